What follows belongs to an exercise in optimizing a design on an open flow for a short achievable clock period and few clock cycles per item; a production flow would make more cautious choices.
Only simulation tests tie the RTL to the original design; equivalence was not proved.
Runs are listed by start time; runs that overlapped did not see each other's results, and the first one shown may already differ from the original design.
Some runs may be left out. An edit can pass the tests and still lose a function that they never use.
Power and IR drop assume default switching activity.

$ cat flow/config.mk
export PLATFORM = sky130hd
export DESIGN_NAME = alu_arbiter
export DESIGN_NICKNAME = alu_arbiter
export VERILOG_FILES = /design/flow/design.v
export SDC_FILE = /design/flow/constraint.sdc
export NUM_CORES = 4
export LEC_CHECK = 0
export CAP_MARGIN = 20
export CORE_MARGIN = 2
export CORE_UTILIZATION = 40
export SLEW_MARGIN = 20
$ cat flow/constraint.sdc
create_clock -name core_clock -period 9.0 [get_ports {clk_i}]
set_input_delay 1.8000 -clock core_clock [delete_from_list [all_inputs] [get_ports {clk_i}]]
set_output_delay 1.8000 -clock core_clock [all_outputs]
set_load 0.01 [all_outputs]
$ cat flow/design.v
package alu_pkg;
    localparam logic [2:0] ALU_AND = 3'b000;
    localparam logic [2:0] ALU_OR  = 3'b001;
    localparam logic [2:0] ALU_ADD = 3'b010;
    localparam logic [2:0] ALU_SUB = 3'b110;
    localparam logic [2:0] ALU_MUL = 3'b111;
    typedef enum logic [1:0] {
        IDLE = 2'b00,
        EXEC = 2'b01,
        DONE = 2'b10
    } state_t;
    function automatic logic is_zero32(input logic [31:0] value);
        is_zero32 = (value == 32'd0);
    endfunction
endpackage
module alu_arbiter_alu
(
    input  logic [31:0] data1_i,
    input  logic [31:0] data2_i,
    input  logic [2:0]  ALUCtrl_i,
    output logic [31:0] data_o,
    output logic        Zero_o
);
    always_comb begin
        data_o = 32'd0;
        case (ALUCtrl_i)
            alu_pkg::ALU_AND: data_o = data1_i & data2_i;
            alu_pkg::ALU_OR:  data_o = data1_i | data2_i;
            alu_pkg::ALU_ADD: data_o = data1_i + data2_i;
            alu_pkg::ALU_SUB: data_o = data1_i - data2_i;
            alu_pkg::ALU_MUL: data_o = data1_i * data2_i;
            default: data_o = 32'd0;
        endcase
    end
    assign Zero_o = alu_pkg::is_zero32(data_o);
endmodule
module alu_arbiter
#(
    parameter int MUL_LAT = 4
) (
    input  logic        clk_i,
    input  logic        rst_i,
    input  logic        req0_valid_i,
    output logic        req0_ready_o,
    input  logic [31:0] req0_data1_i,
    input  logic [31:0] req0_data2_i,
    input  logic [2:0]  req0_ctrl_i,
    input  logic        req1_valid_i,
    output logic        req1_ready_o,
    input  logic [31:0] req1_data1_i,
    input  logic [31:0] req1_data2_i,
    input  logic [2:0]  req1_ctrl_i,
    output logic        resp_valid_o,
    input  logic        resp_ready_i,
    output logic        resp_id_o,
    output logic [31:0] resp_data_o,
    output logic        resp_zero_o
);
    localparam logic [3:0] MUL_CNT = 4'(MUL_LAT - 1);
    alu_pkg::state_t      state_q, state_d;
    logic        last_grant_q, last_grant_d;
    logic [3:0]  cnt_q, cnt_d;
    logic [31:0] op_a_q, op_a_d;
    logic [31:0] op_b_q, op_b_d;
    logic [2:0]  ctrl_q, ctrl_d;
    logic        id_q, id_d;
    logic        resp_valid_q, resp_valid_d;
    logic        resp_id_q, resp_id_d;
    logic [31:0] resp_data_q, resp_data_d;
    logic        resp_zero_q, resp_zero_d;
    logic        gnt0_s, gnt1_s;
    logic [31:0] alu_data_s;
    logic        alu_zero_s;
    assign gnt0_s = req0_valid_i & (~req1_valid_i | last_grant_q);
    assign gnt1_s = req1_valid_i & (~req0_valid_i | ~last_grant_q);
    assign req0_ready_o = (state_q == alu_pkg::IDLE) & gnt0_s & ~rst_i;
    assign req1_ready_o = (state_q == alu_pkg::IDLE) & gnt1_s & ~rst_i;
    assign resp_valid_o = resp_valid_q;
    assign resp_id_o    = resp_id_q;
    assign resp_data_o  = resp_data_q;
    assign resp_zero_o  = resp_zero_q;
    alu_arbiter_alu u_alu (
        .data1_i   (op_a_q),
        .data2_i   (op_b_q),
        .ALUCtrl_i (ctrl_q),
        .data_o    (alu_data_s),
        .Zero_o    (alu_zero_s)
    );
    always_ff @(posedge clk_i or posedge rst_i) begin
        if (rst_i) begin
            state_q      <= alu_pkg::IDLE;
            last_grant_q <= 1'b1;
            cnt_q        <= 4'd0;
            op_a_q       <= 32'd0;
            op_b_q       <= 32'd0;
            ctrl_q       <= 3'b000;
            id_q         <= 1'b0;
            resp_valid_q <= 1'b0;
            resp_id_q    <= 1'b0;
            resp_data_q  <= 32'd0;
            resp_zero_q  <= 1'b0;
        end else begin
            state_q      <= state_d;
            last_grant_q <= last_grant_d;
            cnt_q        <= cnt_d;
            op_a_q       <= op_a_d;
            op_b_q       <= op_b_d;
            ctrl_q       <= ctrl_d;
            id_q         <= id_d;
            resp_valid_q <= resp_valid_d;
            resp_id_q    <= resp_id_d;
            resp_data_q  <= resp_data_d;
            resp_zero_q  <= resp_zero_d;
        end
    end
    always_comb begin
        state_d = state_q;
        case (state_q)
            alu_pkg::IDLE: begin
                if (gnt0_s || gnt1_s) begin
                    state_d = alu_pkg::EXEC;
                end else begin
                    state_d = alu_pkg::IDLE;
                end
            end
            alu_pkg::EXEC: begin
                if (cnt_q == 4'd0) begin
                    state_d = alu_pkg::DONE;
                end else begin
                    state_d = alu_pkg::EXEC;
                end
            end
            alu_pkg::DONE: begin
                if (resp_ready_i) begin
                    state_d = alu_pkg::IDLE;
                end else begin
                    state_d = alu_pkg::DONE;
                end
            end
            default: state_d = alu_pkg::IDLE;
        endcase
    end
    always_comb begin
        last_grant_d = last_grant_q;
        cnt_d        = cnt_q;
        op_a_d       = op_a_q;
        op_b_d       = op_b_q;
        ctrl_d       = ctrl_q;
        id_d         = id_q;
        resp_valid_d = resp_valid_q;
        resp_id_d    = resp_id_q;
        resp_data_d  = resp_data_q;
        resp_zero_d  = resp_zero_q;
        case (state_q)
            alu_pkg::IDLE: begin
                if (gnt0_s) begin
                    op_a_d       = req0_data1_i;
                    op_b_d       = req0_data2_i;
                    ctrl_d       = req0_ctrl_i;
                    id_d         = 1'b0;
                    last_grant_d = 1'b0;
                    cnt_d        = (req0_ctrl_i == alu_pkg::ALU_MUL) ? MUL_CNT : 4'd0;
                end else if (gnt1_s) begin
                    op_a_d       = req1_data1_i;
                    op_b_d       = req1_data2_i;
                    ctrl_d       = req1_ctrl_i;
                    id_d         = 1'b1;
                    last_grant_d = 1'b1;
                    cnt_d        = (req1_ctrl_i == alu_pkg::ALU_MUL) ? MUL_CNT : 4'd0;
                end else begin
                    cnt_d        = 4'd0;
                end
            end
            alu_pkg::EXEC: begin
                if (cnt_q != 4'd0) begin
                    cnt_d = cnt_q - 4'd1;
                end else begin
                    resp_valid_d = 1'b1;
                    resp_id_d    = id_q;
                    resp_data_d  = alu_data_s;
                    resp_zero_d  = alu_zero_s;
                end
            end
            alu_pkg::DONE: begin
                if (resp_ready_i) begin
                    resp_valid_d = 1'b0;
                end else begin
                    resp_valid_d = 1'b1;
                end
            end
            default: begin
                resp_valid_d = 1'b0;
            end
        endcase
    end
endmodule
$ cat flow/run.sh
#!/bin/bash
# synth_recipe.tcl (not shown) runs the flow's synth.tcl, then flattens the netlist and writes it again
# the make line also repeats each setting of config.mk as NAME=value (left out here)
make -C /OpenROAD-flow-scripts/flow DESIGN_CONFIG=/design/flow/config.mk WORK_HOME=/design/flow/orfs CLKGATE_MAP_FILE= SYNTH_SCRIPT=/design/flow/synth_recipe.tcl finish
==> results.json, run 1 <==
{
  "cp_cell_sequence": "buf_4, nand2_1, fa_1, inv_1, fa_1, fa_1, inv_1, fa_1, inv_1, fa_1, fa_1, fa_1, fa_1, ha_1, a21oi_1, a21boi_0, a311oi_1, o21ai_0, xor2_1, a221oi_1, nand4_1, nor4_1, nand4_1, o41ai_2",
  "hpwl_um": 63700,
  "synth_area_leaders": "fa_1 34%, dfrtp_1 11%, ha_1 8.5%",
  "met3_usage": 0.0468,
  "synth_edf_count": 0,
  "async_reset_ff_frac": 1.00,
  "endpoint_kind": "register",
  "gp_congestion": 0.925,
  "start_kind": "register",
  "firstDrtPassIters": 5,
  "synth.most_common_cell": "fa_1",
  "ctsLongestPathBuffers": 2,
  "cp_slowest_cell": "dfrtp_1",
  "setup-tns-final_ns": 0,
  "dieHeight_um": 248,
  "grt_pass1_wl_um": 122000,
  "rsz0062_at_grt": "false",
  "ys_ff_latch": 110,
  "synthDistinctLibCells": 84,
  "grt_overflow": 0,
  "yosysTopAreaCell": "fa_1",
  "fin_util": 0.454,
  "cts_buffers": 9,
  "setup-violations-final": 0,
  "use_met2": 0.416,
  "worst-path-stages": 24,
  "yosysTopAreaCellShare": 0.344,
  "ys_seq_area_frac": 0.116,
  "cp_top_family": "adder cells",
  "reg2regPathDepth": 24,
  "grt_max_degree": 70,
  "track_usage": 0.265,
  "route.detailed.drc": 0,
  "fmax_ghz": 0.118,
  "root_buffer": "clkbuf_16",
  "antenna_left": 0,
  "fillers": 5721,
  "outcome": "finished clean",
  "post_cts_buffers": 0,
  "critPathMaxFanout": 14,
  "max_stage_delay_ns": 0.80,
  "drv_slew": 0,
  "yosysWarnings": 2,
  "hold_violations": 0,
  "cts_tree": "done",
  "rows": 89,
  "fin_crit_ns": 8.51,
  "holdWs_ns": 0.514,
  "grt_pass1_vias": 20400,
  "clock_latency_ns": 0.39,
  "post-route-period-util": 0.945,
  "synthCells": 2697,
  "wl_um": 79000,
  "path_clk_slew_ns": 0.09,
  "cap_violations": 0,
  "vias": 19400,
  "ios": 176,
  "skew_ns": 0.0172,
  "drt_iter0_markers": 1582,
  "worst_pin_slew_ns": 1.13,
  "crit_top_cell": "fa_1",
  "grt_util_met1": 0.380,
  "required_ns": 9.29,
  "cp_num_buf_inv": 4,
  "port_buffers": 175,
  "start_util": 0.405,
  "layout-drive-gt1-share": 0.0413,
  "wire_per_inst_um": 22.2,
  "syn_nets": 3407,
  "via_per_inst": 5.44,
  "areaGrowthSynthToFinish_pct": 12.3,
  "antenna_found_initial": 2,
  "hold_depth": 1,
  "die_area_um2": 61500,
  "synth_ff_type": "dfrtp_1",
  "relSlewSlack": 0.246,
  "hold_buffers": 0,
  "grt_busiest_layer": "met2",
  "worstHoldPathType": "register to register",
  "fp.coreArea_um2": 58900,
  "die_w_um": 248,
  "ctsResizeCount": 0,
  "layout.nets": 3489,
  "critical_path_arrival_ns": 8.80,
  "syn_area_per_cell_um2": 8.84,
  "ctsHtreeMaxLevel": 3,
  "synth_area_um2": 23800,
  "synth_commonest_cells": "409 x fa_1, 397 x inv_1, 345 x nand2_1, 313 x and2_1, 162 x ha_1",
  "clock_sinks": 110,
  "critPathKind": "register to register"
}
==> registers in the layout (all words and copies together), names as in the netlist <==
name and flops:
op_a_q 32, op_b_q 32, resp_data_q 32, cnt_q 4, ctrl_q 3, state_q 2, id_q 1, last_grant_q 1
resp_id_q 1, resp_valid_q 1, resp_zero_q 1
==> worst register-to-register path: stages, from the launching register on <==
cell      delay [ns]
dfrtp_1         0.80
buf_4           0.36
nand2_1         0.10
fa_1            0.39
inv_1           0.07
fa_1            0.43
fa_1            0.52
inv_1           0.05
fa_1            0.49
inv_1           0.06
fa_1            0.48
fa_1            0.57
fa_1            0.46
fa_1            0.47
ha_1            0.40
a21oi_1         0.35
a21boi_0        0.14
a311oi_1        0.39
o21ai_0         0.18
xor2_1          0.18
a221oi_1        0.41
nand4_1         0.16
nor4_1          0.44
nand4_1         0.16
o41ai_2         0.34
==> per-stage QoR <==
| step | instances | setup slack (ns) | instance area (µm²) |
|---|---|---|---|
| 2_1_floorplan | 2697 | 1.39 | 23800 |
| 3_3_place_gp | 3540 | 0.688 | 26400 |
| 3_5_place_dp | 3541 | 0.581 | 26400 |
| 4_1_cts | 3557 | 0.490 | 26700 |
| 5_1_grt | 3557 | 0.0598 | 26700 |
| 6_report | 3560 | 0.491 | 26800 |
==> layer usage <==
layer	vias to the layer above	wire (µm)
met1	9835	35800
met4	0	1930
met2	770	35200
met5	-	0
met3	130	6110
li1	8647	-
==> path summary, 6_finish.rpt <==
check / from / endpoint / slack (ns)
worst max-delay path: op_a_q[9] / resp_zero_q / 0.49
max in group asynchronous: rst_i / op_b_q[30] / 5.77
worst min-delay path: cnt_q[0] / cnt_q[0] / 0.51
worst min register to register: cnt_q[0] / cnt_q[0] / 0.51
min in group asynchronous: rst_i / op_a_q[6] / 1.89
worst max register to register: op_a_q[9] / resp_zero_q / 0.49
==> layout make-up <==
class,count,area [µm²],area share
multi-input combinational,2021,19000,0.709
sequential,110,2760,0.103
timing repair buffer,240,2250,0.0840
inverter,397,1490,0.0558
tap,773,967,0.0362
clock buffer,10,229,0.00856
clock inverter,6,76.3,0.00285
antenna,3,7.51,0.000281
==> logic make-up (layout without fill, tap and decap cells) <==
kind of cell	after synthesis	in the layout	synth area share
compound gates	380	380	0.101
xor+xnor	134	134	0.0492
buf+inv	566	653	0.0893
flops	110	110	0.116
mux	80	80	0.0340
fa+ha+maj	585	585	0.435
other cells	0	3	0
simple gates	842	842	0.177
==> layout by cell type (no fill, tap or decap), types with 7 or more instances in the layout <==
master           count
xnor2_1             85
a221oi_1             8
mux2_2               7
ha_1               162
clkbuf_16            9
a31oi_1             14
nand2_1            345
and2_1             313
a21o_1              14
a211o_1              9
mux2i_1             73
maj3_1              14
nand4_1              9
xor2_1              49
dfrtp_1            107
nor2b_1              8
clkdlybuf4s50_1    175
o21a_1              12
inv_1              396
nor2_1              80
fa_1               409
nand3_1             12
o21ai_0            123
o31ai_1             12
nor4_1               7
nor3_1              18
buf_4               64
nand2b_1             7
and3_1              15
a21oi_1            104
Testbench counts, summed over its fixed seeds: cycles 9,294, items 2,560.
Power of run 1 is not shown: default switching activity piles up to over one toggle a cycle in this logic, so the estimate is an artifact.
==> inputs of run 2 (changes only) <==
==> flow/design.v (replaced) <==
package alu_pkg;
    localparam logic [2:0] ALU_AND = 3'b000;
    localparam logic [2:0] ALU_OR  = 3'b001;
    localparam logic [2:0] ALU_ADD = 3'b010;
    localparam logic [2:0] ALU_SUB = 3'b110;
    localparam logic [2:0] ALU_MUL = 3'b111;
    function automatic logic is_zero32(input logic [31:0] value);
        is_zero32 = (value == 32'd0);
    endfunction
endpackage
module alu_arbiter_alu
(
    input  logic        clk_i,
    input  logic [31:0] data1_i,
    input  logic [31:0] data2_i,
    input  logic [2:0]  ALUCtrl_i,
    output logic [31:0] data_o,
    output logic        Zero_o
);
    logic [31:0] pp [32];
    logic [31:0] l1 [22];
    logic [31:0] l2 [15];
    logic [31:0] l3 [10];
    logic [31:0] l4 [7];
    always_comb begin
        for (int i = 0; i < 32; i++)
            pp[i] = (data1_i << i) & {32{data2_i[i]}};
        for (int k = 0; k < 10; k++) begin
            l1[2*k]   = pp[3*k] ^ pp[3*k+1] ^ pp[3*k+2];
            l1[2*k+1] = ((pp[3*k] & pp[3*k+1]) | (pp[3*k] & pp[3*k+2]) | (pp[3*k+1] & pp[3*k+2])) << 1;
        end
        l1[20] = pp[30];
        l1[21] = pp[31];
        for (int k = 0; k < 7; k++) begin
            l2[2*k]   = l1[3*k] ^ l1[3*k+1] ^ l1[3*k+2];
            l2[2*k+1] = ((l1[3*k] & l1[3*k+1]) | (l1[3*k] & l1[3*k+2]) | (l1[3*k+1] & l1[3*k+2])) << 1;
        end
        l2[14] = l1[21];
        for (int k = 0; k < 5; k++) begin
            l3[2*k]   = l2[3*k] ^ l2[3*k+1] ^ l2[3*k+2];
            l3[2*k+1] = ((l2[3*k] & l2[3*k+1]) | (l2[3*k] & l2[3*k+2]) | (l2[3*k+1] & l2[3*k+2])) << 1;
        end
        for (int k = 0; k < 3; k++) begin
            l4[2*k]   = l3[3*k] ^ l3[3*k+1] ^ l3[3*k+2];
            l4[2*k+1] = ((l3[3*k] & l3[3*k+1]) | (l3[3*k] & l3[3*k+2]) | (l3[3*k+1] & l3[3*k+2])) << 1;
        end
        l4[6] = l3[9];
    end
    logic [31:0] s1_row [7];
    logic [31:0] s1_a, s1_b;
    logic [2:0]  s1_ctrl;
    always_ff @(posedge clk_i) begin
        for (int i = 0; i < 7; i++) s1_row[i] <= l4[i];
        s1_a    <= data1_i;
        s1_b    <= data2_i;
        s1_ctrl <= ALUCtrl_i;
    end
    logic [31:0] l5 [5];
    logic [31:0] l6 [4];
    logic [31:0] l7 [3];
    logic [31:0] l8 [2];
    logic [31:0] x_d, y_d;
    logic        cin_d;
    always_comb begin
        for (int k = 0; k < 2; k++) begin
            l5[2*k]   = s1_row[3*k] ^ s1_row[3*k+1] ^ s1_row[3*k+2];
            l5[2*k+1] = ((s1_row[3*k] & s1_row[3*k+1]) | (s1_row[3*k] & s1_row[3*k+2]) | (s1_row[3*k+1] & s1_row[3*k+2])) << 1;
        end
        l5[4] = s1_row[6];
        l6[0] = l5[0] ^ l5[1] ^ l5[2];
        l6[1] = ((l5[0] & l5[1]) | (l5[0] & l5[2]) | (l5[1] & l5[2])) << 1;
        l6[2] = l5[3];
        l6[3] = l5[4];
        l7[0] = l6[0] ^ l6[1] ^ l6[2];
        l7[1] = ((l6[0] & l6[1]) | (l6[0] & l6[2]) | (l6[1] & l6[2])) << 1;
        l7[2] = l6[3];
        l8[0] = l7[0] ^ l7[1] ^ l7[2];
        l8[1] = ((l7[0] & l7[1]) | (l7[0] & l7[2]) | (l7[1] & l7[2])) << 1;
        cin_d = 1'b0;
        case (s1_ctrl)
            alu_pkg::ALU_AND: begin x_d = s1_a & s1_b; y_d = 32'd0; end
            alu_pkg::ALU_OR:  begin x_d = s1_a | s1_b; y_d = 32'd0; end
            alu_pkg::ALU_ADD: begin x_d = s1_a;        y_d = s1_b;  end
            alu_pkg::ALU_SUB: begin x_d = s1_a;        y_d = ~s1_b; cin_d = 1'b1; end
            alu_pkg::ALU_MUL: begin x_d = l8[0];       y_d = l8[1]; end
            default:          begin x_d = 32'd0;       y_d = 32'd0; end
        endcase
    end
    logic [31:0] s2_x, s2_y;
    logic        s2_cin;
    always_ff @(posedge clk_i) begin
        s2_x   <= x_d;
        s2_y   <= y_d;
        s2_cin <= cin_d;
    end
    logic [32:0] sum_s;
    assign sum_s  = {s2_x, s2_cin} + {s2_y, s2_cin};
    assign data_o = sum_s[32:1];
    assign Zero_o = alu_pkg::is_zero32(data_o);
endmodule
module alu_arbiter
#(
    parameter int MUL_LAT = 4
) (
    input  logic        clk_i,
    input  logic        rst_i,
    input  logic        req0_valid_i,
    output logic        req0_ready_o,
    input  logic [31:0] req0_data1_i,
    input  logic [31:0] req0_data2_i,
    input  logic [2:0]  req0_ctrl_i,
    input  logic        req1_valid_i,
    output logic        req1_ready_o,
    input  logic [31:0] req1_data1_i,
    input  logic [31:0] req1_data2_i,
    input  logic [2:0]  req1_ctrl_i,
    output logic        resp_valid_o,
    input  logic        resp_ready_i,
    output logic        resp_id_o,
    output logic [31:0] resp_data_o,
    output logic        resp_zero_o
);
    localparam int DEPTH = 8;    
    logic        last_grant_q;    
    logic        can_q;           
    logic [3:0]  out_cnt_q;       
    logic        gnt0_s, gnt1_s, acc_s, hand_s;
    assign req0_ready_o = can_q & (last_grant_q | ~req1_valid_i);
    assign req1_ready_o = can_q & (~last_grant_q | ~req0_valid_i);
    assign gnt0_s = req0_valid_i & req0_ready_o;
    assign gnt1_s = req1_valid_i & req1_ready_o;
    assign acc_s  = gnt0_s | gnt1_s;
    logic [3:0] out_cnt_d;
    always_comb begin
        out_cnt_d = out_cnt_q + {3'd0, acc_s} - {3'd0, hand_s};
    end
    always_ff @(posedge clk_i or posedge rst_i) begin
        if (rst_i) begin
            last_grant_q <= 1'b1;
            out_cnt_q    <= 4'd0;
            can_q        <= 1'b1;
        end else begin
            if (acc_s) last_grant_q <= gnt1_s;
            out_cnt_q <= out_cnt_d;
            can_q     <= (out_cnt_d < 4'(DEPTH));
        end
    end
    logic [31:0] s0_a, s0_b;
    logic [2:0]  s0_ctrl;
    logic        s0_id, s1_id, s2_id;
    logic        s0_v, s1_v, s2_v;
    logic        sel1_s;
    assign sel1_s = req1_valid_i & (~last_grant_q | ~req0_valid_i);
    always_ff @(posedge clk_i) begin
        s0_a    <= sel1_s ? req1_data1_i : req0_data1_i;
        s0_b    <= sel1_s ? req1_data2_i : req0_data2_i;
        s0_ctrl <= sel1_s ? req1_ctrl_i  : req0_ctrl_i;
        s0_id   <= sel1_s;
        s1_id   <= s0_id;
        s2_id   <= s1_id;
    end
    always_ff @(posedge clk_i or posedge rst_i) begin
        if (rst_i) begin
            s0_v <= 1'b0;
            s1_v <= 1'b0;
            s2_v <= 1'b0;
        end else begin
            s0_v <= acc_s;
            s1_v <= s0_v;
            s2_v <= s1_v;
        end
    end
    logic [31:0] alu_data_s;
    logic        alu_zero_s;
    alu_arbiter_alu u_alu (
        .clk_i     (clk_i),
        .data1_i   (s0_a),
        .data2_i   (s0_b),
        .ALUCtrl_i (s0_ctrl),
        .data_o    (alu_data_s),
        .Zero_o    (alu_zero_s)
    );
    logic        resp_valid_q;
    logic        resp_id_q;
    logic [31:0] resp_data_q;
    logic        resp_zero_q;
    logic [33:0] fifo_q [DEPTH];
    logic [2:0]  rd_ptr_q, wr_ptr_q;
    logic [3:0]  fifo_cnt_q;
    logic        out_free_s, fifo_empty_s, bypass_s, push_s, pop_s;
    logic [33:0] in_word_s, head_word_s;
    assign hand_s       = resp_valid_q & resp_ready_i;
    assign out_free_s   = ~resp_valid_q | resp_ready_i;
    assign fifo_empty_s = (fifo_cnt_q == 4'd0);
    assign bypass_s     = out_free_s & fifo_empty_s;
    assign push_s       = s2_v & ~bypass_s;
    assign pop_s        = out_free_s & ~fifo_empty_s;
    assign in_word_s    = {s2_id, alu_zero_s, alu_data_s};
    assign head_word_s  = fifo_q[rd_ptr_q];
    always_ff @(posedge clk_i) begin
        if (push_s) fifo_q[wr_ptr_q] <= in_word_s;
        if (pop_s) begin
            resp_id_q   <= head_word_s[33];
            resp_zero_q <= head_word_s[32];
            resp_data_q <= head_word_s[31:0];
        end else if (bypass_s) begin
            resp_id_q   <= in_word_s[33];
            resp_zero_q <= in_word_s[32];
            resp_data_q <= in_word_s[31:0];
        end
    end
    always_ff @(posedge clk_i or posedge rst_i) begin
        if (rst_i) begin
            resp_valid_q <= 1'b0;
            rd_ptr_q     <= 3'd0;
            wr_ptr_q     <= 3'd0;
            fifo_cnt_q   <= 4'd0;
        end else begin
            if (out_free_s) resp_valid_q <= ~fifo_empty_s | s2_v;
            if (push_s) wr_ptr_q <= wr_ptr_q + 3'd1;
            if (pop_s)  rd_ptr_q <= rd_ptr_q + 3'd1;
            fifo_cnt_q <= fifo_cnt_q + {3'd0, push_s} - {3'd0, pop_s};
        end
    end
    assign resp_valid_o = resp_valid_q;
    assign resp_id_o    = resp_id_q;
    assign resp_data_o  = resp_data_q;
    assign resp_zero_o  = resp_zero_q;
endmodule
==> run 2 against run 1 <==
Net effect: synthesized cell count increased by 19%; area after synthesis increased by 62%; maximum frequency increased by 76%; setup slack improved by 3.7 ns; non-clock buffer count decreased by 15; global-route usage decreased by 7.4 points; final area increased by 66%; still clean on timing, DRC and antenna; sequential share of layout area increased by 26 points; via count increased by 19%; first-iteration DRC count decreased by 1.0%; critical path depth decreased by 21; die area increased by 61%.
==> results.json, run 2 <==
{
  "outcome": "finished clean",
  "reg2reg_slack_ns": 5.01,
  "endpoint_kind": "output port",
  "max_stage_delay_ns": 0.55,
  "dieHeight_um": 315,
  "die_area_um2": 99000,
  "port_buffers": 175,
  "final_common_cell": "inv_1",
  "critical_path_arrival_ns": 3.04,
  "crit_top_cell": "clkdlybuf4s50_1",
  "relSlewSlack": 0.235,
  "wire_per_inst_um": 19.5,
  "antenna_found_initial": 5,
  "async_reset_ff_frac": 0.0310,
  "drt_iter0_markers": 1566,
  "ctsHtreeMaxLevel": 3,
  "regArea_um2": 16100,
  "synthCells": 3215,
  "hold_depth": 0,
  "holdPathEnd": "u_alu.s1_ctrl[1]",
  "track_usage": 0.191,
  "rsz0062_at_grt": "false",
  "start_kind": "primary input",
  "grt_pass1_vias": 25200,
  "hpwl_um": 62900,
  "start_util": 0.405,
  "layout-drive-gt1-share": 0.106,
  "post_cts_buffers": 0,
  "cp_top_family": "buffers and inverters",
  "cts_buffers": 75,
  "gp_congestion": 0.819,
  "path_clk_slew_ns": 0.05,
  "reg2reg_from": "u_alu.s2_y[9]",
  "cp_cell_sequence": "clkdlybuf4s50_1, a21boi_0, clkdlybuf4s50_1",
  "firstDrtPassIters": 7,
  "cp_num_buf_inv": 2,
  "wl_um": 91500,
  "worst-path-stages": 3,
  "worst_pin_slew_ns": 1.15,
  "yosysTopAreaCellShare": 0.238,
  "root_buffer": "clkbuf_16",
  "critPathKind": "primary input to output port",
  "cts_tree": "done",
  "drv_slew": 0,
  "multi_input_area_um2": 20200,
  "critPathMaxFanout": 4,
  "grt_pass1_wl_um": 145000,
  "synth_area_um2": 38600,
  "syn_area_per_cell_um2": 12.0,
  "synth_area_leaders": "edfxtp_1 24%, fa_1 22%, dfxtp_1 17%",
  "grt_max_degree": 73,
  "r2r-end": "fifo_q[3][32]",
  "yosysWarnings": 12,
  "fin_crit_ns": 4.84,
  "layout.nets": 4047,
  "hold_buffers": 0,
  "fp.coreArea_um2": 95300,
  "clock_latency_ns": 0.65,
  "total_power_mw": 16.3,
  "ctsResizeCount": 0,
  "areaGrowthSynthToFinish_pct": 15.1,
  "synth_ff_type": "dfxtp_1",
  "route.detailed.drc": 0,
  "antenna_left": 0,
  "syn_nets": 3907,
  "ir_drop_mv": 0.216,
  "synthDistinctLibCells": 78,
  "rows": 113,
  "skew_ns": 0.0333,
  "grt_overflow": 0,
  "final_cell_mix": "463 x inv_1, 416 x fa_1, 399 x and2_1",
  "p_leak_nw": 18.3,
  "vias": 23100,
  "ios": 176,
  "ys_ff_latch": 645,
  "via_per_inst": 4.94,
  "ctsLongestPathBuffers": 3,
  "fillers": 8732,
  "reg2regPathDepth": 10,
  "hold_violations": 0,
  "synth_edf_count": 306,
  "fmax_ghz": 0.207,
  "synth_commonest_cells": "463 x inv_1, 416 x fa_1, 399 x and2_1, 319 x dfxtp_1, 306 x edfxtp_1",
  "powerDensity_nw_per_um2": 367,
  "setup-tns-final_ns": 0,
  "die_w_um": 315,
  "ys_seq_area_frac": 0.417,
  "setup-violations-final": 0,
  "worstHoldPathType": "register to register",
  "min_from": "s0_ctrl[1]",
  "clock_sinks": 645,
  "required_ns": 7.20,
  "regMostFlops": "fifo_q",
  "post-route-period-util": 0.538,
  "cap_violations": 0,
  "largest_reg_flops": 272,
  "yosysTopAreaCell": "edfxtp_1",
  "synth.most_common_cell": "inv_1",
  "cp_slowest_cell": "clkdlybuf4s50_1"
}
## run 2: routing by layer
layer | part of all wire | vias to the layer above | GRT usage
li1 | - | 10700 | -
met5 | 0 | - | 0
met2 | 0.48 | 521 | 0.317
met1 | 0.45 | 11800 | 0.257
met3 | 0.049 | 139 | 0.0335
met4 | 0.025 | 0 | 0.0534
## run 2: through the flow
stage	hold slack, ns	cells	instance area (µm²)	utilization	worst slack (ns)
after global routing	0.332	4681	44400	0.466	4.10
after CTS	0.324	4681	44400	0.466	4.15
final	0.325	4684	44400	0.466	4.16
after global placement	0.311	4542	41700	0.438	3.96
after detailed placement	0.312	4543	41800	0.438	4.03
after floorplan	0.310	3215	38600	-	2.24
## run 2: worst max-delay path by stage
stage	start	endpoint	slack (ns)
finish	req0_valid_i	req1_ready_o	4.16
global route	req0_valid_i	req1_ready_o	4.10
CTS	req0_valid_i	req1_ready_o	4.15
detailed placement	resp_ready_i	fifo_cnt_q[1]	4.03
global placement	resp_ready_i	fifo_q[7][21]	3.96
floorplan	resp_ready_i	fifo_q[0][0]	2.24
## run 2: final cells by class
type / instances / share of cell area
multi-input combinational: 1945 / 0.455
sequential: 645 / 0.362
timing repair buffer: 225 / 0.0483
clock buffer: 98 / 0.0474
inverter: 463 / 0.0391
tap: 1265 / 0.0356
clock inverter: 40 / 0.0117
antenna: 3 / 0.000169
## run 2: power by group
part           switching [mW]  internal, mW  total, mW
clock                    1.29          1.87       3.16
combinational            4.76          3.62       8.37
sequential              0.508          4.26       4.77
total                    6.55          9.75       16.3
## run 2: logic make-up (layout without fill, tap and decap cells)
kind of cell | count (synthesis) | count (layout) | synth area share
flops | 645 | 645 | 0.417
compound gates | 271 | 271 | 0.0469
mux | 176 | 176 | 0.0700
other cells | 0 | 3 | 0
xor+xnor | 118 | 118 | 0.0268
buf+inv | 625 | 826 | 0.0620
simple gates | 795 | 795 | 0.109
fa+ha+maj | 585 | 585 | 0.269
## run 2: worst register-to-register path, cell delays in order (launching register included)
cell      delay (ns)
dfxtp_1         0.30
ha_1            0.47
nand4_1         0.23
a211oi_1        0.36
a211oi_2        0.12
xnor2_1         0.32
or4b_1          0.55
nor4_1          0.49
nand4_1         0.18
nor4_2          0.43
and2_1          0.35
Testbench counts for the RTL of run 2, summed over its fixed seeds: cycles 2,592, items 2,560.
==> inputs of run 3 (changes only) <==
--- a/flow/config.mk
+++ b/flow/config.mk
@@ -5,7 +5,10 @@
 export SDC_FILE = /design/flow/constraint.sdc
 export NUM_CORES = 4
 export LEC_CHECK = 0
+export ABC_AREA = 0
+export ABC_CLOCK_PERIOD_IN_PS = 3500
 export CAP_MARGIN = 20
 export CORE_MARGIN = 2
 export CORE_UTILIZATION = 40
+export SETUP_SLACK_MARGIN = 5
 export SLEW_MARGIN = 20
==> run 3 against run 2 <==
Net effect: highest routed layer unchanged; wire length fell by 1.9%; setup slack improved by 0.88 ns; core utilization barely moved; critical path type unchanged; final area barely moved; total power fell by 1.0%; sequential cell count did not move; maximum frequency rose by 22%; die area did not move; non-clock buffer count rose by 2; final cell count barely moved.
==> results.json, run 3 <==
{
  "outcome": "finished clean",
  "dpl_cell_area_um2": 41800,
  "critPathKind": "primary input to output port",
  "crit_path_end": "req0_ready_o",
  "switchingPower_mw": 6.45,
  "hold_buffers": 0,
  "cp_slowest_cell": "buf_2",
  "p_leak_nw": 18.3,
  "p_int_mw": 9.68,
  "antenna_found_initial": 3,
  "start_kind": "primary input",
  "synthMuxAreaShare": 0.0700,
  "yosysTopAreaCell": "edfxtp_1",
  "firstDrtPassIters": 5,
  "fp.coreArea_um2": 95300,
  "ios": 176,
  "route.detailed.drc": 0,
  "cts_buffers": 74,
  "synthXorXnorAreaFrac": 0.0268,
  "ctsLongestPathBuffers": 3,
  "final_common_cell": "inv_1",
  "ys_seq_area_frac": 0.417,
  "required_ns": 7.20,
  "drv_slew": 0,
  "post-route-period-util": 0.440,
  "layout.nets": 4048,
  "crit_path_start": "req1_valid_i",
  "fillers": 8682,
  "syn_area_per_cell_um2": 12.0,
  "rows": 113,
  "yosysTopAreaCellShare": 0.238,
  "synthCells": 3215,
  "place_inst": 4540,
  "setup-tns-final_ns": 0,
  "crit_top_cell": "buf_2",
  "hold_violations": 0,
  "synthDistinctLibCells": 78,
  "ctsHtreeMaxLevel": 3,
  "antenna_left": 0,
  "switching_share": 0.400,
  "die_w_um": 315,
  "pwr-share-clk": 0.190,
  "final_cell_mix": "463 x inv_1, 416 x fa_1, 398 x and2_1",
  "dieHeight_um": 315,
  "synth_comb_area_leader": "adder cells",
  "async_reset_ff_frac": 0.0310,
  "worstHoldPathType": "register to register",
  "vias": 23000,
  "fin_crit_ns": 3.96,
  "grt_max_degree": 99,
  "wl_um": 89700,
  "root_buffer": "clkbuf_16",
  "diodes": 0,
  "reg2reg_slack_ns": 5.36,
  "gp_congestion": 0.804,
  "reg2regPathDepth": 10,
  "synth.most_common_cell": "inv_1",
  "drt_iter0_markers": 1671,
  "r2r-end": "fifo_q[7][32]",
  "regMostFlops": "fifo_q",
  "cp_cell_sequence": "buf_2, a21boi_2, buf_2",
  "ys_ff_latch": 645,
  "areaGrowthSynthToFinish_pct": 15.1,
  "reg2reg_from": "u_alu.s2_y[9]",
  "synth_compound_area_frac": 0.0469,
  "yosysWarnings": 12,
  "power_frac_seq": 0.297,
  "relSlewSlack": 0.327,
  "synth_simple_gate_area_frac": 0.109,
  "rsz0062_at_grt": "false",
  "largest_reg_flops": 272,
  "fin_cells": 4681,
  "powerDensity_nw_per_um2": 363,
  "final_area_um2": 44400,
  "ir_drop_mv": 0.194,
  "hold_depth": 0,
  "synth_ff_type": "dfxtp_1",
  "hpwl_um": 61900,
  "track_usage": 0.187,
  "fmax_ghz": 0.252,
  "die_area_um2": 99000,
  "cts_tree": "done",
  "max_stage_delay_ns": 0.13,
  "synth_edf_count": 306,
  "worst_pin_slew_ns": 1.01,
  "cap_violations": 0,
  "layout-drive-gt1-share": 0.111,
  "setup-violations-final": 0,
  "synth_commonest_cells": "463 x inv_1, 416 x fa_1, 399 x and2_1, 319 x dfxtp_1, 306 x edfxtp_1",
  "start_util": 0.405,
  "clock_latency_ns": 0.64,
  "port_buffers": 175,
  "grt_overflow": 0,
  "grt_pass1_vias": 24600,
  "wire_per_inst_um": 19.2,
  "combPwrFrac": 0.513,
  "syn_nets": 3907,
  "via_per_inst": 4.91,
  "synthAdderAreaFrac": 0.269,
  "skew_ns": 0.0390,
  "critPathMaxFanout": 4,
  "critical_path_arrival_ns": 2.16,
  "synth_area_um2": 38600,
  "path_clk_slew_ns": 0.06,
  "synth_area_leaders": "edfxtp_1 24%, fa_1 22%, dfxtp_1 17%",
  "endpoint_kind": "output port",
  "clock_sinks": 645,
  "grt_pass1_wl_um": 142000
}
==> run 3: area by class of cell <==
class / instances / area (µm²) / share of cell area
tap: 1265 / 1580 / 0.0356
clock buffer: 93 / 2000 / 0.0451
inverter: 463 / 1740 / 0.0391
timing repair buffer: 227 / 2130 / 0.0480
clock inverter: 43 / 519 / 0.0117
multi-input combinational: 1945 / 20300 / 0.458
sequential: 645 / 16100 / 0.362
==> run 3: worst max-delay path: cells and delay by family <==
family	cells	cell delay (ns)
buffers and inverters	2	0.26
AO/OA/AOI/OAI	1	0.11
==> run 3: routing by layer <==
layer	global-route usage	share of wire	vias up
li1	-	-	10700
met2	0.310	0.48	540
met4	0.0545	0.027	0
met3	0.0401	0.061	142
met1	0.248	0.44	11600
met5	0	0	-
==> run 3: cell families (layout without fill, tap and decap cells) <==
logic type                 after synthesis  count (layout)
buffers and inverters                  625             826
and+or+nand+nor                        795             795
adders and majority gates              585             585
xor gates and xnor gates               118             118
DFF                                    645             645
muxes                                  176             176
AOI/OAI and AO/OA                      271             271
==> run 3: power by group through the flow <==
stage | Sequential, mW | Combinational (mW) | Clock [mW]
floorplan | 4.60 | 5.87 | 0
global placement | 4.85 | 8.22 | 0
detailed placement | 4.87 | 8.32 | 0
CTS | 4.81 | 8.41 | 3.15
global route | 4.87 | 9.64 | 3.26
finish | 4.79 | 8.27 | 3.07
==> run 3: worst min path at each step <==
| stage | from | endpoint | slack (ns) |
|---|---|---|---|
| 2_1_floorplan | s0_id | s1_id | 0.31 |
| 5_1_grt | s0_ctrl[1] | u_alu.s1_ctrl[1] | 0.33 |
| 3_5_place_dp | s0_ctrl[0] | u_alu.s1_ctrl[0] | 0.31 |
| 4_1_cts | s0_ctrl[0] | u_alu.s1_ctrl[0] | 0.33 |
| 3_3_place_gp | s1_id | s2_id | 0.31 |
| 6_report | s0_ctrl[0] | u_alu.s1_ctrl[0] | 0.32 |
==> run 3: what timing repair did <==
| item | 4_1_cts | 5_1_grt |
|---|---|---|
| setup buffers | 0 | 5 |
| resized for setup | 19 | 10 |
| pin swaps | 1 | 3 |
| endpoints found under the setup margin | 20 | 29 |
==> run 3: metrics by stage <==
stage / setup WS [ns] / hold slack (ns) / power [mW] / util
floorplan: 5.01 / 0.310 / 10.5 / -
global placement: 4.18 / 0.311 / 13.1 / 0.439
detailed placement: 4.15 / 0.313 / 13.2 / 0.439
CTS: 5.01 / 0.327 / 16.4 / 0.465
global route: 5.00 / 0.331 / 17.8 / 0.466
finish: 5.04 / 0.324 / 16.1 / 0.466
==> inputs of run 4 (changes only) <==
--- a/flow/design.v
+++ b/flow/design.v
@@ -17,86 +17,91 @@
     output logic [31:0] data_o,
     output logic        Zero_o
 );
+    function automatic logic [31:0] csa_s(input logic [31:0] x, input logic [31:0] y,
+                                          input logic [31:0] z);
+        csa_s = x ^ y ^ z;
+    endfunction
+    function automatic logic [31:0] csa_c(input logic [31:0] x, input logic [31:0] y,
+                                          input logic [31:0] z);
+        csa_c = ((x & y) | (x & z) | (y & z)) << 1;
+    endfunction
     logic [31:0] pp [32];
     logic [31:0] l1 [22];
     logic [31:0] l2 [15];
     logic [31:0] l3 [10];
     logic [31:0] l4 [7];
+    logic [31:0] l5 [5];
+    logic [31:0] l6 [4];
+    logic [31:0] row_d [4];
+    logic        cin_d;
     always_comb begin
         for (int i = 0; i < 32; i++)
             pp[i] = (data1_i << i) & {32{data2_i[i]}};
         for (int k = 0; k < 10; k++) begin
-            l1[2*k]   = pp[3*k] ^ pp[3*k+1] ^ pp[3*k+2];
-            l1[2*k+1] = ((pp[3*k] & pp[3*k+1]) | (pp[3*k] & pp[3*k+2]) | (pp[3*k+1] & pp[3*k+2])) << 1;
+            l1[2*k]   = csa_s(pp[3*k], pp[3*k+1], pp[3*k+2]);
+            l1[2*k+1] = csa_c(pp[3*k], pp[3*k+1], pp[3*k+2]);
         end
         l1[20] = pp[30];
         l1[21] = pp[31];
         for (int k = 0; k < 7; k++) begin
-            l2[2*k]   = l1[3*k] ^ l1[3*k+1] ^ l1[3*k+2];
-            l2[2*k+1] = ((l1[3*k] & l1[3*k+1]) | (l1[3*k] & l1[3*k+2]) | (l1[3*k+1] & l1[3*k+2])) << 1;
+            l2[2*k]   = csa_s(l1[3*k], l1[3*k+1], l1[3*k+2]);
+            l2[2*k+1] = csa_c(l1[3*k], l1[3*k+1], l1[3*k+2]);
         end
         l2[14] = l1[21];
         for (int k = 0; k < 5; k++) begin
-            l3[2*k]   = l2[3*k] ^ l2[3*k+1] ^ l2[3*k+2];
-            l3[2*k+1] = ((l2[3*k] & l2[3*k+1]) | (l2[3*k] & l2[3*k+2]) | (l2[3*k+1] & l2[3*k+2])) << 1;
+            l3[2*k]   = csa_s(l2[3*k], l2[3*k+1], l2[3*k+2]);
+            l3[2*k+1] = csa_c(l2[3*k], l2[3*k+1], l2[3*k+2]);
         end
         for (int k = 0; k < 3; k++) begin
-            l4[2*k]   = l3[3*k] ^ l3[3*k+1] ^ l3[3*k+2];
-            l4[2*k+1] = ((l3[3*k] & l3[3*k+1]) | (l3[3*k] & l3[3*k+2]) | (l3[3*k+1] & l3[3*k+2])) << 1;
+            l4[2*k]   = csa_s(l3[3*k], l3[3*k+1], l3[3*k+2]);
+            l4[2*k+1] = csa_c(l3[3*k], l3[3*k+1], l3[3*k+2]);
         end
         l4[6] = l3[9];
-    end
-    logic [31:0] s1_row [7];
-    logic [31:0] s1_a, s1_b;
-    logic [2:0]  s1_ctrl;
-    always_ff @(posedge clk_i) begin
-        for (int i = 0; i < 7; i++) s1_row[i] <= l4[i];
-        s1_a    <= data1_i;
-        s1_b    <= data2_i;
-        s1_ctrl <= ALUCtrl_i;
-    end
-    logic [31:0] l5 [5];
-    logic [31:0] l6 [4];
-    logic [31:0] l7 [3];
-    logic [31:0] l8 [2];
-    logic [31:0] x_d, y_d;
-    logic        cin_d;
-    always_comb begin
         for (int k = 0; k < 2; k++) begin
-            l5[2*k]   = s1_row[3*k] ^ s1_row[3*k+1] ^ s1_row[3*k+2];
-            l5[2*k+1] = ((s1_row[3*k] & s1_row[3*k+1]) | (s1_row[3*k] & s1_row[3*k+2]) | (s1_row[3*k+1] & s1_row[3*k+2])) << 1;
-        end
-        l5[4] = s1_row[6];
-        l6[0] = l5[0] ^ l5[1] ^ l5[2];
-        l6[1] = ((l5[0] & l5[1]) | (l5[0] & l5[2]) | (l5[1] & l5[2])) << 1;
+            l5[2*k]   = csa_s(l4[3*k], l4[3*k+1], l4[3*k+2]);
+            l5[2*k+1] = csa_c(l4[3*k], l4[3*k+1], l4[3*k+2]);
+        end
+        l5[4] = l4[6];
+        l6[0] = csa_s(l5[0], l5[1], l5[2]);
+        l6[1] = csa_c(l5[0], l5[1], l5[2]);
         l6[2] = l5[3];
         l6[3] = l5[4];
-        l7[0] = l6[0] ^ l6[1] ^ l6[2];
-        l7[1] = ((l6[0] & l6[1]) | (l6[0] & l6[2]) | (l6[1] & l6[2])) << 1;
-        l7[2] = l6[3];
-        l8[0] = l7[0] ^ l7[1] ^ l7[2];
-        l8[1] = ((l7[0] & l7[1]) | (l7[0] & l7[2]) | (l7[1] & l7[2])) << 1;
-        cin_d = 1'b0;
-        case (s1_ctrl)
-            alu_pkg::ALU_AND: begin x_d = s1_a & s1_b; y_d = 32'd0; end
-            alu_pkg::ALU_OR:  begin x_d = s1_a | s1_b; y_d = 32'd0; end
-            alu_pkg::ALU_ADD: begin x_d = s1_a;        y_d = s1_b;  end
-            alu_pkg::ALU_SUB: begin x_d = s1_a;        y_d = ~s1_b; cin_d = 1'b1; end
-            alu_pkg::ALU_MUL: begin x_d = l8[0];       y_d = l8[1]; end
-            default:          begin x_d = 32'd0;       y_d = 32'd0; end
+        cin_d    = 1'b0;
+        row_d[2] = 32'd0;
+        row_d[3] = 32'd0;
+        case (ALUCtrl_i)
+            alu_pkg::ALU_AND: begin row_d[0] = data1_i & data2_i; row_d[1] = 32'd0; end
+            alu_pkg::ALU_OR:  begin row_d[0] = data1_i | data2_i; row_d[1] = 32'd0; end
+            alu_pkg::ALU_ADD: begin row_d[0] = data1_i;           row_d[1] = data2_i; end
+            alu_pkg::ALU_SUB: begin row_d[0] = data1_i;           row_d[1] = ~data2_i; cin_d = 1'b1; end
+            alu_pkg::ALU_MUL: begin
+                row_d[0] = l6[0];
+                row_d[1] = l6[1];
+                row_d[2] = l6[2];
+                row_d[3] = l6[3];
+            end
+            default:          begin row_d[0] = 32'd0;             row_d[1] = 32'd0; end
         endcase
     end
-    logic [31:0] s2_x, s2_y;
-    logic        s2_cin;
+    logic [31:0] s1_row [4];
+    logic        s1_cin;
     always_ff @(posedge clk_i) begin
-        s2_x   <= x_d;
-        s2_y   <= y_d;
-        s2_cin <= cin_d;
-    end
+        for (int i = 0; i < 4; i++) s1_row[i] <= row_d[i];
+        s1_cin <= cin_d;
+    end
+    logic [31:0] l7 [3];
+    logic [31:0] x_s, y_s;
     logic [32:0] sum_s;
-    assign sum_s  = {s2_x, s2_cin} + {s2_y, s2_cin};
+    always_comb begin
+        l7[0] = csa_s(s1_row[0], s1_row[1], s1_row[2]);
+        l7[1] = csa_c(s1_row[0], s1_row[1], s1_row[2]);
+        l7[2] = s1_row[3];
+        x_s   = csa_s(l7[0], l7[1], l7[2]);
+        y_s   = csa_c(l7[0], l7[1], l7[2]);
+    end
+    assign sum_s  = {x_s, s1_cin} + {y_s, s1_cin};
     assign data_o = sum_s[32:1];
-    assign Zero_o = alu_pkg::is_zero32(data_o);
+    assign Zero_o = alu_pkg::is_zero32((x_s ^ y_s) ^ {x_s[30:0] | y_s[30:0], s1_cin});
 endmodule
 module alu_arbiter
 #(
@@ -147,8 +152,8 @@
     end
     logic [31:0] s0_a, s0_b;
     logic [2:0]  s0_ctrl;
-    logic        s0_id, s1_id, s2_id;
-    logic        s0_v, s1_v, s2_v;
+    logic        s0_id, s1_id;
+    logic        s0_v, s1_v;
     logic        sel1_s;
     assign sel1_s = req1_valid_i & (~last_grant_q | ~req0_valid_i);
     always_ff @(posedge clk_i) begin
@@ -157,17 +162,14 @@
         s0_ctrl <= sel1_s ? req1_ctrl_i  : req0_ctrl_i;
         s0_id   <= sel1_s;
         s1_id   <= s0_id;
-        s2_id   <= s1_id;
     end
     always_ff @(posedge clk_i or posedge rst_i) begin
         if (rst_i) begin
             s0_v <= 1'b0;
             s1_v <= 1'b0;
-            s2_v <= 1'b0;
         end else begin
             s0_v <= acc_s;
             s1_v <= s0_v;
-            s2_v <= s1_v;
         end
     end
     logic [31:0] alu_data_s;
@@ -193,9 +195,9 @@
     assign out_free_s   = ~resp_valid_q | resp_ready_i;
     assign fifo_empty_s = (fifo_cnt_q == 4'd0);
     assign bypass_s     = out_free_s & fifo_empty_s;
-    assign push_s       = s2_v & ~bypass_s;
+    assign push_s       = s1_v & ~bypass_s;
     assign pop_s        = out_free_s & ~fifo_empty_s;
-    assign in_word_s    = {s2_id, alu_zero_s, alu_data_s};
+    assign in_word_s    = {s1_id, alu_zero_s, alu_data_s};
     assign head_word_s  = fifo_q[rd_ptr_q];
     always_ff @(posedge clk_i) begin
         if (push_s) fifo_q[wr_ptr_q] <= in_word_s;
@@ -216,7 +218,7 @@
             wr_ptr_q     <= 3'd0;
             fifo_cnt_q   <= 4'd0;
         end else begin
-            if (out_free_s) resp_valid_q <= ~fifo_empty_s | s2_v;
+            if (out_free_s) resp_valid_q <= ~fifo_empty_s | s1_v;
             if (push_s) wr_ptr_q <= wr_ptr_q + 3'd1;
             if (pop_s)  rd_ptr_q <= rd_ptr_q + 3'd1;
             fifo_cnt_q <= fifo_cnt_q + {3'd0, push_s} - {3'd0, pop_s};
==> run 4 against run 3 <==
Net effect: still clean on timing, DRC and antenna; sequential share of layout area decreased by 6.6 points; via count decreased by 0.43%; register-to-register slack got worse by 0.99 ns; final cell count decreased by 5.0%; wire length increased by 13%; hold slack improved by 0.0053 ns.
==> results.json, run 4 <==
{
  "outcome": "finished clean",
  "ys_seq_area_frac": 0.358,
  "wl_um": 101000,
  "crit_top_cell": "fa_2",
  "layout.nets": 3982,
  "cap_violations": 0,
  "synth_area_um2": 35100,
  "cp_cell_sequence": "buf_12, buf_4, buf_6, and2_4, fa_2, inv_2, fa_2, fa_2, fa_1, inv_2, fa_1, inv_2, fa_2, o22ai_2, a22o_1",
  "drt_iter0_markers": 1809,
  "synth.most_common_cell": "fa_1",
  "vias": 22900,
  "grt_pass1_vias": 24000,
  "track_usage": 0.218,
  "cp_slowest_cell": "fa_2",
  "dieHeight_um": 300,
  "regMostFlops": "fifo_q",
  "yosysTopAreaCell": "edfxtp_1",
  "post-route-period-util": 0.514,
  "grt_overflow": 0,
  "path_clk_slew_ns": 0.06,
  "worstHoldPathType": "register to register",
  "rows": 108,
  "cp_num_buf_inv": 6,
  "cts_tree": "done",
  "synth_area_leaders": "edfxtp_1 26%, fa_1 24%, dfxtp_1 8.3%",
  "layout-drive-gt1-share": 0.236,
  "routed.top_layer": "met4",
  "setup-violations-final": 0,
  "async_reset_ff_frac": 0.0404,
  "hold_buffers": 0,
  "hold_violations": 0,
  "antenna_left": 0,
  "synth_simple_gate_area_frac": 0.112,
  "synthDistinctLibCells": 61,
  "clock_sinks": 470,
  "syn_area_per_cell_um2": 11.7,
  "critPathMaxFanout": 5,
  "synthAdderAreaFrac": 0.310,
  "fp.coreArea_um2": 86900,
  "fmax_ghz": 0.216,
  "grt_max_degree": 68,
  "drv_slew": 0,
  "critical_path_arrival_ns": 5.14,
  "dpl_cell_area_um2": 38200,
  "worst_pin_slew_ns": 1.02,
  "start_util": 0.404,
  "synthXorXnorAreaFrac": 0.0338,
  "grt_pass1_wl_um": 147000,
  "synthCells": 3013,
  "critPathKind": "register to register",
  "rsz0062_at_grt": "true",
  "yosysWarnings": 12,
  "synthMuxAreaShare": 0.0794,
  "largest_reg_flops": 272,
  "synth_compound_area_frac": 0.0421,
  "cp_top_family": "adder cells",
  "syn_nets": 3748,
  "synth_ff_type": "edfxtp_1",
  "skew_ns": 0.0199,
  "port_buffers": 175,
  "relSlewSlack": 0.317,
  "gp_congestion": 0.844,
  "final_common_cell": "inv_1",
  "fillers": 7625,
  "dr_wl_met3_um": 6660,
  "setup-tns-final_ns": 0,
  "final_area_um2": 43000,
  "firstDrtPassIters": 6,
  "holdWs_ns": 0.330,
  "synth_edf_count": 306,
  "final_cell_mix": "350 x inv_1, 328 x fa_1, 306 x edfxtp_1",
  "route.detailed.drc": 0,
  "clock_latency_ns": 0.63,
  "ctsHtreeMaxLevel": 2,
  "areaGrowthSynthToFinish_pct": 22.4,
  "yosysTopAreaCellShare": 0.262,
  "antenna_found_initial": 4,
  "synth_commonest_cells": "415 x fa_1, 409 x inv_1, 325 x and2_1, 306 x edfxtp_1, 276 x nand2_1",
  "wire_per_inst_um": 22.8,
  "synth_comb_area_leader": "adder cells",
  "fin_util": 0.495,
  "fin_crit_ns": 4.63,
  "max_stage_delay_ns": 0.58,
  "ctsLongestPathBuffers": 3,
  "start_kind": "register",
  "hpwl_um": 61800,
  "ys_ff_latch": 470,
  "via_per_inst": 5.15,
  "root_buffer": "clkbuf_16",
  "wl_met2_um": 49000,
  "die_w_um": 300,
  "required_ns": 9.51,
  "wl_met1_um": 40600,
  "cts_buffers": 55,
  "die_area_um2": 90200,
  "ios": 176,
  "endpoint_kind": "register"
}
-- run 4: final timing paths --
path	slack (ns)	from	endpoint	cells after the start
max	4.37	s0_a[13]	u_alu.s1_row[0][27]	15
min	0.33	s0_id	s1_id	0
min in group asynchronous	1.60	rst_i	out_cnt_q[0]	2
max reg2reg	4.37	s0_a[13]	u_alu.s1_row[0][27]	15
min reg2reg	0.33	s0_id	s1_id	0
max in group asynchronous	6.84	rst_i	rd_ptr_q[0]	2
-- run 4: cells by family (layout without fill, tap and decap cells) --
kind of cell | after synthesis | after routing
AND/OR/NAND/NOR | 764 | 765
adder cells (fa/ha/maj) | 627 | 627
buffers and inverters | 606 | 883
flip-flops | 470 | 470
AO/OA/AOI/OAI | 227 | 227
multiplexers | 185 | 185
XOR/XNOR | 134 | 134
other | 0 | 2
-- run 4: cell type report --
cell class                 instances  area (µm²)  area share
timing repair buffer             372        4260      0.0991
antenna                            2        5.00    0.000116
clock inverter                    35         407     0.00946
inverter                         410        1540      0.0358
multi-input combinational       1938       21100       0.491
sequential                       470       12800       0.297
tap                             1155        1450      0.0336
clock buffer                      66        1440      0.0335
-- run 4: metrics by stage --
| step | instances | setup WS [ns] |
|---|---|---|
| detailed placement | 4192 | 4.12 |
| floorplan | 3013 | 4.58 |
| global placement | 4192 | 4.16 |
| CTS | 4361 | 4.51 |
| finish | 4448 | 4.37 |
| global route | 4446 | 4.26 |
-- run 4: per-layer routing --
layer | track usage | vias up
met5 | 0 | -
met4 | 0.0750 | 0
met3 | 0.0402 | 216
met2 | 0.370 | 809
met1 | 0.279 | 11600
li1 | - | 10200
-- run 4: what timing repair did --
item,4_1_cts,5_1_grt
setup endpoints to repair,156,156
cloned,13,13
pin swaps,90,207
setup buffers,55,72
gates resized for setup,249,238
hold endpoints to repair,0,0
Testbench counts for the RTL of run 4, summed over its fixed seeds: cycles 2,584, items 2,560.
Power of run 4 is not shown: the default activity estimate is doubtful for this run.
==> inputs of run 5 (changes only) <==
==> flow/flow/run.sh (new file) <==
#!/bin/bash
set -euo pipefail
sed -e 's/SETUP_SLACK_MARGIN=[0-9.]*/SETUP_SLACK_MARGIN=5.4/' standard.sh > my_standard.sh
bash my_standard.sh > standard.log 2>&1
==> flow/standard.sh (new file) <==
#!/bin/bash
# synth_recipe.tcl (not shown) runs the flow's synth.tcl, then flattens the netlist and writes it again
# the make line also repeats each setting of config.mk as NAME=value (left out here)
make -C /OpenROAD-flow-scripts/flow DESIGN_CONFIG=/design/flow/config.mk WORK_HOME=/design/flow/orfs CLKGATE_MAP_FILE= SYNTH_SCRIPT=/design/flow/synth_recipe.tcl "${@:-finish}"
removed: flow/run.sh
==> run 5 against run 4 <==
Net effect: sequential cell count did not move; die area did not move; clock skew rose by 0.023 ns; first-iteration DRC count fell by 7.9%; sequential share of layout area barely moved; critical endpoint is now u_alu.s1_row[0][31]; hold slack barely moved; final area rose by 0.12%; non-clock buffer count fell by 40; synthesized cell count did not move; highest routed layer unchanged.
==> results.json, run 5 <==
{
  "rows": 108,
  "required_ns": 9.47,
  "cp_slowest_cell": "fa_1",
  "clock_sinks": 470,
  "rsz0062_at_grt": "true",
  "syn_nets": 3748,
  "worst_pin_slew_ns": 0.999,
  "cap_violations": 0,
  "hold_violations": 0,
  "layout-drive-gt1-share": 0.230,
  "grt_pass1_wl_um": 148000,
  "cts_buffers": 55,
  "largest_reg_flops": 272,
  "drv_slew": 0,
  "areaGrowthSynthToFinish_pct": 22.5,
  "yosysTopAreaCell": "edfxtp_1",
  "antenna_left": 0,
  "synth.most_common_cell": "fa_1",
  "endpoint_kind": "register",
  "dieHeight_um": 300,
  "firstDrtPassIters": 6,
  "root_buffer": "clkbuf_16",
  "critPathKind": "register to register",
  "synth_area_um2": 35100,
  "die_area_um2": 90200,
  "regMostFlops": "fifo_q",
  "antenna_found_initial": 2,
  "vias": 22800,
  "fin_crit_ns": 4.55,
  "ys_seq_area_frac": 0.358,
  "syn_area_per_cell_um2": 11.7,
  "final_common_cell": "inv_1",
  "outcome": "finished clean",
  "synth_ff_type": "edfxtp_1",
  "synth_commonest_cells": "415 x fa_1, 409 x inv_1, 325 x and2_1, 306 x edfxtp_1, 276 x nand2_1",
  "cts_tree": "done",
  "start_util": 0.404,
  "relSlewSlack": 0.329,
  "ios": 176,
  "skew_ns": 0.0430,
  "place_inst": 4188,
  "grt_max_degree": 81,
  "grt_overflow": 0,
  "fp.coreArea_um2": 86900,
  "ys_ff_latch": 470,
  "yosysWarnings": 12,
  "yosysTopAreaCellShare": 0.262,
  "diodes": 0,
  "gp_congestion": 0.844,
  "synth_area_leaders": "edfxtp_1 26%, fa_1 24%, dfxtp_1 8.3%",
  "synthCells": 3013,
  "fin_cells": 4411,
  "critical_path_arrival_ns": 5.02,
  "path_clk_slew_ns": 0.06,
  "critPathMaxFanout": 12,
  "holdWs_ns": 0.330,
  "drt_iter0_markers": 1666,
  "route.detailed.drc": 0,
  "final_area_um2": 43000,
  "ctsHtreeMaxLevel": 2,
  "async_reset_ff_frac": 0.0404,
  "grt_pass1_vias": 24100,
  "setup-tns-final_ns": 0,
  "synth_edf_count": 306,
  "max_stage_delay_ns": 0.60,
  "hpwl_um": 61700,
  "wl_um": 99600,
  "start_kind": "register",
  "layout.nets": 3944,
  "dpl_cell_area_um2": 38300,
  "wire_per_inst_um": 22.6,
  "port_buffers": 175,
  "cp_cell_sequence": "and2_1, fa_1, inv_1, fa_1, fa_1, fa_1, fa_2, xnor2_2, xnor2_1, xnor2_1, xnor2_1, xnor2_1, xnor3_1, a31oi_1, o21ai_1",
  "die_w_um": 300,
  "ctsLongestPathBuffers": 3,
  "synthDistinctLibCells": 61,
  "setup-violations-final": 0,
  "via_per_inst": 5.18,
  "fmax_ghz": 0.220,
  "track_usage": 0.219,
  "post-route-period-util": 0.505,
  "hold_buffers": 0,
  "worstHoldPathType": "register to register",
  "clock_latency_ns": 0.64,
  "final_cell_mix": "372 x inv_1, 330 x fa_1, 306 x edfxtp_1"
}
==> run 5: cell counts after synthesis <==
Identical to the previous run, type by type.
==> run 5: cell families (layout without fill, tap and decap cells) <==
group | after synthesis | in the layout | share of synthesized area
compound gates | 227 | 227 | 0.0421
xor+xnor | 134 | 136 | 0.0338
fa+ha+maj | 627 | 627 | 0.310
buf+inv | 606 | 846 | 0.0651
flops | 470 | 470 | 0.358
mux | 185 | 185 | 0.0794
simple gates | 764 | 765 | 0.112
==> run 5: critical path: cells and delay by family, from the launching register on <==
| family | cells | cell delay [ns] |
|---|---|---|
| flops | 1 | 0.40 |
| simple gates | 1 | 0.17 |
| xor+xnor | 6 | 1.02 |
| fa+ha+maj | 5 | 2.49 |
| buf+inv | 1 | 0.05 |
| compound gates | 2 | 0.23 |
==> run 5: what timing repair did <==
item,4_1_cts,5_1_grt
pin swaps,111,157
setup endpoints to repair,391,177
cloned,13,8
gates resized for setup,293,150
setup buffers,66,32
==> run 5: metrics by stage <==
step                      setup slack (ns)  utilization
final                                 4.45        0.495
after global routing                  4.29        0.495
after CTS                             4.42        0.484
after detailed placement              3.86        0.441
after global placement                3.97        0.441
after floorplan                       4.58            -
==> run 5: layout make-up <==
cell class / count / area [µm²]
fillers: 7660 / 43900
multi-input cells: 1940 / 21600
flip-flops and latches: 470 / 12800
repair buffers: 332 / 3840
inverters: 410 / 1540
clock buffers: 75 / 1520
well taps: 1155 / 1450
clock inverters: 29 / 339
==> run 5: per-layer routing <==
metal	part of all wire	routed length (µm)	global-route usage	vias up
met5	0	0	0	-
met4	0.051	5060	0.0751	0
met3	0.064	6350	0.0368	199
met2	0.49	48400	0.377	735
met1	0.40	39800	0.278	11700
li1	-	-	-	10200
==> run 5: worst paths after layout <==
kind / startpoint / end / slack (ns) / depth (start not counted)
worst max-delay path: s0_a[13] / u_alu.s1_row[0][31] / 4.45 / 15
worst min-delay path: s0_id / s1_id / 0.33 / 0
worst max register to register: s0_a[13] / u_alu.s1_row[0][31] / 4.45 / 15
worst min register to register: s0_id / s1_id / 0.33 / 0
max in group asynchronous: rst_i / rd_ptr_q[0] / 6.83 / 2
min in group asynchronous: rst_i / wr_ptr_q[2] / 1.60 / 2
Power of run 5 is not shown: the default activity estimate is doubtful for this run.
==> inputs of run 6 (changes only) <==
--- a/flow/design.v
+++ b/flow/design.v
@@ -28,12 +28,8 @@
     logic [31:0] pp [32];
     logic [31:0] l1 [22];
     logic [31:0] l2 [15];
-    logic [31:0] l3 [10];
-    logic [31:0] l4 [7];
-    logic [31:0] l5 [5];
-    logic [31:0] l6 [4];
-    logic [31:0] row_d [4];
-    logic        cin_d;
+    logic [31:0] x_d, y_d;
+    logic        cin_d, mul_d;
     always_comb begin
         for (int i = 0; i < 32; i++)
             pp[i] = (data1_i << i) & {32{data2_i[i]}};
@@ -48,9 +44,36 @@
             l2[2*k+1] = csa_c(l1[3*k], l1[3*k+1], l1[3*k+2]);
         end
         l2[14] = l1[21];
+        cin_d = 1'b0;
+        mul_d = 1'b0;
+        case (ALUCtrl_i)
+            alu_pkg::ALU_AND: begin x_d = data1_i & data2_i; y_d = 32'd0; end
+            alu_pkg::ALU_OR:  begin x_d = data1_i | data2_i; y_d = 32'd0; end
+            alu_pkg::ALU_ADD: begin x_d = data1_i;           y_d = data2_i; end
+            alu_pkg::ALU_SUB: begin x_d = data1_i;           y_d = ~data2_i; cin_d = 1'b1; end
+            alu_pkg::ALU_MUL: begin x_d = 32'd0;             y_d = 32'd0; mul_d = 1'b1; end
+            default:          begin x_d = 32'd0;             y_d = 32'd0; end
+        endcase
+    end
+    logic [31:0] sa_row [15];
+    logic [31:0] sa_x, sa_y;
+    logic        sa_cin, sa_mul;
+    always_ff @(posedge clk_i) begin
+        for (int i = 0; i < 15; i++) sa_row[i] <= l2[i];
+        sa_x   <= x_d;
+        sa_y   <= y_d;
+        sa_cin <= cin_d;
+        sa_mul <= mul_d;
+    end
+    logic [31:0] l3 [10];
+    logic [31:0] l4 [7];
+    logic [31:0] l5 [5];
+    logic [31:0] l6 [4];
+    logic [31:0] rowb_d [4];
+    always_comb begin
         for (int k = 0; k < 5; k++) begin
-            l3[2*k]   = csa_s(l2[3*k], l2[3*k+1], l2[3*k+2]);
-            l3[2*k+1] = csa_c(l2[3*k], l2[3*k+1], l2[3*k+2]);
+            l3[2*k]   = csa_s(sa_row[3*k], sa_row[3*k+1], sa_row[3*k+2]);
+            l3[2*k+1] = csa_c(sa_row[3*k], sa_row[3*k+1], sa_row[3*k+2]);
         end
         for (int k = 0; k < 3; k++) begin
             l4[2*k]   = csa_s(l3[3*k], l3[3*k+1], l3[3*k+2]);
@@ -66,42 +89,34 @@
         l6[1] = csa_c(l5[0], l5[1], l5[2]);
         l6[2] = l5[3];
         l6[3] = l5[4];
-        cin_d    = 1'b0;
-        row_d[2] = 32'd0;
-        row_d[3] = 32'd0;
-        case (ALUCtrl_i)
-            alu_pkg::ALU_AND: begin row_d[0] = data1_i & data2_i; row_d[1] = 32'd0; end
-            alu_pkg::ALU_OR:  begin row_d[0] = data1_i | data2_i; row_d[1] = 32'd0; end
-            alu_pkg::ALU_ADD: begin row_d[0] = data1_i;           row_d[1] = data2_i; end
-            alu_pkg::ALU_SUB: begin row_d[0] = data1_i;           row_d[1] = ~data2_i; cin_d = 1'b1; end
-            alu_pkg::ALU_MUL: begin
-                row_d[0] = l6[0];
-                row_d[1] = l6[1];
-                row_d[2] = l6[2];
-                row_d[3] = l6[3];
-            end
-            default:          begin row_d[0] = 32'd0;             row_d[1] = 32'd0; end
-        endcase
-    end
-    logic [31:0] s1_row [4];
-    logic        s1_cin;
-    always_ff @(posedge clk_i) begin
-        for (int i = 0; i < 4; i++) s1_row[i] <= row_d[i];
-        s1_cin <= cin_d;
+        if (sa_mul) begin
+            for (int i = 0; i < 4; i++) rowb_d[i] = l6[i];
+        end else begin
+            rowb_d[0] = sa_x;
+            rowb_d[1] = sa_y;
+            rowb_d[2] = 32'd0;
+            rowb_d[3] = 32'd0;
+        end
+    end
+    logic [31:0] sb_row [4];
+    logic        sb_cin;
+    always_ff @(posedge clk_i) begin
+        for (int i = 0; i < 4; i++) sb_row[i] <= rowb_d[i];
+        sb_cin <= sa_cin;
     end
     logic [31:0] l7 [3];
     logic [31:0] x_s, y_s;
     logic [32:0] sum_s;
     always_comb begin
-        l7[0] = csa_s(s1_row[0], s1_row[1], s1_row[2]);
-        l7[1] = csa_c(s1_row[0], s1_row[1], s1_row[2]);
-        l7[2] = s1_row[3];
+        l7[0] = csa_s(sb_row[0], sb_row[1], sb_row[2]);
+        l7[1] = csa_c(sb_row[0], sb_row[1], sb_row[2]);
+        l7[2] = sb_row[3];
         x_s   = csa_s(l7[0], l7[1], l7[2]);
         y_s   = csa_c(l7[0], l7[1], l7[2]);
     end
-    assign sum_s  = {x_s, s1_cin} + {y_s, s1_cin};
+    assign sum_s  = {x_s, sb_cin} + {y_s, sb_cin};
     assign data_o = sum_s[32:1];
-    assign Zero_o = alu_pkg::is_zero32((x_s ^ y_s) ^ {x_s[30:0] | y_s[30:0], s1_cin});
+    assign Zero_o = alu_pkg::is_zero32((x_s ^ y_s) ^ {x_s[30:0] | y_s[30:0], sb_cin});
 endmodule
 module alu_arbiter
 #(
@@ -150,35 +165,30 @@
             can_q     <= (out_cnt_d < 4'(DEPTH));
         end
     end
-    logic [31:0] s0_a, s0_b;
-    logic [2:0]  s0_ctrl;
-    logic        s0_id, s1_id;
-    logic        s0_v, s1_v;
     logic        sel1_s;
+    logic        sa_id, sb_id;
+    logic        sa_v, sb_v;
     assign sel1_s = req1_valid_i & (~last_grant_q | ~req0_valid_i);
     always_ff @(posedge clk_i) begin
-        s0_a    <= sel1_s ? req1_data1_i : req0_data1_i;
-        s0_b    <= sel1_s ? req1_data2_i : req0_data2_i;
-        s0_ctrl <= sel1_s ? req1_ctrl_i  : req0_ctrl_i;
-        s0_id   <= sel1_s;
-        s1_id   <= s0_id;
+        sa_id <= sel1_s;
+        sb_id <= sa_id;
     end
     always_ff @(posedge clk_i or posedge rst_i) begin
         if (rst_i) begin
-            s0_v <= 1'b0;
-            s1_v <= 1'b0;
-        end else begin
-            s0_v <= acc_s;
-            s1_v <= s0_v;
+            sa_v <= 1'b0;
+            sb_v <= 1'b0;
+        end else begin
+            sa_v <= acc_s;
+            sb_v <= sa_v;
         end
     end
     logic [31:0] alu_data_s;
     logic        alu_zero_s;
     alu_arbiter_alu u_alu (
         .clk_i     (clk_i),
-        .data1_i   (s0_a),
-        .data2_i   (s0_b),
-        .ALUCtrl_i (s0_ctrl),
+        .data1_i   (sel1_s ? req1_data1_i : req0_data1_i),
+        .data2_i   (sel1_s ? req1_data2_i : req0_data2_i),
+        .ALUCtrl_i (sel1_s ? req1_ctrl_i  : req0_ctrl_i),
         .data_o    (alu_data_s),
         .Zero_o    (alu_zero_s)
     );
@@ -195,9 +205,9 @@
     assign out_free_s   = ~resp_valid_q | resp_ready_i;
     assign fifo_empty_s = (fifo_cnt_q == 4'd0);
     assign bypass_s     = out_free_s & fifo_empty_s;
-    assign push_s       = s1_v & ~bypass_s;
+    assign push_s       = sb_v & ~bypass_s;
     assign pop_s        = out_free_s & ~fifo_empty_s;
-    assign in_word_s    = {s1_id, alu_zero_s, alu_data_s};
+    assign in_word_s    = {sb_id, alu_zero_s, alu_data_s};
     assign head_word_s  = fifo_q[rd_ptr_q];
     always_ff @(posedge clk_i) begin
         if (push_s) fifo_q[wr_ptr_q] <= in_word_s;
@@ -218,7 +228,7 @@
             wr_ptr_q     <= 3'd0;
             fifo_cnt_q   <= 4'd0;
         end else begin
-            if (out_free_s) resp_valid_q <= ~fifo_empty_s | s1_v;
+            if (out_free_s) resp_valid_q <= ~fifo_empty_s | sb_v;
             if (push_s) wr_ptr_q <= wr_ptr_q + 3'd1;
             if (pop_s)  rd_ptr_q <= rd_ptr_q + 3'd1;
             fifo_cnt_q <= fifo_cnt_q + {3'd0, push_s} - {3'd0, pop_s};
==> flow/run.sh (new file) <==
#!/bin/bash
# synth_recipe.tcl (not shown) runs the flow's synth.tcl, then flattens the netlist and writes it again
# the make line also repeats each setting of config.mk as NAME=value (left out here)
make -C /OpenROAD-flow-scripts/flow DESIGN_CONFIG=/design/flow/config.mk WORK_HOME=/design/flow/orfs CLKGATE_MAP_FILE= SYNTH_SCRIPT=/design/flow/synth_recipe.tcl finish
removed: flow/flow/run.sh
removed: flow/standard.sh
==> run 6 against run 5 <==
Net effect: synthesized cell count is 9.2% higher; critical path type is now primary input to output port; first-iteration DRC count increased by 27%; core utilization decreased by 2.0 points; register-to-register slack gained 0.71 ns; clock skew shrank 0.019 ns; hold slack lost 0.0022 ns; non-clock buffer count is 66 lower.
==> results.json, run 6 <==
{
  "grt_overflow": 0,
  "endpoint_kind": "output port",
  "ys_ff_latch": 708,
  "ctsLongestPathBuffers": 3,
  "synth_area_um2": 40000,
  "cap_violations": 0,
  "critPathMaxFanout": 4,
  "worstHoldPathType": "register to register",
  "ys_seq_area_frac": 0.433,
  "drv_slew": 0,
  "via_per_inst": 5.23,
  "yosysWarnings": 13,
  "antenna_left": 0,
  "critPathKind": "primary input to output port",
  "wl_um": 108000,
  "route.detailed.drc": 0,
  "largest_reg_flops": 272,
  "critical_path_arrival_ns": 2.18,
  "die_w_um": 320,
  "final_cell_mix": "423 x nor2_1, 403 x fa_1, 382 x dfxtp_1",
  "grt_pass1_vias": 26400,
  "drt_iter0_markers": 2124,
  "hpwl_um": 73500,
  "clock_sinks": 708,
  "gp_congestion": 0.858,
  "root_buffer": "clkbuf_16",
  "cp_cell_sequence": "buf_6, a21boi_1, buf_2",
  "skew_ns": 0.0244,
  "synthDistinctLibCells": 79,
  "final_common_cell": "nor2_1",
  "start_util": 0.402,
  "antenna_found_initial": 5,
  "ios": 176,
  "synth_commonest_cells": "436 x nor2_1, 415 x fa_1, 383 x dfxtp_1, 358 x inv_1, 306 x edfxtp_1",
  "ctsHtreeMaxLevel": 3,
  "vias": 25300,
  "fin_cells": 4841,
  "fin_util": 0.475,
  "cts_tree": "done",
  "clock_latency_ns": 0.65,
  "async_reset_ff_frac": 0.0268,
  "synth_ff_type": "dfxtp_1",
  "yosysTopAreaCellShare": 0.230,
  "rows": 116,
  "die_area_um2": 103000,
  "hold_violations": 0,
  "yosysTopAreaCell": "edfxtp_1",
  "cp_slowest_cell": "buf_2",
  "synth.most_common_cell": "nor2_1",
  "firstDrtPassIters": 5,
  "place_inst": 4654,
  "worst_pin_slew_ns": 1.00,
  "layout.nets": 4217,
  "setup-violations-final": 0,
  "diodes": 0,
  "outcome": "finished clean",
  "layout-drive-gt1-share": 0.149,
  "synth_edf_count": 306,
  "port_buffers": 175,
  "dieHeight_um": 320,
  "syn_nets": 4026,
  "fp.coreArea_um2": 99600,
  "fmax_ghz": 0.251,
  "fin_crit_ns": 3.98,
  "synthCells": 3291,
  "cts_buffers": 79,
  "required_ns": 7.20,
  "hold_buffers": 0,
  "track_usage": 0.214,
  "relSlewSlack": 0.319,
  "path_clk_slew_ns": 0.06,
  "fillers": 8880,
  "max_stage_delay_ns": 0.14,
  "syn_area_per_cell_um2": 12.2,
  "regMostFlops": "fifo_q",
  "setup-tns-final_ns": 0,
  "grt_pass1_wl_um": 164000,
  "synth_area_leaders": "edfxtp_1 23%, fa_1 21%, dfxtp_1 19%",
  "post-route-period-util": 0.442,
  "areaGrowthSynthToFinish_pct": 18.3,
  "rsz0062_at_grt": "true",
  "grt_max_degree": 62,
  "start_kind": "primary input",
  "wire_per_inst_um": 22.4
}
run 6: changes by cell type in the layout (fill, tap and decap cells not counted), sizes merged, moves of 20 or more:
cell	change
inv	-47
o22ai	+25
mux2i	+47
a21oi	+51
mux2	+27
buf	-56
nor2	+370
nand2	-71
nand2b	+20
dfxtp	+238
and2	-305
clkbuf	+26
maj3	-31
a22oi	-22
run 6: what timing repair did:
item,in CTS,in global routing
pin swaps,3,3
resized for setup,75,11
setup buffers,37,1
cloned,7,0
setup endpoints to repair,336,54
run 6: cell families (layout without fill, tap and decap cells):
family          count (synthesis)  after routing  synth area share
xor+xnor                      145            145            0.0321
fa+ha+maj                     596            596             0.264
flops                         708            708             0.433
compound gates                282            282            0.0456
buf+inv                       518            767            0.0524
simple gates                  784            786            0.0822
mux                           258            259            0.0904
run 6: path summary, 6_finish.rpt:
check                                     from             to  slack, ns  depth (start not counted)
max                               req0_valid_i   req1_ready_o       5.02                          3
min                               u_alu.sa_cin   u_alu.sb_cin       0.33                          0
max reg2reg                u_alu.sb_row[2][23]  fifo_q[0][31]       5.16                         10
min reg2reg                       u_alu.sa_cin   u_alu.sb_cin       0.33                          0
max in group asynchronous                rst_i    rd_ptr_q[0]       6.82                          2
min in group asynchronous                rst_i   out_cnt_q[3]       1.61                          2
run 6: per-layer routing:
layer	vias to the layer above	global-route usage	part of all wire
met5	-	0	0.00025
met4	4	0.0710	0.035
met3	200	0.0380	0.074
met2	1014	0.346	0.46
met1	12800	0.291	0.43
li1	11200	-	-
run 6: per-stage QoR:
step	worst slack, ns	instance area, µm²	hold slack (ns)
after floorplan	4.81	40700	0.310
after global placement	3.02	43600	0.314
after detailed placement	3.05	43700	0.313
after CTS	5.00	47300	0.327
after global routing	5.00	47300	0.335
final	5.02	47300	0.327
run 6: critical path: cells and delay by family:
kind / cells / cell delay (ns)
AO/OA/AOI/OAI: 1 / 0.13
buffers and inverters: 2 / 0.25
run 6: final cells by class:
type | count | area, µm² | area share
Sequential cell | 708 | 17300 | 0.366
Timing Repair Buffer | 266 | 2900 | 0.0612
Multi-Input combinational cell | 2068 | 21400 | 0.453
Clock buffer | 110 | 2270 | 0.0479
Tap cell | 1298 | 1620 | 0.0343
Clock inverter | 32 | 412 | 0.00870
Inverter | 359 | 1350 | 0.0286
Testbench counts for the RTL of run 6, summed over its fixed seeds: cycles 2,584, items 2,560.
Power of run 6 is not shown: the default activity estimate is doubtful for this run.
==> inputs of run 7 (changes only) <==
==> flow/flow/run.sh (new file) <==
#!/bin/bash
set -euo pipefail
sed -e 's/SETUP_SLACK_MARGIN=[0-9.]*/SETUP_SLACK_MARGIN=5.4/' standard.sh > my_standard.sh
bash my_standard.sh > standard.log 2>&1
==> flow/standard.sh (new file) <==
#!/bin/bash
# synth_recipe.tcl (not shown) runs the flow's synth.tcl, then flattens the netlist and writes it again
# the make line also repeats each setting of config.mk as NAME=value (left out here)
make -C /OpenROAD-flow-scripts/flow DESIGN_CONFIG=/design/flow/config.mk WORK_HOME=/design/flow/orfs CLKGATE_MAP_FILE= SYNTH_SCRIPT=/design/flow/synth_recipe.tcl "${@:-finish}"
removed: flow/run.sh
==> run 7 against run 6 <==
Net effect: largest cell class unchanged; still clean on timing, DRC and antenna; maximum frequency decreased by 1.9%; first-iteration DRC count increased by 100%; final area increased by 18%; die area unchanged.
==> results.json, run 7 <==
{
  "final_common_cell": "dfxtp_1",
  "setup-tns-final_ns": 0,
  "via_per_inst": 5.89,
  "hold_violations": 0,
  "worst_pin_slew_ns": 0.933,
  "synth_edf_count": 306,
  "synth_area_leaders": "edfxtp_1 23%, fa_1 21%, dfxtp_1 19%",
  "ctsHtreeMaxLevel": 3,
  "fp.coreArea_um2": 99600,
  "reg2reg_from": "u_alu.sb_row[1][2]",
  "vias": 31000,
  "wl_um": 166000,
  "path_clk_slew_ns": 0.06,
  "wl_met1_um": 55000,
  "fin_util": 0.563,
  "synth_compound_area_frac": 0.0456,
  "relSlewSlack": 0.373,
  "ctsLongestPathBuffers": 3,
  "worstHoldPathType": "register to register",
  "yosysTopAreaCellShare": 0.230,
  "ir_drop_mv": 0.327,
  "critical_path_arrival_ns": 4.60,
  "die_w_um": 320,
  "synth_simple_gate_area_frac": 0.0822,
  "synthMuxAreaShare": 0.0904,
  "post-route-period-util": 0.451,
  "synthAdderAreaFrac": 0.264,
  "yosysTopAreaCell": "edfxtp_1",
  "grt_overflow": 0,
  "synth_area_um2": 40000,
  "route.detailed.drc": 0,
  "reg2regPathDepth": 10,
  "syn_area_per_cell_um2": 12.2,
  "dpl_cell_area_um2": 43700,
  "min_from": "sa_v",
  "synthDistinctLibCells": 79,
  "grt_max_degree": 67,
  "dr_wl_met3_um": 24700,
  "p_leak_nw": 23.1,
  "synth.most_common_cell": "nor2_1",
  "yosysWarnings": 13,
  "root_buffer": "clkbuf_16",
  "setup-violations-final": 0,
  "synth_ff_type": "dfxtp_1",
  "layout_setup_ws_ns": 4.94,
  "synthXorXnorAreaFrac": 0.0321,
  "fin_cells": 5261,
  "clock_sinks": 708,
  "clock_latency_ns": 0.68,
  "ys_seq_area_frac": 0.433,
  "total_power_mw": 22.3,
  "syn_nets": 4026,
  "holdWs_ns": 0.348,
  "async_reset_ff_frac": 0.0268,
  "largest_reg_flops": 272,
  "layout.nets": 4624,
  "dieHeight_um": 320,
  "rows": 116,
  "grt_pass1_wl_um": 212000,
  "ys_ff_latch": 708,
  "die_area_um2": 103000,
  "gp_congestion": 0.859,
  "critPathKind": "primary input to register",
  "reg2reg_slack_ns": 5.52,
  "antenna_left": 0,
  "synth_commonest_cells": "436 x nor2_1, 415 x fa_1, 383 x dfxtp_1, 358 x inv_1, 306 x edfxtp_1",
  "regMostFlops": "fifo_q",
  "final_cell_mix": "382 x dfxtp_1, 323 x inv_1, 306 x edfxtp_1",
  "final_area_um2": 56100,
  "cap_violations": 0,
  "powerDensity_nw_per_um2": 398,
  "cts_tree": "done",
  "rsz0062_at_grt": "true",
  "place_inst": 4651,
  "endpoint_kind": "register",
  "skew_ns": 0.0463,
  "cts_buffers": 81,
  "critPathMaxFanout": 11,
  "required_ns": 9.54,
  "ios": 176,
  "drv_slew": 0,
  "wl_met2_um": 68400,
  "crit_path_end": "u_alu.sa_row[2][23]",
  "outcome": "finished clean",
  "fmax_ghz": 0.246,
  "firstDrtPassIters": 13,
  "hold_buffers": 0,
  "routed.top_layer": "met5",
  "wire_per_inst_um": 31.6,
  "areaGrowthSynthToFinish_pct": 40.1,
  "drt_iter0_markers": 4240,
  "crit_path_start": "req0_valid_i",
  "hpwl_um": 73400,
  "synth_comb_area_leader": "adder cells",
  "start_kind": "primary input",
  "antenna_found_initial": 16,
  "fin_crit_ns": 4.06,
  "grt_pass1_vias": 30800,
  "r2r-end": "fifo_q[0][23]",
  "layout-drive-gt1-share": 0.363,
  "track_usage": 0.287,
  "preCtsSetupSlack_ns": 2.68,
  "port_buffers": 175,
  "start_util": 0.402,
  "synthCells": 3291
}
## run 7: cell counts after synthesis
No cell type changed its count.
## run 7: cell families (layout without fill, tap and decap cells)
kind of cell    after synthesis  after routing
simple gates                784            786
flops                       708            708
compound gates              282            282
buf+inv                     518           1164
xor+xnor                    145            145
fa+ha+maj                   596            596
mux                         258            274
other cells                   0              8
## run 7: critical path: stages
cell,delay (ns)
buf_8,0.11
a21boi_4,0.16
buf_12,0.15
buf_6,0.11
buf_12,0.13
buf_16,0.14
buf_12,0.12
buf_12,0.12
buf_4,0.12
mux2i_4,0.24
buf_12,0.20
nor2_2,0.07
fa_2,0.63
fa_1,0.46
## run 7: layer usage
metal / global-route usage / vias up
met1: 0.333 / 15100
li1: - / 12100
met4: 0.204 / 38
met3: 0.127 / 1141
met2: 0.424 / 2545
met5: 0.00898 / -
## run 7: how the worst min path moves through the flow
stage | cells past startpoint | to | slack (ns)
6_report | 0 | sb_v | 0.35
5_1_grt | 0 | u_alu.sb_cin | 0.35
4_1_cts | 0 | u_alu.sb_cin | 0.35
3_5_place_dp | 0 | u_alu.sb_cin | 0.34
3_3_place_gp | 0 | u_alu.sb_cin | 0.33
2_1_floorplan | 0 | sb_id | 0.31
## run 7: repair_timing
action | 4_1_cts | 5_1_grt
setup endpoints to repair | 466 | 341
pin swaps | 209 | 121
gates cloned | 76 | 8
setup buffers | 272 | 97
resized for setup | 752 | 261
## run 7: power by group
part | internal [mW] | switching, mW
Sequential | 4.75 | 0.541
Combinational | 5.76 | 7.85
Clock | 2.00 | 1.42
Total | 12.5 | 9.82
## run 7: cell type report
| cell class | instances | area [µm²] |
|---|---|---|
| tap | 1298 | 1620 |
| clock buffer | 105 | 2240 |
| antenna | 8 | 20.0 |
| timing repair buffer | 656 | 8790 |
| multi-input combinational | 2083 | 24200 |
| fill | 7465 | 43500 |
| sequential | 708 | 17300 |
| inverter | 359 | 1360 |
| clock inverter | 44 | 485 |
==> inputs of run 8 (changes only) <==
--- a/flow/design.v
+++ b/flow/design.v
@@ -11,9 +11,13 @@
 module alu_arbiter_alu
 (
     input  logic        clk_i,
-    input  logic [31:0] data1_i,
-    input  logic [31:0] data2_i,
-    input  logic [2:0]  ALUCtrl_i,
+    input  logic [31:0] req0_data1_i,
+    input  logic [31:0] req0_data2_i,
+    input  logic [2:0]  req0_ctrl_i,
+    input  logic [31:0] req1_data1_i,
+    input  logic [31:0] req1_data2_i,
+    input  logic [2:0]  req1_ctrl_i,
+    input  logic        sel1_q_i,     
     output logic [31:0] data_o,
     output logic        Zero_o
 );
@@ -25,55 +29,71 @@
                                           input logic [31:0] z);
         csa_c = ((x & y) | (x & z) | (y & z)) << 1;
     endfunction
-    logic [31:0] pp [32];
-    logic [31:0] l1 [22];
-    logic [31:0] l2 [15];
-    logic [31:0] x_d, y_d;
-    logic        cin_d, mul_d;
-    always_comb begin
-        for (int i = 0; i < 32; i++)
-            pp[i] = (data1_i << i) & {32{data2_i[i]}};
-        for (int k = 0; k < 10; k++) begin
-            l1[2*k]   = csa_s(pp[3*k], pp[3*k+1], pp[3*k+2]);
-            l1[2*k+1] = csa_c(pp[3*k], pp[3*k+1], pp[3*k+2]);
-        end
-        l1[20] = pp[30];
-        l1[21] = pp[31];
-        for (int k = 0; k < 7; k++) begin
-            l2[2*k]   = csa_s(l1[3*k], l1[3*k+1], l1[3*k+2]);
-            l2[2*k+1] = csa_c(l1[3*k], l1[3*k+1], l1[3*k+2]);
-        end
-        l2[14] = l1[21];
-        cin_d = 1'b0;
-        mul_d = 1'b0;
-        case (ALUCtrl_i)
-            alu_pkg::ALU_AND: begin x_d = data1_i & data2_i; y_d = 32'd0; end
-            alu_pkg::ALU_OR:  begin x_d = data1_i | data2_i; y_d = 32'd0; end
-            alu_pkg::ALU_ADD: begin x_d = data1_i;           y_d = data2_i; end
-            alu_pkg::ALU_SUB: begin x_d = data1_i;           y_d = ~data2_i; cin_d = 1'b1; end
-            alu_pkg::ALU_MUL: begin x_d = 32'd0;             y_d = 32'd0; mul_d = 1'b1; end
-            default:          begin x_d = 32'd0;             y_d = 32'd0; end
-        endcase
-    end
-    logic [31:0] sa_row [15];
-    logic [31:0] sa_x, sa_y;
-    logic        sa_cin, sa_mul;
-    always_ff @(posedge clk_i) begin
-        for (int i = 0; i < 15; i++) sa_row[i] <= l2[i];
-        sa_x   <= x_d;
-        sa_y   <= y_d;
-        sa_cin <= cin_d;
-        sa_mul <= mul_d;
-    end
+    logic [31:0] a_in [2];
+    logic [31:0] b_in [2];
+    logic [2:0]  c_in [2];
+    logic [31:0] sa_row [2][15];
+    logic [31:0] sa_x [2];
+    logic [31:0] sa_y [2];
+    logic        sa_cin [2];
+    logic        sa_mul [2];
+    assign a_in[0] = req0_data1_i;
+    assign b_in[0] = req0_data2_i;
+    assign c_in[0] = req0_ctrl_i;
+    assign a_in[1] = req1_data1_i;
+    assign b_in[1] = req1_data2_i;
+    assign c_in[1] = req1_ctrl_i;
+    for (genvar r = 0; r < 2; r++) begin : g_sa
+        logic [31:0] pp [32];
+        logic [31:0] l1 [22];
+        logic [31:0] l2 [15];
+        logic [31:0] x_d, y_d;
+        logic        cin_d, mul_d;
+        always_comb begin
+            for (int i = 0; i < 32; i++)
+                pp[i] = (a_in[r] << i) & {32{b_in[r][i]}};
+            for (int k = 0; k < 10; k++) begin
+                l1[2*k]   = csa_s(pp[3*k], pp[3*k+1], pp[3*k+2]);
+                l1[2*k+1] = csa_c(pp[3*k], pp[3*k+1], pp[3*k+2]);
+            end
+            l1[20] = pp[30];
+            l1[21] = pp[31];
+            for (int k = 0; k < 7; k++) begin
+                l2[2*k]   = csa_s(l1[3*k], l1[3*k+1], l1[3*k+2]);
+                l2[2*k+1] = csa_c(l1[3*k], l1[3*k+1], l1[3*k+2]);
+            end
+            l2[14] = l1[21];
+            cin_d = 1'b0;
+            mul_d = 1'b0;
+            case (c_in[r])
+                alu_pkg::ALU_AND: begin x_d = a_in[r] & b_in[r]; y_d = 32'd0; end
+                alu_pkg::ALU_OR:  begin x_d = a_in[r] | b_in[r]; y_d = 32'd0; end
+                alu_pkg::ALU_ADD: begin x_d = a_in[r];           y_d = b_in[r]; end
+                alu_pkg::ALU_SUB: begin x_d = a_in[r];           y_d = ~b_in[r]; cin_d = 1'b1; end
+                alu_pkg::ALU_MUL: begin x_d = 32'd0;             y_d = 32'd0; mul_d = 1'b1; end
+                default:          begin x_d = 32'd0;             y_d = 32'd0; end
+            endcase
+        end
+        always_ff @(posedge clk_i) begin
+            for (int i = 0; i < 15; i++) sa_row[r][i] <= l2[i];
+            sa_x[r]   <= x_d;
+            sa_y[r]   <= y_d;
+            sa_cin[r] <= cin_d;
+            sa_mul[r] <= mul_d;
+        end
+    end
+    logic [31:0] rs [15];
     logic [31:0] l3 [10];
     logic [31:0] l4 [7];
     logic [31:0] l5 [5];
     logic [31:0] l6 [4];
     logic [31:0] rowb_d [4];
+    logic        cinb_d;
     always_comb begin
+        for (int i = 0; i < 15; i++) rs[i] = sel1_q_i ? sa_row[1][i] : sa_row[0][i];
         for (int k = 0; k < 5; k++) begin
-            l3[2*k]   = csa_s(sa_row[3*k], sa_row[3*k+1], sa_row[3*k+2]);
-            l3[2*k+1] = csa_c(sa_row[3*k], sa_row[3*k+1], sa_row[3*k+2]);
+            l3[2*k]   = csa_s(rs[3*k], rs[3*k+1], rs[3*k+2]);
+            l3[2*k+1] = csa_c(rs[3*k], rs[3*k+1], rs[3*k+2]);
         end
         for (int k = 0; k < 3; k++) begin
             l4[2*k]   = csa_s(l3[3*k], l3[3*k+1], l3[3*k+2]);
@@ -89,11 +109,12 @@
         l6[1] = csa_c(l5[0], l5[1], l5[2]);
         l6[2] = l5[3];
         l6[3] = l5[4];
-        if (sa_mul) begin
+        cinb_d = sel1_q_i ? sa_cin[1] : sa_cin[0];
+        if (sel1_q_i ? sa_mul[1] : sa_mul[0]) begin
             for (int i = 0; i < 4; i++) rowb_d[i] = l6[i];
         end else begin
-            rowb_d[0] = sa_x;
-            rowb_d[1] = sa_y;
+            rowb_d[0] = sel1_q_i ? sa_x[1] : sa_x[0];
+            rowb_d[1] = sel1_q_i ? sa_y[1] : sa_y[0];
             rowb_d[2] = 32'd0;
             rowb_d[3] = 32'd0;
         end
@@ -102,7 +123,7 @@
     logic        sb_cin;
     always_ff @(posedge clk_i) begin
         for (int i = 0; i < 4; i++) sb_row[i] <= rowb_d[i];
-        sb_cin <= sa_cin;
+        sb_cin <= cinb_d;
     end
     logic [31:0] l7 [3];
     logic [31:0] x_s, y_s;
@@ -185,12 +206,16 @@
     logic [31:0] alu_data_s;
     logic        alu_zero_s;
     alu_arbiter_alu u_alu (
-        .clk_i     (clk_i),
-        .data1_i   (sel1_s ? req1_data1_i : req0_data1_i),
-        .data2_i   (sel1_s ? req1_data2_i : req0_data2_i),
-        .ALUCtrl_i (sel1_s ? req1_ctrl_i  : req0_ctrl_i),
-        .data_o    (alu_data_s),
-        .Zero_o    (alu_zero_s)
+        .clk_i        (clk_i),
+        .req0_data1_i (req0_data1_i),
+        .req0_data2_i (req0_data2_i),
+        .req0_ctrl_i  (req0_ctrl_i),
+        .req1_data1_i (req1_data1_i),
+        .req1_data2_i (req1_data2_i),
+        .req1_ctrl_i  (req1_ctrl_i),
+        .sel1_q_i     (sa_id),
+        .data_o       (alu_data_s),
+        .Zero_o       (alu_zero_s)
     );
     logic        resp_valid_q;
     logic        resp_id_q;
==> flow/run.sh (new file) <==
#!/bin/bash
# synth_recipe.tcl (not shown) runs the flow's synth.tcl, then flattens the netlist and writes it again
# the make line also repeats each setting of config.mk as NAME=value (left out here)
make -C /OpenROAD-flow-scripts/flow DESIGN_CONFIG=/design/flow/config.mk WORK_HOME=/design/flow/orfs CLKGATE_MAP_FILE= SYNTH_SCRIPT=/design/flow/synth_recipe.tcl finish
removed: flow/flow/run.sh
removed: flow/standard.sh
==> run 8 against run 7 <==
Net effect: still clean; sequential cell count rose by 305; clock power grew 46%; sequential share of layout area increased by 4.4 points; first-iteration DRC count is 38% lower; maximum frequency up 2.0%; synthesized cell count up 49%; total power shrank 11%; area after synthesis rose by 46%; wire length grew 6.8%; highest routed layer unchanged.
==> results.json, run 8 <==
{
  "outcome": "finished clean",
  "clock_latency_ns": 0.76,
  "synth_ff_type": "dfxtp_1",
  "rows": 140,
  "via_per_inst": 5.24,
  "start_kind": "primary input",
  "synthCells": 4902,
  "drt_iter0_markers": 2612,
  "syn_area_per_cell_um2": 11.9,
  "cap_violations": 0,
  "required_ns": 7.20,
  "multi_input_area_um2": 32400,
  "setup-violations-final": 0,
  "vias": 36600,
  "synth_commonest_cells": "704 x and2_1, 688 x dfxtp_1, 670 x fa_1, 451 x nand2_1, 395 x inv_1",
  "synth.most_common_cell": "and2_1",
  "layout.nets": 5964,
  "synth_area_leaders": "dfxtp_1 24%, fa_1 23%, edfxtp_1 16%",
  "dieHeight_um": 386,
  "final_common_cell": "and2_1",
  "cp_cell_sequence": "clkbuf_2, a21boi_1, buf_2",
  "worst_pin_slew_ns": 1.22,
  "hold_violations": 0,
  "ctsHtreeMaxLevel": 3,
  "power_frac_seq": 0.320,
  "hpwl_um": 117000,
  "gp_congestion": 0.861,
  "clock_sinks": 1013,
  "yosysTopAreaCell": "dfxtp_1",
  "wire_per_inst_um": 25.4,
  "ios": 176,
  "start_util": 0.402,
  "areaGrowthSynthToFinish_pct": 13.4,
  "cts_buffers": 114,
  "total_power_mw": 19.9,
  "hold_buffers": 0,
  "setup-tns-final_ns": 0,
  "skew_ns": 0.0330,
  "post-route-period-util": 0.442,
  "fin_crit_ns": 3.98,
  "ys_seq_area_frac": 0.401,
  "powerDensity_nw_per_um2": 301,
  "wl_um": 177000,
  "critical_path_arrival_ns": 2.18,
  "endpoint_kind": "output port",
  "fmax_ghz": 0.251,
  "antenna_left": 0,
  "regArea_um2": 23500,
  "rsz0062_at_grt": "true",
  "drv_slew": 0,
  "switching_share": 0.370,
  "port_buffers": 175,
  "root_buffer": "clkbuf_16",
  "die_w_um": 386,
  "max_stage_delay_ns": 0.14,
  "critPathMaxFanout": 4,
  "ctsLongestPathBuffers": 3,
  "pwr-share-clk": 0.250,
  "worstHoldPathType": "register to register",
  "synth_edf_count": 306,
  "relSlewSlack": 0.187,
  "layout-drive-gt1-share": 0.107,
  "cp_slowest_cell": "buf_2",
  "synthDistinctLibCells": 62,
  "final_cell_mix": "704 x and2_1, 687 x dfxtp_1, 670 x fa_1",
  "syn_nets": 5911,
  "p_int_mw": 12.5,
  "cts_tree": "done",
  "path_clk_slew_ns": 0.06,
  "layout_setup_ws_ns": 5.02,
  "route.detailed.drc": 0,
  "critPathKind": "primary input to output port",
  "yosysTopAreaCellShare": 0.236,
  "regMostFlops": "u_alu.sa_row",
  "synth_area_um2": 58400,
  "largest_reg_flops": 478,
  "p_leak_nw": 27.9,
  "ys_ff_latch": 1013,
  "fp.coreArea_um2": 145000,
  "async_reset_ff_frac": 0.0188,
  "firstDrtPassIters": 5,
  "grt_pass1_vias": 38700,
  "ir_drop_mv": 0.195,
  "switchingPower_mw": 7.39,
  "preCtsSetupSlack_ns": 4.21,
  "fillers": 13300,
  "yosysWarnings": 24,
  "antenna_found_initial": 23,
  "grt_pass1_wl_um": 260000,
  "combPwrFrac": 0.430,
  "track_usage": 0.240,
  "die_area_um2": 149000,
  "grt_max_degree": 82,
  "grt_overflow": 0
}
## run 8: changes by cell type in the layout (fill, tap and decap cells not counted), moves of 74 or more
cell	delta
and2_1	+684
buf_12	-134
buf_4	-106
buf_6	-74
dfxtp_1	+305
fa_1	+414
fa_2	-159
mux2i_1	+179
nand2_1	+315
nor2_1	-126
nor2_4	-125
xnor2_1	+101
## run 8: worst max-delay path, delay by kind of cell
kind,cells,cell delay (ns)
AOI/OAI and AO/OA,1,0.13
buffers and inverters,2,0.25
## run 8: logic make-up after synthesis
family                     synth area share
and+or+nand+nor                       0.118
DFF                                   0.401
adders and majority gates             0.283
buffers and inverters                0.0478
muxes                                0.0841
AOI/OAI and AO/OA                    0.0305
xor gates and xnor gates             0.0352
## run 8: power groups by stage
stage	clock (mW)	sequential, mW	combinational, mW
floorplan	0	6.33	5.63
global placement	0	6.48	8.29
detailed placement	0	6.50	8.44
CTS	5.06	6.38	8.53
global route	5.23	6.46	9.57
finish	4.99	6.38	8.57
## run 8: routing by layer
layer  wire, µm  GRT usage  vias to the layer above
met2      82200      0.387                     1350
met1      77200      0.330                    19100
li1           -          -                    15800
met5         73          0                        -
met4       5160     0.0634                       12
met3      12700     0.0462                      308
## run 8: layout make-up
class,count,area share
inverter,395,0.0224
timing repair buffer,270,0.0377
tap,1917,0.0362
clock buffer,151,0.0485
antenna,9,0.000340
clock inverter,64,0.0122
sequential,1013,0.354
multi-input combinational,3161,0.489
## run 8: repair_timing
action / CTS / global route
setup buffers: 7 / 6
pin swaps: 2 / 4
cloned: 0 / 5
resized for setup: 23 / 16
setup endpoints to repair: 51 / 25
## run 8: per-stage QoR
| stage | util | cells | hold WS (ns) | cell area (µm²) |
|---|---|---|---|---|
| after global routing | 0.456 | 6971 | 0.362 | 66300 |
| after CTS | 0.454 | 6960 | 0.356 | 66000 |
| after global placement | 0.426 | 6738 | 0.342 | 61900 |
| final | 0.456 | 6980 | 0.352 | 66300 |
| after detailed placement | 0.426 | 6738 | 0.341 | 61900 |
| after floorplan | - | 4902 | 0.326 | 58600 |
## run 8: path summary, 6_finish.rpt
check / from / endpoint / slack [ns] / depth (start not counted)
min in group asynchronous: rst_i / out_cnt_q[3] / 1.50 / 2
worst min-delay path: sa_v / sb_v / 0.35 / 0
worst max register to register: sa_id / u_alu.sb_row[0][18] / 5.11 / 11
worst max-delay path: req1_valid_i / req0_ready_o / 5.02 / 3
max in group asynchronous: rst_i / rd_ptr_q[0] / 6.94 / 2
worst min register to register: sa_v / sb_v / 0.35 / 0
Testbench counts for the RTL of run 8, summed over its fixed seeds: cycles 2,584, items 2,560.
==> inputs of run 9 (changes only) <==
==> flow/flow/run.sh (new file) <==
#!/bin/bash
set -euo pipefail
sed -e 's/SETUP_SLACK_MARGIN=[0-9.]*/SETUP_SLACK_MARGIN=5.1/' standard.sh > my_standard.sh
bash my_standard.sh > standard.log 2>&1
==> flow/standard.sh (new file) <==
#!/bin/bash
# synth_recipe.tcl (not shown) runs the flow's synth.tcl, then flattens the netlist and writes it again
# the make line also repeats each setting of config.mk as NAME=value (left out here)
make -C /OpenROAD-flow-scripts/flow DESIGN_CONFIG=/design/flow/config.mk WORK_HOME=/design/flow/orfs CLKGATE_MAP_FILE= SYNTH_SCRIPT=/design/flow/synth_recipe.tcl "${@:-finish}"
removed: flow/run.sh
==> run 9 against run 8 <==
Net effect: area after synthesis is the same; sequential share of layout area down 0.063 points; clock skew increased by 0.020 ns.
==> results.json, run 9 <==
{
  "switchingPower_mw": 7.35,
  "synth.most_common_cell": "and2_1",
  "port_buffers": 175,
  "yosysTopAreaCell": "dfxtp_1",
  "fillers": 13300,
  "dieHeight_um": 386,
  "reg2regPathDepth": 13,
  "syn_nets": 5911,
  "critical_path_arrival_ns": 2.16,
  "fin_util": 0.457,
  "worstHoldPathType": "register to register",
  "outcome": "finished clean",
  "endpoint_kind": "output port",
  "final_cell_mix": "704 x and2_1, 687 x dfxtp_1, 668 x fa_1",
  "synth_area_leaders": "dfxtp_1 24%, fa_1 23%, edfxtp_1 16%",
  "place_inst": 6736,
  "worst_pin_slew_ns": 1.25,
  "combPwrFrac": 0.442,
  "gp_congestion": 0.860,
  "wire_per_inst_um": 25.8,
  "grt_overflow": 0,
  "power_frac_seq": 0.322,
  "drv_slew": 0,
  "multi_input_area_um2": 32500,
  "antenna_found_initial": 20,
  "synthDistinctLibCells": 62,
  "grt_max_degree": 72,
  "preCtsSetupSlack_ns": 4.15,
  "min_from": "sa_v",
  "via_per_inst": 5.26,
  "clock_sinks": 1013,
  "ctsHtreeMaxLevel": 3,
  "holdWs_ns": 0.363,
  "cts_tree": "done",
  "crit_path_start": "req1_valid_i",
  "rows": 140,
  "powerDensity_nw_per_um2": 298,
  "switching_share": 0.372,
  "cap_violations": 0,
  "start_kind": "primary input",
  "fin_crit_ns": 3.96,
  "layout_setup_ws_ns": 5.04,
  "synth_area_um2": 58400,
  "relSlewSlack": 0.165,
  "skew_ns": 0.0532,
  "layout-drive-gt1-share": 0.109,
  "hpwl_um": 116000,
  "setup-tns-final_ns": 0,
  "largest_reg_flops": 478,
  "layout.nets": 5978,
  "ys_seq_area_frac": 0.401,
  "synth_ff_type": "dfxtp_1",
  "areaGrowthSynthToFinish_pct": 13.6,
  "fin_cells": 6984,
  "ir_drop_mv": 0.204,
  "cts_buffers": 110,
  "ios": 176,
  "firstDrtPassIters": 5,
  "ys_ff_latch": 1013,
  "critPathMaxFanout": 3,
  "die_w_um": 386,
  "post-route-period-util": 0.440,
  "die_area_um2": 149000,
  "path_clk_slew_ns": 0.06,
  "drt_iter0_markers": 2894,
  "required_ns": 7.20,
  "yosysWarnings": 24,
  "wl_um": 180000,
  "regArea_um2": 23500,
  "route.detailed.drc": 0,
  "synth_commonest_cells": "704 x and2_1, 688 x dfxtp_1, 670 x fa_1, 451 x nand2_1, 395 x inv_1",
  "async_reset_ff_frac": 0.0188,
  "p_int_mw": 12.4,
  "root_buffer": "clkbuf_16",
  "regMostFlops": "u_alu.sa_row",
  "hold_buffers": 0,
  "fp.coreArea_um2": 145000,
  "final_common_cell": "and2_1",
  "ctsLongestPathBuffers": 3,
  "hold_depth": 0,
  "hold_violations": 0,
  "track_usage": 0.244,
  "start_util": 0.402,
  "reg2reg_from": "sa_id",
  "grt_pass1_wl_um": 264000,
  "setup-violations-final": 0,
  "vias": 36800,
  "yosysTopAreaCellShare": 0.236,
  "syn_area_per_cell_um2": 11.9,
  "pwr-share-clk": 0.236,
  "fmax_ghz": 0.252,
  "antenna_left": 0,
  "p_leak_nw": 27.9,
  "synth_edf_count": 306,
  "rsz0062_at_grt": "true",
  "reg2reg_slack_ns": 5.18,
  "critPathKind": "primary input to output port",
  "grt_pass1_vias": 38900,
  "synthCells": 4902,
  "clock_latency_ns": 0.76
}
[run 9: cell counts after synthesis]
Identical to the previous run, type by type.
[run 9: path summary, 6_finish.rpt]
path,endpoint
setup / recovery,req0_ready_o
hold / removal,sb_v
setup reg to reg,u_alu.sb_row[0][29]
hold reg to reg,sb_v
max in group asynchronous,rd_ptr_q[0]
min in group asynchronous,out_cnt_q[3]
[run 9: area by class of cell]
class | count | share of cell area
Clock inverter | 54 | 0.00946
Inverter | 395 | 0.0224
Antenna cell | 8 | 0.000301
Clock buffer | 148 | 0.0462
Multi-Input combinational cell | 3161 | 0.489
Sequential cell | 1013 | 0.353
Tap cell | 1917 | 0.0361
Timing Repair Buffer | 288 | 0.0434
[run 9: metrics by stage]
stage | instance area, µm² | power (mW)
6_report | 66400 | 19.8
3_3_place_gp | 61900 | 14.8
4_1_cts | 66100 | 19.7
5_1_grt | 66400 | 21.1
3_5_place_dp | 61900 | 14.9
2_1_floorplan | 58600 | 12.0
[run 9: what timing repair did]
action | in CTS | in global routing
endpoints found under the hold margin | 0 | 0
setup buffers | 16 | 12
endpoints found under the setup margin | 48 | 51
pin swaps | 13 | 14
gates cloned | 6 | 3
gates resized for setup | 42 | 20
[run 9: worst max-delay path, cell delays in order]
cell	delay [ns]
buf_8	0.10
a21boi_2	0.12
buf_2	0.14
[run 9: power groups by stage]
stage	sequential [mW]	combinational (mW)	clock (mW)
6_report	6.36	8.73	4.67
5_1_grt	6.44	9.73	4.92
4_1_cts	6.37	8.65	4.72
3_5_place_dp	6.47	8.45	0
3_3_place_gp	6.46	8.36	0
2_1_floorplan	6.33	5.64	0
[run 9: cell families after synthesis]
kind of cell	count (synthesis)	synth area share
buffers and inverters	728	0.0478
muxes	392	0.0841
AOI/OAI and AO/OA	267	0.0305
adders and majority gates	934	0.283
xor gates and xnor gates	235	0.0352
and+or+nand+nor	1333	0.118
DFF	1013	0.401
[run 9: metal layers]
layer / part of all wire / vias up / track usage / routed length, µm
met5: 0.00023 / - / 0 / 41
met4: 0.032 / 8 / 0.0709 / 5710
met3: 0.076 / 332 / 0.0455 / 13600
met2: 0.46 / 1399 / 0.389 / 82600
met1: 0.43 / 19200 / 0.340 / 78200
li1: - / 15800 / - / -
==> inputs of run 10 (changes only) <==
==> flow/flow/run.sh (replaced) <==
#!/bin/bash
set -euo pipefail
sed -e 's/SETUP_SLACK_MARGIN=[0-9.]*/SETUP_SLACK_MARGIN=5.4/' standard.sh > my_standard.sh
bash my_standard.sh > standard.log 2>&1
==> run 10 against run 9 <==
Net effect: sequential share of layout area fell by 0.82 points; still clean; first-iteration DRC count rose by 5.2%; sequential cell count did not move; clock-buffer cell count rose by 8; maximum frequency rose by 0.66%; largest cell class unchanged; largest power group unchanged; critical endpoint is now req1_ready_o; final cell count rose by 0.59%; wire length rose by 2.3%; combinational power rose by 14%.
==> results.json, run 10 <==
{
  "die_w_um": 386,
  "dpl_cell_area_um2": 62000,
  "use_met2": 0.395,
  "regMostFlops": "u_alu.sa_row",
  "setup-tns-final_ns": 0,
  "hpwl_um": 118000,
  "synth_area_um2": 58400,
  "fillers": 13200,
  "gp_congestion": 0.860,
  "grt_busiest_layer": "met2",
  "synth_ff_type": "dfxtp_1",
  "async_reset_ff_frac": 0.0188,
  "drt_iter0_markers": 3045,
  "synthCells": 4902,
  "required_ns": 7.20,
  "syn_area_per_cell_um2": 11.9,
  "ir_drop_mv": 0.220,
  "worstHoldPathType": "register to register",
  "rows": 140,
  "skew_ns": 0.0403,
  "ys_ff_latch": 1013,
  "fin_crit_ns": 3.94,
  "root_buffer": "clkbuf_16",
  "ctsLongestPathBuffers": 3,
  "synthDistinctLibCells": 62,
  "path_clk_slew_ns": 0.06,
  "clock_latency_ns": 0.76,
  "endpoint_kind": "output port",
  "grt_max_degree": 93,
  "vias": 37300,
  "post-route-period-util": 0.437,
  "yosysWarnings": 24,
  "port_buffers": 175,
  "syn_nets": 5911,
  "rsz0062_at_grt": "true",
  "antenna_found_initial": 29,
  "regArea_um2": 23500,
  "route.detailed.drc": 0,
  "met3_usage": 0.0489,
  "cts_tree": "done",
  "hold_violations": 0,
  "worst_pin_slew_ns": 1.21,
  "final_common_cell": "and2_1",
  "ios": 176,
  "fp.coreArea_um2": 145000,
  "clock_sinks": 1013,
  "track_usage": 0.248,
  "multi_input_area_um2": 33400,
  "layout-drive-gt1-share": 0.142,
  "powerDensity_nw_per_um2": 310,
  "cap_violations": 0,
  "grt_overflow": 0,
  "start_util": 0.402,
  "final_cell_mix": "704 x and2_1, 687 x dfxtp_1, 644 x fa_1",
  "fin_util": 0.468,
  "yosysTopAreaCell": "dfxtp_1",
  "critical_path_arrival_ns": 2.14,
  "antenna_left": 0,
  "relSlewSlack": 0.195,
  "wl_um": 184000,
  "firstDrtPassIters": 6,
  "start_kind": "primary input",
  "layout.nets": 6015,
  "ctsHtreeMaxLevel": 3,
  "p_leak_nw": 28.4,
  "areaGrowthSynthToFinish_pct": 16.4,
  "yosysTopAreaCellShare": 0.236,
  "outcome": "finished clean",
  "critPathKind": "primary input to output port",
  "grt_util_met1": 0.339,
  "crit_path_start": "req0_valid_i",
  "reg2reg_from": "sa_id",
  "synth_commonest_cells": "704 x and2_1, 688 x dfxtp_1, 670 x fa_1, 451 x nand2_1, 395 x inv_1",
  "largest_reg_flops": 478,
  "wire_per_inst_um": 26.2,
  "synth.most_common_cell": "and2_1",
  "via_per_inst": 5.31,
  "drv_slew": 0,
  "cts_buffers": 113,
  "synth_area_leaders": "dfxtp_1 24%, fa_1 23%, edfxtp_1 16%",
  "ys_seq_area_frac": 0.401,
  "die_area_um2": 149000,
  "grt_pass1_wl_um": 267000,
  "min_from": "sa_v",
  "critPathMaxFanout": 4,
  "final_area_um2": 68000,
  "dieHeight_um": 386,
  "synth_edf_count": 306,
  "fmax_ghz": 0.254,
  "grt_pass1_vias": 39300,
  "setup-violations-final": 0
}
==> run 10: cell type report <==
cell class / count / area share
inverter: 395 / 0.0219
sequential: 1013 / 0.345
antenna: 13 / 0.000478
multi-input combinational: 3162 / 0.491
timing repair buffer: 321 / 0.0517
tap: 1917 / 0.0353
clock inverter: 48 / 0.00762
clock buffer: 156 / 0.0472
==> run 10: report_power, final <==
| part | switching (mW) | total, mW | internal, mW |
|---|---|---|---|
| sequential | 0.428 | 6.43 | 6.01 |
| combinational | 5.60 | 9.96 | 4.35 |
| clock | 2.00 | 4.68 | 2.67 |
==> run 10: worst paths after layout <==
kind | cells after the start | endpoint | slack (ns)
min | 0 | sb_v | 0.35
max in group asynchronous | 2 | rd_ptr_q[0] | 6.94
min in group asynchronous | 2 | fifo_cnt_q[3] | 1.49
max reg2reg | 13 | u_alu.sb_row[0][16] | 5.24
max | 3 | req1_ready_o | 5.06
min reg2reg | 0 | sb_v | 0.35
==> run 10: worst max-delay path, cell delays in order <==
cell and delay, ns:
buf_8 0.10, a21boi_4 0.10, buf_2 0.13
==> run 10: layer usage <==
layer  share of wire  vias to the layer above
met5         0.00050                        -
met4           0.032                       16
met3           0.081                      360
met2            0.46                     1603
met1            0.42                    19400
li1                -                    15900
==> run 10: logic make-up (layout without fill, tap and decap cells) <==
family | Yosys count | count (layout) | share of synthesized area
xor gates and xnor gates | 235 | 235 | 0.0352
buffers and inverters | 728 | 920 | 0.0478
AOI/OAI and AO/OA | 267 | 267 | 0.0305
and+or+nand+nor | 1333 | 1334 | 0.118
DFF | 1013 | 1013 | 0.401
adders and majority gates | 934 | 934 | 0.283
other | 0 | 13 | 0
muxes | 392 | 392 | 0.0841
==> run 10: per-stage QoR <==
stage	total power, mW	hold slack [ns]	instances	setup slack (ns)
6_report	21.1	0.351	7025	5.06
5_1_grt	22.3	0.357	7015	5.05
4_1_cts	20.4	0.355	6972	5.05
3_5_place_dp	15.3	0.342	6731	4.20
3_3_place_gp	15.2	0.339	6728	4.23
2_1_floorplan	12.0	0.331	4902	5.11
==> run 10: what timing repair did <==
action	in CTS	in global routing
setup buffers	23	30
pin swaps	25	65
cloned	14	8
setup endpoints to repair	230	187
hold buffers	0	0
resized for setup	125	191
==> inputs of run 11 (changes only) <==
==> flow/flow/run.sh (replaced) <==
#!/bin/bash
set -euo pipefail
sed -e 's/SETUP_SLACK_MARGIN=[0-9.]*/SETUP_SLACK_MARGIN=5.25/' standard.sh > my_standard.sh
bash my_standard.sh > standard.log 2>&1
==> run 11 against run 10 <==
Net effect: via count fell by 0.17%; wire length shrank 0.44%; synthesized cell count unchanged; final cell count grew 0.23%; clock skew is 0.012 ns lower.
==> results.json, run 11 <==
{
  "outcome": "finished clean",
  "cts_buffers": 111,
  "max_stage_delay_ns": 0.14,
  "grt_pass1_vias": 38400,
  "firstDrtPassIters": 6,
  "synth_edf_count": 306,
  "clock_latency_ns": 0.76,
  "synth_commonest_cells": "704 x and2_1, 688 x dfxtp_1, 670 x fa_1, 451 x nand2_1, 395 x inv_1",
  "hold_violations": 0,
  "cp_cell_sequence": "buf_8, a21boi_4, buf_2",
  "fp.coreArea_um2": 145000,
  "route.detailed.drc": 0,
  "track_usage": 0.244,
  "synthCells": 4902,
  "post-route-period-util": 0.438,
  "cp_slowest_cell": "buf_2",
  "ys_seq_area_frac": 0.401,
  "root_buffer": "clkbuf_16",
  "ctsLongestPathBuffers": 3,
  "gp_congestion": 0.887,
  "wire_per_inst_um": 26.1,
  "final_area_um2": 67800,
  "cts_tree": "done",
  "critPathMaxFanout": 2,
  "syn_nets": 5911,
  "antenna_left": 0,
  "worstHoldPathType": "register to register",
  "vias": 37200,
  "yosysWarnings": 24,
  "skew_ns": 0.0285,
  "yosysTopAreaCell": "dfxtp_1",
  "r2r-end": "u_alu.sb_row[0][19]",
  "path_clk_slew_ns": 0.06,
  "endpoint_kind": "output port",
  "required_ns": 7.20,
  "setup-tns-final_ns": 0,
  "antenna_found_initial": 15,
  "ir_drop_mv": 0.257,
  "largest_reg_flops": 478,
  "dpl_cell_area_um2": 62000,
  "ys_ff_latch": 1013,
  "die_area_um2": 149000,
  "grt_pass1_wl_um": 264000,
  "layout.nets": 6031,
  "ios": 176,
  "synth_area_leaders": "dfxtp_1 24%, fa_1 23%, edfxtp_1 16%",
  "powerDensity_nw_per_um2": 303,
  "preCtsSetupSlack_ns": 4.15,
  "areaGrowthSynthToFinish_pct": 15.9,
  "relSlewSlack": 0.197,
  "synth_area_um2": 58400,
  "critPathKind": "primary input to output port",
  "regMostFlops": "u_alu.sa_row",
  "dieHeight_um": 386,
  "rows": 140,
  "reg2reg_slack_ns": 5.17,
  "hold_buffers": 0,
  "p_leak_nw": 28.4,
  "fillers": 13200,
  "reg2reg_from": "sa_id",
  "hold_depth": 0,
  "drt_iter0_markers": 3116,
  "final_cell_mix": "704 x and2_1, 687 x dfxtp_1, 647 x fa_1",
  "setup-violations-final": 0,
  "fmax_ghz": 0.254,
  "start_kind": "primary input",
  "layout_setup_ws_ns": 5.06,
  "min_from": "sa_v",
  "fin_crit_ns": 3.94,
  "synth.most_common_cell": "and2_1",
  "via_per_inst": 5.29,
  "hpwl_um": 119000,
  "yosysTopAreaCellShare": 0.236,
  "holdWs_ns": 0.351,
  "reg2regPathDepth": 14,
  "port_buffers": 175,
  "synth_ff_type": "dfxtp_1",
  "holdPathEnd": "sb_v",
  "rsz0062_at_grt": "true",
  "clock_sinks": 1013,
  "worst-path-stages": 3,
  "wl_um": 184000,
  "syn_area_per_cell_um2": 11.9,
  "cap_violations": 0,
  "cp_num_buf_inv": 2,
  "synthDistinctLibCells": 62,
  "critical_path_arrival_ns": 2.14,
  "worst_pin_slew_ns": 1.20,
  "final_common_cell": "and2_1",
  "cp_top_family": "buffers and inverters",
  "layout-drive-gt1-share": 0.136,
  "async_reset_ff_frac": 0.0188,
  "die_w_um": 386,
  "ctsHtreeMaxLevel": 3,
  "grt_overflow": 0,
  "start_util": 0.402,
  "grt_max_degree": 86,
  "drv_slew": 0
}
## run 11: changes by cell type in the layout (fill, tap and decap cells not counted), sizes merged, moves of 5 or more
cell | previous run | this run
buf | 170 | 182
bufinv | 6 | 14
clkbuf | 163 | 158
clkdlybuf4s50 | 130 | 142
clkinv | 27 | 39
clkinvlp | 10 | 3
diode | 13 | 8
dlymetal6s2s | 8 | 2
## run 11: worst max-delay path by stage
stage,endpoint,startpoint
6_report,req0_ready_o,req1_valid_i
5_1_grt,req1_ready_o,req0_valid_i
4_1_cts,req1_ready_o,req0_valid_i
3_5_place_dp,u_alu.sb_row[0][31],sa_id
3_3_place_gp,req0_ready_o,req1_valid_i
2_1_floorplan,fifo_q[0][0],resp_ready_i
## run 11: area by class of cell
type	count	area, µm²	area share
tap	1917	2400	0.0354
multi-input combinational	3161	33000	0.487
timing repair buffer	340	3590	0.0530
antenna	8	20.0	0.000295
clock buffer	147	3040	0.0449
clock inverter	60	767	0.0113
sequential	1013	23500	0.346
inverter	395	1490	0.0219
## run 11: layer usage
layer | GRT usage | wire (µm) | vias to the layer above
met4 | 0.0613 | 5290 | 6
met2 | 0.393 | 84700 | 1451
li1 | - | - | 15900
met1 | 0.341 | 79700 | 19500
met3 | 0.0440 | 13800 | 346
met5 | 0 | 44 | -
## run 11: stage by stage
step | power (mW) | instances | utilization
2_1_floorplan | 12.0 | 4902 | -
3_3_place_gp | 15.0 | 6740 | 0.426
3_5_place_dp | 15.1 | 6742 | 0.427
4_1_cts | 20.1 | 6973 | 0.457
5_1_grt | 21.8 | 7033 | 0.466
6_report | 20.6 | 7041 | 0.466
## run 11: kinds of logic after synthesis
logic type	synth area share
and+or+nand+nor	0.118
DFF	0.401
xor gates and xnor gates	0.0352
AOI/OAI and AO/OA	0.0305
muxes	0.0841
buffers and inverters	0.0478
adders and majority gates	0.283
## run 11: power breakdown
| group | internal [mW] | switching (mW) |
|---|---|---|
| sequential | 6.01 | 0.409 |
| clock | 2.79 | 1.99 |
| combinational | 4.06 | 5.31 |
| total | 12.9 | 7.71 |
## run 11: worst register-to-register path, stage by stage (launching register included)
cell and delay (ns):
dfxtp_4 0.39, buf_6 0.13, buf_12 0.15, buf_6 0.13, buf_12 0.11, buf_16 0.14
mux2_4 0.31, fa_1 0.51, inv_1 0.06, fa_1 0.49, fa_2 0.54, inv_1 0.05
fa_2 0.53, nand2_1 0.06, o21ai_2 0.13
## run 11: repair_timing
item | 4_1_cts | 5_1_grt
gates cloned | 8 | 14
setup buffers | 16 | 45
gates resized for setup | 77 | 164
setup endpoints to repair | 119 | 131
pin swaps | 8 | 48
==> inputs of run 12 (changes only) <==
==> flow/flow/run.sh (replaced) <==
#!/bin/bash
set -euo pipefail
sed -e 's/SETUP_SLACK_MARGIN=[0-9.]*/SETUP_SLACK_MARGIN=5.4/' standard.sh > my_standard.sh
bash my_standard.sh > standard.log 2>&1
--- a/flow/config.mk
+++ b/flow/config.mk
@@ -9,6 +9,6 @@
 export ABC_CLOCK_PERIOD_IN_PS = 3500
 export CAP_MARGIN = 20
 export CORE_MARGIN = 2
-export CORE_UTILIZATION = 40
+export CORE_UTILIZATION = 25
 export SETUP_SLACK_MARGIN = 5
 export SLEW_MARGIN = 20
==> run 12 against run 11 <==
Net effect: still clean on timing, DRC and antenna; first-iteration DRC count fell by 11%; sequential power is essentially flat; core utilization fell by 17 points; final cell count increased by 16%; clock skew is 0.069 ns higher; critical path depth stayed put; sequential cell count stayed put; clock-buffer cell count increased by 14; setup slack got worse by 0.020 ns; hold slack about the same; final area rose by 2.5%; maximum frequency down 0.50%; largest power group unchanged.
==> results.json, run 12 <==
{
  "ys_seq_area_frac": 0.401,
  "antenna_found_initial": 32,
  "via_per_inst": 4.55,
  "layout-drive-gt1-share": 0.146,
  "multi_input_area_um2": 33300,
  "path_clk_slew_ns": 0.06,
  "critical_path_arrival_ns": 2.16,
  "synthDistinctLibCells": 62,
  "route.detailed.drc": 0,
  "setup-violations-final": 0,
  "setup-tns-final_ns": 0,
  "port_buffers": 175,
  "worstHoldPathType": "register to register",
  "required_ns": 7.20,
  "cts_tree": "done",
  "regArea_um2": 23500,
  "grt_pass1_vias": 39800,
  "async_reset_ff_frac": 0.0188,
  "synthCells": 4902,
  "areaGrowthSynthToFinish_pct": 18.8,
  "synth.most_common_cell": "and2_1",
  "r2r-end": "u_alu.sb_row[0][23]",
  "grt_pass1_wl_um": 266000,
  "grt_max_degree": 72,
  "yosysTopAreaCellShare": 0.236,
  "gp_congestion": 0.867,
  "regMostFlops": "u_alu.sa_row",
  "worst_pin_slew_ns": 1.11,
  "rsz0062_at_grt": "true",
  "pwr-share-clk": 0.225,
  "rows": 177,
  "power_frac_seq": 0.310,
  "reg2reg_slack_ns": 5.19,
  "crit_path_end": "req1_ready_o",
  "outcome": "finished clean",
  "clock_sinks": 1013,
  "ir_drop_mv": 0.177,
  "firstDrtPassIters": 5,
  "hpwl_um": 119000,
  "fillers": 23400,
  "clock_latency_ns": 0.77,
  "final_common_cell": "and2_1",
  "start_kind": "primary input",
  "layout.nets": 6039,
  "start_util": 0.251,
  "hold_violations": 0,
  "yosysWarnings": 24,
  "yosysTopAreaCell": "dfxtp_1",
  "synth_area_um2": 58400,
  "synth_commonest_cells": "704 x and2_1, 688 x dfxtp_1, 670 x fa_1, 451 x nand2_1, 395 x inv_1",
  "track_usage": 0.151,
  "cts_buffers": 109,
  "switching_share": 0.378,
  "die_w_um": 488,
  "ctsLongestPathBuffers": 3,
  "ctsHtreeMaxLevel": 3,
  "final_cell_mix": "704 x and2_1, 687 x dfxtp_1, 642 x fa_1",
  "post-route-period-util": 0.440,
  "reg2regPathDepth": 14,
  "fmax_ghz": 0.253,
  "endpoint_kind": "output port",
  "crit_path_start": "req0_valid_i",
  "total_power_mw": 20.6,
  "reg2reg_from": "sa_id",
  "die_area_um2": 238000,
  "syn_nets": 5911,
  "powerDensity_nw_per_um2": 296,
  "critPathMaxFanout": 2,
  "drv_slew": 0,
  "p_leak_nw": 28.5,
  "drt_iter0_markers": 2783,
  "fin_util": 0.299,
  "dieHeight_um": 488,
  "antenna_left": 0,
  "ys_ff_latch": 1013,
  "cap_violations": 0,
  "synth_area_leaders": "dfxtp_1 24%, fa_1 23%, edfxtp_1 16%",
  "fin_crit_ns": 3.96,
  "root_buffer": "clkbuf_16",
  "grt_overflow": 0,
  "vias": 37200,
  "wire_per_inst_um": 22.4,
  "critPathKind": "primary input to output port",
  "wl_um": 183000,
  "skew_ns": 0.0973,
  "syn_area_per_cell_um2": 11.9,
  "p_int_mw": 12.8,
  "synth_edf_count": 306,
  "ios": 176,
  "switchingPower_mw": 7.78,
  "relSlewSlack": 0.261,
  "combPwrFrac": 0.465,
  "largest_reg_flops": 478,
  "fp.coreArea_um2": 233000,
  "synth_ff_type": "dfxtp_1"
}
-- run 12: cell counts after synthesis --
Identical to the previous run, type by type.
-- run 12: kinds of logic after synthesis --
family | after synthesis | share of synthesized area
fa+ha+maj | 934 | 0.283
flops | 1013 | 0.401
mux | 392 | 0.0841
xor+xnor | 235 | 0.0352
simple gates | 1333 | 0.118
buf+inv | 728 | 0.0478
compound gates | 267 | 0.0305
-- run 12: worst min path at each step --
stage | cells after the start | slack [ns] | to | start
floorplan | 0 | 0.33 | sb_v | sa_v
global placement | 0 | 0.34 | sb_v | sa_v
detailed placement | 0 | 0.34 | sb_v | sa_v
CTS | 0 | 0.35 | sb_v | sa_v
global route | 0 | 0.36 | sb_v | sa_v
finish | 0 | 0.35 | sb_v | sa_v
-- run 12: metrics by stage --
step,cell area [µm²],setup WS (ns),hold WS [ns],std cells
floorplan,58700,5.11,0.331,4902
global placement,63400,4.21,0.342,7862
detailed placement,63500,4.17,0.340,7865
CTS,68200,5.03,0.354,8110
global route,69500,5.03,0.361,8175
finish,69500,5.04,0.351,8180
-- run 12: layout make-up --
| type | count | share of cell area |
|---|---|---|
| diodes | 14 | 0.000504 |
| repair buffers | 349 | 0.0528 |
| flip-flops and latches | 1013 | 0.338 |
| inverters | 395 | 0.0214 |
| clock inverters | 43 | 0.00686 |
| well taps | 3043 | 0.0548 |
| clock buffers | 161 | 0.0466 |
| multi-input cells | 3162 | 0.479 |
-- run 12: routing by layer --
layer  share of wire  track usage
met5         0.00058            0
met4           0.037       0.0558
met3           0.069       0.0298
met2            0.49        0.257
met1            0.41        0.189
-- run 12: what timing repair did --
action / 4_1_cts / 5_1_grt
setup buffers: 30 / 49
cloned: 11 / 7
hold buffers: 0 / 0
endpoints found under the setup margin: 136 / 204
pin swaps: 27 / 66
gates resized for setup: 123 / 189
-- run 12: worst max-delay path, stage by stage --
cell and delay [ns]:
buf_8 0.10, a21boi_4 0.13, buf_6 0.12
-- run 12: power groups by stage --
stage          clock, mW  sequential, mW  combinational, mW
2_1_floorplan          0            6.33               5.69
3_3_place_gp           0            6.44               8.49
3_5_place_dp           0            6.46               8.64
4_1_cts             4.70            6.37               9.06
5_1_grt             4.89            6.46               10.5
6_report            4.64            6.39               9.57
==> inputs of run 13 (changes only) <==
==> flow/design.v (replaced) <==
package alu_pkg;
    localparam logic [2:0] ALU_AND = 3'b000;
    localparam logic [2:0] ALU_OR  = 3'b001;
    localparam logic [2:0] ALU_ADD = 3'b010;
    localparam logic [2:0] ALU_SUB = 3'b110;
    localparam logic [2:0] ALU_MUL = 3'b111;
    function automatic logic is_zero32(input logic [31:0] value);
        is_zero32 = (value == 32'd0);
    endfunction
endpackage
module alu_arbiter_alu
(
    input  logic        clk_i,
    input  logic [31:0] req0_data1_i,
    input  logic [31:0] req0_data2_i,
    input  logic [2:0]  req0_ctrl_i,
    input  logic [31:0] req1_data1_i,
    input  logic [31:0] req1_data2_i,
    input  logic [2:0]  req1_ctrl_i,
    output logic [63:0] fast_data_o,     
    output logic [1:0]  fast_zero_o,
    output logic [63:0] slow_data_o,
    output logic [1:0]  slow_zero_o
);
    function automatic logic [31:0] csa_s(input logic [31:0] x, input logic [31:0] y,
                                          input logic [31:0] z);
        csa_s = x ^ y ^ z;
    endfunction
    function automatic logic [31:0] csa_c(input logic [31:0] x, input logic [31:0] y,
                                          input logic [31:0] z);
        csa_c = ((x & y) | (x & z) | (y & z)) << 1;
    endfunction
    logic [31:0] a_in [2];
    logic [31:0] b_in [2];
    logic [2:0]  c_in [2];
    assign a_in[0] = req0_data1_i;
    assign b_in[0] = req0_data2_i;
    assign c_in[0] = req0_ctrl_i;
    assign a_in[1] = req1_data1_i;
    assign b_in[1] = req1_data2_i;
    assign c_in[1] = req1_ctrl_i;
    for (genvar r = 0; r < 2; r++) begin : g_req
        logic [31:0] pp [32];
        logic [31:0] l1 [22];
        logic [31:0] l2 [15];
        logic [31:0] x_d, y_d;
        logic        cin_d;
        always_comb begin
            for (int i = 0; i < 32; i++)
                pp[i] = (a_in[r] << i) & {32{b_in[r][i]}};
            for (int k = 0; k < 10; k++) begin
                l1[2*k]   = csa_s(pp[3*k], pp[3*k+1], pp[3*k+2]);
                l1[2*k+1] = csa_c(pp[3*k], pp[3*k+1], pp[3*k+2]);
            end
            l1[20] = pp[30];
            l1[21] = pp[31];
            for (int k = 0; k < 7; k++) begin
                l2[2*k]   = csa_s(l1[3*k], l1[3*k+1], l1[3*k+2]);
                l2[2*k+1] = csa_c(l1[3*k], l1[3*k+1], l1[3*k+2]);
            end
            l2[14] = l1[21];
            cin_d = 1'b0;
            case (c_in[r])
                alu_pkg::ALU_AND: begin x_d = a_in[r] & b_in[r]; y_d = 32'd0; end
                alu_pkg::ALU_OR:  begin x_d = a_in[r] | b_in[r]; y_d = 32'd0; end
                alu_pkg::ALU_ADD: begin x_d = a_in[r];           y_d = b_in[r]; end
                alu_pkg::ALU_SUB: begin x_d = a_in[r];           y_d = ~b_in[r]; cin_d = 1'b1; end
                default:          begin x_d = 32'd0;             y_d = 32'd0; end
            endcase
        end
        logic [31:0] sa_row [15];
        logic [31:0] sa_x, sa_y;
        logic        sa_cin;
        always_ff @(posedge clk_i) begin
            for (int i = 0; i < 15; i++) sa_row[i] <= l2[i];
            sa_x   <= x_d;
            sa_y   <= y_d;
            sa_cin <= cin_d;
        end
        logic [32:0] fsum;
        assign fsum           = {sa_x, sa_cin} + {sa_y, sa_cin};
        assign fast_data_o[r*32 +: 32] = fsum[32:1];
        assign fast_zero_o[r] = alu_pkg::is_zero32((sa_x ^ sa_y) ^ {sa_x[30:0] | sa_y[30:0], sa_cin});
        logic [31:0] l3 [10];
        logic [31:0] l4 [7];
        logic [31:0] l5 [5];
        logic [31:0] l6 [4];
        always_comb begin
            for (int k = 0; k < 5; k++) begin
                l3[2*k]   = csa_s(sa_row[3*k], sa_row[3*k+1], sa_row[3*k+2]);
                l3[2*k+1] = csa_c(sa_row[3*k], sa_row[3*k+1], sa_row[3*k+2]);
            end
            for (int k = 0; k < 3; k++) begin
                l4[2*k]   = csa_s(l3[3*k], l3[3*k+1], l3[3*k+2]);
                l4[2*k+1] = csa_c(l3[3*k], l3[3*k+1], l3[3*k+2]);
            end
            l4[6] = l3[9];
            for (int k = 0; k < 2; k++) begin
                l5[2*k]   = csa_s(l4[3*k], l4[3*k+1], l4[3*k+2]);
                l5[2*k+1] = csa_c(l4[3*k], l4[3*k+1], l4[3*k+2]);
            end
            l5[4] = l4[6];
            l6[0] = csa_s(l5[0], l5[1], l5[2]);
            l6[1] = csa_c(l5[0], l5[1], l5[2]);
            l6[2] = l5[3];
            l6[3] = l5[4];
        end
        logic [31:0] sb_row [4];
        always_ff @(posedge clk_i) begin
            for (int i = 0; i < 4; i++) sb_row[i] <= l6[i];
        end
        logic [31:0] l7 [3];
        logic [31:0] x_s, y_s;
        logic [31:0] ssum;
        always_comb begin
            l7[0] = csa_s(sb_row[0], sb_row[1], sb_row[2]);
            l7[1] = csa_c(sb_row[0], sb_row[1], sb_row[2]);
            l7[2] = sb_row[3];
            x_s   = csa_s(l7[0], l7[1], l7[2]);
            y_s   = csa_c(l7[0], l7[1], l7[2]);
        end
        assign ssum           = x_s + y_s;
        assign slow_data_o[r*32 +: 32] = ssum;
        assign slow_zero_o[r] = alu_pkg::is_zero32((x_s ^ y_s) ^ {x_s[30:0] | y_s[30:0], 1'b0});
    end
endmodule
module alu_arbiter
#(
    parameter int MUL_LAT = 4
) (
    input  logic        clk_i,
    input  logic        rst_i,
    input  logic        req0_valid_i,
    output logic        req0_ready_o,
    input  logic [31:0] req0_data1_i,
    input  logic [31:0] req0_data2_i,
    input  logic [2:0]  req0_ctrl_i,
    input  logic        req1_valid_i,
    output logic        req1_ready_o,
    input  logic [31:0] req1_data1_i,
    input  logic [31:0] req1_data2_i,
    input  logic [2:0]  req1_ctrl_i,
    output logic        resp_valid_o,
    input  logic        resp_ready_i,
    output logic        resp_id_o,
    output logic [31:0] resp_data_o,
    output logic        resp_zero_o
);
    localparam int DEPTH = 8;    
    logic        last_grant_q;    
    logic        can_q;           
    logic [3:0]  out_cnt_q;       
    logic        gnt0_s, gnt1_s, acc_s, hand_s;
    assign req0_ready_o = can_q & (last_grant_q | ~req1_valid_i);
    assign req1_ready_o = can_q & (~last_grant_q | ~req0_valid_i);
    assign gnt0_s = req0_valid_i & req0_ready_o;
    assign gnt1_s = req1_valid_i & req1_ready_o;
    assign acc_s  = gnt0_s | gnt1_s;
    logic [3:0] out_cnt_d;
    always_comb begin
        out_cnt_d = out_cnt_q + {3'd0, acc_s} - {3'd0, hand_s};
    end
    always_ff @(posedge clk_i or posedge rst_i) begin
        if (rst_i) begin
            last_grant_q <= 1'b1;
            out_cnt_q    <= 4'd0;
            can_q        <= 1'b1;
        end else begin
            if (acc_s) last_grant_q <= gnt1_s;
            out_cnt_q <= out_cnt_d;
            can_q     <= (out_cnt_d < 4'(DEPTH));
        end
    end
    logic [63:0] fast_data_s, slow_data_s;
    logic [1:0]  fast_zero_s, slow_zero_s;
    alu_arbiter_alu u_alu (
        .clk_i        (clk_i),
        .req0_data1_i (req0_data1_i),
        .req0_data2_i (req0_data2_i),
        .req0_ctrl_i  (req0_ctrl_i),
        .req1_data1_i (req1_data1_i),
        .req1_data2_i (req1_data2_i),
        .req1_ctrl_i  (req1_ctrl_i),
        .fast_data_o  (fast_data_s),
        .fast_zero_o  (fast_zero_s),
        .slow_data_o  (slow_data_s),
        .slow_zero_o  (slow_zero_s)
    );
    logic [1:0]  gnt_s, mul_s;
    logic [1:0]  pres_q;                  
    logic [2:0]  wr_slot_q;               
    logic [1:0]  fw_v_q, s1_v_q, s2_v_q;  
    logic [2:0]  fw_slot_q [2];
    logic [2:0]  s1_slot_q [2];
    logic [2:0]  s2_slot_q [2];
    assign gnt_s = {gnt1_s, gnt0_s};
    assign mul_s = {req1_ctrl_i == alu_pkg::ALU_MUL, req0_ctrl_i == alu_pkg::ALU_MUL};
    always_ff @(posedge clk_i or posedge rst_i) begin
        if (rst_i) begin
            pres_q    <= 2'b00;
            wr_slot_q <= 3'd0;
            fw_v_q    <= 2'b00;
            s1_v_q    <= 2'b00;
            s2_v_q    <= 2'b00;
        end else begin
            pres_q <= {req1_valid_i, req0_valid_i} & ~gnt_s;
            if (acc_s) wr_slot_q <= wr_slot_q + 3'd1;
            fw_v_q <= gnt_s & ~mul_s;
            s2_v_q <= gnt_s & mul_s & ~pres_q;
            s1_v_q <= (gnt_s & mul_s & pres_q) | s2_v_q;
        end
    end
    always_ff @(posedge clk_i) begin
        for (int r = 0; r < 2; r++) begin
            fw_slot_q[r] <= wr_slot_q;
            s2_slot_q[r] <= wr_slot_q;
            s1_slot_q[r] <= (gnt_s[r] & mul_s[r] & pres_q[r]) ? wr_slot_q : s2_slot_q[r];
        end
    end
    logic [3:0]  w_v;
    logic [2:0]  w_slot [4];
    logic [33:0] w_word [4];
    assign w_v       = {s1_v_q, fw_v_q};
    assign w_slot[0] = fw_slot_q[0];
    assign w_slot[1] = fw_slot_q[1];
    assign w_slot[2] = s1_slot_q[0];
    assign w_slot[3] = s1_slot_q[1];
    assign w_word[0] = {1'b0, fast_zero_s[0], fast_data_s[31:0]};
    assign w_word[1] = {1'b1, fast_zero_s[1], fast_data_s[63:32]};
    assign w_word[2] = {1'b0, slow_zero_s[0], slow_data_s[31:0]};
    assign w_word[3] = {1'b1, slow_zero_s[1], slow_data_s[63:32]};
    logic        resp_valid_q;
    logic        resp_id_q;
    logic [31:0] resp_data_q;
    logic        resp_zero_q;
    logic [33:0]      rob_q [DEPTH];
    logic [DEPTH-1:0] done_q, done_d;
    logic [2:0]       rd_q;               
    logic             out_free_s, head_done_s, any_hit_s, take_s;
    logic [3:0]       hit_s;
    logic [33:0]      head_word_s, byp_word_s;
    assign hand_s      = resp_valid_q & resp_ready_i;
    assign out_free_s  = ~resp_valid_q | resp_ready_i;
    assign head_done_s = done_q[rd_q];
    assign head_word_s = rob_q[rd_q];
    always_comb begin
        for (int w = 0; w < 4; w++) hit_s[w] = w_v[w] & (w_slot[w] == rd_q);
    end
    assign any_hit_s = |hit_s;
    assign take_s    = out_free_s & (head_done_s | any_hit_s);
    always_comb begin
        if (hit_s[2])      byp_word_s = w_word[2];
        else if (hit_s[3]) byp_word_s = w_word[3];
        else if (hit_s[0]) byp_word_s = w_word[0];
        else               byp_word_s = w_word[1];
    end
    always_comb begin
        done_d = done_q;
        if (out_free_s & head_done_s) done_d[rd_q] = 1'b0;
        for (int w = 0; w < 4; w++)
            if (w_v[w] & ~(out_free_s & ~head_done_s & hit_s[w])) done_d[w_slot[w]] = 1'b1;
    end
    always_ff @(posedge clk_i) begin
        for (int w = 0; w < 4; w++)
            if (w_v[w]) rob_q[w_slot[w]] <= w_word[w];
        if (out_free_s) begin
            if (head_done_s) begin
                resp_id_q   <= head_word_s[33];
                resp_zero_q <= head_word_s[32];
                resp_data_q <= head_word_s[31:0];
            end else if (any_hit_s) begin
                resp_id_q   <= byp_word_s[33];
                resp_zero_q <= byp_word_s[32];
                resp_data_q <= byp_word_s[31:0];
            end
        end
    end
    always_ff @(posedge clk_i or posedge rst_i) begin
        if (rst_i) begin
            resp_valid_q <= 1'b0;
            rd_q         <= 3'd0;
            done_q       <= '0;
        end else begin
            if (out_free_s) resp_valid_q <= head_done_s | any_hit_s;
            if (take_s) rd_q <= rd_q + 3'd1;
            done_q <= done_d;
        end
    end
    assign resp_valid_o = resp_valid_q;
    assign resp_id_o    = resp_id_q;
    assign resp_data_o  = resp_data_q;
    assign resp_zero_o  = resp_zero_q;
endmodule
==> flow/run.sh (new file) <==
#!/bin/bash
# synth_recipe.tcl (not shown) runs the flow's synth.tcl, then flattens the netlist and writes it again
# the make line also repeats each setting of config.mk as NAME=value (left out here)
make -C /OpenROAD-flow-scripts/flow DESIGN_CONFIG=/design/flow/config.mk WORK_HOME=/design/flow/orfs CLKGATE_MAP_FILE= SYNTH_SCRIPT=/design/flow/synth_recipe.tcl finish
--- a/flow/config.mk
+++ b/flow/config.mk
@@ -9,6 +9,6 @@
 export ABC_CLOCK_PERIOD_IN_PS = 3500
 export CAP_MARGIN = 20
 export CORE_MARGIN = 2
-export CORE_UTILIZATION = 25
+export CORE_UTILIZATION = 40
 export SETUP_SLACK_MARGIN = 5
 export SLEW_MARGIN = 20
removed: flow/flow/run.sh
removed: flow/standard.sh
==> run 13 against run 12 <==
Net effect: synthesized cell count grew 48%; critical path depth grew 10; clock skew grew 0.023 ns; clock power grew 11%; final area grew 21%; global-route usage grew 10 points; area after synthesis grew 28%; combinational power grew 84%; hold slack lost 0.025 ns; via count grew 44%; sequential cell count grew 75.
==> results.json, run 13 <==
{
  "synthDistinctLibCells": 94,
  "holdWs_ns": 0.325,
  "path_clk_slew_ns": 0.06,
  "die_area_um2": 191000,
  "hpwl_um": 168000,
  "port_buffers": 175,
  "grt_overflow": 0,
  "yosysWarnings": 30,
  "skew_ns": 0.120,
  "antenna_left": 0,
  "vias": 53500,
  "async_reset_ff_frac": 0.0267,
  "wire_per_inst_um": 25.0,
  "post-route-period-util": 0.446,
  "track_usage": 0.255,
  "drt_iter0_markers": 5281,
  "firstDrtPassIters": 7,
  "worst_pin_slew_ns": 1.24,
  "layout.nets": 8602,
  "hold_violations": 0,
  "worstHoldPathType": "register to register",
  "synth_area_um2": 74900,
  "endpoint_kind": "register",
  "drv_slew": 0,
  "syn_nets": 8631,
  "final_area_um2": 83700,
  "powerDensity_nw_per_um2": 359,
  "grt_max_degree": 64,
  "critical_path_arrival_ns": 4.48,
  "fin_util": 0.451,
  "gp_congestion": 0.924,
  "fmax_ghz": 0.249,
  "clock_sinks": 1088,
  "antenna_found_initial": 20,
  "fin_crit_ns": 4.02,
  "final_cell_mix": "829 x fa_1, 782 x inv_1, 761 x dfxtp_1",
  "yosysTopAreaCellShare": 0.222,
  "synth_edf_count": 298,
  "regMostFlops": "u_alu.g_req.sa_row",
  "grt_pass1_vias": 55700,
  "fp.coreArea_um2": 186000,
  "ys_seq_area_frac": 0.332,
  "start_util": 0.403,
  "cts_buffers": 121,
  "die_w_um": 437,
  "cts_tree": "done",
  "relSlewSlack": 0.173,
  "cp_top_family": "compound AO/OA/AOI/OAI gates",
  "critPathMaxFanout": 9,
  "rows": 158,
  "ctsLongestPathBuffers": 3,
  "critPathKind": "register to register",
  "start_kind": "register",
  "outcome": "finished clean",
  "max_stage_delay_ns": 0.49,
  "synth_commonest_cells": "831 x fa_1, 782 x inv_1, 761 x dfxtp_1, 706 x and2_1, 671 x nand2_1",
  "ios": 176,
  "cp_slowest_cell": "fa_1",
  "clock_latency_ns": 0.83,
  "cp_num_buf_inv": 0,
  "synth.most_common_cell": "fa_1",
  "dieHeight_um": 437,
  "ctsHtreeMaxLevel": 3,
  "largest_reg_flops": 478,
  "synth_area_leaders": "fa_1 22%, dfxtp_1 20%, edfxtp_1 12%",
  "wl_um": 245000,
  "ir_drop_mv": 0.321,
  "layout-drive-gt1-share": 0.0790,
  "cp_cell_sequence": "fa_1, ha_1, ha_1, a21o_1, a211oi_1, o211ai_1, a211oi_2, nor2_1, a21o_1, a21oi_2, xnor2_4, a21oi_1, o311ai_1",
  "route.detailed.drc": 0,
  "ys_ff_latch": 1088,
  "p_leak_nw": 36.3,
  "fillers": 17400,
  "required_ns": 9.46,
  "setup-tns-final_ns": 0,
  "yosysTopAreaCell": "fa_1",
  "setup-violations-final": 0,
  "total_power_mw": 30.0,
  "root_buffer": "clkbuf_16",
  "rsz0062_at_grt": "true",
  "grt_pass1_wl_um": 364000,
  "via_per_inst": 5.46,
  "areaGrowthSynthToFinish_pct": 11.7,
  "synthCells": 7239,
  "synth_ff_type": "dfxtp_1",
  "cap_violations": 0,
  "syn_area_per_cell_um2": 10.4,
  "dpl_cell_area_um2": 78900,
  "final_common_cell": "fa_1"
}
run 13: area by class of cell:
cell class,count,area (µm²),area share
Antenna cell,9,22.5,0.000269
Clock buffer,177,3520,0.0420
Clock inverter,48,568,0.00679
Inverter,782,2940,0.0351
Multi-Input combinational cell,4905,46000,0.549
Sequential cell,1088,24900,0.298
Tap cell,2480,3100,0.0371
Timing Repair Buffer,312,2680,0.0320
run 13: metal layers:
metal	wire [µm]	part of all wire	global-route usage	vias to the layer above
met5	72	0.00029	0	-
li1	-	-	-	23500
met1	97800	0.40	0.326	27000
met4	13600	0.055	0.123	12
met2	113000	0.46	0.416	2473
met3	20000	0.082	0.0479	609
run 13: path summary, 6_finish.rpt:
kind | from | end | slack, ns | cells after the start
worst max register to register | u_alu.g_req[0].sb_row[2][24] | resp_data_q[29] | 4.98 | 13
worst min register to register | u_alu.g_req[0].sa_row[0][1] | u_alu.g_req[0].sb_row[0][1] | 0.33 | 0
max in group asynchronous | rst_i | rd_q[1] | 7.28 | 3
min in group asynchronous | rst_i | out_cnt_q[1] | 1.39 | 3
worst min-delay path | u_alu.g_req[0].sa_row[0][1] | u_alu.g_req[0].sb_row[0][1] | 0.33 | 0
worst max-delay path | u_alu.g_req[0].sb_row[2][24] | resp_data_q[29] | 4.98 | 13
run 13: logic make-up after synthesis:
group | Yosys count | synth area share
AO/OA/AOI/OAI | 1067 | 0.0922
multiplexers | 177 | 0.0358
AND/OR/NAND/NOR | 1934 | 0.127
flip-flops | 1088 | 0.332
XOR/XNOR | 409 | 0.0484
buffers and inverters | 1247 | 0.0628
adder cells (fa/ha/maj) | 1317 | 0.301
run 13: report_power, final:
group	switching (mW)	internal, mW	total [mW]
sequential	0.790	6.55	7.34
clock	2.20	2.94	5.14
combinational	11.0	6.55	17.6
total	14.0	16.0	30.0
run 13: repair_timing:
item	CTS	global route
gates resized for setup	46	53
cloned	0	1
hold buffers	0	0
pin swaps	11	12
setup buffers	15	12
endpoints found under the setup margin	79	111
run 13: per-stage QoR:
stage | setup WS (ns) | cells
after floorplan | 5.03 | 7239
after global placement | 4.09 | 9538
after detailed placement | 4.05 | 9539
after CTS | 4.81 | 9779
after global routing | 4.84 | 9801
final | 4.98 | 9801
==> inputs of run 14 (changes only) <==
--- a/flow/design.v
+++ b/flow/design.v
@@ -85,6 +85,7 @@
         logic [31:0] l4 [7];
         logic [31:0] l5 [5];
         logic [31:0] l6 [4];
+        logic [31:0] l7 [3];
         always_comb begin
             for (int k = 0; k < 5; k++) begin
                 l3[2*k]   = csa_s(sa_row[3*k], sa_row[3*k+1], sa_row[3*k+2]);
@@ -104,20 +105,19 @@
             l6[1] = csa_c(l5[0], l5[1], l5[2]);
             l6[2] = l5[3];
             l6[3] = l5[4];
-        end
-        logic [31:0] sb_row [4];
+            l7[0] = csa_s(l6[0], l6[1], l6[2]);
+            l7[1] = csa_c(l6[0], l6[1], l6[2]);
+            l7[2] = l6[3];
+        end
+        logic [31:0] sb_row [3];
         always_ff @(posedge clk_i) begin
-            for (int i = 0; i < 4; i++) sb_row[i] <= l6[i];
-        end
-        logic [31:0] l7 [3];
+            for (int i = 0; i < 3; i++) sb_row[i] <= l7[i];
+        end
         logic [31:0] x_s, y_s;
         logic [31:0] ssum;
         always_comb begin
-            l7[0] = csa_s(sb_row[0], sb_row[1], sb_row[2]);
-            l7[1] = csa_c(sb_row[0], sb_row[1], sb_row[2]);
-            l7[2] = sb_row[3];
-            x_s   = csa_s(l7[0], l7[1], l7[2]);
-            y_s   = csa_c(l7[0], l7[1], l7[2]);
+            x_s = csa_s(sb_row[0], sb_row[1], sb_row[2]);
+            y_s = csa_c(sb_row[0], sb_row[1], sb_row[2]);
         end
         assign ssum           = x_s + y_s;
         assign slow_data_o[r*32 +: 32] = ssum;
@@ -149,12 +149,14 @@
     localparam int DEPTH = 8;    
     logic        last_grant_q;    
     logic        can_q;           
+    logic        last_acc_q;      
+    logic        can_acc_q;       
     logic [3:0]  out_cnt_q;       
     logic        gnt0_s, gnt1_s, acc_s, hand_s;
     assign req0_ready_o = can_q & (last_grant_q | ~req1_valid_i);
     assign req1_ready_o = can_q & (~last_grant_q | ~req0_valid_i);
-    assign gnt0_s = req0_valid_i & req0_ready_o;
-    assign gnt1_s = req1_valid_i & req1_ready_o;
+    assign gnt0_s = req0_valid_i & can_acc_q & (last_acc_q | ~req1_valid_i);
+    assign gnt1_s = req1_valid_i & can_acc_q & (~last_acc_q | ~req0_valid_i);
     assign acc_s  = gnt0_s | gnt1_s;
     logic [3:0] out_cnt_d;
     always_comb begin
@@ -163,12 +165,16 @@
     always_ff @(posedge clk_i or posedge rst_i) begin
         if (rst_i) begin
             last_grant_q <= 1'b1;
+            last_acc_q   <= 1'b1;
             out_cnt_q    <= 4'd0;
             can_q        <= 1'b1;
+            can_acc_q    <= 1'b1;
         end else begin
             if (acc_s) last_grant_q <= gnt1_s;
-            out_cnt_q <= out_cnt_d;
-            can_q     <= (out_cnt_d < 4'(DEPTH));
+            last_acc_q <= gnt1_s | (~gnt0_s & last_acc_q);
+            out_cnt_q  <= out_cnt_d;
+            can_q      <= (out_cnt_d < 4'(DEPTH));
+            can_acc_q  <= ~out_cnt_d[3];
         end
     end
     logic [63:0] fast_data_s, slow_data_s;
==> flow/flow/run.sh (new file) <==
#!/bin/bash
set -euo pipefail
sed -e 's/SETUP_SLACK_MARGIN=[0-9.]*/SETUP_SLACK_MARGIN=5.4/' standard.sh > my_standard.sh
bash my_standard.sh > standard.log 2>&1
==> flow/standard.sh (new file) <==
#!/bin/bash
# synth_recipe.tcl (not shown) runs the flow's synth.tcl, then flattens the netlist and writes it again
# the make line also repeats each setting of config.mk as NAME=value (left out here)
make -C /OpenROAD-flow-scripts/flow DESIGN_CONFIG=/design/flow/config.mk WORK_HOME=/design/flow/orfs CLKGATE_MAP_FILE= SYNTH_SCRIPT=/design/flow/synth_recipe.tcl "${@:-finish}"
removed: flow/run.sh
==> run 14 against run 13 <==
Net effect: still clean; combinational power is 2% lower; critical path depth is 9 lower; first-iteration DRC count is 0.70% higher; global-route usage is 0.34 points lower; final area is 0.44% higher; sequential power is 2% lower; clock-buffer cell count is 18 lower; maximum frequency is 0.49% higher; via count is 1.3% higher; die area hardly changed; final cell count is 1.4% higher.
==> results.json, run 14 <==
{
  "dpl_cell_area_um2": 79000,
  "layout-drive-gt1-share": 0.0877,
  "post-route-period-util": 0.444,
  "die_area_um2": 191000,
  "grt_pass1_wl_um": 361000,
  "setup-violations-final": 0,
  "critical_path_arrival_ns": 2.20,
  "reg2reg_from": "u_alu.g_req[1].sb_row[1][9]",
  "synth.most_common_cell": "inv_1",
  "holdWs_ns": 0.322,
  "holdPathEnd": "u_alu.g_req[1].sb_row[0][2]",
  "final_area_um2": 84100,
  "critPathKind": "primary input to output port",
  "grt_max_degree": 49,
  "hold_violations": 0,
  "rows": 158,
  "p_int_mw": 16.2,
  "antenna_found_initial": 14,
  "min_from": "u_alu.g_req[1].sa_row[0][2]",
  "setup-tns-final_ns": 0,
  "ios": 176,
  "async_reset_ff_frac": 0.0281,
  "ir_drop_mv": 0.391,
  "combPwrFrac": 0.584,
  "yosysTopAreaCell": "fa_1",
  "power_frac_seq": 0.244,
  "vias": 54200,
  "final_common_cell": "inv_1",
  "critPathMaxFanout": 2,
  "yosysWarnings": 30,
  "die_w_um": 437,
  "wl_um": 241000,
  "syn_area_per_cell_um2": 10.2,
  "regMostFlops": "u_alu.g_req.sa_row",
  "outcome": "finished clean",
  "grt_overflow": 0,
  "start_util": 0.403,
  "syn_nets": 8753,
  "synthCells": 7362,
  "root_buffer": "clkbuf_16",
  "synthDistinctLibCells": 99,
  "via_per_inst": 5.45,
  "relSlewSlack": 0.209,
  "synth_edf_count": 298,
  "preCtsSetupSlack_ns": 4.08,
  "fin_crit_ns": 4.00,
  "pwr-share-clk": 0.172,
  "ys_ff_latch": 1067,
  "hold_buffers": 0,
  "layout_setup_ws_ns": 5.00,
  "ctsLongestPathBuffers": 3,
  "ctsHtreeMaxLevel": 3,
  "worstHoldPathType": "register to register",
  "synth_area_um2": 75000,
  "required_ns": 7.20,
  "drt_iter0_markers": 5318,
  "firstDrtPassIters": 6,
  "p_leak_nw": 36.5,
  "antenna_left": 0,
  "dieHeight_um": 437,
  "worst_pin_slew_ns": 1.15,
  "route.detailed.drc": 0,
  "skew_ns": 0.0626,
  "cts_buffers": 121,
  "gp_congestion": 0.932,
  "port_buffers": 175,
  "synth_area_leaders": "fa_1 22%, dfxtp_1 20%, edfxtp_1 12%",
  "fmax_ghz": 0.250,
  "hold_depth": 0,
  "track_usage": 0.252,
  "clock_latency_ns": 0.81,
  "synth_ff_type": "dfxtp_1",
  "fp.coreArea_um2": 186000,
  "areaGrowthSynthToFinish_pct": 12.2,
  "rsz0062_at_grt": "true",
  "fillers": 17300,
  "reg2reg_slack_ns": 5.36,
  "switching_share": 0.450,
  "fin_util": 0.453,
  "grt_pass1_vias": 56200,
  "yosysTopAreaCellShare": 0.222,
  "path_clk_slew_ns": 0.06,
  "cts_tree": "done",
  "layout.nets": 8739,
  "drv_slew": 0,
  "largest_reg_flops": 478,
  "ys_seq_area_frac": 0.327,
  "start_kind": "primary input",
  "r2r-end": "resp_data_q[29]",
  "clock_sinks": 1067,
  "final_cell_mix": "834 x inv_1, 829 x fa_1, 737 x dfxtp_1",
  "synth_commonest_cells": "836 x inv_1, 831 x fa_1, 739 x dfxtp_1, 703 x and2_1, 703 x nand2_1",
  "cap_violations": 0,
  "hpwl_um": 167000,
  "endpoint_kind": "output port",
  "powerDensity_nw_per_um2": 350,
  "reg2regPathDepth": 13,
  "wire_per_inst_um": 24.2,
  "switchingPower_mw": 13.2
}
run 14: changes by cell type in the layout (fill, tap and decap cells not counted), moves of 17 or more:
| cell | delta |
|---|---|
| a221oi_1 | +26 |
| a22oi_1 | -18 |
| dfxtp_1 | -24 |
| inv_1 | +52 |
| mux2i_1 | -25 |
| nand2_1 | +23 |
| nand3_1 | -17 |
| nor2_1 | +66 |
| nor3_1 | +38 |
| o211ai_1 | -27 |
| o21ai_0 | -27 |
| xnor2_1 | -50 |
| xor2_1 | +47 |
run 14: final cells by class:
class | instances | area (µm²) | share of cell area
antenna | 7 | 17.5 | 0.000208
sequential | 1067 | 24500 | 0.291
tap | 2480 | 3100 | 0.0369
clock inverter | 66 | 636 | 0.00756
multi-input combinational | 4993 | 46300 | 0.551
clock buffer | 159 | 3390 | 0.0404
inverter | 837 | 3150 | 0.0375
timing repair buffer | 328 | 2940 | 0.0349
run 14: worst max-delay path: stages:
cell and delay, ns:
buf_8 0.09, inv_8 0.03, o21a_1 0.15, buf_2 0.13
run 14: layer usage:
layer	GRT usage	wire length [µm]
met1	0.325	97600
met2	0.414	113000
met3	0.0469	19600
met4	0.105	10700
met5	0	155
run 14: power groups by stage:
stage          combinational [mW]  sequential [mW]  clock, mW
2_1_floorplan                10.0             6.95          0
3_5_place_dp                 16.1             7.30          0
6_report                     17.2             7.18       5.05
5_1_grt                      18.9             7.28       5.30
3_3_place_gp                 15.7             7.28          0
4_1_cts                      16.6             7.19       5.12
run 14: worst max path at each step:
| stage | endpoint | from | slack, ns | cells after the start |
|---|---|---|---|---|
| floorplan | req0_ready_o | req1_valid_i | 5.19 | 2 |
| global placement | req0_ready_o | req1_valid_i | 4.08 | 4 |
| detailed placement | req0_ready_o | req1_valid_i | 4.08 | 4 |
| CTS | req0_ready_o | req1_valid_i | 5.00 | 4 |
| global route | req0_ready_o | req1_valid_i | 4.98 | 4 |
| finish | req0_ready_o | req1_valid_i | 5.00 | 4 |
run 14: what timing repair did:
| item | CTS | global route |
|---|---|---|
| cloned | 0 | 1 |
| setup buffers | 18 | 12 |
| gates resized for setup | 95 | 68 |
| pin swaps | 21 | 27 |
| setup endpoints to repair | 154 | 172 |
run 14: kinds of logic after synthesis:
kind of cell,share of synthesized area
AO/OA/AOI/OAI,0.0871
multiplexers,0.0345
adder cells (fa/ha/maj),0.300
XOR/XNOR,0.0476
flip-flops,0.327
AND/OR/NAND/NOR,0.138
buffers and inverters,0.0659
run 14: through the flow:
stage	power, mW	std cells
floorplan	17.0	7362
global placement	23.0	9674
detailed placement	23.4	9674
CTS	28.9	9917
global route	31.5	9934
finish	29.4	9937

==> static timing again, ports no longer ideal <==
No port has a modelled driver above. Below, the same layouts with a new extraction and two added sets of constraints.
Step 1 sets driving cells, clkbuf_16 on the clock port and buf_2 on the other inputs (assumed; they add their load-dependent delay and slew).
Step 2 adds t to the input delays and takes it off the output delays; t is the mean of the earliest and latest rising clock arrival at the registers after step 1. Input paths then give back, and output paths get back, about the clock's delay inside the block.
a / b / c = no drivers / after step 1 / after step 2; a / b = the first two.
| run | t (ns) | slack for setup (ns) | latest minus earliest clock arrival (ns) |
|---|---|---|---|
| run 1 | 0.435 | 0.491 / 0.491 / 0.491 | 0.017 / 0.017 |
| run 2 | 0.703 | 4.159 / 4.139 / 4.139 | 0.047 / 0.047 |
| run 3 | 0.688 | 5.036 / 5.008 / 4.596 | 0.041 / 0.041 |
| run 4 | 0.681 | 4.371 / 4.371 / 4.371 | 0.020 / 0.020 |
| run 5 | 0.674 | 4.451 / 4.451 / 4.451 | 0.044 / 0.044 |
| run 6 | 0.707 | 5.018 / 4.988 / 4.420 | 0.026 / 0.026 |
| run 7 | 0.730 | 4.942 / 4.974 / 4.244 | 0.048 / 0.047 |
| run 8 | 0.818 | 5.022 / 4.998 / 4.442 | 0.037 / 0.037 |
| run 9 | 0.818 | 5.039 / 4.999 / 4.452 | 0.057 / 0.058 |
| run 10 | 0.827 | 5.065 / 5.027 / 4.627 | 0.042 / 0.042 |
| run 11 | 0.820 | 5.061 / 5.018 / 4.481 | 0.034 / 0.034 |
| run 12 | 0.805 | 5.041 / 4.997 / 4.611 | 0.101 / 0.100 |
| run 13 | 0.852 | 4.982 / 4.982 / 4.540 | 0.121 / 0.121 |
| run 14 | 0.866 | 5.002 / 4.949 / 4.605 | 0.063 / 0.062 |
After both steps every run listed still meets setup and hold. The setup slack of run 7, which loses most, moves by +0.032 ns with the drivers and by -0.698 ns with both steps.
